From an optimization exercise on the open Yosys and OpenROAD flow, aimed at small area and a short achievable clock period; shortcuts taken in it are not production practice. Function was checked by simulation only, so behaviour that the tests miss may differ from the original. Order is by start time. A run may have started before the one above it ended, and the first run may already hold edits. Some runs may be left out. An edit can pass the tests and still lose a function that they never use.

--- design/flow/run.sh ---
#!/bin/bash
# synth_recipe.tcl (not shown) runs the flow's synth.tcl, then flattens the netlist and writes it again
# the make line also repeats each setting of config.mk as NAME=value (left out here)
make -C /OpenROAD-flow-scripts/flow DESIGN_CONFIG=/design/flow/config.mk WORK_HOME=/design/flow/orfs CLKGATE_MAP_FILE= SYNTH_SCRIPT=/design/flow/synth_recipe.tcl finish
--- design/flow/config.mk ---
export PLATFORM = sky130hd
export DESIGN_NAME = router_top
export DESIGN_NICKNAME = router_top
export VERILOG_FILES = /design/flow/design.v
export SDC_FILE = /design/flow/constraint.sdc
export NUM_CORES = 4
export LEC_CHECK = 0
export CAP_MARGIN = 20
export CELL_PAD_IN_SITES_DETAIL_PLACEMENT = 2
export CELL_PAD_IN_SITES_GLOBAL_PLACEMENT = 2
export CORE_MARGIN = 2
export CORE_UTILIZATION = 30
export PLACE_DENSITY = 0.5
export SLEW_MARGIN = 20
--- design/flow/constraint.sdc ---
create_clock -name core_clock -period 5.5 [get_ports {clk}]
set_input_delay 1.1000 -clock core_clock [delete_from_list [all_inputs] [get_ports {clk}]]
set_output_delay 1.1000 -clock core_clock [all_outputs]
set_load 0.01 [all_outputs]
--- design/flow/design.v ---
module route_table (
  input  logic        clk,
  input  logic        reset,
  input  logic        cfg_wr_en,
  input  logic [3:0]  cfg_node,
  input  logic [2:0]  cfg_port,
  input  logic        cfg_valid,    
  input  logic [19:0] lookup_dest,  
  output logic [14:0] lookup_port,  
  output logic [4:0]  lookup_hit
);
  localparam int NUM_PORTS = 5;
  localparam int NUM_NODES = 16;
  logic [NUM_NODES-1:0]      entry_valid;
  logic [NUM_NODES-1:0][2:0] entry_port;
  always_ff @(posedge clk) begin
    if (reset) begin
      entry_valid <= '0;
      entry_port  <= '0;
    end else if (cfg_wr_en) begin
      entry_valid[cfg_node] <= cfg_valid;
      entry_port[cfg_node]  <= cfg_port;
    end
  end
  always_comb begin
    for (int p = 0; p < NUM_PORTS; p++) begin
      lookup_port[p*3 +: 3] = entry_port[lookup_dest[p*4 +: 4]];
      lookup_hit[p]         = entry_valid[lookup_dest[p*4 +: 4]];
    end
  end
endmodule
module vc_input_buffer (
  input  logic        clk,
  input  logic        reset,
  input  logic [28:0] in_flit,
  input  logic        in_write,
  input  logic        route_hit,
  input  logic [2:0]  route_port,
  input  logic [1:0]  dequeue,
  output logic [57:0] head_flit,    
  output logic [1:0]  head_valid,
  output logic [5:0]  head_route,   
  output logic [1:0]  credit_out,
  output logic        empty
);
  localparam int NUM_VCS   = 2;
  localparam int BUF_DEPTH = 4;
  localparam int FLIT_W    = 29;
  localparam int VC_BIT    = 26;
  logic [FLIT_W-1:0] mem_flit  [NUM_VCS][BUF_DEPTH];
  logic [2:0]        mem_route [NUM_VCS][BUF_DEPTH];
  logic [1:0] wr_ptr [NUM_VCS];
  logic [1:0] rd_ptr [NUM_VCS];
  logic [2:0] count  [NUM_VCS];   
  logic [NUM_VCS-1:0] push;
  always_comb begin
    for (int v = 0; v < NUM_VCS; v++) begin
      push[v] = in_write && route_hit && (in_flit[VC_BIT] == v[0]);   
    end
  end
  always_ff @(posedge clk) begin
    for (int v = 0; v < NUM_VCS; v++) begin
      if (push[v]) begin
        mem_flit[v][wr_ptr[v]]  <= in_flit;
        mem_route[v][wr_ptr[v]] <= route_port;
      end
    end
  end
  always_ff @(posedge clk) begin
    if (reset) begin
      for (int v = 0; v < NUM_VCS; v++) begin
        wr_ptr[v] <= '0;
        rd_ptr[v] <= '0;
        count[v]  <= '0;
      end
      credit_out <= '0;
    end else begin
      for (int v = 0; v < NUM_VCS; v++) begin
        if (push[v]) begin
          wr_ptr[v] <= wr_ptr[v] + 2'd1;
        end
        if (dequeue[v]) begin
          rd_ptr[v] <= rd_ptr[v] + 2'd1;
        end
        count[v] <= count[v] + {2'd0, push[v]} - {2'd0, dequeue[v]};
      end
      credit_out <= dequeue;   
    end
  end
  always_comb begin
    empty = 1'b1;
    for (int v = 0; v < NUM_VCS; v++) begin
      head_flit[v*FLIT_W +: FLIT_W] = mem_flit[v][rd_ptr[v]];
      head_route[v*3 +: 3]          = mem_route[v][rd_ptr[v]];
      head_valid[v]                 = (count[v] != '0);
      if (count[v] != '0) begin
        empty = 1'b0;
      end
    end
  end
endmodule
module switch_allocator (
  input  logic         clk,
  input  logic         reset,
  input  logic [289:0] head_flit,    
  input  logic [9:0]   head_valid,   
  input  logic [29:0]  head_route,   
  input  logic [9:0]   credit_ok,    
  output logic [4:0]   grant_valid,  
  output logic [14:0]  grant_port,   
  output logic [4:0]   grant_vc,     
  output logic [9:0]   dequeue       
);
  localparam int NUM_PORTS = 5;
  localparam int NUM_VCS   = 2;
  localparam int FLIT_W    = 29;
  localparam logic [1:0] FLIT_BODY      = 2'd0;
  localparam logic [1:0] FLIT_TAIL      = 2'd1;
  localparam logic [1:0] FLIT_HEAD      = 2'd2;
  localparam logic [1:0] FLIT_HEAD_TAIL = 2'd3;
  logic       reserved [NUM_PORTS][NUM_VCS];
  logic [2:0] owner    [NUM_PORTS][NUM_VCS];
  logic [1:0] granted_kind [NUM_PORTS];
  always_comb begin
    logic       req;
    logic       is_head;
    logic       eligible;
    logic [1:0] kind;
    for (int o = 0; o < NUM_PORTS; o++) begin
      grant_valid[o]       = 1'b0;
      grant_port[o*3 +: 3] = '0;
      grant_vc[o]          = 1'b0;
      granted_kind[o]      = FLIT_BODY;
      for (int v = 0; v < NUM_VCS; v++) begin
        for (int i = 0; i < NUM_PORTS; i++) begin
          kind    = head_flit[(i*NUM_VCS+v)*FLIT_W + 27 +: 2];
          req     = head_valid[i*NUM_VCS+v] && (head_route[(i*NUM_VCS+v)*3 +: 3] == 3'(o)) &&
                    credit_ok[o*NUM_VCS+v];
          is_head = (kind == FLIT_HEAD) || (kind == FLIT_HEAD_TAIL);
          if (reserved[o][v]) begin
            eligible = req && (owner[o][v] == 3'(i));   
          end else begin
            eligible = req && is_head;
          end
          if (eligible) begin
            grant_valid[o]       = 1'b1;
            grant_port[o*3 +: 3] = 3'(i);
            grant_vc[o]          = v[0];
            granted_kind[o]      = kind;
          end
        end
      end
    end
  end
  always_comb begin
    dequeue = '0;
    for (int i = 0; i < NUM_PORTS; i++) begin
      for (int v = 0; v < NUM_VCS; v++) begin
        for (int o = 0; o < NUM_PORTS; o++) begin
          if (grant_valid[o] && (grant_port[o*3 +: 3] == 3'(i)) && (grant_vc[o] == v[0])) begin
            dequeue[i*NUM_VCS+v] = 1'b1;
          end
        end
      end
    end
  end
  always_ff @(posedge clk) begin
    if (reset) begin
      for (int o = 0; o < NUM_PORTS; o++) begin
        for (int v = 0; v < NUM_VCS; v++) begin
          reserved[o][v] <= 1'b0;
          owner[o][v]    <= '0;
        end
      end
    end else begin
      for (int o = 0; o < NUM_PORTS; o++) begin
        if (grant_valid[o]) begin
          case (granted_kind[o])
            FLIT_HEAD: begin
              reserved[o][grant_vc[o]] <= 1'b1;
              owner[o][grant_vc[o]]    <= grant_port[o*3 +: 3];
            end
            FLIT_TAIL, FLIT_HEAD_TAIL: reserved[o][grant_vc[o]] <= 1'b0;
            default: ;   
          endcase
        end
      end
    end
  end
endmodule
module output_credit_port (
  input  logic        clk,
  input  logic        reset,
  input  logic        grant_valid,
  input  logic        grant_vc,
  input  logic [28:0] granted_flit,
  input  logic [1:0]  out_credit_in,
  output logic [28:0] out_flit,
  output logic        out_write,
  output logic [1:0]  credit_ok
);
  localparam int NUM_VCS     = 2;
  localparam int CREDIT_INIT = 4;   
  logic [2:0] credit [NUM_VCS];
  logic [NUM_VCS-1:0] take;
  always_comb begin
    for (int v = 0; v < NUM_VCS; v++) begin
      take[v]      = grant_valid && (grant_vc == v[0]);
      credit_ok[v] = (credit[v] != '0);
    end
  end
  always_ff @(posedge clk) begin
    if (reset) begin
      out_write <= 1'b0;
      for (int v = 0; v < NUM_VCS; v++) begin
        credit[v] <= 3'(CREDIT_INIT);
      end
    end else begin
      out_write <= grant_valid;
      for (int v = 0; v < NUM_VCS; v++) begin
        credit[v] <= credit[v] - {2'd0, take[v]} + {2'd0, out_credit_in[v]};
      end
    end
  end
  always_ff @(posedge clk) begin
    if (grant_valid) begin
      out_flit <= granted_flit;
    end
  end
endmodule
module router_top (
  input  logic         clk,
  input  logic         reset,
  input  logic         route_cfg_wr_en,
  input  logic [3:0]   route_cfg_node,
  input  logic [2:0]   route_cfg_port,
  input  logic         route_cfg_valid,
  input  logic [144:0] in_flit,
  input  logic [4:0]   in_write,
  output logic [9:0]   in_credit,
  output logic [144:0] out_flit,
  output logic [4:0]   out_write,
  input  logic [9:0]   out_credit_in,
  output logic         idle
);
  localparam int NUM_PORTS = 5;
  localparam int NUM_VCS   = 2;
  localparam int FLIT_W    = 29;
  logic [19:0]  lookup_dest;
  logic [14:0]  lookup_port;
  logic [4:0]   lookup_hit;
  logic [289:0] head_flit;
  logic [9:0]   head_valid;
  logic [29:0]  head_route;
  logic [9:0]   dequeue;
  logic [9:0]   credit_ok;
  logic [4:0]   grant_valid;
  logic [14:0]  grant_port;
  logic [4:0]   grant_vc;
  logic [4:0]   buf_empty;
  route_table u_route_table (
    .clk         (clk),
    .reset       (reset),
    .cfg_wr_en   (route_cfg_wr_en),
    .cfg_node    (route_cfg_node),
    .cfg_port    (route_cfg_port),
    .cfg_valid   (route_cfg_valid),
    .lookup_dest (lookup_dest),
    .lookup_port (lookup_port),
    .lookup_hit  (lookup_hit)
  );
  for (genvar p = 0; p < NUM_PORTS; p++) begin : g_port
    logic [28:0] granted_flit;
    assign lookup_dest[p*4 +: 4] = in_flit[p*FLIT_W + 18 +: 4];
    vc_input_buffer u_in_buf (
      .clk        (clk),
      .reset      (reset),
      .in_flit    (in_flit[p*FLIT_W +: FLIT_W]),
      .in_write   (in_write[p]),
      .route_hit  (lookup_hit[p]),
      .route_port (lookup_port[p*3 +: 3]),
      .dequeue    (dequeue[p*NUM_VCS +: NUM_VCS]),
      .head_flit  (head_flit[p*NUM_VCS*FLIT_W +: NUM_VCS*FLIT_W]),
      .head_valid (head_valid[p*NUM_VCS +: NUM_VCS]),
      .head_route (head_route[p*NUM_VCS*3 +: NUM_VCS*3]),
      .credit_out (in_credit[p*NUM_VCS +: NUM_VCS]),
      .empty      (buf_empty[p])
    );
    assign granted_flit =
      head_flit[(32'(grant_port[p*3 +: 3])*NUM_VCS + 32'(grant_vc[p]))*FLIT_W +: FLIT_W];
    output_credit_port u_out_port (
      .clk           (clk),
      .reset         (reset),
      .grant_valid   (grant_valid[p]),
      .grant_vc      (grant_vc[p]),
      .granted_flit  (granted_flit),
      .out_credit_in (out_credit_in[p*NUM_VCS +: NUM_VCS]),
      .out_flit      (out_flit[p*FLIT_W +: FLIT_W]),
      .out_write     (out_write[p]),
      .credit_ok     (credit_ok[p*NUM_VCS +: NUM_VCS])
    );
  end
  switch_allocator u_alloc (
    .clk         (clk),
    .reset       (reset),
    .head_flit   (head_flit),
    .head_valid  (head_valid),
    .head_route  (head_route),
    .credit_ok   (credit_ok),
    .grant_valid (grant_valid),
    .grant_port  (grant_port),
    .grant_vc    (grant_vc),
    .dequeue     (dequeue)
  );
  assign idle = (&buf_empty) && !(|grant_valid);
endmodule
==> summary.txt, run 1 <==
Place WS=around 0.37 ns; clock-pin slew on the worst setup and hold paths=about 0.060 ns; worst setup path class=flip-flop to flip-flop; Slowest-stage cell, CP=buf_4; status=finished clean; Hold WC Path Type=flip-flop to flip-flop; CTS buffer count=between 150 and 200; Skew-Pair Late Insertion Delay=between 0.8 and 0.9 ns; first-pass GRT wire length=about 530000 um; Util after Layout=a little over a third; CP max stage delay=0.72 ns; fin. max-slew vios=0; Die X=515.1 um; Iter 0 DRT Violations=6247; CTS tree=done; Unique masters post-synth=around 100; post-CTS sizing=0; Post-CTS Hold Buffers=0; Yosys reg bits=around 1700; root buffer cell=clkbuf_16; RSZ-0062 raised after global routing=no; Reg2Reg Depth=11; CP Data Required Time=just over 6 ns; Worst-Margin Slew=1.107 ns; critical path arrival=just under 6 ns; initial core utilization=30.18%; IO buf count=around 330; per-cell routed wire length=roughly 40 um; grt ovf=0; Die Ht=between 500 and 600 um; FF/Latch Area=47800 um^2; startpoint types=flip-flop; post-synth top area share=56.13%; post-detail-place hpwl=283500 um; Post-Syn Area=a little under 80000 um^2; DIE AREA=about 270000 um^2; Warnings, synthesis=9; Worst Setup EP=g_port[3].u_out_port.out_flit[13]$_DFFE_PN_; DR DRC count=0; area of the multi-input gates=just under 30000 um^2; nets=6419; r2r setup slk=~0.26 ns; final setup TNS=0 ns; post-synthesis sequential area ratio=around 60%; H-Tree Depth=4; pin count of the biggest net entering global routing=around 150; CP max FO=53; number of global-route vias before repair=59040; Fill cells=between 20000 and 30000; CTS Sinks=between 1500 and 2000; Worst R2R End=g_port[3].u_out_port.out_flit[13]$_DFFE_PN_; max_cap viols=0; gpl congestion=0.9412; Synth async-reset ratio=0%; Core Box Area=between 200000 and 300000 um^2; fmax=191.0 MHz; Reg-to-Reg Start=g_port[1].u_in_buf.rd_ptr[1][0]$_SDFFE_PP0P_; post-route ant nets=0; cell accounting for the most synthesized area=edfxtp_1; Post-CTS Setup Inserts=0; Most used DFF post-synth=edfxtp_1; # rows=between 150 and 200; vias after detailed routing=approximately 58000; crit path cell chain=mux4_2 -> buf_4 -> and2_1 -> o211ai_1 -> o211ai_1 -> nor2_4 -> buf_4 -> buf_4 -> nand2_1 -> and3_1 -> a31oi_1; total track usage=between 20% and 30%; Mapped Cells=between 5000 and 6000; PnR worst setup slack=0.2631 ns; Final Hold Viols=0; period utilisation layout=between 90% and 100%; main area contributors after synthesis=edfxtp_1, mux4_2, dfxtp_1, nand2_1, mux2i_1; I/O pin total=332; CP endpoint kind=flip-flop; fraction of layout cells with a size suffix above 1=a little under a fifth; Tmin final=approximately 5.2 ns; via/cell ratio=5.920; Pre-Repair DR Iteration Count=6; CTS Buffer Depth=3; Mapped Avg Cell Area=~14 um^2; synth cell count leaders=edfxtp_1, nand2_1, mux4_2; Syn Nets=slightly below 6000; Syn-to-layout area delta=19.80%; Post-synth EDFFs=around 1500; final setup fails=0; relative slew slack=a little over a quarter; Critical Path Source=g_port[1].u_in_buf.rd_ptr[1][0]$_SDFFE_PP0P_; initial antenna violation count=slightly above 60; Layout Skew=approximately 0.071 ns; CP most frequent cell=buf_4; most frequent cell after synthesis=edfxtp_1; drt total wl=394000 um
metal layers:
metal  vias up  wire length [um]  GRT usage [%]
li1      23370                 -              -
met1     31680            180600          42.42
met2      2213            177200          45.24
met3       511             24870          4.901
met4        12             11290          8.058
met5         -                71              0
how the worst min path moves through the flow:
stage,from,to,slack (ns),cells after the start
floorplan,g_port[3].u_out_port.credit[0][2]$_SDFF_PP1_,g_port[3].u_out_port.credit[0][2]$_SDFF_PP1_,0.46,2
finish,g_port[3].u_out_port.credit[0][2]$_SDFF_PP1_,g_port[3].u_out_port.credit[0][2]$_SDFF_PP1_,0.51,2
CTS,g_port[3].u_out_port.credit[0][2]$_SDFF_PP1_,g_port[3].u_out_port.credit[0][2]$_SDFF_PP1_,0.52,2
global route,g_port[3].u_out_port.credit[0][2]$_SDFF_PP1_,g_port[3].u_out_port.credit[0][2]$_SDFF_PP1_,0.55,2
global placement,g_port[3].u_out_port.credit[0][2]$_SDFF_PP1_,g_port[3].u_out_port.credit[0][2]$_SDFF_PP1_,0.49,2
detailed placement,g_port[3].u_out_port.credit[0][2]$_SDFF_PP1_,g_port[3].u_out_port.credit[0][2]$_SDFF_PP1_,0.50,2
kinds of logic (layout without fill, tap and decap cells):
family / Yosys count / in the layout / share of synthesized area (%)
XOR/XNOR: 70 / 70 / 0.7823
adder cells (fa/ha/maj): 64 / 64 / 1.213
AND/OR/NAND/NOR: 1885 / 1885 / 11.42
multiplexers: 624 / 624 / 14.71
buffers and inverters: 515 / 1127 / 2.700
other: 0 / 17 / 0
flip-flops: 1654 / 1654 / 60.96
AO/OA/AOI/OAI: 916 / 916 / 8.214
layout by cell type, fill, tap and decap left out, drive strengths merged, types with 44 or more instances in the layout:
| cell type | netlist | routed |
|---|---|---|
| nand2 | 819 | 819 |
| nor4 | 87 | 87 |
| nor3 | 140 | 140 |
| a31oi | 115 | 115 |
| buf | 140 | 343 |
| o21ai | 71 | 71 |
| a22oi | 91 | 91 |
| a21oi | 218 | 218 |
| ha | 44 | 44 |
| mux2i | 193 | 193 |
| clkbuf | 265 | 244 |
| clkinv | 1 | 84 |
| inv | 109 | 113 |
| nor2 | 356 | 356 |
| and3 | 60 | 60 |
| nand3 | 133 | 133 |
| edfxtp | 1465 | 1465 |
| a32oi | 70 | 70 |
| dfxtp | 189 | 189 |
| a221oi | 45 | 45 |
| mux4 | 421 | 421 |
| clkdlybuf4s50 | 0 | 328 |
critical path: cells and delay by family (launching register included):
kind / cells / cell delay (ns)
AOI/OAI and AO/OA: 3 / 1.17
DFF: 1 / 0.49
and+or+nand+nor: 4 / 0.73
muxes: 1 / 0.71
buffers and inverters: 3 / 1.60
state kept, by name, summed over array words and instances (netlist names), named ones only:
name / flops
u_route_table.entry_valid: 16
g_port.u_out_port.credit: 30
u_alloc.owner: 30
g_port.u_in_buf.wr_ptr: 20
g_port.u_out_port.out_flit: 145
g_port.u_in_buf.count: 30
g_port.u_out_port.out_write: 5
u_route_table.entry_port: 48
g_port.u_in_buf.mem_route: 120
u_alloc.reserved: 10
g_port.u_in_buf.credit_out: 10
g_port.u_in_buf.rd_ptr: 20
g_port.u_in_buf.mem_flit: 1160
final cells by class:
cell class,instances,area share (%)
clock buffers,243,5.295
well taps,3402,4.534
repair buffers,672,6.702
multi-input cells,3559,30.92
clock inverters,102,1.134
inverters,110,0.4531
diodes,17,0.04531
flip-flops and latches,1654,50.92
per-stage QoR:
| step | area, um^2 | hold WS [ns] | cells |
|---|---|---|---|
| finish | 93890 | 0.5093 | 9759 |
| global route | 93850 | 0.5508 | 9746 |
| CTS | 93840 | 0.5194 | 9742 |
| detailed placement | 87810 | 0.4989 | 9397 |
| global placement | 87790 | 0.4879 | 9396 |
| floorplan | 78370 | 0.4627 | 5728 |
Power of run 1 is not shown: the default activity estimate is doubtful for this run.
==> run 2: changes to the inputs <==
==> design/flow/design.v (replaced) <==
module route_table (
  input  logic        clk,
  input  logic        reset,
  input  logic        cfg_wr_en,
  input  logic [3:0]  cfg_node,
  input  logic [2:0]  cfg_port,
  input  logic        cfg_valid,    
  input  logic [19:0] lookup_dest,  
  output logic [14:0] lookup_port,  
  output logic [4:0]  lookup_hit
);
  localparam int NUM_PORTS = 5;
  localparam int NUM_NODES = 16;
  logic [NUM_NODES-1:0]      entry_valid;
  logic [NUM_NODES-1:0][2:0] entry_port;    
  always_ff @(posedge clk) begin
    if (reset) begin
      entry_valid <= '0;
    end else if (cfg_wr_en) begin
      entry_valid[cfg_node] <= cfg_valid;
    end
  end
  always_ff @(posedge clk) begin
    if (cfg_wr_en) begin
      entry_port[cfg_node] <= cfg_port;
    end
  end
  always_comb begin
    for (int p = 0; p < NUM_PORTS; p++) begin
      lookup_port[p*3 +: 3] = entry_port[lookup_dest[p*4 +: 4]];
      lookup_hit[p]         = entry_valid[lookup_dest[p*4 +: 4]];
    end
  end
endmodule
module vc_input_buffer (
  input  logic        clk,
  input  logic        reset,
  input  logic [28:0] in_flit,
  input  logic        in_write,
  input  logic        route_hit,
  input  logic [2:0]  route_port,
  input  logic [1:0]  dequeue,
  output logic [55:0] head_data,    
  output logic [5:0]  head_route,   
  output logic [1:0]  head_valid,
  output logic [1:0]  credit_out,
  output logic        empty
);
  localparam int NUM_VCS   = 2;
  localparam int BUF_DEPTH = 4;
  localparam int ENTRY_W   = 31;    
  localparam int VC_BIT    = 26;
  logic [BUF_DEPTH-1:0][ENTRY_W-1:0] mem0, mem1;
  logic [1:0] rd_ptr [NUM_VCS];
  logic [2:0] count  [NUM_VCS];    
  logic [1:0] wr_slot [NUM_VCS];
  logic [NUM_VCS-1:0] push;
  logic [ENTRY_W-1:0] wdata;
  assign wdata = {route_port, in_flit[28:27], in_flit[25:0]};
  always_comb begin
    for (int v = 0; v < NUM_VCS; v++) begin
      push[v]    = in_write && route_hit && (in_flit[VC_BIT] == v[0]);   
      wr_slot[v] = rd_ptr[v] + count[v][1:0];
    end
  end
  always_ff @(posedge clk) begin
    for (int k = 0; k < BUF_DEPTH; k++) begin
      if (!count[0][2] && wr_slot[0] == 2'(k)) mem0[k] <= wdata;
      if (!count[1][2] && wr_slot[1] == 2'(k)) mem1[k] <= wdata;
    end
  end
  always_ff @(posedge clk) begin
    if (reset) begin
      for (int v = 0; v < NUM_VCS; v++) begin
        rd_ptr[v] <= '0;
        count[v]  <= '0;
      end
      credit_out <= '0;
    end else begin
      for (int v = 0; v < NUM_VCS; v++) begin
        if (dequeue[v]) begin
          rd_ptr[v] <= rd_ptr[v] + 2'd1;
        end
        count[v] <= count[v] + {2'd0, push[v]} - {2'd0, dequeue[v]};
      end
      credit_out <= dequeue;   
    end
  end
  logic [ENTRY_W-1:0] head0, head1;
  assign head0 = mem0[rd_ptr[0]];
  assign head1 = mem1[rd_ptr[1]];
  assign head_data  = {head1[27:0], head0[27:0]};
  assign head_route = {head1[30:28], head0[30:28]};
  assign head_valid = {count[1] != '0, count[0] != '0};
  assign empty      = (count[0] == '0) && (count[1] == '0);
endmodule
module switch_allocator (
  input  logic        clk,
  input  logic        reset,
  input  logic [19:0] head_kind,    
  input  logic [9:0]  head_valid,   
  input  logic [29:0] head_route,   
  input  logic [9:0]  credit_ok,    
  output logic [49:0] grant_sel,    
  output logic [4:0]  grant_valid,  
  output logic [4:0]  grant_vc,     
  output logic [9:0]  dequeue       
);
  localparam int NUM_PORTS = 5;
  localparam int NUM_VCS   = 2;
  localparam int NCH       = NUM_PORTS * NUM_VCS;
  logic [NUM_PORTS-1:0][NUM_VCS-1:0] reserved;
  logic [NUM_PORTS-1:0][NCH-1:0]     elig;
  logic [NUM_PORTS-1:0][NCH-1:0]     sel;
  logic [NUM_PORTS-1:0]              any1, any0, gkind0;
  always_comb begin
    for (int o = 0; o < NUM_PORTS; o++) begin
      for (int i = 0; i < NUM_PORTS; i++) begin
        for (int v = 0; v < NUM_VCS; v++) begin
          elig[o][i*NUM_VCS+v] = head_valid[i*NUM_VCS+v] &&
                                 (head_route[(i*NUM_VCS+v)*3 +: 3] == 3'(o)) &&
                                 credit_ok[o*NUM_VCS+v] &&
                                 (!head_kind[(i*NUM_VCS+v)*2+1] || !reserved[o][v]);
        end
      end
    end
  end
  always_comb begin
    for (int o = 0; o < NUM_PORTS; o++) begin
      any1[o] = 1'b0;
      any0[o] = 1'b0;
      for (int i = NUM_PORTS - 1; i >= 0; i--) begin
        sel[o][i*NUM_VCS+1] = elig[o][i*NUM_VCS+1] && !any1[o];
        any1[o] = any1[o] || elig[o][i*NUM_VCS+1];
      end
      for (int i = NUM_PORTS - 1; i >= 0; i--) begin
        sel[o][i*NUM_VCS] = elig[o][i*NUM_VCS] && !any0[o] && !any1[o];
        any0[o] = any0[o] || elig[o][i*NUM_VCS];
      end
      grant_valid[o] = any1[o] || any0[o];
      grant_vc[o]    = any1[o];
      grant_sel[o*NCH +: NCH] = sel[o];
      gkind0[o] = 1'b0;
      for (int c = 0; c < NCH; c++) begin
        gkind0[o] = gkind0[o] || (sel[o][c] && head_kind[c*2]);
      end
    end
  end
  always_comb begin
    for (int c = 0; c < NCH; c++) begin
      dequeue[c] = 1'b0;
      for (int o = 0; o < NUM_PORTS; o++) begin
        dequeue[c] = dequeue[c] || sel[o][c];
      end
    end
  end
  always_ff @(posedge clk) begin
    if (reset) begin
      reserved <= '0;
    end else begin
      for (int o = 0; o < NUM_PORTS; o++) begin
        if (any1[o]) begin
          reserved[o][1] <= !gkind0[o];
        end else if (any0[o]) begin
          reserved[o][0] <= !gkind0[o];
        end
      end
    end
  end
endmodule
module output_credit_port (
  input  logic        clk,
  input  logic        reset,
  input  logic        grant_valid,
  input  logic        grant_vc,
  input  logic [27:0] granted_data,   
  input  logic [1:0]  out_credit_in,
  output logic [28:0] out_flit,
  output logic        out_write,
  output logic [1:0]  credit_ok
);
  localparam int NUM_VCS     = 2;
  localparam int CREDIT_INIT = 4;   
  logic [2:0] credit [NUM_VCS];
  logic [NUM_VCS-1:0] take;
  always_comb begin
    for (int v = 0; v < NUM_VCS; v++) begin
      take[v]      = grant_valid && (grant_vc == v[0]);
      credit_ok[v] = (credit[v] != '0);
    end
  end
  always_ff @(posedge clk) begin
    if (reset) begin
      out_write <= 1'b0;
      for (int v = 0; v < NUM_VCS; v++) begin
        credit[v] <= 3'(CREDIT_INIT);
      end
    end else begin
      out_write <= grant_valid;
      for (int v = 0; v < NUM_VCS; v++) begin
        credit[v] <= credit[v] - {2'd0, take[v]} + {2'd0, out_credit_in[v]};
      end
    end
  end
  always_ff @(posedge clk) begin
    out_flit <= {granted_data[27:26], grant_vc, granted_data[25:0]};
  end
endmodule
module router_top (
  input  logic         clk,
  input  logic         reset,
  input  logic         route_cfg_wr_en,
  input  logic [3:0]   route_cfg_node,
  input  logic [2:0]   route_cfg_port,
  input  logic         route_cfg_valid,
  input  logic [144:0] in_flit,
  input  logic [4:0]   in_write,
  output logic [9:0]   in_credit,
  output logic [144:0] out_flit,
  output logic [4:0]   out_write,
  input  logic [9:0]   out_credit_in,
  output logic         idle
);
  localparam int NUM_PORTS = 5;
  localparam int NUM_VCS   = 2;
  localparam int NCH       = NUM_PORTS * NUM_VCS;
  localparam int FLIT_W    = 29;
  localparam int DATA_W    = 28;   
  logic [19:0]  lookup_dest;
  logic [14:0]  lookup_port;
  logic [4:0]   lookup_hit;
  logic [279:0] head_data;
  logic [19:0]  head_kind;
  logic [9:0]   head_valid;
  logic [29:0]  head_route;
  logic [9:0]   dequeue;
  logic [9:0]   credit_ok;
  logic [49:0]  grant_sel;
  logic [4:0]   grant_valid;
  logic [4:0]   grant_vc;
  logic [4:0]   buf_empty;
  route_table u_route_table (
    .clk         (clk),
    .reset       (reset),
    .cfg_wr_en   (route_cfg_wr_en),
    .cfg_node    (route_cfg_node),
    .cfg_port    (route_cfg_port),
    .cfg_valid   (route_cfg_valid),
    .lookup_dest (lookup_dest),
    .lookup_port (lookup_port),
    .lookup_hit  (lookup_hit)
  );
  for (genvar p = 0; p < NUM_PORTS; p++) begin : g_port
    logic [DATA_W-1:0] granted_data;
    assign lookup_dest[p*4 +: 4] = in_flit[p*FLIT_W + 18 +: 4];
    vc_input_buffer u_in_buf (
      .clk        (clk),
      .reset      (reset),
      .in_flit    (in_flit[p*FLIT_W +: FLIT_W]),
      .in_write   (in_write[p]),
      .route_hit  (lookup_hit[p]),
      .route_port (lookup_port[p*3 +: 3]),
      .dequeue    (dequeue[p*NUM_VCS +: NUM_VCS]),
      .head_data  (head_data[p*NUM_VCS*DATA_W +: NUM_VCS*DATA_W]),
      .head_route (head_route[p*NUM_VCS*3 +: NUM_VCS*3]),
      .head_valid (head_valid[p*NUM_VCS +: NUM_VCS]),
      .credit_out (in_credit[p*NUM_VCS +: NUM_VCS]),
      .empty      (buf_empty[p])
    );
    for (genvar v = 0; v < NUM_VCS; v++) begin : g_kind
      assign head_kind[(p*NUM_VCS+v)*2 +: 2] = head_data[(p*NUM_VCS+v)*DATA_W + 26 +: 2];
    end
    always_comb begin
      granted_data = '0;
      for (int c = 0; c < NCH; c++) begin
        granted_data = granted_data | ({DATA_W{grant_sel[p*NCH + c]}} & head_data[c*DATA_W +: DATA_W]);
      end
    end
    output_credit_port u_out_port (
      .clk           (clk),
      .reset         (reset),
      .grant_valid   (grant_valid[p]),
      .grant_vc      (grant_vc[p]),
      .granted_data  (granted_data),
      .out_credit_in (out_credit_in[p*NUM_VCS +: NUM_VCS]),
      .out_flit      (out_flit[p*FLIT_W +: FLIT_W]),
      .out_write     (out_write[p]),
      .credit_ok     (credit_ok[p*NUM_VCS +: NUM_VCS])
    );
  end
  switch_allocator u_alloc (
    .clk         (clk),
    .reset       (reset),
    .head_kind   (head_kind),
    .head_valid  (head_valid),
    .head_route  (head_route),
    .credit_ok   (credit_ok),
    .grant_sel   (grant_sel),
    .grant_valid (grant_valid),
    .grant_vc    (grant_vc),
    .dequeue     (dequeue)
  );
  assign idle = &buf_empty;
endmodule
==> run 2 against run 1 <==
Clock skew decreased by 0.037 ns. Hold slack better by 0.020 ns. Non-clock buffer count fell by 174. Synthesized area is 14% lower. Utilization is 0.093 points higher. Sequential share of layout area up 3.6 points. Register-to-register slack better by 0.48 ns. Routed wire length fell by 22%. First-iteration DRC count is 0.66% lower. Cell area down 14%. Critical path type unchanged.
==> summary.txt, run 2 <==
Post-CTS Hold Buffers=0 (unchanged); Core Box Area=222700 um^2 (-14%); DR DRC count=0 (unchanged); FF/Latch Area=44030 um^2 (-7.9%); post-synth top area share=57.46% (+1.3 points); period utilisation layout=86.48% (-8.7 points); r2r setup slk=0.74 ns (+0.48 ns); placed cell areas=74850 um^2 (-15%); Place WS=0.6281 ns (+0.2540 ns); fmax=210.3 MHz (+10%); most frequent cells in the layout=edfxtp_1, mux4_2, clkdlybuf4s50_1; # rows=173 (-7.5%); final setup fails=0 (unchanged); pin count of the biggest net entering global routing=107 (-28%); Top delay family on crit path=simple AND/OR/NAND/NOR gates; Post-Syn Area=67310 um^2 (-14%); CTS tree=done; CP endpoint kind=flip-flop; root buffer cell=clkbuf_16; nets=4858 (-24%); status=finished clean; Syn Nets=4483 (-25%); HP Start=g_port[0].u_out_port.credit[1][2]$_SDFF_PP1_; initial core utilization=30.22% (+0.044 points); Reg-to-Reg Start=g_port[3].u_in_buf.rd_ptr[0][0]$_SDFFE_PP0P_; RSZ-0062 raised after global routing=no; Warnings, synthesis=9 (unchanged); Layout Skew=0.03394 ns (-0.03721 ns); most common cell after layout, fill and taps aside=edfxtp_1; grt ovf=0 (unchanged); Reg2Reg Depth=13 (+2); Layout Cells excl Fill=7758 (-21%); vias after detailed routing=45500 (-21%); fraction of layout cells with a size suffix above 1=20.31% (+1.6 points); relative slew slack=25.07% (-1.1 points); CTS Sinks=1554 (-6.0%); post-CTS sizing=0 (unchanged); most frequent cell after synthesis=edfxtp_1; via/cell ratio=5.865 (-0.93%); CP max FO=11 (-79%); Die Ht=477.7 um (-7.3%); crit path cell chain=mux4_2 -> a2111oi_1 -> or3_1 -> nor3_2 -> or3_1 -> or2_2 -> ha_1 -> inv_1 -> ha_1 -> fa_1 -> xnor2_1 -> xnor2_1 -> nor2_1; startpoint types=flip-flop; Iter 0 DRT Violations=6206 (-0.66%); critical path arrival=5.45 ns (-0.36 ns); Hold WC Path Type=flip-flop to flip-flop; main area contributors after synthesis=edfxtp_1, mux4_2, dfxtp_1, a22oi_1, a222oi_1; Most used DFF post-synth=edfxtp_1; total track usage=26.72% (-2.6 points); fin. max-slew vios=0 (unchanged); Unique masters post-synth=78 (-24%); Worst R2R End=g_port[2].u_in_buf.count[0][2]$_SDFF_PP0_; first-pass GRT wire length=419400 um (-21%); area of the multi-input gates=22260 um^2 (-23%); Die X=477.7 um (-7.3%); clock-pin slew on the worst setup and hold paths=0.06 ns (about the same); Slowest-stage cell, CP=a2111oi_1; Synth async-reset ratio=0% (unchanged); Post-synth EDFFs=1288 (-12%); post-route ant nets=0 (unchanged); Pre-Repair DR Iteration Count=10 (+4); cell accounting for the most synthesized area=edfxtp_1; DIE AREA=228200 um^2 (-14%); max_cap viols=0 (unchanged); Final Hold Viols=0 (unchanged); worst path bufs/invs=1 (-2); number of global-route vias before repair=47600 (-19%); Worst-Margin Slew=1.123 ns (+0.01569 ns); Syn-to-layout area delta=19.93%; drt total wl=309000 um (-22%); I/O pin total=332 (unchanged); PnR worst setup slack=0.7439 ns (+0.4808 ns); synth cell count leaders=edfxtp_1, mux4_2, nand2_1; CP Data Required Time=6.20 ns (+0.13 ns); Hold Path End=g_port[0].u_out_port.credit[1][2]$_SDFF_PP1_; placed cells=7407 (-21%); post-synthesis sequential area ratio=65.37% (+4.4 points); Yosys reg bits=1554 (-6.0%); final setup TNS=0 ns (unchanged); H-Tree Depth=4 (unchanged); worst setup path class=flip-flop to flip-flop; post-detail-place hpwl=214300 um (-24%); IO buf count=331 (unchanged); Mapped Cells=4238 (-26%); Post-CTS Setup Inserts=0 (unchanged); CP max stage delay=0.91 ns (+0.19 ns); CTS buffer count=179 (-4.3%); per-cell routed wire length=39.83 um (-1.3%); Skew-Pair Late Insertion Delay=0.85 ns (-0.03 ns); initial antenna violation count=43 (-30%); CTS Buffer Depth=3 (unchanged); gpl congestion=0.8963 (-4.8%); design area=80730 um^2 (-14%); worst hold path stage count=2 (unchanged); Mapped Avg Cell Area=15.88 um^2 (+16%); Tmin final=4.756 ns (-0.4808 ns); Fill cells=22050 (-16%)
## run 2: cell types whose count changed after synthesis, moves of 131 or more
cell      change
a222oi_1    +131
nor2_1      -152
mux2i_1     -187
nand2_1     -514
edfxtp_1    -177
a21oi_1     -169
a22oi_1     +140
## run 2: layer usage
metal	vias to the layer above	share of wire (%)	global-route usage (%)	wire, um
met5	-	0.046	0	143
met4	22	4.6	11.02	14110
met3	491	7.5	5.781	23320
met2	2011	45	40.67	137900
met1	24780	43	36.93	133600
li1	18200	-	-	-
## run 2: cells by family after synthesis
logic type,count (synthesis),share of synthesized area [%]
AND/OR/NAND/NOR,942,6.755
AO/OA/AOI/OAI,780,9.019
XOR/XNOR,81,1.054
multiplexers,427,13.93
adder cells (fa/ha/maj),74,1.599
buffers and inverters,380,2.271
flip-flops,1554,65.37
## run 2: worst max path at each step
stage | slack (ns) | start | endpoint | cells past startpoint
6_report | 0.74 | g_port[3].u_in_buf.rd_ptr[0][0]$_SDFFE_PP0P_ | g_port[2].u_in_buf.count[0][2]$_SDFF_PP0_ | 13
5_1_grt | 0.44 | g_port[3].u_in_buf.rd_ptr[0][0]$_SDFFE_PP0P_ | g_port[2].u_in_buf.count[0][2]$_SDFF_PP0_ | 13
4_1_cts | 0.57 | g_port[3].u_in_buf.rd_ptr[0][0]$_SDFFE_PP0P_ | g_port[2].u_in_buf.count[0][2]$_SDFF_PP0_ | 13
3_5_place_dp | 0.63 | g_port[3].u_in_buf.rd_ptr[0][0]$_SDFFE_PP0P_ | g_port[2].u_in_buf.count[0][2]$_SDFF_PP0_ | 13
3_3_place_gp | 0.69 | in_flit[105] | g_port[3].u_in_buf.count[1][2]$_SDFF_PP0_ | 12
2_1_floorplan | 1.29 | in_flit[134] | g_port[4].u_in_buf.count[1][2]$_SDFF_PP0_ | 14
## run 2: area by class of cell
class	instances	share of cell area, %
Sequential cell	1554	54.54
Multi-Input combinational cell	2304	27.57
Clock buffer	251	6.308
Timing Repair Buffer	498	5.639
Tap cell	2975	4.611
Clock inverter	79	0.9098
Inverter	76	0.3534
Antenna cell	21	0.06510
## run 2: through the flow
step / utilization, % / hold slack [ns]
6_report: 36.24 / 0.5288
5_1_grt: 36.24 / 0.5671
4_1_cts: 36.22 / 0.5379
3_5_place_dp: 33.60 / 0.4991
3_3_place_gp: 33.60 / 0.4799
2_1_floorplan: - / 0.4666
## run 2: worst reg2reg max path: stages (launching register included)
cell	delay, ns
dfxtp_2	0.57
mux4_2	0.72
a2111oi_1	0.91
or3_1	0.23
nor3_2	0.05
or3_1	0.49
or2_2	0.33
ha_1	0.28
inv_1	0.04
ha_1	0.20
fa_1	0.42
xnor2_1	0.18
xnor2_1	0.14
nor2_1	0.05
Power of run 2 is not shown: the default activity estimate is doubtful for this run.
==> run 3: changes to the inputs <==
--- a/design/flow/design.v
+++ b/design/flow/design.v
@@ -52,8 +52,11 @@
   localparam int VC_BIT    = 26;
-  logic [BUF_DEPTH-1:0][ENTRY_W-1:0] mem0, mem1;
-  logic [1:0] rd_ptr [NUM_VCS];
-  logic [2:0] count  [NUM_VCS];    
-  logic [1:0] wr_slot [NUM_VCS];
-  logic [NUM_VCS-1:0] push;
-  logic [ENTRY_W-1:0] wdata;
+  logic [BUF_DEPTH-1:0][ENTRY_W-1:0] mem [NUM_VCS];
+  logic [BUF_DEPTH-1:0] rd   [NUM_VCS];    
+  logic [BUF_DEPTH-1:0] fill [NUM_VCS];    
+  logic [NUM_VCS-1:0]   miss;              
+  logic [BUF_DEPTH-1:0] held [NUM_VCS];    
+  logic [BUF_DEPTH-1:0] wr   [NUM_VCS];    
+  logic [NUM_VCS-1:0]   arrive;
+  logic [ENTRY_W-1:0]   wdata;
+  logic [ENTRY_W-1:0]   head [NUM_VCS];
   assign wdata = {route_port, in_flit[28:27], in_flit[25:0]};
@@ -61,4 +64,10 @@
     for (int v = 0; v < NUM_VCS; v++) begin
-      push[v]    = in_write && route_hit && (in_flit[VC_BIT] == v[0]);   
-      wr_slot[v] = rd_ptr[v] + count[v][1:0];
+      held[v]   = miss[v] ? {1'b0, fill[v][3:1]} : fill[v];
+      arrive[v] = in_write && (in_flit[VC_BIT] == v[0]) && !held[v][3];
+      for (int k = 0; k < BUF_DEPTH; k++) begin
+        wr[v][k] = (!held[v][0] && rd[v][k]) ||
+                   (held[v][0] && !held[v][1] && rd[v][(k+3)%4]) ||
+                   (held[v][1] && !held[v][2] && rd[v][(k+2)%4]) ||
+                   (held[v][2] && !held[v][3] && rd[v][(k+1)%4]);
+      end
     end
@@ -66,5 +75,6 @@
   always_ff @(posedge clk) begin
-    for (int k = 0; k < BUF_DEPTH; k++) begin
-      if (!count[0][2] && wr_slot[0] == 2'(k)) mem0[k] <= wdata;
-      if (!count[1][2] && wr_slot[1] == 2'(k)) mem1[k] <= wdata;
+    for (int v = 0; v < NUM_VCS; v++) begin
+      for (int k = 0; k < BUF_DEPTH; k++) begin
+        if (wr[v][k]) mem[v][k] <= wdata;
+      end
     end
@@ -74,5 +84,6 @@
       for (int v = 0; v < NUM_VCS; v++) begin
-        rd_ptr[v] <= '0;
-        count[v]  <= '0;
+        rd[v]   <= 4'b0001;
+        fill[v] <= '0;
       end
+      miss       <= '0;
       credit_out <= '0;
@@ -81,5 +92,7 @@
         if (dequeue[v]) begin
-          rd_ptr[v] <= rd_ptr[v] + 2'd1;
+          rd[v] <= {rd[v][2:0], rd[v][3]};
         end
-        count[v] <= count[v] + {2'd0, push[v]} - {2'd0, dequeue[v]};
+        fill[v] <= dequeue[v] ? (arrive[v] ? held[v] : {1'b0, held[v][3:1]})
+                              : (arrive[v] ? {held[v][2:0], 1'b1} : held[v]);
+        miss[v] <= arrive[v] && !route_hit;   
       end
@@ -88,9 +101,14 @@
   end
-  logic [ENTRY_W-1:0] head0, head1;
-  assign head0 = mem0[rd_ptr[0]];
-  assign head1 = mem1[rd_ptr[1]];
-  assign head_data  = {head1[27:0], head0[27:0]};
-  assign head_route = {head1[30:28], head0[30:28]};
-  assign head_valid = {count[1] != '0, count[0] != '0};
-  assign empty      = (count[0] == '0) && (count[1] == '0);
+  always_comb begin
+    for (int v = 0; v < NUM_VCS; v++) begin
+      head[v] = '0;
+      for (int k = 0; k < BUF_DEPTH; k++) begin
+        head[v] = head[v] | ({ENTRY_W{rd[v][k]}} & mem[v][k]);
+      end
+    end
+  end
+  assign head_data  = {head[1][27:0], head[0][27:0]};
+  assign head_route = {head[1][30:28], head[0][30:28]};
+  assign head_valid = {held[1][0], held[0][0]};
+  assign empty      = !held[0][0] && !held[1][0];
 endmodule
@@ -183,3 +201,3 @@
   localparam int CREDIT_INIT = 4;   
-  logic [2:0] credit [NUM_VCS];
+  logic [3:0] credit [NUM_VCS];   
   logic [NUM_VCS-1:0] take;
@@ -188,3 +206,3 @@
       take[v]      = grant_valid && (grant_vc == v[0]);
-      credit_ok[v] = (credit[v] != '0);
+      credit_ok[v] = credit[v][0];
     end
@@ -195,3 +213,3 @@
       for (int v = 0; v < NUM_VCS; v++) begin
-        credit[v] <= 3'(CREDIT_INIT);
+        credit[v] <= 4'b1111;   
       end
@@ -200,3 +218,7 @@
       for (int v = 0; v < NUM_VCS; v++) begin
-        credit[v] <= credit[v] - {2'd0, take[v]} + {2'd0, out_credit_in[v]};
+        if (out_credit_in[v] && !take[v]) begin
+          credit[v] <= {credit[v][2:0], 1'b1};
+        end else if (take[v] && !out_credit_in[v]) begin
+          credit[v] <= {1'b0, credit[v][3:1]};
+        end
       end
--- a/design/flow/config.mk
+++ b/design/flow/config.mk
@@ -11,4 +11,5 @@
 export CORE_MARGIN = 2
-export CORE_UTILIZATION = 30
-export PLACE_DENSITY = 0.5
+export CORE_UTILIZATION = 50
+export PLACE_DENSITY = 0.6
+export SETUP_SLACK_MARGIN = 2.5
 export SLEW_MARGIN = 20
==> run 3 against run 2 <==
The run now fails in clock tree synthesis (4_1_cts). Synthesized cell count is 27% higher. Synthesized area is 4.0% higher.
==> summary.txt, run 3 <==
CTS buffer count=170 (-5.0%); post-synthesis sequential area ratio=64.31% (-1.1 points); Most used DFF post-synth=edfxtp_1; Yosys reg bits=1604 (+3.2%); Die Ht=378.1 um (-21%); main area contributors after synthesis=edfxtp_1, dfxtp_1, a22oi_1, mux4_2, nand2_1; post-detail-place hpwl=251900 um (+18%); Mapped Cells=5382 (+27%); I/O pin total=332 (unchanged); gpl congestion=1.038 (+16%); Syn Nets=5577 (+24%); Synth async-reset ratio=0% (unchanged); most frequent cell after synthesis=edfxtp_1; Mapped Avg Cell Area=13.00 um^2 (-18%); Die X=378.1 um (-21%); CTS Sinks=1604 (+3.2%); Post-Syn Area=69980 um^2 (+4.0%); Warnings, synthesis=12 (+3); cell accounting for the most synthesized area=edfxtp_1; Unique masters post-synth=95 (+22%); initial core utilization=50.28% (+20 points); synth cell count leaders=edfxtp_1, a22oi_1, nand2_1; Error=[ERROR DPL-0033] detailed placement checks failed during check placement.; Post-CTS Hold Buffers=0 (unchanged); post-synth top area share=55.27% (-2.2 points); last stage reached=clock tree synthesis (4_1_cts); Post-synth EDFFs=1288 (unchanged); post-CTS sizing=1255 (+1255); Post-CTS Setup Inserts=335 (+335); CTS Buffer Depth=3 (unchanged); IO buf count=331 (unchanged); # rows=137 (-21%); status=aborted with a tool error; root buffer cell=clkbuf_16; H-Tree Depth=4 (unchanged)
## run 3: worst max path at each step
stage | start | end | depth (start not counted)
2_1_floorplan | g_port[4].u_in_buf.mem[1][28]$_DFFE_PP_ | g_port[0].u_in_buf.fill[0][0]$_SDFF_PP0_ | 10
3_3_place_gp | g_port[0].u_in_buf.rd[1][3]$_SDFFE_PP0N_ | g_port[4].u_out_port.out_flit[28]$_DFF_P_ | 10
3_5_place_dp | g_port[4].u_in_buf.rd[1][2]$_SDFFE_PP0P_ | u_alloc.reserved[6]$_SDFFE_PP0P_ | 11
## run 3: cell families after synthesis
group	after synthesis	share of synthesized area, %
adder cells (fa/ha/maj)	24	0.4291
multiplexers	177	4.375
AND/OR/NAND/NOR	1271	8.654
XOR/XNOR	6	0.07509
flip-flops	1604	64.31
buffers and inverters	485	2.852
AO/OA/AOI/OAI	1815	19.31
## run 3: metrics by stage
| stage | utilization, % | instance area (um^2) | std cells | setup slack (ns) | hold slack (ns) |
|---|---|---|---|---|---|
| after floorplan | - | 70000 | 5382 | 2.552 | 0.4388 |
| after global placement | 54.27 | 75540 | 7380 | 1.118 | 0.4559 |
| after detailed placement | 54.28 | 75550 | 7381 | 0.9478 | 0.4792 |
==> run 4: changes to the inputs <==
--- a/design/flow/design.v
+++ b/design/flow/design.v
@@ -46,3 +46,4 @@
   output logic [1:0]  credit_out,
-  output logic        empty
+  output logic        empty,
+  output logic        empty_next    
 );
@@ -55,6 +56,4 @@
   logic [BUF_DEPTH-1:0] fill [NUM_VCS];    
-  logic [NUM_VCS-1:0]   miss;              
-  logic [BUF_DEPTH-1:0] held [NUM_VCS];    
   logic [BUF_DEPTH-1:0] wr   [NUM_VCS];    
-  logic [NUM_VCS-1:0]   arrive;
+  logic [NUM_VCS-1:0]   push;
   logic [ENTRY_W-1:0]   wdata;
@@ -64,9 +63,8 @@
     for (int v = 0; v < NUM_VCS; v++) begin
-      held[v]   = miss[v] ? {1'b0, fill[v][3:1]} : fill[v];
-      arrive[v] = in_write && (in_flit[VC_BIT] == v[0]) && !held[v][3];
+      push[v] = in_write && route_hit && (in_flit[VC_BIT] == v[0]);   
       for (int k = 0; k < BUF_DEPTH; k++) begin
-        wr[v][k] = (!held[v][0] && rd[v][k]) ||
-                   (held[v][0] && !held[v][1] && rd[v][(k+3)%4]) ||
-                   (held[v][1] && !held[v][2] && rd[v][(k+2)%4]) ||
-                   (held[v][2] && !held[v][3] && rd[v][(k+1)%4]);
+        wr[v][k] = (!fill[v][0] && rd[v][k]) ||
+                   (fill[v][0] && !fill[v][1] && rd[v][(k+3)%4]) ||
+                   (fill[v][1] && !fill[v][2] && rd[v][(k+2)%4]) ||
+                   (fill[v][2] && !fill[v][3] && rd[v][(k+1)%4]);
       end
@@ -87,3 +85,2 @@
       end
-      miss       <= '0;
       credit_out <= '0;
@@ -94,5 +91,4 @@
         end
-        fill[v] <= dequeue[v] ? (arrive[v] ? held[v] : {1'b0, held[v][3:1]})
-                              : (arrive[v] ? {held[v][2:0], 1'b1} : held[v]);
-        miss[v] <= arrive[v] && !route_hit;   
+        fill[v] <= dequeue[v] ? (push[v] ? fill[v] : {1'b0, fill[v][3:1]})
+                              : (push[v] ? {fill[v][2:0], 1'b1} : fill[v]);
       end
@@ -111,4 +107,6 @@
   assign head_route = {head[1][30:28], head[0][30:28]};
-  assign head_valid = {held[1][0], held[0][0]};
-  assign empty      = !held[0][0] && !held[1][0];
+  assign head_valid = {fill[1][0], fill[0][0]};
+  assign empty      = !fill[0][0] && !fill[1][0];
+  assign empty_next = !push[0] && !push[1] && !fill[0][1] && !fill[1][1] &&
+                      (!fill[0][0] || dequeue[0]) && (!fill[1][0] || dequeue[1]);
 endmodule
@@ -263,2 +261,4 @@
   logic [4:0]   buf_empty;
+  logic [4:0]   buf_empty_next;
+  logic         idle_q;
   route_table u_route_table (
@@ -289,3 +289,4 @@
       .credit_out (in_credit[p*NUM_VCS +: NUM_VCS]),
-      .empty      (buf_empty[p])
+      .empty      (buf_empty[p]),
+      .empty_next (buf_empty_next[p])
     );
@@ -324,3 +325,10 @@
   );
-  assign idle = &buf_empty;
+  always_ff @(posedge clk) begin
+    if (reset) begin
+      idle_q <= 1'b1;
+    end else begin
+      idle_q <= &buf_empty_next;
+    end
+  end
+  assign idle = idle_q;
 endmodule
--- a/design/flow/config.mk
+++ b/design/flow/config.mk
@@ -8,7 +8,7 @@
 export CAP_MARGIN = 20
-export CELL_PAD_IN_SITES_DETAIL_PLACEMENT = 2
-export CELL_PAD_IN_SITES_GLOBAL_PLACEMENT = 2
+export CELL_PAD_IN_SITES_DETAIL_PLACEMENT = 1
+export CELL_PAD_IN_SITES_GLOBAL_PLACEMENT = 1
 export CORE_MARGIN = 2
-export CORE_UTILIZATION = 50
-export PLACE_DENSITY = 0.6
+export CORE_UTILIZATION = 40
+export PLACE_DENSITY = 0.55
 export SETUP_SLACK_MARGIN = 2.5
==> run 4 against run 3 <==
The layout now fails its checks (slew limit). Synthesized area decreased by 1.4%. Synthesized cell count increased by 0.52%.
==> summary.txt, run 4 <==
status=finished with violations; SO Viols=slew limit; root buffer cell=clkbuf_16; worst hold path stage count=2; grt ovf=0; post-route ant nets=0; Warnings, synthesis=11 (-1); CTS buffer count=175 (+2.9%); initial antenna violation count=33; Die X=419.4 um (+11%); PnR worst setup slack=roughly 2.0 ns; Place WS=0.5725 ns (-0.3752 ns); Pre-Repair DR Iteration Count=6; design area=95970 um^2; Tmin final=~3.5 ns; Reg2Reg Depth=9; DIE AREA=roughly 180000 um^2; Hold WC Path Type=flip-flop to flip-flop; RSZ-0062 raised after global routing=yes; HP Start=g_port[0].u_out_port.credit[0][2]$_SDFFE_PP1P_; synth cell count leaders=edfxtp_1, nand2_1, nor2_1; Worst-Margin Slew=roughly 1.7 ns; drt total wl=366100 um; Mapped Avg Cell Area=12.76 um^2 (-1.9%); post-detail-place hpwl=234000 um (-7.1%); # rows=152 (+11%); first-pass GRT wire length=481400 um; most frequent cells in the layout=edfxtp_1, buf_4, nand2_1; post-synth top area share=56.03% (+0.77 points); CP Data Required Time=between 6 and 7 ns; Syn Nets=5605 (+0.50%); H-Tree Depth=4 (unchanged); pin count of the biggest net entering global routing=60; Layout Skew=around 0.033 ns; post-synthesis sequential area ratio=64.94% (+0.63 points); relative slew slack=-12.15%; CP endpoint kind=flip-flop; vias after detailed routing=60360; CP max FO=4; nets=6584; I/O pin total=332 (unchanged); Skew-Pair Late Insertion Delay=0.86 ns; Hold Path End=g_port[0].u_out_port.credit[0][3]$_SDFFE_PP1P_; worst setup path class=flip-flop to flip-flop; Post-CTS Hold Buffers=0 (unchanged); final setup fails=0; fmax=roughly 290 MHz; DR DRC count=0; final setup TNS=0 ns; Yosys reg bits=1595 (-0.56%); critical path arrival=~4.3 ns; Die Ht=419.4 um (+11%); clock-pin slew on the worst setup and hold paths=about 0.060 ns; total track usage=about two fifths; number of global-route vias before repair=between 50000 and 60000; IO buf count=331 (unchanged); CP max stage delay=0.62 ns; Most used DFF post-synth=edfxtp_1; startpoint types=flip-flop; Iter 0 DRT Violations=about 8900; crit path cell chain=inv_1 -> a21oi_2 -> nor4b_4 -> or4_4 -> o311a_4 -> and3_4 -> a222oi_1 -> buf_4 -> a31o_1; Synth async-reset ratio=0% (unchanged); cell accounting for the most synthesized area=edfxtp_1; Unique masters post-synth=86 (-9.5%); initial core utilization=40.24% (-10 points); max_cap viols=0; CTS tree=done; Slowest-stage cell, CP=or4_4; Mapped Cells=5410 (+0.52%); gpl congestion=1.043 (+0.54%); placed cell areas=77140 um^2 (+2.1%); Worst R2R End=idle_q$_SDFF_PP1_; per-cell routed wire length=roughly 41 um; fraction of layout cells with a size suffix above 1=33.18%; Hold WS=0.4665 ns; Final Hold Viols=0; main area contributors after synthesis=edfxtp_1, dfxtp_1, a221oi_1, mux4_2, a22o_1; via/cell ratio=6.806; number of flip-flops in the largest register=between 1000 and 1500; Core Box Area=roughly 170000 um^2; most common cell after layout, fill and taps aside=edfxtp_1; Post-synth EDFFs=1288 (unchanged); Reg-to-Reg Start=u_alloc.reserved[6]$_SDFFE_PP0P_; Post-Syn Area=69020 um^2 (-1.4%); CTS Sinks=1595 (-0.56%); fin. max-slew vios=12; period utilisation layout=a little under two thirds; most frequent cell after synthesis=edfxtp_1; Syn-to-layout area delta=39.04%; r2r setup slk=2.01 ns; CTS Buffer Depth=3 (unchanged)
[run 4: cell types whose count changed after synthesis, sizes merged, moves of 72 or more]
| cell | change |
|---|---|
| nor2 | +159 |
| a221oi | +115 |
| a21oi | +104 |
| nand2 | -81 |
| a22o | +93 |
| clkbuf | +76 |
| a22oi | -450 |
| nand3 | -72 |
| o221ai | +76 |
| o22ai | +142 |
[run 4: worst max-delay path, delay by kind of cell, from the launching register on]
family | cells | cell delay (ns)
AOI/OAI and AO/OA | 4 | 1.51
and+or+nand+nor | 3 | 0.95
DFF | 1 | 0.39
buffers and inverters | 2 | 0.58
[run 4: metal layers]
layer	track usage, %	vias up	share of wire [%]
li1	-	23840	-
met1	51.12	31220	38
met2	58.41	4052	42
met3	13.27	1226	12
met4	24.22	18	8.1
met5	0	-	0.080
[run 4: repair_timing]
item                                    in CTS  in global routing
endpoints found under the setup margin     389                276
gates resized for setup                   1005                619
gates cloned                                34                 13
setup buffers                              293                180
pin swaps                                  307                294
[run 4: logic make-up (layout without fill, tap and decap cells)]
| logic type | Yosys count | in the layout | synth area share [%] |
|---|---|---|---|
| AO/OA/AOI/OAI | 1834 | 1834 | 19.33 |
| XOR/XNOR | 11 | 11 | 0.1396 |
| adder cells (fa/ha/maj) | 24 | 24 | 0.4351 |
| buffers and inverters | 503 | 1632 | 2.859 |
| flip-flops | 1595 | 1595 | 64.94 |
| multiplexers | 142 | 142 | 3.711 |
| other | 0 | 19 | 0 |
| AND/OR/NAND/NOR | 1301 | 1302 | 8.585 |
[run 4: worst max path at each step]
| stage | startpoint | to | cells past startpoint |
|---|---|---|---|
| after floorplan | g_port[4].u_in_buf.rd[1][2]$_SDFFE_PP0P_ | g_port[3].u_in_buf.fill[0][0]$_SDFFE_PP0P_ | 10 |
| after global placement | in_flit[48] | g_port[1].u_in_buf.fill[0][1]$_SDFFE_PP0P_ | 11 |
| after detailed placement | in_flit[48] | g_port[1].u_in_buf.fill[0][1]$_SDFFE_PP0P_ | 11 |
| after CTS | g_port[3].u_in_buf.mem[1][28]$_DFFE_PP_ | idle_q$_SDFF_PP1_ | 12 |
| after global routing | g_port[3].u_in_buf.rd[1][1]$_SDFFE_PP0N_ | idle_q$_SDFF_PP1_ | 13 |
| final | u_alloc.reserved[6]$_SDFFE_PP0P_ | idle_q$_SDFF_PP1_ | 9 |
[run 4: metrics by stage]
step	util (%)	cells
finish	55.95	8869
global route	55.93	8860
CTS	52.82	8639
detailed placement	44.97	7984
global placement	44.95	7981
floorplan	-	5410
[run 4: layout make-up]
type	count	area, um^2
tap	2310	2890
multi-input combinational	3313	28940
inverter	84	357.8
sequential	1595	44990
timing repair buffer	1220	13010
fill	16480	75570
clock inverter	84	812.0
clock buffer	244	4933
antenna	19	47.55
Power of run 4 is not shown: the default activity estimate is doubtful for this run.
==> run 5: changes to the inputs <==
--- a/design/flow/design.v
+++ b/design/flow/design.v
@@ -13,14 +13,9 @@
   localparam int NUM_NODES = 16;
-  logic [NUM_NODES-1:0]      entry_valid;
-  logic [NUM_NODES-1:0][2:0] entry_port;    
+  localparam logic [2:0] NO_ROUTE = 3'd7;
+  logic [NUM_NODES-1:0][2:0] entry_port;
   always_ff @(posedge clk) begin
     if (reset) begin
-      entry_valid <= '0;
+      entry_port <= {NUM_NODES{NO_ROUTE}};
     end else if (cfg_wr_en) begin
-      entry_valid[cfg_node] <= cfg_valid;
-    end
-  end
-  always_ff @(posedge clk) begin
-    if (cfg_wr_en) begin
-      entry_port[cfg_node] <= cfg_port;
+      entry_port[cfg_node] <= cfg_valid ? cfg_port : NO_ROUTE;
     end
@@ -30,3 +25,3 @@
       lookup_port[p*3 +: 3] = entry_port[lookup_dest[p*4 +: 4]];
-      lookup_hit[p]         = entry_valid[lookup_dest[p*4 +: 4]];
+      lookup_hit[p]         = (lookup_port[p*3 +: 3] != NO_ROUTE);
     end
@@ -42,9 +37,8 @@
   input  logic [1:0]  dequeue,
-  output logic [55:0] head_data,    
-  output logic [5:0]  head_route,   
-  output logic [1:0]  head_valid,
-  output logic [1:0]  credit_out,
-  output logic        empty,
+  output logic [9:0]  head_req,     
+  output logic [3:0]  head_kind,    
+  output logic [51:0] head_data,    
   output logic        empty_next    
 );
+  localparam int NUM_PORTS = 5;
   localparam int NUM_VCS   = 2;
@@ -57,7 +51,15 @@
   logic [BUF_DEPTH-1:0] wr   [NUM_VCS];    
+  logic [NUM_PORTS-1:0] req  [NUM_VCS];    
+  logic [1:0]           kind [NUM_VCS];    
   logic [NUM_VCS-1:0]   push;
   logic [ENTRY_W-1:0]   wdata;
+  logic [NUM_PORTS-1:0] in_req;            
   logic [ENTRY_W-1:0]   head [NUM_VCS];
+  logic [4:0]           next [NUM_VCS];    
+  logic [NUM_PORTS-1:0] next_req [NUM_VCS];
   assign wdata = {route_port, in_flit[28:27], in_flit[25:0]};
   always_comb begin
+    for (int o = 0; o < NUM_PORTS; o++) begin
+      in_req[o] = (route_port == 3'(o));
+    end
     for (int v = 0; v < NUM_VCS; v++) begin
@@ -70,2 +72,11 @@
       end
+      head[v] = '0;
+      next[v] = '0;
+      for (int k = 0; k < BUF_DEPTH; k++) begin
+        head[v] = head[v] | ({ENTRY_W{rd[v][k]}} & mem[v][k]);
+        next[v] = next[v] | ({5{rd[v][(k+3)%4]}} & mem[v][k][30:26]);
+      end
+      for (int o = 0; o < NUM_PORTS; o++) begin
+        next_req[v][o] = (next[v][4:2] == 3'(o));
+      end
     end
@@ -84,4 +95,4 @@
         fill[v] <= '0;
+        req[v]  <= '0;
       end
-      credit_out <= '0;
     end else begin
@@ -93,11 +104,16 @@
                               : (push[v] ? {fill[v][2:0], 1'b1} : fill[v]);
+        if (dequeue[v] ? fill[v][1] : fill[v][0]) begin
+          req[v] <= dequeue[v] ? next_req[v] : req[v];
+        end else begin
+          req[v] <= push[v] ? in_req : '0;
+        end
       end
-      credit_out <= dequeue;   
     end
   end
-  always_comb begin
+  always_ff @(posedge clk) begin
     for (int v = 0; v < NUM_VCS; v++) begin
-      head[v] = '0;
-      for (int k = 0; k < BUF_DEPTH; k++) begin
-        head[v] = head[v] | ({ENTRY_W{rd[v][k]}} & mem[v][k]);
+      if (dequeue[v] ? fill[v][1] : fill[v][0]) begin
+        kind[v] <= dequeue[v] ? next[v][1:0] : kind[v];
+      end else begin
+        kind[v] <= in_flit[28:27];
       end
@@ -105,6 +121,5 @@
   end
-  assign head_data  = {head[1][27:0], head[0][27:0]};
-  assign head_route = {head[1][30:28], head[0][30:28]};
-  assign head_valid = {fill[1][0], fill[0][0]};
-  assign empty      = !fill[0][0] && !fill[1][0];
+  assign head_req   = {req[1], req[0]};
+  assign head_kind  = {kind[1], kind[0]};
+  assign head_data  = {head[1][25:0], head[0][25:0]};
   assign empty_next = !push[0] && !push[1] && !fill[0][1] && !fill[1][1] &&
@@ -115,5 +130,4 @@
   input  logic        reset,
+  input  logic [49:0] head_req,     
   input  logic [19:0] head_kind,    
-  input  logic [9:0]  head_valid,   
-  input  logic [29:0] head_route,   
   input  logic [9:0]  credit_ok,    
@@ -135,4 +149,3 @@
         for (int v = 0; v < NUM_VCS; v++) begin
-          elig[o][i*NUM_VCS+v] = head_valid[i*NUM_VCS+v] &&
-                                 (head_route[(i*NUM_VCS+v)*3 +: 3] == 3'(o)) &&
+          elig[o][i*NUM_VCS+v] = head_req[(i*NUM_VCS+v)*NUM_PORTS + o] &&
                                  credit_ok[o*NUM_VCS+v] &&
@@ -251,6 +264,5 @@
   logic [4:0]   lookup_hit;
-  logic [279:0] head_data;
+  logic [259:0] head_data;
   logic [19:0]  head_kind;
-  logic [9:0]   head_valid;
-  logic [29:0]  head_route;
+  logic [49:0]  head_req;
   logic [9:0]   dequeue;
@@ -260,3 +272,3 @@
   logic [4:0]   grant_vc;
-  logic [4:0]   buf_empty;
+  logic [9:0]   sent_q;
   logic [4:0]   buf_empty_next;
@@ -285,12 +297,7 @@
       .dequeue    (dequeue[p*NUM_VCS +: NUM_VCS]),
-      .head_data  (head_data[p*NUM_VCS*DATA_W +: NUM_VCS*DATA_W]),
-      .head_route (head_route[p*NUM_VCS*3 +: NUM_VCS*3]),
-      .head_valid (head_valid[p*NUM_VCS +: NUM_VCS]),
-      .credit_out (in_credit[p*NUM_VCS +: NUM_VCS]),
-      .empty      (buf_empty[p]),
+      .head_req   (head_req[p*NUM_VCS*NUM_PORTS +: NUM_VCS*NUM_PORTS]),
+      .head_kind  (head_kind[p*NUM_VCS*2 +: NUM_VCS*2]),
+      .head_data  (head_data[p*NUM_VCS*26 +: NUM_VCS*26]),
       .empty_next (buf_empty_next[p])
     );
-    for (genvar v = 0; v < NUM_VCS; v++) begin : g_kind
-      assign head_kind[(p*NUM_VCS+v)*2 +: 2] = head_data[(p*NUM_VCS+v)*DATA_W + 26 +: 2];
-    end
     always_comb begin
@@ -298,3 +305,4 @@
       for (int c = 0; c < NCH; c++) begin
-        granted_data = granted_data | ({DATA_W{grant_sel[p*NCH + c]}} & head_data[c*DATA_W +: DATA_W]);
+        granted_data = granted_data | ({DATA_W{grant_sel[p*NCH + c]}} &
+                                       {head_kind[c*2 +: 2], head_data[c*26 +: 26]});
       end
@@ -316,5 +324,4 @@
     .reset       (reset),
+    .head_req    (head_req),
     .head_kind   (head_kind),
-    .head_valid  (head_valid),
-    .head_route  (head_route),
     .credit_ok   (credit_ok),
@@ -328,7 +335,10 @@
       idle_q <= 1'b1;
+      sent_q <= '0;
     end else begin
       idle_q <= &buf_empty_next;
+      sent_q <= dequeue;   
     end
   end
-  assign idle = idle_q;
+  assign idle      = idle_q;
+  assign in_credit = sent_q;
 endmodule
==> design/flow/flow/run.sh (new file) <==
#!/bin/bash
# The standard layout, with plain buffers on the ports in place of the delay
# cells that buffer_ports picks by default. Everything else is the standard flow's flow.
set -euo pipefail
export BUFFER_PORTS_ARGS="-buffer_cell sky130_fd_sc_hd__buf_2"
bash standard.sh > flow_make.log 2>&1
==> design/flow/standard.sh (new file) <==
#!/bin/bash
# synth_recipe.tcl (not shown) runs the flow's synth.tcl, then flattens the netlist and writes it again
# the make line also repeats each setting of config.mk as NAME=value (left out here)
make -C /OpenROAD-flow-scripts/flow DESIGN_CONFIG=/design/flow/config.mk WORK_HOME=/design/flow/orfs CLKGATE_MAP_FILE= SYNTH_SCRIPT=/design/flow/synth_recipe.tcl "${@:-finish}"
--- a/design/flow/config.mk
+++ b/design/flow/config.mk
@@ -13,3 +13,3 @@
 export PLACE_DENSITY = 0.55
-export SETUP_SLACK_MARGIN = 2.5
-export SLEW_MARGIN = 20
+export SETUP_SLACK_MARGIN = 3.0
+export SLEW_MARGIN = 35
removed: design/flow/run.sh
==> run 5 against run 4 <==
The run now finishes clean. Synthesized area grew 0.56%. First-iteration DRC count fell by 6.1%. Utilization fell by 1.7 points. Sequential share of layout area up 2.3 points. Register-to-register slack improved by 0.10 ns. Largest cell class unchanged. Maximum frequency up 3.0%. Via count down 2.7%. Highest routed layer unchanged. Global-route usage decreased by 2.6 points.
==> summary.txt, run 5 <==
H-Tree Depth=4 (unchanged); nets=6529 (-0.84%); RSZ-0062 raised after global routing=yes; CP max FO=6 (+2); vias after detailed routing=58730 (-2.7%); worst setup path class=flip-flop to flip-flop; I/O pin total=332 (unchanged); post-route ant nets=0 (unchanged); gpl congestion=0.9652 (-7.5%); Skew-Pair Late Insertion Delay=0.86 ns (about the same); CP endpoint kind=flip-flop; Die X=420.6 um (+0.28%); Core Box Area=171900 um^2 (+0.22%); Pre-Repair DR Iteration Count=10 (+4); # rows=152 (unchanged); Most used DFF post-synth=edfxtp_1; CTS buffer count=177 (+1.1%); Layout Skew=0.06005 ns (+0.02699 ns); IO buf count=331 (unchanged); Final Hold Viols=0 (unchanged); r2r setup slk=2.11 ns (+0.10 ns); largest family of logic cells by synthesized area=compound AO/OA/AOI/OAI gates; post-synthesis sequential area ratio=65.73% (+0.79 points); Post-CTS Hold Buffers=0 (unchanged); Syn Nets=5702 (+1.7%); relative slew slack=24.74% (+37 points); main area contributors after synthesis=edfxtp_1, dfxtp_1, a22oi_1, nand2_1, a221oi_1; fmax=295.0 MHz (+3.0%); CP Data Required Time=6.02 ns (-0.27 ns); GRT met1 Usage=47.43% (-3.7 points); fraction of layout cells with a size suffix above 1=35.48% (+2.3 points); Synth async-reset ratio=0% (unchanged); CTS Buffer Depth=3 (unchanged); fin. max-slew vios=0 (-12); CP max stage delay=0.51 ns (-0.11 ns); initial core utilization=40.37% (+0.14 points); fraction of synthesized area in multiplexers=2.369% (-1.3 points); DIE AREA=176900 um^2 (+0.56%); GRT Max-Usage Layer=met2; most frequent cell after synthesis=edfxtp_1; Syn-to-layout area delta=34.25%; Mapped Avg Cell Area=12.60 um^2 (-1.2%); final setup TNS=0 ns (unchanged); max_cap viols=0 (unchanged); status=finished clean; Slowest-stage cell, CP=edfxtp_1; initial antenna violation count=66 (+100%); Die Ht=420.6 um (+0.28%); clock-pin slew on the worst setup and hold paths=0.07 ns (about the same); met2 usage=52.59% (-5.8 points); per-cell routed wire length=39.45 um (-4.4%); Yosys reg bits=1649 (+3.4%); Util after Layout=54.20% (-1.7 points); CTS Sinks=1649 (+3.4%); critical path arrival=3.91 ns (-0.37 ns); Iter 0 DRT Violations=8397 (-6.1%); pin count of the biggest net entering global routing=113 (+88%); simple-gate area share of the yosys netlist=8.959% (+0.37 points); most frequent cells in the layout=edfxtp_1, nand2_1, a22oi_1; first-pass GRT wire length=456200 um (-5.2%); adder-cell share of the synthesized area=0.4326% (-0.0024 points); post-synthesis xor/xnor area fraction=0.1514% (+0.012 points); placed cells=7932 (-0.65%); DR DRC count=0 (unchanged); root buffer cell=clkbuf_16; drt total wl=347500 um (-5.1%); total track usage=37.30% (-2.6 points); period utilisation layout=61.62% (-1.9 points); grt ovf=0 (unchanged); number of global-route vias before repair=56390 (-1.8%); cell accounting for the most synthesized area=edfxtp_1; met3 global-route usage=12.95% (-0.32 points); final setup fails=0 (unchanged); post-detail-place hpwl=204700 um (-13%); CP most frequent cell=buf_12; startpoint types=flip-flop; Warnings, synthesis=15 (+4); via/cell ratio=6.666 (-2.0%); Hold WC Path Type=flip-flop to flip-flop; number of flip-flops in the largest register=1240 (unchanged); Tmin final=3.389 ns (-0.1025 ns); Post-Syn Area=69410 um^2 (+0.56%); Mapped Cells=5507 (+1.8%); synth cell count leaders=edfxtp_1, nand2_1, a22oi_1; most common cell after layout, fill and taps aside=edfxtp_1; CTS tree=done; Post-synth EDFFs=1260 (-2.2%); post-synth top area share=54.51% (-1.5 points); crit path cell chain=buf_4 -> buf_6 -> a21bo_4 -> nand4_1 -> o22ai_4 -> and3_4 -> buf_6 -> buf_12 -> buf_12 -> buf_12 -> a22o_1 -> a221oi_2 -> o211ai_1; Worst-Margin Slew=1.124 ns (-0.5583 ns); Layout Cells excl Fill=8809 (-0.68%); Compound-Gate Fraction of Synth Area=19.55% (+0.22 points); Unique masters post-synth=91 (+5.8%)
-- run 5: cell types whose count changed after synthesis, sizes merged, moves of 38 or more --
| cell | change |
|---|---|
| nand2 | +349 |
| a21oi | -132 |
| nor3 | -48 |
| a221o | +66 |
| nand3 | +40 |
| dfxtp | +82 |
| a22o | -96 |
| a22oi | +281 |
| o22ai | -157 |
| a221oi | +86 |
| a21boi | +38 |
| buf | -45 |
| a2111oi | -63 |
| nor2 | -147 |
-- run 5: metrics by stage --
stage,hold WS (ns),setup slack (ns),cell area [um^2]
floorplan,0.4388,2.007,70490
global placement,0.4553,1.019,74980
detailed placement,0.4661,0.9293,75210
CTS,0.4789,2.415,88460
global route,0.5008,2.124,93160
finish,0.4757,2.111,93190
-- run 5: critical path, delay by kind of cell (launching register included) --
family	cells	cell delay, ns
simple gates	2	0.42
flops	1	0.51
buf+inv	6	0.81
compound gates	5	1.30
-- run 5: kinds of logic (layout without fill, tap and decap cells) --
family,Yosys count,after routing
compound gates,1803,1803
flops,1649,1649
simple gates,1425,1429
buf+inv,506,1477
mux,88,88
fa+ha+maj,24,24
xor+xnor,12,12
other cells,0,17
-- run 5: worst paths after layout --
| check | startpoint | end | depth (start not counted) |
|---|---|---|---|
| setup / recovery | g_port[2].u_in_buf.kind[1][1]$_DFFE_PP_ | g_port[0].u_out_port.out_flit[23]$_DFF_P_ | 13 |
| hold / removal | g_port[4].u_out_port.credit[1][3]$_SDFFE_PP1P_ | g_port[4].u_out_port.credit[1][3]$_SDFFE_PP1P_ | 2 |
| setup reg to reg | g_port[2].u_in_buf.kind[1][1]$_DFFE_PP_ | g_port[0].u_out_port.out_flit[23]$_DFF_P_ | 13 |
| hold reg to reg | g_port[4].u_out_port.credit[1][3]$_SDFFE_PP1P_ | g_port[4].u_out_port.credit[1][3]$_SDFFE_PP1P_ | 2 |
-- run 5: final cells by class --
class | instances | area, um^2
Timing Repair Buffer | 1053 | 10380
Tap cell | 2310 | 2890
Clock inverter | 70 | 639.4
Antenna cell | 17 | 42.54
Sequential cell | 1649 | 45780
Inverter | 97 | 450.4
Clock buffer | 257 | 4927
Fill cell | 16820 | 78740
Multi-Input combinational cell | 3356 | 28080
-- run 5: timing repair --
item / 4_1_cts / 5_1_grt
pin swaps: 259 / 288
hold endpoints to repair: 0 / 0
cloned: 38 / 11
setup buffers: 301 / 179
resized for setup: 1024 / 680
setup endpoints to repair: 756 / 604
-- run 5: metal layers --
layer | vias up | share of wire (%)
li1 | 23730 | -
met1 | 29960 | 38
met2 | 3737 | 42
met3 | 1258 | 12
met4 | 42 | 8.8
met5 | - | 0.16
Power of run 5 is not shown: the default activity estimate is doubtful for this run.
==> run 6: changes to the inputs <==
--- a/design/flow/design.v
+++ b/design/flow/design.v
@@ -90,2 +90,14 @@
   end
+  logic [NUM_VCS-1:0] keep, load_next, load_in;
+  logic [BUF_DEPTH-1:0] fill_deq [NUM_VCS];    
+  logic [BUF_DEPTH-1:0] fill_hold [NUM_VCS];   
+  always_comb begin
+    for (int v = 0; v < NUM_VCS; v++) begin
+      keep[v]      = !dequeue[v] && fill[v][0];    
+      load_next[v] = dequeue[v] && fill[v][1];     
+      load_in[v]   = !keep[v] && !load_next[v];    
+      fill_deq[v]  = push[v] ? fill[v] : {1'b0, fill[v][3:1]};
+      fill_hold[v] = push[v] ? {fill[v][2:0], 1'b1} : fill[v];
+    end
+  end
   always_ff @(posedge clk) begin
@@ -99,12 +111,9 @@
       for (int v = 0; v < NUM_VCS; v++) begin
-        if (dequeue[v]) begin
-          rd[v] <= {rd[v][2:0], rd[v][3]};
-        end
-        fill[v] <= dequeue[v] ? (push[v] ? fill[v] : {1'b0, fill[v][3:1]})
-                              : (push[v] ? {fill[v][2:0], 1'b1} : fill[v]);
-        if (dequeue[v] ? fill[v][1] : fill[v][0]) begin
-          req[v] <= dequeue[v] ? next_req[v] : req[v];
-        end else begin
-          req[v] <= push[v] ? in_req : '0;
-        end
+        rd[v]   <= ({BUF_DEPTH{dequeue[v]}} & {rd[v][2:0], rd[v][3]}) |
+                   ({BUF_DEPTH{!dequeue[v]}} & rd[v]);
+        fill[v] <= ({BUF_DEPTH{dequeue[v]}}  & fill_deq[v]) |
+                   ({BUF_DEPTH{!dequeue[v]}} & fill_hold[v]);
+        req[v]  <= ({NUM_PORTS{keep[v]}} & req[v]) |
+                   ({NUM_PORTS{load_next[v]}} & next_req[v]) |
+                   ({NUM_PORTS{load_in[v] && push[v]}} & in_req);
       end
@@ -114,7 +123,5 @@
     for (int v = 0; v < NUM_VCS; v++) begin
-      if (dequeue[v] ? fill[v][1] : fill[v][0]) begin
-        kind[v] <= dequeue[v] ? next[v][1:0] : kind[v];
-      end else begin
-        kind[v] <= in_flit[28:27];
-      end
+      kind[v] <= ({2{keep[v]}} & kind[v]) |
+                 ({2{load_next[v]}} & next[v][1:0]) |
+                 ({2{load_in[v]}} & in_flit[28:27]);
     end
@@ -190,7 +197,4 @@
       for (int o = 0; o < NUM_PORTS; o++) begin
-        if (any1[o]) begin
-          reserved[o][1] <= !gkind0[o];
-        end else if (any0[o]) begin
-          reserved[o][0] <= !gkind0[o];
-        end
+        reserved[o][1] <= (any1[o] && !gkind0[o]) || (!any1[o] && reserved[o][1]);
+        reserved[o][0] <= (any0[o] && !any1[o] && !gkind0[o]) || (!(any0[o] && !any1[o]) && reserved[o][0]);
       end
@@ -229,7 +233,4 @@
       for (int v = 0; v < NUM_VCS; v++) begin
-        if (out_credit_in[v] && !take[v]) begin
-          credit[v] <= {credit[v][2:0], 1'b1};
-        end else if (take[v] && !out_credit_in[v]) begin
-          credit[v] <= {1'b0, credit[v][3:1]};
-        end
+        credit[v] <= ({4{take[v]}}  & (out_credit_in[v] ? credit[v] : {1'b0, credit[v][3:1]})) |
+                     ({4{!take[v]}} & (out_credit_in[v] ? {credit[v][2:0], 1'b1} : credit[v]));
       end
--- a/design/flow/config.mk
+++ b/design/flow/config.mk
@@ -15 +15,2 @@
 export SLEW_MARGIN = 35
+export TNS_END_PERCENT = 10
==> run 6 against run 5 <==
Maximum frequency grew 18%. Cell area shrank 8.3%. Clock-buffer cell count shrank 24. Routed wire length shrank 9.2%. First-iteration DRC count grew 2.3%. Synthesized area shrank 0.90%. Largest cell class unchanged. Still clean on timing, DRC and antenna.
==> summary.txt, run 6 <==
status=finished clean; CP most frequent cell=buf_12; Layout Skew=0.03945 ns (-0.02059 ns); fmax=346.9 MHz (+18%); area of the multi-input gates=24210 um^2 (-14%); Worst-Margin Slew=0.9645 ns (-0.1595 ns); Hold WC Path Type=flip-flop to flip-flop; Worst R2R End=g_port[2].u_in_buf.fill[0][2]$_SDFF_PP0_; max_cap viols=0 (unchanged); synth cell count leaders=edfxtp_1, a22oi_1, nand2_1; Pre-Repair DR Iteration Count=13 (+3); design area=85440 um^2 (-8.3%); Warnings, synthesis=17 (+2); HP Start=g_port[2].u_out_port.credit[1][3]$_SDFF_PP1_; most frequent cells in the layout=edfxtp_1, a22oi_1, nand2_1; per-cell routed wire length=38.19 um (-3.2%); post-synth top area share=54.13% (-0.38 points); Unique masters post-synth=90 (-1.1%); nets=6035 (-7.6%); GRT met1 Usage=47.01% (-0.42 points); relative slew slack=35.70% (+11 points); fraction of layout cells with a size suffix above 1=27.14% (-8.3 points); Slowest-stage cell, CP=or3_4; fin. max-slew vios=0 (unchanged); Tmin final=2.883 ns (-0.5065 ns); worst hold path stage count=2 (unchanged); initial antenna violation count=49 (-26%); cell accounting for the most synthesized area=edfxtp_1; CTS Buffer Depth=3 (unchanged); I/O pin total=332 (unchanged); crit path cell chain=buf_8 -> nand2b_4 -> o2111ai_4 -> o21ai_4 -> inv_6 -> or3_4 -> buf_12 -> and4_4 -> buf_12 -> xor2_2 -> a222oi_1 -> nor2_1; main area contributors after synthesis=edfxtp_1, dfxtp_1, a22oi_1, nand2_1, o22ai_1; Mapped Cells=5300 (-3.8%); Syn-to-layout area delta=24.22%; Die Ht=418.7 um (-0.45%); Core Box Area=171200 um^2 (-0.44%); final setup fails=0 (unchanged); worst path bufs/invs=4 (-2); DIE AREA=175300 um^2 (-0.90%); Die X=418.7 um (-0.45%); post-synthesis sequential area ratio=66.04% (+0.31 points); Layout Cells excl Fill=8263 (-6.2%); CTS tree=done; root buffer cell=clkbuf_16; Reg-to-Reg Start=g_port[4].u_in_buf.kind[1][1]$_DFF_P_; total track usage=34.06% (-3.2 points); CTS buffer count=176 (-0.56%); Fill cells=17020 (+1.2%); post-route ant nets=0 (unchanged); CP Data Required Time=6.21 ns (+0.19 ns); CP endpoint kind=flip-flop; Yosys reg bits=1649 (unchanged); pin count of the biggest net entering global routing=62 (-45%); drt total wl=315600 um (-9.2%); gpl congestion=0.9619 (-0.34%); number of global-route vias before repair=54040 (-4.2%); Syn Nets=5475 (-4.0%); via/cell ratio=6.829 (+2.4%); Skew-Pair Late Insertion Delay=0.86 ns (about the same); placed cell areas=74690 um^2 (-0.69%); period utilisation layout=52.41% (-9.2 points); GRT Max-Usage Layer=met2; FF/Latch Area=45590 um^2 (-0.41%); IO buf count=331 (unchanged); met3 global-route usage=8.673% (-4.3 points); Post-synth EDFFs=1240 (-1.6%); number of flip-flops in the largest register=1240 (unchanged); Iter 0 DRT Violations=8590 (+2.3%); grt ovf=0 (unchanged); Mapped Avg Cell Area=12.98 um^2 (+3.0%); Hold WS=0.4719 ns (-0.003846 ns); Post-CTS Hold Buffers=0 (unchanged); Final Hold Viols=0 (unchanged); worst setup path class=flip-flop to flip-flop; first-pass GRT wire length=422000 um (-7.5%); post-detail-place hpwl=199700 um (-2.5%); most frequent cell after synthesis=edfxtp_1; startpoint types=flip-flop; placed cells=7689 (-3.1%); RSZ-0062 raised after global routing=yes; Synth async-reset ratio=0% (unchanged); r2r setup slk=2.62 ns (+0.51 ns); Top delay family on crit path=simple AND/OR/NAND/NOR gates; CP max FO=5 (-1); Reg2Reg Depth=12 (-1); met2 usage=48.84% (-3.7 points); initial core utilization=40.19% (-0.19 points); Most used DFF post-synth=edfxtp_1; vias after detailed routing=56430 (-3.9%); most common cell after layout, fill and taps aside=edfxtp_1; CTS Sinks=1649 (unchanged); CP max stage delay=0.41 ns (-0.10 ns); DR DRC count=0 (unchanged); critical path arrival=3.59 ns (-0.32 ns); clock-pin slew on the worst setup and hold paths=0.07 ns (about the same); H-Tree Depth=4 (unchanged); # rows=152 (unchanged); final setup TNS=0 ns (unchanged); Post-Syn Area=68780 um^2 (-0.90%); Hold Path End=g_port[2].u_out_port.credit[1][3]$_SDFF_PP1_
[run 6: changes by cell type after synthesis, moves of 61 or more]
cell      before  now
nand2_1      827  460
o22ai_1       88  261
o211ai_1      72  141
or3_1          6   67
a221oi_1     316  141
a21oi_1      173   96
a222oi_1      18  150
[run 6: tightest hold or removal path, cell delays in order (launching register included)]
cell	delay (ns)
dfxtp_1	0.31
nand2_1	0.05
nand3_1	0.06
[run 6: metrics by stage]
step | setup slack, ns | utilization [%]
finish | 2.617 | 49.92
global route | 2.534 | 49.91
CTS | 2.732 | 48.43
detailed placement | 1.305 | 43.63
global placement | 1.356 | 43.43
floorplan | 2.360 | -
[run 6: cells by family (layout without fill, tap and decap cells)]
kind of cell	count (synthesis)	after routing	share of synthesized area [%]
fa+ha+maj	4	4	0.07276
compound gates	1859	1859	20.65
flops	1649	1649	66.04
other cells	0	16	0
buf+inv	525	1237	2.945
xor+xnor	18	18	0.2292
simple gates	1172	1174	7.913
mux	73	73	2.157
[run 6: timing repair]
action	in CTS	in global routing
gates resized for setup	335	298
endpoints found under the setup margin	436	513
pin swaps	51	120
setup buffers	87	103
gates cloned	10	20
endpoints found under the hold margin	0	0
[run 6: how the worst max path moves through the flow]
stage / to / cells past startpoint / from
after floorplan: g_port[0].u_in_buf.fill[1][2]$_SDFF_PP0_ / 9 / in_flit[18]
after global placement: g_port[1].u_in_buf.req[0][1]$_SDFF_PP0_ / 9 / in_flit[47]
after detailed placement: g_port[1].u_in_buf.req[0][2]$_SDFF_PP0_ / 9 / in_flit[47]
after CTS: g_port[2].u_in_buf.fill[0][2]$_SDFF_PP0_ / 11 / g_port[4].u_in_buf.req[1][1]$_SDFF_PP0_
after global routing: g_port[2].u_in_buf.fill[0][2]$_SDFF_PP0_ / 11 / g_port[2].u_in_buf.req[1][1]$_SDFF_PP0_
final: g_port[2].u_in_buf.fill[0][2]$_SDFF_PP0_ / 12 / g_port[4].u_in_buf.kind[1][1]$_DFF_P_
[run 6: layer usage]
layer	part of all wire (%)	vias up
met5	0.085	-
met3	10	987
met2	42	3418
met4	6.6	42
met1	41	29140
li1	-	22840
[run 6: final cells by class]
type / instances / area share (%)
diodes: 16 / 0.04686
clock buffers: 233 / 5.664
clock inverters: 99 / 1.230
inverters: 98 / 0.4964
multi-input cells: 3128 / 28.34
flip-flops and latches: 1649 / 53.36
well taps: 2233 / 3.270
repair buffers: 807 / 7.597
Power of run 6 is not shown: the default activity estimate is doubtful for this run.
==> run 7: changes to the inputs <==
--- a/design/flow/design.v
+++ b/design/flow/design.v
@@ -49,3 +49,4 @@
   logic [BUF_DEPTH-1:0] rd   [NUM_VCS];    
-  logic [BUF_DEPTH-1:0] fill [NUM_VCS];    
+  logic [BUF_DEPTH-1:0] occ  [NUM_VCS];    
+  logic [NUM_VCS-1:0]   held1, held2;      
   logic [BUF_DEPTH-1:0] wr   [NUM_VCS];    
@@ -66,7 +67,6 @@
       push[v] = in_write && route_hit && (in_flit[VC_BIT] == v[0]);   
+      held1[v] = |occ[v];
+      held2[v] = |(occ[v] & {rd[v][2:0], rd[v][3]});   
       for (int k = 0; k < BUF_DEPTH; k++) begin
-        wr[v][k] = (!fill[v][0] && rd[v][k]) ||
-                   (fill[v][0] && !fill[v][1] && rd[v][(k+3)%4]) ||
-                   (fill[v][1] && !fill[v][2] && rd[v][(k+2)%4]) ||
-                   (fill[v][2] && !fill[v][3] && rd[v][(k+1)%4]);
+        wr[v][k] = !occ[v][k] && (occ[v][(k+3)%4] || (!held1[v] && rd[v][k]));
       end
@@ -91,11 +91,7 @@
   logic [NUM_VCS-1:0] keep, load_next, load_in;
-  logic [BUF_DEPTH-1:0] fill_deq [NUM_VCS];    
-  logic [BUF_DEPTH-1:0] fill_hold [NUM_VCS];   
   always_comb begin
     for (int v = 0; v < NUM_VCS; v++) begin
-      keep[v]      = !dequeue[v] && fill[v][0];    
-      load_next[v] = dequeue[v] && fill[v][1];     
-      load_in[v]   = !keep[v] && !load_next[v];    
-      fill_deq[v]  = push[v] ? fill[v] : {1'b0, fill[v][3:1]};
-      fill_hold[v] = push[v] ? {fill[v][2:0], 1'b1} : fill[v];
+      keep[v]      = !dequeue[v] && held1[v];    
+      load_next[v] = dequeue[v] && held2[v];     
+      load_in[v]   = !keep[v] && !load_next[v];  
     end
@@ -105,5 +101,5 @@
       for (int v = 0; v < NUM_VCS; v++) begin
-        rd[v]   <= 4'b0001;
-        fill[v] <= '0;
-        req[v]  <= '0;
+        rd[v]  <= 4'b0001;
+        occ[v] <= '0;
+        req[v] <= '0;
       end
@@ -111,9 +107,6 @@
       for (int v = 0; v < NUM_VCS; v++) begin
-        rd[v]   <= ({BUF_DEPTH{dequeue[v]}} & {rd[v][2:0], rd[v][3]}) |
-                   ({BUF_DEPTH{!dequeue[v]}} & rd[v]);
-        fill[v] <= ({BUF_DEPTH{dequeue[v]}}  & fill_deq[v]) |
-                   ({BUF_DEPTH{!dequeue[v]}} & fill_hold[v]);
-        req[v]  <= ({NUM_PORTS{keep[v]}} & req[v]) |
-                   ({NUM_PORTS{load_next[v]}} & next_req[v]) |
-                   ({NUM_PORTS{load_in[v] && push[v]}} & in_req);
+        rd[v]  <= dequeue[v] ? {rd[v][2:0], rd[v][3]} : rd[v];
+        occ[v] <= (occ[v] & ~({BUF_DEPTH{dequeue[v]}} & rd[v])) | ({BUF_DEPTH{push[v]}} & wr[v]);
+        req[v] <= dequeue[v] ? (held2[v] ? next_req[v] : ({NUM_PORTS{push[v]}} & in_req))
+                             : (held1[v] ? req[v]      : ({NUM_PORTS{push[v]}} & in_req));
       end
@@ -123,5 +116,4 @@
     for (int v = 0; v < NUM_VCS; v++) begin
-      kind[v] <= ({2{keep[v]}} & kind[v]) |
-                 ({2{load_next[v]}} & next[v][1:0]) |
-                 ({2{load_in[v]}} & in_flit[28:27]);
+      kind[v] <= dequeue[v] ? (held2[v] ? next[v][1:0] : in_flit[28:27])
+                            : (held1[v] ? kind[v]      : in_flit[28:27]);
     end
@@ -131,4 +123,4 @@
   assign head_data  = {head[1][25:0], head[0][25:0]};
-  assign empty_next = !push[0] && !push[1] && !fill[0][1] && !fill[1][1] &&
-                      (!fill[0][0] || dequeue[0]) && (!fill[1][0] || dequeue[1]);
+  assign empty_next = !push[0] && !push[1] && !held2[0] && !held2[1] &&
+                      (!held1[0] || dequeue[0]) && (!held1[1] || dequeue[1]);
 endmodule
--- a/design/flow/config.mk
+++ b/design/flow/config.mk
@@ -11,4 +11,6 @@
 export CORE_MARGIN = 2
-export CORE_UTILIZATION = 40
-export PLACE_DENSITY = 0.55
+export CORE_UTILIZATION = 45
+export CTS_CLUSTER_DIAMETER = 70
+export CTS_CLUSTER_SIZE = 25
+export PLACE_DENSITY = 0.6
 export SETUP_SLACK_MARGIN = 3.0
==> run 7 against run 6 <==
First-iteration DRC count is 9.5% lower. Maximum frequency is 4.7% lower. Utilization is 4.1 points higher. Via count is 2.5% lower. Flip-flop and latch count stayed put. Sequential share of layout area is 2.4 points higher. Hold slack better by 0.0041 ns. Critical path type unchanged. Register-to-register slack worse by 0.14 ns. Synthesized cell count is 0.36% higher.
==> summary.txt, run 7 <==
Final Hold Viols=0 (unchanged); relative slew slack=27.50% (-8.2 points); initial antenna violation count=35 (-29%); DIE AREA=155400 um^2 (-11%); CTS buffer count=107 (-39%); Syn Nets=5494 (+0.35%); clock-pin slew on the worst setup and hold paths=0.09 ns (+0.02 ns); Post-CTS Hold Buffers=0 (unchanged); CTS Buffer Depth=3 (unchanged); Worst R2R End=g_port[2].u_in_buf.req[0][2]$_SDFFE_PP0N_; initial core utilization=45.22% (+5.0 points); post-route ant nets=0 (unchanged); per-cell routed wire length=39.59 um (+3.7%); Iter 0 DRT Violations=7774 (-9.5%); adder-cell share of the synthesized area=0.07303% (+0.00027 points); r2r setup slk=2.48 ns (-0.14 ns); Hold WC Path Type=flip-flop to flip-flop; synth cell count leaders=edfxtp_1, a22oi_1, nand2_1; final setup TNS=0 ns (unchanged); most frequent cell after synthesis=edfxtp_1; Pre-Repair DR Iteration Count=6 (-7); gpl congestion=0.9897 (+2.9%); Die Ht=394.2 um (-5.8%); vias after detailed routing=55010 (-2.5%); Yosys reg bits=1649 (unchanged); Mapped Avg Cell Area=12.88 um^2 (-0.73%); simple-gate area share of the yosys netlist=8.499% (+0.59 points); critical path arrival=3.67 ns (+0.08 ns); Warnings, synthesis=15 (-2); CTS Sinks=1649 (unchanged); largest family of logic cells by synthesized area=compound AO/OA/AOI/OAI gates; post-synth top area share=55.21% (+1.1 points); Reg2Reg Depth=9 (-3); Util after Layout=54.01% (+4.1 points); number of flip-flops in the largest register=1240 (unchanged); CP max FO=5 (unchanged); drt total wl=314800 um (-0.25%); I/O pin total=332 (unchanged); most common cell after layout, fill and taps aside=edfxtp_1; status=finished clean; main area contributors after synthesis=edfxtp_1, dfxtp_1, a22oi_1, a221oi_1, nand2_1; via/cell ratio=6.918 (+1.3%); post-detail-place hpwl=210600 um (+5.5%); pin count of the biggest net entering global routing=92 (+48%); HP Start=g_port[2].u_out_port.credit[1][3]$_SDFF_PP1_; Most used DFF post-synth=edfxtp_1; final setup fails=0 (unchanged); post-synthesis xor/xnor area fraction=0.1534% (-0.076 points); fraction of layout cells with a size suffix above 1=24.23% (-2.9 points); Die X=394.2 um (-5.8%); post-synthesis sequential area ratio=66.57% (+0.54 points); RSZ-0062 raised after global routing=yes; nets=5994 (-0.68%); CP endpoint kind=flip-flop; CTS tree=done; H-Tree Depth=3 (-1); CP Data Required Time=6.15 ns (-0.06 ns); cell accounting for the most synthesized area=edfxtp_1; Worst-Margin Slew=1.088 ns (+0.1231 ns); DR DRC count=0 (unchanged); startpoint types=flip-flop; Core Box Area=151500 um^2 (-11%); max_cap viols=0 (unchanged); period utilisation layout=54.97% (+2.6 points); fraction of synthesized area in multiplexers=2.142% (-0.016 points); grt ovf=0 (unchanged); number of global-route vias before repair=52680 (-2.5%); first-pass GRT wire length=426200 um (+1.0%); Post-Syn Area=68530 um^2 (-0.37%); worst setup path class=flip-flop to flip-flop; Skew-Pair Late Insertion Delay=0.79 ns (-0.07 ns); fmax=330.8 MHz (-4.7%); Synth async-reset ratio=0% (unchanged); most frequent cells in the layout=edfxtp_1, a22oi_1, nand2_1; Critical Path Source=g_port[2].u_in_buf.kind[1][1]$_DFFE_PN_; Layout Skew=0.05706 ns (+0.01760 ns); Worst Setup EP=g_port[2].u_in_buf.req[0][2]$_SDFFE_PP0N_; Unique masters post-synth=86 (-4.4%); Tmin final=3.023 ns (+0.1407 ns); # rows=143 (-5.9%); total track usage=39.08% (+5.0 points); IO buf count=331 (unchanged); fin. max-slew vios=0 (unchanged); root buffer cell=clkbuf_16; Mapped Cells=5319 (+0.36%); Compound-Gate Fraction of Synth Area=19.89% (-0.75 points); Reg-to-Reg Start=g_port[2].u_in_buf.kind[1][1]$_DFFE_PN_; Syn-to-layout area delta=19.44%; Post-synth EDFFs=1260 (+1.6%)
-- run 7: cell types whose count changed in the layout (fill, tap and decap cells not counted), moves of 81 or more --
| cell | change |
|---|---|
| a21oi_1 | +158 |
| a221oi_1 | +111 |
| a222oi_1 | -143 |
| clkbuf_16 | -81 |
| o211ai_1 | -114 |
| o22ai_1 | -112 |
-- run 7: logic make-up (layout without fill, tap and decap cells) --
family,count (synthesis),in the layout
AND/OR/NAND/NOR,1293,1295
flip-flops,1649,1649
adder cells (fa/ha/maj),4,4
buffers and inverters,476,1068
AO/OA/AOI/OAI,1815,1816
XOR/XNOR,12,12
other,0,8
multiplexers,70,70
-- run 7: what timing repair did --
item / in CTS / in global routing
gates resized for setup: 233 / 194
setup buffers: 95 / 100
setup endpoints to repair: 555 / 440
hold endpoints to repair: 0 / 0
pin swaps: 52 / 83
gates cloned: 7 / 11
-- run 7: layer usage --
layer	global-route usage, %	part of all wire [%]	up-vias
met4	23.86	7.8	14
met1	53.21	39	28430
met5	0	0.026	-
li1	-	-	22420
met3	10.33	11	753
met2	55.86	42	3385
-- run 7: worst max-delay path: stages (launching register included) --
cell and delay [ns]:
edfxtp_1 0.50, buf_4 0.19, a21boi_4 0.08, o41a_1 0.48
buf_4 0.17, nor4b_4 0.39, or4_4 0.24, o211ai_1 0.16
or3b_1 0.46, a311oi_2 0.25
-- run 7: final cells by class --
class / instances / area, um^2
Antenna cell: 8 / 20.02
Clock buffer: 122 / 2774
Clock inverter: 82 / 1140
Fill cell: 15070 / 69690
Inverter: 88 / 349.1
Multi-Input combinational cell: 3197 / 23460
Sequential cell: 1649 / 45650
Tap cell: 2030 / 2540
Timing Repair Buffer: 775 / 5911
Timing Repair inverter: 1 / 5.005
-- run 7: worst min-delay path by stage --
stage | endpoint | slack, ns | cells after the start
floorplan | g_port[1].u_in_buf.req[1][0]$_SDFFE_PP0N_ | 0.43 | 2
global placement | g_port[4].u_out_port.credit[1][3]$_SDFF_PP1_ | 0.45 | 2
detailed placement | g_port[2].u_out_port.credit[1][3]$_SDFF_PP1_ | 0.47 | 2
CTS | g_port[2].u_out_port.credit[1][3]$_SDFF_PP1_ | 0.48 | 2
global route | g_port[2].u_out_port.credit[0][3]$_SDFF_PP1_ | 0.50 | 2
finish | g_port[2].u_out_port.credit[1][3]$_SDFF_PP1_ | 0.48 | 2
-- run 7: per-stage QoR --
step	std cells	hold slack [ns]	setup slack (ns)	area (um^2)
detailed placement	7522	0.4661	1.422	74160
finish	7952	0.4760	2.477	81850
CTS	7828	0.4768	2.614	79910
global route	7947	0.5027	2.414	81840
floorplan	5319	0.4260	2.375	69030
global placement	7499	0.4518	1.480	73830
Power of run 7 is not shown: the default activity estimate is doubtful for this run.
==> run 8: changes to the inputs <==
--- a/design/flow/config.mk
+++ b/design/flow/config.mk
@@ -11,6 +11,6 @@
 export CORE_MARGIN = 2
-export CORE_UTILIZATION = 45
+export CORE_UTILIZATION = 40
 export CTS_CLUSTER_DIAMETER = 70
 export CTS_CLUSTER_SIZE = 25
-export PLACE_DENSITY = 0.6
+export PLACE_DENSITY = 0.55
 export SETUP_SLACK_MARGIN = 3.0
==> run 8 against run 7 <==
Via count grew 1.5%. Cell area grew 3.3%. Still clean on timing, DRC and antenna. Non-clock buffer count grew 92. Clock skew grew 0.0041 ns.
==> summary.txt, run 8 <==
Hold WC Path Type=flip-flop to flip-flop; met3 global-route usage=8.188% (-2.1 points); worst hold path stage count=2 (unchanged); critical path arrival=3.67 ns (about the same); number of flip-flops in the largest register=1240 (unchanged); post-synthesis sequential area ratio=66.57% (unchanged); fin. max-slew vios=0 (unchanged); CP endpoint kind=flip-flop; Hold WS=0.4822 ns (+0.006270 ns); synth cell count leaders=edfxtp_1, a22oi_1, nand2_1; Mapped Cells=5319 (unchanged); relative slew slack=34.70% (+7.2 points); HP Start=g_port[2].u_out_port.credit[1][3]$_SDFF_PP1_; via/cell ratio=6.760 (-2.3%); final setup TNS=0 ns (unchanged); fraction of layout cells with a size suffix above 1=26.90% (+2.7 points); IO buf count=331 (unchanged); Die X=417.9 um (+6.0%); Yosys reg bits=1649 (unchanged); number of global-route vias before repair=53710 (+2.0%); period utilisation layout=53.77% (-1.2 points); Critical Path Source=g_port[3].u_in_buf.kind[1][1]$_DFFE_PN_; Most used DFF post-synth=edfxtp_1; vias after detailed routing=55850 (+1.5%); most frequent cells in the layout=edfxtp_1, a22oi_1, nand2_1; Reg-to-Reg Start=g_port[3].u_in_buf.kind[1][1]$_DFFE_PN_; per-cell routed wire length=40.51 um (+2.3%); placed cell areas=74540 um^2 (+0.51%); DR DRC count=0 (unchanged); Unique masters post-synth=86 (unchanged); grt ovf=0 (unchanged); GRT met1 Usage=50.12% (-3.1 points); final setup fails=0 (unchanged); CTS Buffer Depth=3 (unchanged); Pre-Repair DR Iteration Count=6 (unchanged); clock-pin slew on the worst setup and hold paths=0.09 ns (about the same); # rows=151 (+5.6%); Syn-to-layout area delta=23.40%; Syn Nets=5494 (unchanged); status=finished clean; Tmin final=2.957 ns (-0.06625 ns); most frequent cell after synthesis=edfxtp_1; post-route ant nets=0 (unchanged); post-synth top area share=55.21% (unchanged); Layout Skew=0.06113 ns (+0.004073 ns); design area=84560 um^2 (+3.3%); CTS tree=done; RSZ-0062 raised after global routing=yes; drt total wl=334600 um (+6.3%); Post-Syn Area=68530 um^2 (unchanged); most common cell after layout, fill and taps aside=edfxtp_1; Synth async-reset ratio=0% (unchanged); DIE AREA=174700 um^2 (+12%); Util after Layout=49.79% (-4.2 points); Core Box Area=169800 um^2 (+12%); CTS Sinks=1649 (unchanged); first-pass GRT wire length=448400 um (+5.2%); CP max FO=11 (+6); CTS buffer count=117 (+9.3%); CP Data Required Time=6.22 ns (+0.07 ns); worst setup path class=flip-flop to flip-flop; initial core utilization=40.35% (-4.9 points); Reg2Reg Depth=12 (+3); total track usage=37.06% (-2.0 points); cell accounting for the most synthesized area=edfxtp_1; Worst-Margin Slew=0.9795 ns (-0.1080 ns); Post-synth EDFFs=1260 (unchanged); met2 usage=53.89% (-2.0 points); root buffer cell=clkbuf_16; Iter 0 DRT Violations=7870 (+1.2%); pin count of the biggest net entering global routing=122 (+33%); nets=6096 (+1.7%); Mapped Avg Cell Area=12.88 um^2 (unchanged); startpoint types=flip-flop; Final Hold Viols=0 (unchanged); Fill cells=16930 (+12%); fmax=338.2 MHz (+2.2%); Warnings, synthesis=15 (unchanged); initial antenna violation count=34 (-2.9%); Skew-Pair Late Insertion Delay=0.85 ns (+0.06 ns); Die Ht=417.9 um (+6.0%); gpl congestion=0.9956 (+0.60%); r2r setup slk=2.54 ns (+0.07 ns); Post-CTS Hold Buffers=0 (unchanged); GRT Max-Usage Layer=met2; I/O pin total=332 (unchanged); main area contributors after synthesis=edfxtp_1, dfxtp_1, a22oi_1, a221oi_1, nand2_1; post-detail-place hpwl=220800 um (+4.8%); max_cap viols=0 (unchanged); H-Tree Depth=3 (unchanged); Hold Path End=g_port[2].u_out_port.credit[1][3]$_SDFF_PP1_
==> run 8: changes by cell type in the layout (fill, tap and decap cells not counted), moves of 13 or more <==
cell / before / now
buf_4: 339 / 388
a22oi_1: 465 / 451
a22oi_2: 13 / 27
buf_12: 32 / 57
a221oi_1: 220 / 199
clkbuf_16: 115 / 128
==> run 8: worst max path at each step <==
stage                                                      to  slack, ns  depth (start not counted)
global placement    g_port[4].u_in_buf.req[0][0]$_SDFFE_PP0N_       1.32                          7
finish                                              flip-flop       2.54                         12
detailed placement  g_port[4].u_in_buf.req[0][2]$_SDFFE_PP0N_       1.30                          7
floorplan           g_port[3].u_in_buf.req[0][1]$_SDFFE_PP0N_       2.37                          7
global route                                        flip-flop       2.43                         12
CTS                 g_port[4].u_in_buf.req[0][1]$_SDFFE_PP0N_       2.70                          9
==> run 8: final cells by class <==
type	instances	area, um^2	area share (%)
inverters	88	356.6	0.4217
repair buffers	867	7207	8.522
clock buffers	129	3057	3.615
multi-input cells	3198	24090	28.49
clock inverters	94	1346	1.592
well taps	2218	2775	3.282
diodes	18	45.04	0.05327
flip-flops and latches	1649	45680	54.02
==> run 8: layer usage <==
layer / share of wire [%] / routed length, um / vias up
met2: 43 / 142200 / 3164
met1: 40 / 133100 / 29230
met5: 0.030 / 102 / -
met3: 9.6 / 32180 / 752
met4: 8.1 / 27020 / 12
li1: - / - / 22690
==> run 8: kinds of logic (layout without fill, tap and decap cells) <==
group / Yosys count / count (layout) / share of synthesized area (%)
flops: 1649 / 1649 / 66.57
simple gates: 1293 / 1295 / 8.499
fa+ha+maj: 4 / 4 / 0.07303
mux: 70 / 70 / 2.142
xor+xnor: 12 / 12 / 0.1534
other cells: 0 / 18 / 0
buf+inv: 476 / 1178 / 2.666
compound gates: 1815 / 1817 / 19.89
==> run 8: through the flow <==
step | std cells | worst slack (ns)
after floorplan | 5319 | 2.375
after global placement | 7707 | 1.320
after detailed placement | 7730 | 1.296
after CTS | 8127 | 2.698
after global routing | 8251 | 2.425
final | 8261 | 2.543
==> run 8: worst max-delay path, cell delays in order, from the launching register on <==
cell and delay (ns):
edfxtp_1 0.39, buf_6 0.16, buf_6 0.14, a21boi_4 0.24
buf_4 0.17, nor4bb_4 0.04, buf_6 0.13, buf_4 0.21
a222oi_1 0.35, o221ai_2 0.25, a221oi_2 0.28, nand3_2 0.23
o31ai_1 0.26
==> run 8: repair_timing <==
action | in CTS | in global routing
cloned | 16 | 9
pin swaps | 91 | 85
setup buffers | 158 | 105
endpoints found under the setup margin | 575 | 558
resized for setup | 359 | 230
endpoints found under the hold margin | 0 | 0
Power of run 8 is not shown: the default activity estimate is doubtful for this run.
==> run 9: changes to the inputs <==
--- a/design/flow/design.v
+++ b/design/flow/design.v
@@ -109,4 +109,5 @@
         occ[v] <= (occ[v] & ~({BUF_DEPTH{dequeue[v]}} & rd[v])) | ({BUF_DEPTH{push[v]}} & wr[v]);
-        req[v] <= dequeue[v] ? (held2[v] ? next_req[v] : ({NUM_PORTS{push[v]}} & in_req))
-                             : (held1[v] ? req[v]      : ({NUM_PORTS{push[v]}} & in_req));
+        req[v] <= ({NUM_PORTS{keep[v]}} & req[v]) |
+                  ({NUM_PORTS{load_next[v]}} & next_req[v]) |
+                  ({NUM_PORTS{load_in[v] && push[v]}} & in_req);
       end
@@ -116,4 +117,5 @@
     for (int v = 0; v < NUM_VCS; v++) begin
-      kind[v] <= dequeue[v] ? (held2[v] ? next[v][1:0] : in_flit[28:27])
-                            : (held1[v] ? kind[v]      : in_flit[28:27]);
+      kind[v] <= ({2{keep[v]}} & kind[v]) |
+                 ({2{load_next[v]}} & next[v][1:0]) |
+                 ({2{load_in[v]}} & in_flit[28:27]);
     end
@@ -143,3 +145,4 @@
   logic [NUM_PORTS-1:0][NCH-1:0]     sel;
-  logic [NUM_PORTS-1:0]              any1, any0, gkind0;
+  logic [NUM_PORTS-1:0]              any1, any0, gkind0_1, gkind0_0;
+  logic [NUM_PORTS-1:0][NUM_PORTS-1:0] pick0;   
   always_comb begin
@@ -164,2 +167,3 @@
       for (int i = NUM_PORTS - 1; i >= 0; i--) begin
+        pick0[o][i]       = elig[o][i*NUM_VCS] && !any0[o];
         sel[o][i*NUM_VCS] = elig[o][i*NUM_VCS] && !any0[o] && !any1[o];
@@ -170,5 +174,7 @@
       grant_sel[o*NCH +: NCH] = sel[o];
-      gkind0[o] = 1'b0;
-      for (int c = 0; c < NCH; c++) begin
-        gkind0[o] = gkind0[o] || (sel[o][c] && head_kind[c*2]);
+      gkind0_1[o] = 1'b0;
+      gkind0_0[o] = 1'b0;
+      for (int i = 0; i < NUM_PORTS; i++) begin
+        gkind0_1[o] = gkind0_1[o] || (sel[o][i*NUM_VCS+1] && head_kind[(i*NUM_VCS+1)*2]);
+        gkind0_0[o] = gkind0_0[o] || (pick0[o][i] && head_kind[(i*NUM_VCS)*2]);
       end
@@ -189,4 +195,4 @@
       for (int o = 0; o < NUM_PORTS; o++) begin
-        reserved[o][1] <= (any1[o] && !gkind0[o]) || (!any1[o] && reserved[o][1]);
-        reserved[o][0] <= (any0[o] && !any1[o] && !gkind0[o]) || (!(any0[o] && !any1[o]) && reserved[o][0]);
+        reserved[o][1] <= (any1[o] && !gkind0_1[o]) || (!any1[o] && reserved[o][1]);
+        reserved[o][0] <= (any0[o] && !any1[o] && !gkind0_0[o]) || (!(any0[o] && !any1[o]) && reserved[o][0]);
       end
==> design/flow/flow/run.sh (replaced) <==
#!/bin/bash
# The standard layout with two changes: plain buffers on the ports in place of
# the delay cells that buffer_ports picks by default, and clock tree synthesis
# with larger sink clusters and without dummy balancing loads.
set -euo pipefail
export BUFFER_PORTS_ARGS="-buffer_cell sky130_fd_sc_hd__buf_2"
export CTS_ARGS="-sink_clustering_enable -repair_clock_nets -sink_clustering_size 25 -sink_clustering_max_diameter 70 -dont_use_dummy_load"
bash standard.sh > flow_make.log 2>&1
--- a/design/flow/config.mk
+++ b/design/flow/config.mk
@@ -12,4 +12,2 @@
 export CORE_UTILIZATION = 40
-export CTS_CLUSTER_DIAMETER = 70
-export CTS_CLUSTER_SIZE = 25
 export PLACE_DENSITY = 0.55
==> run 9 against run 8 <==
Still clean on timing, DRC and antenna. Synthesized cell count decreased by 0.55%. Clock skew grew 0.0096 ns. Synthesized area rose by 0.14%. Critical path type unchanged. Largest cell class unchanged.
==> summary.txt, run 9 <==
I/O pin total=332 (unchanged); Synth async-reset ratio=0% (unchanged); post-synth top area share=54.26% (-0.95 points); Hold WC Path Type=flip-flop to flip-flop; Most used DFF post-synth=edfxtp_1; vias after detailed routing=54970 (-1.6%); Unique masters post-synth=90 (+4.7%); first-pass GRT wire length=432600 um (-3.5%); post-detail-place hpwl=207100 um (-6.2%); Mapped Avg Cell Area=12.97 um^2 (+0.68%); CTS Sinks=1649 (unchanged); cell accounting for the most synthesized area=edfxtp_1; number of global-route vias before repair=52590 (-2.1%); CTS tree=done; via/cell ratio=6.843 (+1.2%); Final Hold Viols=0 (unchanged); WL met3=37400 um (+16%); grt ovf=0 (unchanged); period utilisation layout=51.61% (-2.2 points); CP Data Required Time=6.13 ns (-0.09 ns); gpl congestion=0.9736 (-2.2%); placed cell areas=73900 um^2 (-0.87%); DR DRC count=0 (unchanged); Core Box Area=171000 um^2 (+0.66%); H-Tree Depth=3 (unchanged); adder-cell share of the synthesized area=0.07293% (-0.000099 points); Post-Syn Area=68620 um^2 (+0.14%); IO buf count=331 (unchanged); RSZ-0062 raised after global routing=yes; CTS Buffer Depth=3 (unchanged); CP max FO=13 (+2); Yosys reg bits=1649 (unchanged); number of flip-flops in the largest register=1240 (unchanged); post-synthesis sequential area ratio=66.19% (-0.38 points); relative slew slack=30.25% (-4.4 points); root buffer cell=clkbuf_16; initial core utilization=40.14% (-0.21 points); pin count of the biggest net entering global routing=120 (-1.6%); DR top layer=met5; startpoint types=flip-flop; largest family of logic cells by synthesized area=compound AO/OA/AOI/OAI gates; Syn Nets=5465 (-0.53%); Tmin final=2.838 ns (-0.1188 ns); Die X=418.2 um (about the same); most common cell after layout, fill and taps aside=edfxtp_1; DIE AREA=174900 um^2 (+0.13%); status=finished clean; Post-CTS Hold Buffers=0 (unchanged); max_cap viols=0 (unchanged); Die Ht=418.2 um (about the same); Skew-Pair Late Insertion Delay=0.81 ns (-0.04 ns); Fill cells=17070 (+0.84%); critical path arrival=3.47 ns (-0.20 ns); # rows=152 (+0.66%); final setup fails=0 (unchanged); worst setup path class=flip-flop to flip-flop; CP endpoint kind=flip-flop; most frequent cells in the layout=edfxtp_1, a22oi_1, nand2_1; post-synthesis xor/xnor area fraction=0.1149% (-0.038 points); initial antenna violation count=45 (+32%); design area=81590 um^2 (-3.5%); Iter 0 DRT Violations=8163 (+3.7%); per-cell routed wire length=40.45 um (-0.15%); fmax=352.3 MHz (+4.2%); final setup TNS=0 ns (unchanged); Layout Skew=0.07069 ns (+0.009558 ns); fin. max-slew vios=0 (unchanged); drt total wl=324900 um (-2.9%); simple-gate area share of the yosys netlist=8.469% (-0.030 points); fraction of layout cells with a size suffix above 1=23.43% (-3.5 points); WL met1=125400 um (-5.8%); Worst-Margin Slew=1.044 ns (+0.06420 ns); Mapped Cells=5290 (-0.55%); synth cell count leaders=edfxtp_1, nand2_1, a22oi_1; Compound-Gate Fraction of Synth Area=20.38% (+0.48 points); clock-pin slew on the worst setup and hold paths=0.09 ns (about the same); main area contributors after synthesis=edfxtp_1, dfxtp_1, a22oi_1, a221oi_1, nand2_1; Syn-to-layout area delta=18.90%; Post-synth EDFFs=1240 (-1.6%); nets=5964 (-2.2%); Pre-Repair DR Iteration Count=10 (+4); Warnings, synthesis=15 (unchanged); fraction of synthesized area in multiplexers=2.217% (+0.076 points); post-route ant nets=0 (unchanged); CTS buffer count=121 (+3.4%); wire length on met2=138400 um (-2.7%); most frequent cell after synthesis=edfxtp_1; total track usage=35.53% (-1.5 points)
-- run 9: cell count changes in the layout (fill, tap and decap cells not counted), sizes merged, moves of 60 or more --
| cell | change |
|---|---|
| a222oi | +77 |
| a22o | -60 |
| inv | -67 |
| buf | -124 |
| nor2 | -95 |
| and2 | +72 |
| a221o | +84 |
-- run 9: routing by layer --
metal	GRT usage, %	up-vias
li1	-	22390
met3	11.33	935
met4	20.09	24
met1	46.32	28220
met2	52.15	3397
met5	0.3890	-
-- run 9: path summary, 6_finish.rpt --
check                                          startpoint                                      endpoint  slack, ns  cells after the start
min          g_port[4].u_out_port.credit[1][3]$_SDFF_PP1_  g_port[4].u_out_port.credit[1][3]$_SDFF_PP1_       0.48                      2
max reg2reg       g_port[1].u_in_buf.req[0][3]$_SDFF_PP0_     g_port[3].u_out_port.out_flit[13]$_DFF_P_       2.66                      7
max               g_port[1].u_in_buf.req[0][3]$_SDFF_PP0_     g_port[3].u_out_port.out_flit[13]$_DFF_P_       2.66                      7
min reg2reg  g_port[4].u_out_port.credit[1][3]$_SDFF_PP1_  g_port[4].u_out_port.credit[1][3]$_SDFF_PP1_       0.48                      2
-- run 9: logic make-up after synthesis --
logic type,after synthesis
and+or+nand+nor,1262
AOI/OAI and AO/OA,1840
muxes,73
adders and majority gates,4
xor gates and xnor gates,9
DFF,1649
buffers and inverters,453
-- run 9: worst max-delay path, stage by stage, from the launching register on --
cell	delay [ns]
dfxtp_1	0.53
inv_1	0.14
a2111oi_2	0.37
nor2b_4	0.29
buf_4	0.25
and2_2	0.63
a222oi_1	0.22
o211ai_1	0.27
-- run 9: timing repair --
action | CTS | global route
cloned | 18 | 15
pin swaps | 52 | 64
setup buffers | 100 | 88
resized for setup | 383 | 235
setup endpoints to repair | 465 | 395
-- run 9: metrics by stage --
step | setup WS (ns) | util, % | instances | hold slack, ns
2_1_floorplan | 2.284 | - | 5290 | 0.4354
3_3_place_gp | 1.283 | 43.06 | 7655 | 0.4531
3_5_place_dp | 1.242 | 43.22 | 7677 | 0.4609
4_1_cts | 2.768 | 46.56 | 7916 | 0.4757
5_1_grt | 2.628 | 47.71 | 8025 | 0.4862
6_report | 2.662 | 47.72 | 8033 | 0.4773
-- run 9: final cells by class --
cell class / instances / area (um^2) / area share, %
tap: 2233 / 2794 / 3.424
clock buffer: 121 / 3028 / 3.711
antenna: 13 / 32.53 / 0.03987
sequential: 1649 / 45590 / 55.88
inverter: 65 / 296.5 / 0.3634
timing repair buffer: 755 / 6138 / 7.523
multi-input combinational: 3197 / 23710 / 29.06
Power of run 9 is not shown: the default activity estimate is doubtful for this run.
==> run 10: changes to the inputs <==
--- a/design/flow/config.mk
+++ b/design/flow/config.mk
@@ -15,2 +15,2 @@
 export SLEW_MARGIN = 35
-export TNS_END_PERCENT = 10
+export TNS_END_PERCENT = 30
==> run 10 against run 9 <==
Maximum frequency down 0.47%. Via count decreased by 0.24%. Still clean. Utilization rose by 0.47 points. Clock skew grew 0.028 ns. Setup slack worse by 0.013 ns. Critical path type unchanged. Flip-flop and latch count unchanged. Hold slack worse by 0.012 ns.
==> summary.txt, run 10 <==
DR top layer=met5; CP endpoint kind=flip-flop; number of flip-flops in the largest register=1240 (unchanged); Reg2Reg Depth=9 (+2); root buffer cell=clkbuf_16; final setup fails=0 (unchanged); post-route ant nets=0 (unchanged); Layout Skew=0.09890 ns (+0.02822 ns); # rows=152 (unchanged); post-detail-place hpwl=208200 um (+0.54%); CTS Sinks=1649 (unchanged); CP Data Required Time=6.09 ns (-0.04 ns); drt total wl=319400 um (-1.7%); IO buf count=331 (unchanged); fmax=350.7 MHz (-0.47%); Most used DFF post-synth=edfxtp_1; vias after detailed routing=54840 (-0.24%); Synth async-reset ratio=0% (unchanged); most frequent cell after synthesis=edfxtp_1; Reg-to-Reg Start=g_port[0].u_in_buf.req[1][2]$_SDFF_PP0_; Die Ht=418.2 um (unchanged); I/O pin total=332 (unchanged); Critical Path Source=g_port[0].u_in_buf.req[1][2]$_SDFF_PP0_; per-cell routed wire length=39.51 um (-2.3%); Mapped Avg Cell Area=12.97 um^2 (unchanged); Iter 0 DRT Violations=7202 (-12%); critical path arrival=3.44 ns (-0.03 ns); total track usage=35.23% (-0.30 points); wire length on met2=137900 um (-0.38%); FF/Latch Area=45580 um^2 (about the same); worst hold path stage count=2 (unchanged); most frequent cells in the layout=edfxtp_1, a22oi_1, nand2_1; max_cap viols=0 (unchanged); DR DRC count=0 (unchanged); CTS tree=done; HP Start=g_port[2].u_out_port.credit[1][3]$_SDFF_PP1_; initial antenna violation count=38 (-16%); Syn Nets=5465 (unchanged); CP max FO=12 (-1); area of the multi-input gates=23950 um^2 (+1.0%); synth cell count leaders=edfxtp_1, nand2_1, a22oi_1; DIE AREA=174900 um^2 (unchanged); grt ovf=0 (unchanged); status=finished clean; Post-CTS Hold Buffers=0 (unchanged); Unique masters post-synth=90 (unchanged); H-Tree Depth=3 (unchanged); Mapped Cells=5290 (unchanged); Hold WC Path Type=flip-flop to flip-flop; fraction of layout cells with a size suffix above 1=24.73% (+1.3 points); Post-synth EDFFs=1240 (unchanged); fin. max-slew vios=0 (unchanged); startpoint types=flip-flop; relative slew slack=34.87% (+4.6 points); period utilisation layout=51.85% (+0.24 points); cell accounting for the most synthesized area=edfxtp_1; final setup TNS=0 ns (unchanged); Warnings, synthesis=15 (unchanged); WL met3=32520 um (-13%); clock-pin slew on the worst setup and hold paths=0.09 ns (about the same); via/cell ratio=6.785 (-0.86%); CTS buffer count=120 (-0.83%); RSZ-0062 raised after global routing=yes; worst setup path class=flip-flop to flip-flop; gpl congestion=0.9732 (about the same); post-synth top area share=54.26% (unchanged); post-synthesis sequential area ratio=66.19% (unchanged); Core Box Area=171000 um^2 (unchanged); Post-Syn Area=68620 um^2 (unchanged); main area contributors after synthesis=edfxtp_1, dfxtp_1, a22oi_1, a221oi_1, nand2_1; first-pass GRT wire length=429800 um (-0.66%); pin count of the biggest net entering global routing=68 (-43%); initial core utilization=40.14% (unchanged); most common cell after layout, fill and taps aside=edfxtp_1; Yosys reg bits=1649 (unchanged); number of global-route vias before repair=52680 (+0.17%); Skew-Pair Late Insertion Delay=0.80 ns (about the same); Pre-Repair DR Iteration Count=13 (+3); nets=6007 (+0.72%); WL met1=126300 um (+0.69%); Die X=418.2 um (unchanged); Syn-to-layout area delta=20.06%; Tmin final=2.852 ns (+0.01340 ns); Final Hold Viols=0 (unchanged); CTS Buffer Depth=3 (unchanged); Worst-Margin Slew=0.9746 ns (-0.06913 ns); Fill cells=17120 (+0.30%)
-- run 10: cell type report --
cell class,count,share of cell area (%)
clock buffer,120,3.645
timing repair buffer,801,8.117
tap,2233,3.391
sequential,1649,55.32
multi-input combinational,3194,29.07
timing repair inverter,1,0.006075
antenna,20,0.06075
inverter,65,0.3918
-- run 10: metal layers --
metal  up-vias  track usage, %
met4        16           19.34
met5         -               0
met1     28360           46.81
met2      3121           52.39
met3       878           9.396
li1      22470               -
-- run 10: kinds of logic (layout without fill, tap and decap cells) --
logic type,after synthesis,after routing,synth area share (%)
simple gates,1262,1268,8.469
xor+xnor,9,9,0.1149
other cells,0,20,0
buf+inv,453,987,2.558
fa+ha+maj,4,4,0.07293
flops,1649,1649,66.19
compound gates,1840,1840,20.38
mux,73,73,2.217
-- run 10: metrics by stage --
stage	instances	cell area, um^2	util [%]	hold slack (ns)	setup slack (ns)
floorplan	5290	68950	-	0.4354	2.284
global placement	7664	73680	43.09	0.4501	1.171
detailed placement	7677	73870	43.20	0.4531	1.104
CTS	7937	80040	46.81	0.4671	2.752
global route	8070	82360	48.17	0.5040	2.627
finish	8083	82390	48.19	0.4658	2.648
-- run 10: timing repair --
action                                  CTS  global route
hold endpoints to repair                  0             0
cloned                                   23            11
pin swaps                                75           103
gates resized for setup                 431           261
endpoints found under the setup margin  451           321
setup buffers                           117           113
-- run 10: worst max-delay path: stages (launching register included) --
cell     delay, ns
dfxtp_1       0.60
a32o_1        0.32
a21oi_1       0.08
buf_4         0.22
a22oi_2       0.20
or4b_4        0.61
a21oi_4       0.18
buf_12        0.16
nor4_2        0.04
a41o_1        0.24
-- run 10: worst paths after layout --
| path | end | slack [ns] |
|---|---|---|
| worst max register to register | idle_q$_SDFF_PP1_ | 2.65 |
| worst min-delay path | g_port[2].u_out_port.credit[1][3]$_SDFF_PP1_ | 0.47 |
| worst min register to register | g_port[2].u_out_port.credit[1][3]$_SDFF_PP1_ | 0.47 |
| worst max-delay path | idle_q$_SDFF_PP1_ | 2.65 |
Power of run 10 is not shown: the default activity estimate is doubtful for this run.
==> run 11: changes to the inputs <==
--- a/design/flow/design.v
+++ b/design/flow/design.v
@@ -37,3 +37,4 @@
   input  logic [1:0]  dequeue,
-  output logic [9:0]  head_req,     
+  output logic [9:0]  head_reqh,    
+  output logic [9:0]  head_reqb,    
   output logic [3:0]  head_kind,    
@@ -52,3 +53,4 @@
   logic [BUF_DEPTH-1:0] wr   [NUM_VCS];    
-  logic [NUM_PORTS-1:0] req  [NUM_VCS];    
+  logic [NUM_PORTS-1:0] reqh [NUM_VCS];    
+  logic [NUM_PORTS-1:0] reqb [NUM_VCS];    
   logic [1:0]           kind [NUM_VCS];    
@@ -103,3 +105,4 @@
         occ[v] <= '0;
-        req[v] <= '0;
+        reqh[v] <= '0;
+        reqb[v] <= '0;
       end
@@ -109,5 +112,8 @@
         occ[v] <= (occ[v] & ~({BUF_DEPTH{dequeue[v]}} & rd[v])) | ({BUF_DEPTH{push[v]}} & wr[v]);
-        req[v] <= ({NUM_PORTS{keep[v]}} & req[v]) |
-                  ({NUM_PORTS{load_next[v]}} & next_req[v]) |
-                  ({NUM_PORTS{load_in[v] && push[v]}} & in_req);
+        reqh[v] <= ({NUM_PORTS{keep[v]}} & reqh[v]) |
+                   ({NUM_PORTS{load_next[v] && next[v][1]}} & next_req[v]) |
+                   ({NUM_PORTS{load_in[v] && push[v] && in_flit[28]}} & in_req);
+        reqb[v] <= ({NUM_PORTS{keep[v]}} & reqb[v]) |
+                   ({NUM_PORTS{load_next[v] && !next[v][1]}} & next_req[v]) |
+                   ({NUM_PORTS{load_in[v] && push[v] && !in_flit[28]}} & in_req);
       end
@@ -122,3 +128,4 @@
   end
-  assign head_req   = {req[1], req[0]};
+  assign head_reqh  = {reqh[1], reqh[0]};
+  assign head_reqb  = {reqb[1], reqb[0]};
   assign head_kind  = {kind[1], kind[0]};
@@ -131,3 +138,4 @@
   input  logic        reset,
-  input  logic [49:0] head_req,     
+  input  logic [49:0] head_reqh,    
+  input  logic [49:0] head_reqb,    
   input  logic [19:0] head_kind,    
@@ -151,5 +159,5 @@
         for (int v = 0; v < NUM_VCS; v++) begin
-          elig[o][i*NUM_VCS+v] = head_req[(i*NUM_VCS+v)*NUM_PORTS + o] &&
-                                 credit_ok[o*NUM_VCS+v] &&
-                                 (!head_kind[(i*NUM_VCS+v)*2+1] || !reserved[o][v]);
+          elig[o][i*NUM_VCS+v] = credit_ok[o*NUM_VCS+v] &&
+                                 (head_reqb[(i*NUM_VCS+v)*NUM_PORTS + o] ||
+                                  (head_reqh[(i*NUM_VCS+v)*NUM_PORTS + o] && !reserved[o][v]));
         end
@@ -265,3 +273,4 @@
   logic [19:0]  head_kind;
-  logic [49:0]  head_req;
+  logic [49:0]  head_reqh;
+  logic [49:0]  head_reqb;
   logic [9:0]   dequeue;
@@ -296,3 +305,4 @@
       .dequeue    (dequeue[p*NUM_VCS +: NUM_VCS]),
-      .head_req   (head_req[p*NUM_VCS*NUM_PORTS +: NUM_VCS*NUM_PORTS]),
+      .head_reqh  (head_reqh[p*NUM_VCS*NUM_PORTS +: NUM_VCS*NUM_PORTS]),
+      .head_reqb  (head_reqb[p*NUM_VCS*NUM_PORTS +: NUM_VCS*NUM_PORTS]),
       .head_kind  (head_kind[p*NUM_VCS*2 +: NUM_VCS*2]),
@@ -323,3 +333,4 @@
     .reset       (reset),
-    .head_req    (head_req),
+    .head_reqh   (head_reqh),
+    .head_reqb   (head_reqb),
     .head_kind   (head_kind),
--- a/design/flow/config.mk
+++ b/design/flow/config.mk
@@ -15,2 +15,2 @@
 export SLEW_MARGIN = 35
-export TNS_END_PERCENT = 30
+export TNS_END_PERCENT = 10
==> run 11 against run 10 <==
Still clean on timing, DRC and antenna. Maximum frequency grew 0.15%. Synthesized area grew 3.3%. Clock-buffer cell count is 3 lower. Non-clock buffer count up 2. Hold slack better by 0.013 ns. Cell count is 4.7% higher. Routed wire length grew 7.8%.
==> summary.txt, run 11 <==
initial antenna violation count=31 (-18%); # rows=154 (+1.3%); grt ovf=0 (unchanged); DIE AREA=180600 um^2 (+3.3%); pin count of the biggest net entering global routing=144 (+110%); H-Tree Depth=3 (unchanged); Fill cells=17850 (+4.2%); Warnings, synthesis=16 (+1); Syn-to-layout area delta=18.86%; CTS tree=done; nets=6290 (+4.7%); Hold WC Path Type=flip-flop to flip-flop; number of flip-flops in the largest register=1240 (unchanged); Mapped Avg Cell Area=12.71 um^2 (-2.0%); critical path arrival=3.37 ns (-0.07 ns); vias after detailed routing=57750 (+5.3%); Die X=425.0 um (+1.6%); most frequent cells in the layout=edfxtp_1, nor2_1, nand2_1; clock-pin slew on the worst setup and hold paths=0.09 ns (about the same); final setup fails=0 (unchanged); CP max FO=11 (-1); CP Data Required Time=6.02 ns (-0.07 ns); DR DRC count=0 (unchanged); relative slew slack=35.04% (+0.17 points); total track usage=37.18% (+2.0 points); CTS Sinks=1699 (+3.0%); Synth async-reset ratio=0% (unchanged); Final Hold Viols=0 (unchanged); post-synth top area share=52.53% (-1.7 points); fraction of layout cells with a size suffix above 1=24.16% (-0.57 points); synth cell count leaders=edfxtp_1, nor2_1, dfxtp_1; Skew-Pair Late Insertion Delay=0.84 ns (+0.04 ns); Reg-to-Reg Start=g_port[4].u_in_buf.rd[0][0]$_SDFFE_PP1N_; Yosys reg bits=1699 (+3.0%); CP endpoint kind=flip-flop; post-route ant nets=0 (unchanged); Iter 0 DRT Violations=7735 (+7.4%); root buffer cell=clkbuf_16; post-synthesis sequential area ratio=65.49% (-0.70 points); Unique masters post-synth=92 (+2.2%); final setup TNS=0 ns (unchanged); IO buf count=331 (unchanged); worst setup path class=flip-flop to flip-flop; most frequent cell after synthesis=edfxtp_1; drt total wl=344400 um (+7.8%); status=finished clean; Worst-Margin Slew=0.9744 ns (-0.0001695 ns); cell accounting for the most synthesized area=edfxtp_1; Core Box Area=176100 um^2 (+3.0%); number of global-route vias before repair=56180 (+6.6%); Layout Skew=0.07148 ns (-0.02742 ns); RSZ-0062 raised after global routing=yes; Post-CTS Hold Buffers=0 (unchanged); Hold WS=0.4787 ns (+0.01284 ns); max_cap viols=0 (unchanged); via/cell ratio=6.825 (+0.60%); Die Ht=425.0 um (+1.6%); Syn Nets=5753 (+5.3%); per-cell routed wire length=40.70 um (+3.0%); Post-Syn Area=70890 um^2 (+3.3%); initial core utilization=40.25% (+0.11 points); Post-synth EDFFs=1240 (unchanged); Mapped Cells=5578 (+5.4%); I/O pin total=332 (unchanged); Most used DFF post-synth=edfxtp_1; HP Start=g_port[1].u_out_port.credit[0][3]$_SDFF_PP1_; CP max stage delay=0.75 ns (+0.14 ns); CTS Buffer Depth=3 (unchanged); fmax=351.2 MHz (+0.15%); first-pass GRT wire length=466300 um (+8.5%); post-detail-place hpwl=235500 um (+13%); Critical Path Source=g_port[4].u_in_buf.rd[0][0]$_SDFFE_PP1N_; Pre-Repair DR Iteration Count=8 (-5); CTS buffer count=117 (-2.5%); gpl congestion=0.9920 (+1.9%); fin. max-slew vios=0 (unchanged); Tmin final=2.847 ns (-0.004300 ns); main area contributors after synthesis=edfxtp_1, dfxtp_1, a22oi_1, a221oi_1, o22ai_1; startpoint types=flip-flop; most common cell after layout, fill and taps aside=edfxtp_1; period utilisation layout=51.77% (-0.078 points); crit path cell chain=buf_4 -> a22o_1 -> a221oi_1 -> o22ai_1 -> a21oi_1 -> nand3_1; Slowest-stage cell, CP=a221oi_1
run 11: cell types whose count changed in the layout (fill, tap and decap cells not counted), moves of 34 or more:
cell / delta
nor2_1: +157
o22ai_1: +156
a22oi_1: -138
a22o_1: +102
a221o_1: -86
a222oi_1: -75
nand2_1: -74
and2_1: -51
buf_4: +47
a2111oi_0: +43
nor3_1: +39
buf_6: -35
dfxtp_1: +35
a221oi_2: +34
run 11: final timing paths:
path / to / slack [ns] / depth (start not counted)
max: g_port[2].u_out_port.out_flit[18]$_DFF_P_ / 2.65 / 6
min: g_port[1].u_out_port.credit[0][3]$_SDFF_PP1_ / 0.48 / 2
max reg2reg: g_port[2].u_out_port.out_flit[18]$_DFF_P_ / 2.65 / 6
min reg2reg: g_port[1].u_out_port.credit[0][3]$_SDFF_PP1_ / 0.48 / 2
run 11: final cells by class:
cell class	count	area [um^2]	area share (%)
flip-flops and latches	1699	46580	55.28
multi-input cells	3413	25350	30.09
repair buffers	803	6111	7.252
clock buffers	117	2928	3.475
well taps	2340	2928	3.475
inverters	81	342.8	0.4069
diodes	8	20.02	0.02376
run 11: layer usage:
| metal | vias to the layer above | share of wire [%] | global-route usage, % |
|---|---|---|---|
| met2 | 3267 | 42 | 53.66 |
| met4 | 14 | 8.8 | 26.29 |
| met3 | 825 | 10 | 8.950 |
| met1 | 30090 | 39 | 49.04 |
| met5 | - | 0.066 | 0.7143 |
| li1 | 23550 | - | - |
run 11: kinds of logic (layout without fill, tap and decap cells):
kind of cell / Yosys count / in the layout / share of synthesized area (%)
XOR/XNOR: 12 / 12 / 0.1483
AND/OR/NAND/NOR: 1339 / 1343 / 8.564
multiplexers: 82 / 82 / 2.439
adder cells (fa/ha/maj): 4 / 4 / 0.07060
buffers and inverters: 471 / 1001 / 2.566
AO/OA/AOI/OAI: 1971 / 1972 / 20.72
other: 0 / 8 / 0
flip-flops: 1699 / 1699 / 65.49
run 11: critical path: cells and delay by family (launching register included):
| family | cells | cell delay [ns] |
|---|---|---|
| AOI/OAI and AO/OA | 4 | 1.36 |
| DFF | 1 | 0.45 |
| and+or+nand+nor | 1 | 0.41 |
| buffers and inverters | 1 | 0.30 |
run 11: timing repair:
action,4_1_cts,5_1_grt
setup buffers,110,34
gates cloned,10,6
endpoints found under the setup margin,441,365
resized for setup,394,158
pin swaps,70,40
run 11: stage by stage:
stage | worst slack, ns | area (um^2) | utilization [%] | std cells
2_1_floorplan | 2.141 | 71120 | - | 5578
4_1_cts | 2.794 | 83140 | 47.21 | 8407
6_report | 2.653 | 84260 | 47.84 | 8461
3_3_place_gp | 1.024 | 77020 | 43.73 | 8136
3_5_place_dp | 0.9181 | 77450 | 43.98 | 8170
5_1_grt | 2.710 | 84240 | 47.84 | 8455
Power of run 11 is not shown: the default activity estimate is doubtful for this run.
==> run 12: changes to the inputs <==
--- a/design/flow/config.mk
+++ b/design/flow/config.mk
@@ -11,4 +11,4 @@
 export CORE_MARGIN = 2
-export CORE_UTILIZATION = 40
-export PLACE_DENSITY = 0.55
+export CORE_UTILIZATION = 45
+export PLACE_DENSITY = 0.6
 export SETUP_SLACK_MARGIN = 3.0
==> run 12 against run 11 <==
Cell area is 0.44% lower. Utilization is 5.8 points higher. Via count is 2.0% higher. Critical path depth is 1 higher. Routed wire length is 2.7% lower. Still clean on timing, DRC and antenna.
==> summary.txt, run 12 <==
number of global-route vias before repair=56750 (+1.0%); root buffer cell=clkbuf_16; drt total wl=335100 um (-2.7%); pin count of the biggest net entering global routing=79 (-45%); Worst-Margin Slew=1.088 ns (+0.1135 ns); fmax=351.5 MHz (about the same); Most used DFF post-synth=edfxtp_1; CP most frequent cell=nand3_1; Syn Nets=5753 (unchanged); via/cell ratio=7.186 (+5.3%); vias after detailed routing=58890 (+2.0%); Syn-to-layout area delta=18.34%; Die X=400.9 um (-5.7%); cell accounting for the most synthesized area=edfxtp_1; clock-pin slew on the worst setup and hold paths=0.09 ns (about the same); Final Hold Viols=0 (unchanged); I/O pin total=332 (unchanged); final setup fails=0 (unchanged); fin. max-slew vios=0 (unchanged); period utilisation layout=51.73% (about the same); per-cell routed wire length=40.89 um (+0.47%); CP Data Required Time=6.03 ns (about the same); H-Tree Depth=3 (unchanged); Layout Skew=0.09837 ns (+0.02689 ns); number of flip-flops in the largest register=1240 (unchanged); Fill cells=15520 (-13%); total track usage=40.54% (+3.4 points); Hold WC Path Type=flip-flop to flip-flop; Unique masters post-synth=92 (unchanged); DIE AREA=160700 um^2 (-11%); Hold WS=0.4783 ns (-0.0003230 ns); grt ovf=0 (unchanged); HP Start=g_port[3].u_out_port.credit[1][3]$_SDFF_PP1_; main area contributors after synthesis=edfxtp_1, dfxtp_1, a22oi_1, a221oi_1, o22ai_1; CP max FO=23 (+12); RSZ-0062 raised after global routing=yes; area of the multi-input gates=25330 um^2 (-0.11%); Layout Cells excl Fill=8195 (-3.1%); initial antenna violation count=31 (unchanged); Reg2Reg Depth=7 (+1); CTS tree=done; most common cell after layout, fill and taps aside=edfxtp_1; Pre-Repair DR Iteration Count=9 (+1); DR DRC count=0 (unchanged); post-detail-place hpwl=226900 um (-3.7%); CP max stage delay=0.57 ns (-0.18 ns); Hold Path End=g_port[3].u_out_port.credit[1][3]$_SDFF_PP1_; startpoint types=flip-flop; relative slew slack=27.47% (-7.6 points); CP endpoint kind=flip-flop; Warnings, synthesis=16 (unchanged); critical path arrival=3.37 ns (about the same); gpl congestion=1.009 (+1.7%); Tmin final=2.845 ns (-0.002310 ns); worst hold path stage count=2 (unchanged); Die Ht=400.9 um (-5.7%); Mapped Cells=5578 (unchanged); most frequent cells in the layout=edfxtp_1, nor2_1, nand2_1; post-synth top area share=52.53% (unchanged); Core Box Area=156400 um^2 (-11%); final setup TNS=0 ns (unchanged); Slowest-stage cell, CP=buf_4; fraction of layout cells with a size suffix above 1=23.58% (-0.59 points); Post-synth EDFFs=1240 (unchanged); IO buf count=331 (unchanged); CTS buffer count=117 (unchanged); synth cell count leaders=edfxtp_1, nor2_1, dfxtp_1; worst setup path class=flip-flop to flip-flop; Worst R2R End=g_port[2].u_out_port.out_flit[0]$_DFF_P_; Skew-Pair Late Insertion Delay=0.80 ns (-0.04 ns); Synth async-reset ratio=0% (unchanged); CTS Sinks=1699 (unchanged); r2r setup slk=2.65 ns (about the same); status=finished clean; CTS Buffer Depth=3 (unchanged); Yosys reg bits=1699 (unchanged); # rows=145 (-5.8%); crit path cell chain=nand2b_1 -> a41o_4 -> nand3_1 -> buf_4 -> o22ai_1 -> a21oi_1 -> nand3_1; Post-Syn Area=70890 um^2 (unchanged); first-pass GRT wire length=457300 um (-1.9%); Util after Layout=53.64% (+5.8 points); nets=6289 (-0.016%); placed cells=7869 (-3.7%); Iter 0 DRT Violations=9174 (+19%); post-synthesis sequential area ratio=65.49% (unchanged); FF/Latch Area=46560 um^2 (about the same); initial core utilization=45.33% (+5.1 points); post-route ant nets=0 (unchanged); max_cap viols=0 (unchanged); Mapped Avg Cell Area=12.71 um^2 (unchanged); most frequent cell after synthesis=edfxtp_1
[run 12: cell families after synthesis]
group,Yosys count,share of synthesized area [%]
adder cells (fa/ha/maj),4,0.07060
AND/OR/NAND/NOR,1339,8.564
buffers and inverters,471,2.566
XOR/XNOR,12,0.1483
multiplexers,82,2.439
flip-flops,1699,65.49
AO/OA/AOI/OAI,1971,20.72
[run 12: layout make-up]
cell class                      instances  area share (%)
Inverter                               81          0.3878
Timing Repair Buffer                  803           7.279
Clock buffer                          117           3.490
Antenna cell                           25         0.07458
Sequential cell                      1699           55.51
Multi-Input combinational cell       3412           30.19
Tap cell                             2058           3.070
[run 12: how the worst max path moves through the flow]
stage	slack (ns)	endpoint	from
after floorplan	2.14	g_port[3].u_in_buf.reqb[1][0]$_SDFF_PP0_	in_flit[105]
after global placement	1.34	g_port[3].u_in_buf.reqb[0][3]$_SDFF_PP0_	in_flit[105]
after CTS	2.80	g_port[0].u_out_port.out_flit[1]$_DFF_P_	g_port[2].u_in_buf.rd[1][0]$_SDFFE_PP1N_
after global routing	2.66	g_port[3].u_in_buf.reqh[1][2]$_SDFF_PP0_	in_flit[105]
after detailed placement	1.28	g_port[0].u_in_buf.reqb[1][2]$_SDFF_PP0_	in_flit[18]
final	2.65	g_port[2].u_out_port.out_flit[0]$_DFF_P_	flip-flop
[run 12: routing by layer]
metal	track usage [%]	part of all wire, %	wire length (um)
met5	1.041	0.014	48
met4	25.56	8.1	27220
met3	13.65	12	40520
met2	57.93	42	139200
met1	52.79	38	128100
[run 12: metrics by stage]
| stage | area (um^2) | setup WS [ns] |
|---|---|---|
| floorplan | 71120 | 2.141 |
| global placement | 76390 | 1.340 |
| detailed placement | 76900 | 1.277 |
| CTS | 82700 | 2.803 |
| global route | 83850 | 2.658 |
| finish | 83890 | 2.655 |
[run 12: worst max-delay path: cells and delay by family (launching register included)]
family                 cells  cell delay [ns]
flip-flops                 1             0.38
buffers and inverters      1             0.57
AND/OR/NAND/NOR            3             0.88
AO/OA/AOI/OAI              3             0.76
[run 12: timing repair]
| item | CTS | global route |
|---|---|---|
| setup buffers | 115 | 49 |
| hold buffers | 0 | 0 |
| pin swaps | 68 | 35 |
| gates cloned | 11 | 4 |
| resized for setup | 406 | 141 |
| setup endpoints to repair | 394 | 340 |
Power of run 12 is not shown: the default activity estimate is doubtful for this run.
==> run 13: changes to the inputs <==
==> design/flow/design.v: back to that of run 9 <==
==> run 13 against run 12 <==
Flip-flop and latch count fell by 50. First-iteration DRC count rose by 2.4%. Utilization fell by 0.34 points. Register-to-register slack got worse by 0.07 ns. Clock skew fell by 0.0093 ns. Synthesized area fell by 3.2%. Hold slack got worse by 0.0056 ns. Critical path type unchanged. Synthesized cell count fell by 5.2%. Cell area fell by 3.6%. Clock-buffer cell count fell by 9. Critical path depth fell by 1.
==> summary.txt, run 13 <==
status=finished clean; Syn Nets=5465 (-5.0%); Syn-to-layout area delta=17.84%; crit path cell chain=nor3_4 -> o22ai_4 -> nor4_4 -> buf_4 -> nand2b_1 -> nand3_1; DR DRC count=0 (unchanged); Core Box Area=151700 um^2 (-3.0%); Tmin final=2.914 ns (+0.06868 ns); Mapped Cells=5290 (-5.2%); CTS Buffer Depth=3 (unchanged); post-synthesis sequential area ratio=66.19% (+0.70 points); CP endpoint kind=flip-flop; Warnings, synthesis=15 (-1); Fill cells=15140 (-2.5%); number of flip-flops in the largest register=1240 (unchanged); initial core utilization=45.23% (-0.10 points); Skew-Pair Late Insertion Delay=0.79 ns (about the same); gpl congestion=0.9617 (-4.7%); post-route ant nets=0 (unchanged); area of the multi-input gates=23610 um^2 (-6.8%); PnR worst setup slack=2.586 ns (-0.06868 ns); critical path arrival=3.51 ns (+0.14 ns); main area contributors after synthesis=edfxtp_1, dfxtp_1, a22oi_1, a221oi_1, nand2_1; drt total wl=316300 um (-5.6%); Worst-Margin Slew=0.9618 ns (-0.1262 ns); FF/Latch Area=45580 um^2 (-2.1%); number of global-route vias before repair=53440 (-5.8%); grt ovf=0 (unchanged); Unique masters post-synth=90 (-2.2%); root buffer cell=clkbuf_16; pin count of the biggest net entering global routing=131 (+66%); Synth async-reset ratio=0% (unchanged); most frequent cell after synthesis=edfxtp_1; H-Tree Depth=3 (unchanged); synth cell count leaders=edfxtp_1, nand2_1, a22oi_1; per-cell routed wire length=40.46 um (-1.1%); CP max FO=27 (+17%); RSZ-0062 raised after global routing=yes; Place WS=1.014 ns (-0.2633 ns); first-pass GRT wire length=424700 um (-7.1%); Layout Skew=0.08908 ns (-0.009293 ns); CTS tree=done; cell accounting for the most synthesized area=edfxtp_1; relative slew slack=35.73% (+8.3 points); total track usage=38.68% (-1.9 points); initial antenna violation count=43 (+39%); Post-synth EDFFs=1240 (unchanged); startpoint types=flip-flop; clock-pin slew on the worst setup and hold paths=0.07 ns (-0.02 ns); fmax=343.2 MHz (-2.4%); via/cell ratio=7.129 (-0.80%); final setup fails=0 (unchanged); Post-CTS Hold Buffers=0 (unchanged); IO buf count=331 (unchanged); Iter 0 DRT Violations=9390 (+2.4%); Pre-Repair DR Iteration Count=15 (+6); Die X=394.5 um (-1.6%); Final Hold Viols=0 (unchanged); worst setup path class=flip-flop to flip-flop; final setup TNS=0 ns (unchanged); Hold WC Path Type=flip-flop to flip-flop; post-detail-place hpwl=201900 um (-11%); most common cell after layout, fill and taps aside=edfxtp_1; Mapped Avg Cell Area=12.97 um^2 (+2.1%); Post-Syn Area=68620 um^2 (-3.2%); CP max stage delay=0.69 ns (+0.12 ns); Top delay family on crit path=simple AND/OR/NAND/NOR gates; fraction of layout cells with a size suffix above 1=22.79% (-0.79 points); Hold WS=0.4727 ns (-0.005601 ns); Yosys reg bits=1649 (-2.9%); nets=5943 (-5.5%); worst path bufs/invs=1 (unchanged); CTS Sinks=1649 (-2.9%); CTS buffer count=108 (-7.7%); fin. max-slew vios=0 (unchanged); Die Ht=394.5 um (-1.6%); Util after Layout=53.30% (-0.34 points); Slowest-stage cell, CP=nor4_4; max_cap viols=0 (unchanged); I/O pin total=332 (unchanged); DIE AREA=155600 um^2 (-3.2%); CP Data Required Time=6.10 ns (+0.07 ns); period utilisation layout=52.98% (+1.2 points); Most used DFF post-synth=edfxtp_1; # rows=143 (-1.4%); vias after detailed routing=55730 (-5.4%); post-synth top area share=54.26% (+1.7 points); most frequent cells in the layout=edfxtp_1, a22oi_1, nand2_1
==> run 13: cell types whose count changed in the layout (fill, tap and decap cells not counted), moves of 75 or more <==
cell	delta
a22oi_1	+140
o22ai_1	-151
nor2_1	-154
a222oi_1	+75
buf_4	-80
a221o_1	+89
a22o_1	-101
==> run 13: worst min-delay path, cell delays in order (launching register included) <==
cell and delay [ns]:
dfxtp_1 0.31, inv_1 0.04, o21ai_0 0.07
==> run 13: cells by family after synthesis <==
logic type / Yosys count / synth area share [%]
flops: 1649 / 66.19
simple gates: 1262 / 8.469
buf+inv: 453 / 2.558
compound gates: 1840 / 20.38
fa+ha+maj: 4 / 0.07293
xor+xnor: 9 / 0.1149
mux: 73 / 2.217
==> run 13: cell type report <==
class	instances	area share, %
Inverter	65	0.3451
Antenna cell	22	0.06808
Tap cell	2030	3.141
Timing Repair Buffer	750	7.539
Sequential cell	1649	56.36
Clock buffer	108	3.342
Multi-Input combinational cell	3194	29.20
==> run 13: final timing paths <==
check	from	endpoint	slack, ns	depth (start not counted)
max	g_port[4].u_in_buf.req[1][0]$_SDFF_PP0_	g_port[0].u_out_port.out_flit[3]$_DFF_P_	2.59	6
min	g_port[0].u_out_port.credit[1][3]$_SDFF_PP1_	g_port[0].u_out_port.credit[1][3]$_SDFF_PP1_	0.47	2
max reg2reg	g_port[4].u_in_buf.req[1][0]$_SDFF_PP0_	g_port[0].u_out_port.out_flit[3]$_DFF_P_	2.59	6
min reg2reg	g_port[0].u_out_port.credit[1][3]$_SDFF_PP1_	g_port[0].u_out_port.credit[1][3]$_SDFF_PP1_	0.47	2
==> run 13: timing repair <==
| action | in CTS | in global routing |
|---|---|---|
| pin swaps | 55 | 56 |
| setup buffers | 97 | 86 |
| gates cloned | 11 | 16 |
| resized for setup | 340 | 217 |
| endpoints found under the setup margin | 419 | 337 |
==> run 13: routing by layer <==
layer  vias to the layer above  track usage (%)  part of all wire (%)
met3                      1086            12.29                    12
met2                      3719            55.85                    42
li1                      22350                -                     -
met5                         -           0.7389                 0.066
met1                     28550            51.79                    38
met4                        30            20.92                   7.4
==> run 13: metrics by stage <==
stage	instances	instance area, um^2
after global routing	7808	80840
after detailed placement	7475	73740
after global placement	7445	73350
after CTS	7691	78790
final	7818	80860
after floorplan	5290	68930
Power of run 13 is not shown: the default activity estimate is doubtful for this run.
==> run 14: changes to the inputs <==
--- a/design/flow/config.mk
+++ b/design/flow/config.mk
@@ -7,3 +7,3 @@
 export LEC_CHECK = 0
-export CAP_MARGIN = 20
+export CAP_MARGIN = 10
 export CELL_PAD_IN_SITES_DETAIL_PLACEMENT = 1
@@ -11,6 +11,6 @@
 export CORE_MARGIN = 2
-export CORE_UTILIZATION = 45
-export PLACE_DENSITY = 0.6
+export CORE_UTILIZATION = 40
+export PLACE_DENSITY = 0.55
 export SETUP_SLACK_MARGIN = 3.0
-export SLEW_MARGIN = 35
+export SLEW_MARGIN = 27
 export TNS_END_PERCENT = 10
==> run 14 against run 13 <==
Cell count grew 3.0%. Hold slack better by 0.0067 ns. Non-clock buffer count is 13 higher. Die area up 12%. Clock-buffer cell count up 13. Register-to-register slack better by 0.03 ns. Flip-flop and latch count is the same. Cell area is 1.1% higher. Setup slack improved by 0.034 ns. Global-route usage shrank 3.1 points. Utilization down 5.5 points. First-iteration DRC count shrank 13%. Highest routed layer unchanged.
==> summary.txt, run 14 <==
status=finished clean; worst path bufs/invs=1 (unchanged); clock-pin slew on the worst setup and hold paths=0.06 ns (about the same); initial core utilization=40.14% (-5.1 points); Unique masters post-synth=90 (unchanged); main area contributors after synthesis=edfxtp_1, dfxtp_1, a22oi_1, a221oi_1, nand2_1; CP Data Required Time=6.10 ns (about the same); RSZ-0062 raised after global routing=yes; first-pass GRT wire length=433100 um (+2.0%); CP max stage delay=0.58 ns (-0.11 ns); Die X=418.2 um (+6.0%); Synth async-reset ratio=0% (unchanged); PnR worst setup slack=2.620 ns (+0.03387 ns); Pre-Repair DR Iteration Count=13 (-2); Tmin final=2.880 ns (-0.03387 ns); CP endpoint kind=flip-flop; final setup fails=0 (unchanged); Mapped Avg Cell Area=12.97 um^2 (unchanged); H-Tree Depth=3 (unchanged); CP max FO=15 (-44%); critical path arrival=3.48 ns (-0.03 ns); crit path cell chain=a21boi_1 -> a2111oi_2 -> nor2b_4 -> buf_4 -> and2_2 -> a222oi_1 -> o211ai_1; Final Hold Viols=0 (unchanged); Worst Setup EP=g_port[4].u_out_port.out_flit[15]$_DFF_P_; Most used DFF post-synth=edfxtp_1; Worst-Margin Slew=1.041 ns (+0.07911 ns); CTS buffer count=121 (+12%); number of global-route vias before repair=52720 (-1.3%); via/cell ratio=6.802 (-4.6%); max_cap viols=0 (unchanged); area of the multi-input gates=23640 um^2 (+0.13%); Post-Syn Area=68620 um^2 (unchanged); Hold WC Path Type=flip-flop to flip-flop; most frequent cell after synthesis=edfxtp_1; Slowest-stage cell, CP=and2_2; # rows=152 (+6.3%); startpoint types=flip-flop; Critical Path Source=g_port[2].u_in_buf.kind[0][1]$_DFF_P_; Worst R2R End=g_port[4].u_out_port.out_flit[15]$_DFF_P_; gpl congestion=0.9736 (+1.2%); I/O pin total=332 (unchanged); Core Box Area=171000 um^2 (+13%); post-synthesis sequential area ratio=66.19% (unchanged); Reg-to-Reg Start=g_port[2].u_in_buf.kind[0][1]$_DFF_P_; nets=5969 (+0.44%); Mapped Cells=5290 (unchanged); critical path depth=7 (+1); synth cell count leaders=edfxtp_1, nand2_1, a22oi_1; fraction of layout cells with a size suffix above 1=23.36% (+0.57 points); Skew-Pair Late Insertion Delay=0.82 ns (+0.03 ns); DR DRC count=0 (unchanged); IO buf count=331 (unchanged); Syn Nets=5465 (unchanged); total track usage=35.54% (-3.1 points); most common cell after layout, fill and taps aside=edfxtp_1; Syn-to-layout area delta=19.10%; DIE AREA=174900 um^2 (+12%); Warnings, synthesis=15 (unchanged); root buffer cell=clkbuf_16; Top delay family on crit path=compound AO/OA/AOI/OAI gates; relative slew slack=30.61% (-5.1 points); vias after detailed routing=54760 (-1.7%); Fill cells=17080 (+13%); period utilisation layout=52.36% (-0.62 points); most frequent cells in the layout=edfxtp_1, a22oi_1, nand2_1; post-synth top area share=54.26% (unchanged); Iter 0 DRT Violations=8166 (-13%); worst setup path class=flip-flop to flip-flop; Reg2Reg Depth=7 (+1); CTS tree=done; number of flip-flops in the largest register=1240 (unchanged); final setup TNS=0 ns (unchanged); Post-synth EDFFs=1240 (unchanged); CTS Buffer Depth=3 (unchanged); r2r setup slk=2.62 ns (+0.03 ns); cell accounting for the most synthesized area=edfxtp_1; Place WS=1.246 ns (+0.2323 ns); FF/Latch Area=45580 um^2 (about the same); Die Ht=418.2 um (+6.0%); drt total wl=325300 um (+2.9%); initial antenna violation count=54 (+26%); post-detail-place hpwl=206200 um (+2.1%); Yosys reg bits=1649 (unchanged); Layout Skew=0.08058 ns (-0.008502 ns); pin count of the biggest net entering global routing=120 (-8.4%); fin. max-slew vios=0 (unchanged); post-route ant nets=0 (unchanged); per-cell routed wire length=40.41 um (-0.11%); CTS Sinks=1649 (unchanged); fmax=347.2 MHz (+1.2%); grt ovf=0 (unchanged)
run 14: per-layer routing:
metal / vias up / part of all wire [%] / track usage (%)
met5: - / 0.11 / 0
met4: 38 / 7.3 / 20.23
met3: 986 / 11 / 11.42
met2: 3305 / 43 / 52.01
met1: 28030 / 39 / 46.38
li1: 22400 / - / -
run 14: what timing repair did:
| item | in CTS | in global routing |
|---|---|---|
| resized for setup | 410 | 205 |
| endpoints found under the setup margin | 472 | 431 |
| setup buffers | 112 | 86 |
| pin swaps | 61 | 61 |
| gates cloned | 18 | 15 |
| hold buffers | 0 | 0 |
run 14: logic make-up after synthesis:
group | after synthesis | synth area share, %
flops | 1649 | 66.19
fa+ha+maj | 4 | 0.07293
xor+xnor | 9 | 0.1149
compound gates | 1840 | 20.38
simple gates | 1262 | 8.469
mux | 73 | 2.217
buf+inv | 453 | 2.558
run 14: final cells by class:
cell class | instances | share of cell area (%)
sequential | 1649 | 55.76
multi-input combinational | 3194 | 28.93
timing repair buffer | 763 | 7.720
clock buffer | 121 | 3.705
tap | 2233 | 3.418
inverter | 65 | 0.3873
antenna | 25 | 0.07654
run 14: worst min-delay path by stage:
| stage | to | startpoint | cells after the start |
|---|---|---|---|
| finish | g_port[1].u_out_port.credit[1][3]$_SDFF_PP1_ | g_port[1].u_out_port.credit[1][3]$_SDFF_PP1_ | 2 |
| global route | g_port[2].u_out_port.credit[1][3]$_SDFF_PP1_ | g_port[2].u_out_port.credit[1][3]$_SDFF_PP1_ | 2 |
| CTS | g_port[4].u_out_port.credit[1][3]$_SDFF_PP1_ | g_port[4].u_out_port.credit[1][3]$_SDFF_PP1_ | 2 |
| detailed placement | g_port[2].u_out_port.credit[1][3]$_SDFF_PP1_ | g_port[2].u_out_port.credit[1][3]$_SDFF_PP1_ | 2 |
| global placement | g_port[2].u_out_port.credit[1][3]$_SDFF_PP1_ | g_port[2].u_out_port.credit[1][3]$_SDFF_PP1_ | 2 |
| floorplan | g_port[2].u_out_port.credit[1][3]$_SDFF_PP1_ | g_port[2].u_out_port.credit[1][3]$_SDFF_PP1_ | 2 |
run 14: stage by stage:
| step | std cells | util [%] | hold slack, ns | instance area, um^2 |
|---|---|---|---|---|
| 2_1_floorplan | 5290 | - | 0.4354 | 68930 |
| 3_3_place_gp | 7655 | 43.06 | 0.4531 | 73620 |
| 4_1_cts | 7923 | 46.62 | 0.4720 | 79710 |
| 6_report | 8050 | 47.80 | 0.4794 | 81730 |
| 5_1_grt | 8030 | 47.77 | 0.4851 | 81680 |
| 3_5_place_dp | 7672 | 43.14 | 0.4609 | 73750 |
run 14: worst reg2reg max path, cell delays in order (launching register included):
cell and delay (ns):
dfxtp_4 0.49, a21boi_1 0.18, a2111oi_2 0.45, nor2b_4 0.28, buf_4 0.23, and2_2 0.59, a222oi_1 0.22, o211ai_1 0.29
Power of run 14 is not shown: the default activity estimate is doubtful for this run.

afterwards: timing with drivers on the ports:
The results above use ideal ports. As a check the final layouts listed here were re-extracted and re-timed, cells and wires unchanged. Step 1 sets driving cells, clkbuf_16 on the clock port and buf_2 on the other inputs (assumed; they add their load-dependent delay and slew). Step 2 moves the port delays by t, midway between the first and last clock arrival at a register: inputs arrive t later, outputs are due t later. That takes back most of the time a late clock gives input paths. a / b / c = ideal ports / drivers / drivers and shift; a / b = the first two.
| run | t, ns | slack for setup (ns) | hold slack, ns |
|---|---|---|---|
| run 1 | 0.945 | 0.263 / 0.263 / 0.263 | 0.509 / 0.509 / 0.509 |
| run 2 | 0.927 | 0.744 / 0.744 / 0.590 | 0.529 / 0.529 / 0.529 |
| run 4 | 0.945 | 2.008 / 2.008 / 1.396 | 0.467 / 0.467 / 0.467 |
| run 5 | 0.918 | 2.111 / 2.111 / 1.517 | 0.476 / 0.465 / 0.476 |
| run 6 | 0.928 | 2.617 / 2.561 / 1.751 | 0.472 / 0.447 / 0.472 |
| run 7 | 0.849 | 2.477 / 2.396 / 1.547 | 0.476 / 0.476 / 0.476 |
| run 8 | 0.913 | 2.543 / 2.543 / 1.782 | 0.482 / 0.461 / 0.482 |
| run 9 | 0.857 | 2.662 / 2.577 / 1.721 | 0.477 / 0.477 / 0.477 |
| run 10 | 0.836 | 2.648 / 2.648 / 1.876 | 0.466 / 0.466 / 0.466 |
| run 11 | 0.894 | 2.653 / 2.397 / 1.503 | 0.479 / 0.473 / 0.479 |
| run 12 | 0.838 | 2.655 / 2.471 / 1.633 | 0.478 / 0.478 / 0.478 |
| run 13 | 0.823 | 2.586 / 2.586 / 1.840 | 0.473 / 0.473 / 0.473 |
| run 14 | 0.861 | 2.620 / 2.563 / 1.725 | 0.479 / 0.479 / 0.479 |
For run 11, which loses most, drivers alone change the setup slack by -0.256 ns; drivers and shift together by -1.150 ns.
